This is an optimization exercise on Yosys and OpenROAD, whose aim is a short achievable clock period and few clock cycles per item, not a production implementation. Only simulation tests tie the RTL to the original design; equivalence was not proved. The runs stand in the order in which they began. Some may have run side by side, so a run need not build on the results above it, and the first need not be the original design. Some runs may be left out. An edit can pass the tests and still lose a function that they never use. The clock port is modelled as an ideal driver; clocking choices that lean on that would not hold on a real chip. No activity file was given, so power comes from the tool's default toggle rates.

File: design.v
`timescale 1ns/1ps
package yRowPkg;
   typedef logic [256-1:0] rowData;        
   typedef logic [48-1:0] yEntry;       
   typedef logic [11-1:0] rowAddr;
   typedef logic [4-1:0] slotOneHot;        
   typedef logic [$clog2(4)-1:0] slotIndex;
endpackage
`timescale 1ns/1ps
`timescale 1ns/1ps
`timescale 1ns/1ps
`timescale 1ns/1ps
`timescale 1ns/1ps
module yWriteBack
(
   input logic clock,
   input logic reset,
   input logic dpDone,
   input logic cpDone,
   input yRowPkg::rowAddr diagAddr,
   input yRowPkg::rowAddr nonDiagAddr,
   input yRowPkg::slotOneHot diagSlot,
   input yRowPkg::slotOneHot nonDiagSlot,
   input yRowPkg::yEntry computedDiag,
   input yRowPkg::yEntry changeData,
   input yRowPkg::rowData readData1,
   input yRowPkg::rowData readData2,
   output yRowPkg::rowAddr readAddr1,
   output yRowPkg::rowAddr readAddr2,
   output yRowPkg::rowAddr writeAddr,
   output yRowPkg::rowData writeData,
   output logic writeEnable,
   output logic writeDone
);
   function automatic yRowPkg::rowData mergeRow
   (
      input yRowPkg::rowData row,
      input logic isA,
      input logic isB,
      input logic isC,
      input logic isD,
      input yRowPkg::slotOneHot ds1,
      input yRowPkg::slotOneHot ns1,
      input yRowPkg::yEntry dv1,
      input yRowPkg::yEntry cv1,
      input logic legal1,
      input yRowPkg::slotOneHot ds2,
      input yRowPkg::slotOneHot ns2,
      input yRowPkg::yEntry dv2,
      input yRowPkg::yEntry cv2,
      input logic legal2
   );
      yRowPkg::rowData merged;
      logic kill;
      kill = ((isA || isB) && !legal1) || ((isC || isD) && !legal2);
      for (int s = 0; s < 4; s++)
      begin
         if (legal2 && isC && ds2[s])
            merged[s * 64 +: 48] = dv2;
         else if (legal2 && isD && ns2[s])
            merged[s * 64 +: 48] = cv2;
         else if (kill)
            merged[s * 64 +: 48] = '0;
         else if (legal1 && isA && ds1[s])
            merged[s * 64 +: 48] = dv1;
         else if (legal1 && isB && ns1[s])
            merged[s * 64 +: 48] = cv1;
         else
            merged[s * 64 +: 48] = row[s * 64 +: 48];
         merged[s * 64 + 48 +: 64 - 48] = kill ? '0
            : row[s * 64 + 48 +: 64 - 48];
      end
      mergeRow = merged;
   endfunction
   function automatic logic oneHot(input yRowPkg::slotOneHot code);
      oneHot = (code == 4'b0001) || (code == 4'b0010) || (code == 4'b0100) || (code == 4'b1000);
   endfunction
   logic busy;        
   logic idle;
   logic load1;       
   logic accept;      
   logic fresh1;      
   logic fresh2;      
   yRowPkg::rowAddr aAddr, bAddr;
   yRowPkg::slotOneHot ds1, ns1;
   yRowPkg::yEntry dv1, cv1;
   logic legal1;
   logic eqAB;
   yRowPkg::rowAddr cAddr, dAddr;
   yRowPkg::slotOneHot ds2, ns2;
   yRowPkg::yEntry dv2, cv2;
   logic legal2;
   logic eqCB, eqDB, eqDC;
   yRowPkg::rowData row1, row2;
   logic pendB, pendC, pendD;
   logic inEqCA, inEqDA, inEqCB, inEqDB, inEqDC;
   logic inLegal2;
   logic hasB, hasC, hasD;
   yRowPkg::rowData firstRow;
   logic selB, selC;
   logic nextIsC, nextIsD;
   logic nextLast;
   yRowPkg::rowAddr nextAddr;
   yRowPkg::rowData nextRaw;
   yRowPkg::rowData nextRow;
   assign readAddr1 = diagAddr;
   assign readAddr2 = nonDiagAddr;
   assign idle = !busy;
   assign load1 = idle && dpDone && !cpDone;
   assign accept = idle && dpDone && cpDone;
   assign inEqCA = (diagAddr == aAddr);
   assign inEqDA = (nonDiagAddr == aAddr);
   assign inEqCB = (diagAddr == bAddr);
   assign inEqDB = (nonDiagAddr == bAddr);
   assign inEqDC = (nonDiagAddr == diagAddr);
   assign inLegal2 = oneHot(diagSlot) && oneHot(nonDiagSlot)
      && !(inEqDC && (diagSlot == nonDiagSlot));
   assign hasB = !eqAB;
   assign hasC = !inEqCA && !inEqCB;
   assign hasD = !inEqDA && !inEqDB && !inEqDC;
   assign firstRow = mergeRow(fresh1 ? readData1 : row1, 1'b1, eqAB, inEqCA, inEqDA,
      ds1, ns1, dv1, cv1, legal1, diagSlot, nonDiagSlot, computedDiag, changeData, inLegal2);
   assign selB = pendB;
   assign selC = !pendB && pendC;
   assign nextIsC = selB ? eqCB : selC;
   assign nextIsD = selB ? eqDB : (selC ? eqDC : 1'b1);
   assign nextLast = selB ? !(pendC || pendD) : (selC ? !pendD : 1'b1);
   assign nextAddr = selB ? bAddr : (selC ? cAddr : dAddr);
   assign nextRaw = selB ? row2 : (selC ? (fresh2 ? readData1 : row1) : (fresh2 ? readData2 : row2));
   assign nextRow = mergeRow(nextRaw, 1'b0, selB, nextIsC, nextIsD,
      ds1, ns1, dv1, cv1, legal1, ds2, ns2, dv2, cv2, legal2);
   always_ff @(posedge clock)
   begin
      if (!reset)
      begin
         busy <= 1'b0;
         fresh1 <= 1'b0;
         fresh2 <= 1'b0;
         pendB <= 1'b0;
         pendC <= 1'b0;
         pendD <= 1'b0;
         writeEnable <= 1'b0;
         writeDone <= 1'b0;
      end
      else
      begin
         fresh1 <= load1;
         fresh2 <= accept;
         if (accept)
         begin
            busy <= hasB || hasC || hasD;
            pendB <= hasB;
            pendC <= hasC;
            pendD <= hasD;
            writeEnable <= 1'b1;
            writeDone <= !(hasB || hasC || hasD);
         end
         else if (busy)
         begin
            busy <= !nextLast;
            if (selB)
               pendB <= 1'b0;
            else if (selC)
               pendC <= 1'b0;
            else
               pendD <= 1'b0;
            writeEnable <= 1'b1;
            writeDone <= nextLast;
         end
         else
         begin
            writeEnable <= 1'b0;
            writeDone <= 1'b0;
         end
      end
   end
   always_ff @(posedge clock)
   begin
      if (accept)
      begin
         writeAddr <= aAddr;
         writeData <= firstRow;
      end
      else
      begin
         writeAddr <= nextAddr;
         writeData <= nextRow;
      end
   end
   always_ff @(posedge clock)
   begin
      if (load1)
      begin
         aAddr <= diagAddr;
         bAddr <= nonDiagAddr;
         ds1 <= diagSlot;
         ns1 <= nonDiagSlot;
         dv1 <= computedDiag;
         cv1 <= changeData;
         eqAB <= (diagAddr == nonDiagAddr);
         legal1 <= oneHot(diagSlot) && oneHot(nonDiagSlot)
            && !((diagAddr == nonDiagAddr) && (diagSlot == nonDiagSlot));
      end
      if (accept)
      begin
         cAddr <= diagAddr;
         dAddr <= nonDiagAddr;
         ds2 <= diagSlot;
         ns2 <= nonDiagSlot;
         dv2 <= computedDiag;
         cv2 <= changeData;
         legal2 <= inLegal2;
         eqCB <= inEqCB;
         eqDB <= inEqDB;
         eqDC <= inEqDC;
      end
      if (fresh1 || fresh2)
      begin
         row1 <= readData1;
         row2 <= readData2;
      end
   end
endmodule
File: run.sh
#!/bin/bash
# synth_recipe.tcl (not shown) runs the flow's synth.tcl, then flattens the netlist and writes it again
# the make line also repeats each setting of config.mk as NAME=value (left out here)
make -C /OpenROAD-flow-scripts/flow DESIGN_CONFIG=/design/flow/config.mk WORK_HOME=/design/flow/orfs CLKGATE_MAP_FILE= SYNTH_SCRIPT=/design/flow/synth_recipe.tcl finish
File: config.mk
export PLATFORM = sky130hd
export DESIGN_NAME = yWriteBack
export DESIGN_NICKNAME = yWriteBack
export VERILOG_FILES = /design/flow/design.v
export SDC_FILE = /design/flow/constraint.sdc
export NUM_CORES = 4
export LEC_CHECK = 0
export ABC_CLOCK_PERIOD_IN_PS = 2300
export CAP_MARGIN = 20
export CORE_AREA = 10 10 390 390
export DIE_AREA = 0 0 400 400
export SETUP_SLACK_MARGIN = 2.7
export SLEW_MARGIN = 20
File: constraint.sdc
create_clock -name core_clock -period 5.0 [get_ports {clock}]
set_input_delay 1.0000 -clock core_clock [delete_from_list [all_inputs] [get_ports {clock}]]
set_output_delay 1.0000 -clock core_clock [all_outputs]
set_load 0.01 [all_outputs]
==> results of run 1 <==
[per-stage QoR]
step / power [mW] / worst slack, ns / hold WS (ns) / cells / utilization (%)
finish: 25.77 / 2.146 / 0.3591 / 8463 / 58.20
global route: 26.16 / 2.101 / 0.3391 / 8415 / 58.12
CTS: 25.19 / 2.337 / 0.3466 / 8258 / 56.39
detailed placement: 15.13 / 0.6148 / 0.5375 / 7632 / 46.73
global placement: 15.09 / 0.4648 / 0.5203 / 7632 / 46.73
floorplan: 12.51 / -0.1598 / 0.5018 / 5283 / -
[power breakdown]
part | switching, mW | total (mW) | internal [mW]
Combinational | 3.21 | 5.56 | 2.35
Clock | 4.19 | 9.58 | 5.39
Sequential | 0.570 | 10.6 | 10.1
[flip-flops by register name (all words and copies together) (netlist names), 4 cells and up]
name / flops
aAddr: 11
bAddr: 11
row1: 256
cAddr: 11
ds1: 4
dAddr: 11
writeAddr: 11
dv2: 48
dv1: 48
ns1: 4
cv1: 48
row2: 256
writeData: 256
ds2: 4
ns2: 4
cv2: 48
[cell usage after synthesis, drive strengths merged (2+ instances only)]
cell type    n
nand4        9
a2111oi    196
nor4         3
a32oi      150
clkbuf     452
nand2      168
a221oi      15
a211oi     426
nand3       84
and4         4
o21a         2
or2          3
a221o       70
a21oi      364
a211o        3
o221ai     136
nor3         6
edfxtp     770
o21bai      15
nor3b        2
nor2       348
xor2        17
o22ai      270
buf        187
o31ai        3
xnor2       44
and3        11
nand2b       8
o21ai      447
o211ai      89
mux2i      523
and2        10
inv        160
a21o         2
dfxtp      275
[worst max-delay path: stages, from the launching register on]
cell	delay, ns
edfxtp_1	0.45
buf_6	0.16
xnor2_2	0.11
nand4_1	0.12
nor3_4	0.07
buf_12	0.13
or2_4	0.26
buf_12	0.16
buf_12	0.16
buf_12	0.13
buf_16	0.15
a2111oi_0	0.54
a211oi_1	0.12
o22ai_1	0.20
[worst min-delay path by stage]
stage | slack, ns | depth (start not counted) | endpoint | start
6_report | 0.36 | 1 | bAddr[8] | nonDiagAddr[8]
5_1_grt | 0.34 | 1 | bAddr[8] | nonDiagAddr[8]
3_3_place_gp | 0.52 | 2 | writeData[254] | row2[254]
4_1_cts | 0.35 | 1 | bAddr[8] | nonDiagAddr[8]
2_1_floorplan | 0.50 | 2 | writeData[254] | row2[254]
3_5_place_dp | 0.54 | 2 | writeData[185] | row2[185]
[routing by layer]
metal  share of wire, %  vias to the layer above  routed length (microns)
li1                   -                    23270                        -
met1                 32                    29990                   120300
met2                 40                     6543                   148600
met3                 18                     2230                    65950
met4                 11                      104                    39740
met5               0.27                        -                     1005
[kinds of logic after synthesis]
kind of cell,Yosys count
AOI/OAI and AO/OA,2192
xor gates and xnor gates,61
adders and majority gates,1
buffers and inverters,800
DFF,1045
muxes,523
and+or+nand+nor,661
[cell type report]
| type | instances | area share [%] |
|---|---|---|
| Clock buffer | 172 | 4.122 |
| Timing Repair Buffer | 1498 | 22.31 |
| Inverter | 161 | 0.7716 |
| Multi-Input combinational cell | 3467 | 33.73 |
| Antenna cell | 155 | 0.4645 |
| Sequential cell | 1045 | 34.84 |
| Tap cell | 1903 | 2.851 |
| Clock inverter | 60 | 0.8930 |
| Timing Repair inverter | 2 | 0.02397 |
[repair_timing]
action	CTS	global route
endpoints found under the hold margin	0	0
hold buffers	0	0
pin swaps	315	202
setup buffers	260	42
resized for setup	2711	325
gates cloned	134	8
setup endpoints to repair	1153	640
==> impl_metrics.json, run 1 <==
{
  "portBuffers": 932,
  "io_pins": 933,
  "grt_usage_pct": 44.09,
  "syn_avg_cell_area_sq_um": 10.55,
  "met3_usage_pct": 26.12,
  "async_flop_share_pct": 0,
  "multi_input_area_sq_um": 28170,
  "r2r-start": "aAddr[9]",
  "die_h_microns": 400,
  "start_kind": "flip-flop",
  "ir_worst_vdd_mv": 0.3070,
  "worst_pin_slew_ns": 1.248,
  "root_buffer": "clkbuf_16",
  "via_per_inst": 7.342,
  "maxCapViolations": 0,
  "synth-xor-area-share_pct": 0.9585,
  "cts.path.max_buffers": 3,
  "antenna_left": 0,
  "dpl.hpwl_microns": 206000,
  "fin_crit_ns": 2.854,
  "gp_congestion": 0.9330,
  "wl_per_cell_microns": 44.38,
  "cts_buffers": 121,
  "finalInstanceArea_sq_um": 83510,
  "drive_above_1_share_pct": 28.68,
  "synth_edf_count": 770,
  "critical_path_class": "reg2reg",
  "fin_skew_ns": 0.1037,
  "p_leak_nw": 28.03,
  "globalRoute.busiestLayer": "met2",
  "slew_viol_final": 0,
  "synth_top_area_share_pct": 41.48,
  "overflow": 0,
  "ys.flop_type": "edfxtp_1",
  "p_per_area_nw_per_um2": 308.6,
  "dpl_cell_area_sq_um": 67050,
  "regArea_sq_um": 29090,
  "yosysTopAreaCell": "edfxtp_1",
  "drt-total-wl_microns": 375600,
  "grt_max_degree": 137,
  "endpoint_kind": "flip-flop",
  "yosysSeqAreaShare_pct": 51.36,
  "synthSimpleGateAreaFrac_pct": 4.999,
  "worstPathRequired_ns": 5.76,
  "gr-usage-met1_pct": 48.69,
  "ys_ff_latch": 1045,
  "die_w_microns": 400,
  "n_fill_cell": 11730,
  "crit_fanout": 5,
  "r2r-end": "writeData[175]",
  "status": "finished clean",
  "critPathCapture": "writeData[175]",
  "timing.final.crit_share_pct": 57.08,
  "r2r_cells": 13,
  "rsz0062_at_grt": "true",
  "cts_tree": "built",
  "final_common_cell": "edfxtp_1",
  "synth_warnings": 1,
  "first_pass_iters": 14,
  "max_freq_mhz": 350.4,
  "clkSinkCount": 1045,
  "grt_pass1_wl_microns": 491800,
  "htree_levels": 3,
  "synthAdderAreaFrac_pct": 0.01796,
  "via_count": 62140,
  "finalSetupTns_ns": 0,
  "area_growth_pct": 49.82,
  "antenna_found_initial": 202,
  "syn_inst": 5283,
  "synth_fp_nets": 5925,
  "layout_common_cells": "770 x edfxtp_1, 611 x clkdlybuf4s50_1, 520 x mux2i_1, 363 x a21oi_1, 338 x nor2_1",
  "synth_area_leaders": "edfxtp_1 41%, dfxtp_1 9.9%, mux2i_1 9.4%",
  "r2r_slack_ns": 2.15,
  "syn-cell-area_sq_um": 55740,
  "relSlewSlack_pct": 16.78,
  "dieArea_sq_um": 160000,
  "fp-row-count": 139,
  "layout.nets": 6938,
  "grt_pass1_vias": 57160,
  "worstSetupStartpoint": "aAddr[9]",
  "finalSetupViolations": 0,
  "clk_pin_slew_worst_paths_ns": 0.06,
  "start_util_pct": 38.85,
  "synth_mux_area_share_pct": 9.391,
  "hp-class": "in2reg",
  "worstSkewPairLatency_ns": 0.87,
  "gr-usage-met2_pct": 59.76,
  "crit_arrival_ns": 3.61,
  "core-area_sq_um": 143500,
  "first_iter_violations": 11560,
  "drc": 0,
  "synth_compound_area_share_pct": 27.06,
  "synth_comb_area_leader": "compound AO/OA/AOI/OAI gates",
  "ys_types": 63,
  "finalHoldViolCount": 0
}
Testbench counts, summed over its fixed seeds: cycles 90,679, pairs 24,000.
==> run 2, diff against run 1 <==
==> design.v (replaced) <==
`timescale 1ns/1ps
package yRowPkg;
   typedef logic [256-1:0] rowData;        
   typedef logic [48-1:0] yEntry;       
   typedef logic [11-1:0] rowAddr;
   typedef logic [4-1:0] slotOneHot;        
   typedef logic [$clog2(4)-1:0] slotIndex;
endpackage
`timescale 1ns/1ps
`timescale 1ns/1ps
`timescale 1ns/1ps
`timescale 1ns/1ps
`timescale 1ns/1ps
module yWriteBack
(
   input logic clock,
   input logic reset,
   input logic dpDone,
   input logic cpDone,
   input yRowPkg::rowAddr diagAddr,
   input yRowPkg::rowAddr nonDiagAddr,
   input yRowPkg::slotOneHot diagSlot,
   input yRowPkg::slotOneHot nonDiagSlot,
   input yRowPkg::yEntry computedDiag,
   input yRowPkg::yEntry changeData,
   input yRowPkg::rowData readData1,
   input yRowPkg::rowData readData2,
   output yRowPkg::rowAddr readAddr1,
   output yRowPkg::rowAddr readAddr2,
   output yRowPkg::rowAddr writeAddr,
   output yRowPkg::rowData writeData,
   output logic writeEnable,
   output logic writeDone
);
   function automatic logic oneHot(input yRowPkg::slotOneHot code);
      oneHot = (code == 4'b0001) || (code == 4'b0010) || (code == 4'b0100) || (code == 4'b1000);
   endfunction
   typedef struct packed
   {
      logic keepHi;
      logic [4-1:0] keepLo;
      logic [4-1:0] selCv1;
      logic [4-1:0] selDv2;
      logic [4-1:0] selCv2;
   } rowCtl;
   function automatic rowCtl ctlFor
   (
      input logic itemB,
      input logic itemC,
      input logic eqCB,
      input logic eqDB,
      input logic eqDC,
      input logic legal1,
      input yRowPkg::slotOneHot ns1,
      input logic legal2,
      input yRowPkg::slotOneHot ds2,
      input yRowPkg::slotOneHot ns2
   );
      rowCtl ctl;
      logic isC, isD, kill;
      isC = itemB ? eqCB : itemC;
      isD = itemB ? eqDB : (itemC ? eqDC : 1'b1);
      kill = (itemB && !legal1) || ((isC || isD) && !legal2);
      ctl.keepHi = !kill;
      for (int s = 0; s < 4; s++)
      begin
         ctl.selDv2[s] = legal2 && isC && ds2[s];
         ctl.selCv2[s] = legal2 && isD && ns2[s] && !ctl.selDv2[s];
         ctl.selCv1[s] = legal1 && itemB && ns1[s] && !kill && !ctl.selDv2[s] && !ctl.selCv2[s];
         ctl.keepLo[s] = !kill && !ctl.selDv2[s] && !ctl.selCv2[s] && !ctl.selCv1[s];
      end
      ctlFor = ctl;
   endfunction
   logic busy;        
   logic idle;
   logic load1;       
   logic accept;      
   logic fresh1;      
   logic fresh2;      
   yRowPkg::rowAddr aAddr, bAddr;
   yRowPkg::slotOneHot ns1;
   yRowPkg::yEntry dv1, cv1;
   logic legal1;
   logic eqAB;
   logic [4-1:0] aKeepLo, aSelDv1, aSelCv1;
   logic aKeepHi;
   yRowPkg::rowAddr cAddr, dAddr;
   yRowPkg::slotOneHot ds2, ns2;
   yRowPkg::yEntry dv2, cv2;
   logic legal2;
   logic eqCB, eqDB, eqDC;
   yRowPkg::rowData row1, row2;
   logic pendB, pendC, pendD;
   rowCtl nCtl;
   logic nSrcRow1, nSrcRow2, nSrcRd1, nSrcRd2;
   yRowPkg::rowAddr nAddr;
   logic nLast;
   logic inEqCA, inEqDA, inEqCB, inEqDB, inEqDC;
   logic inLegal2;
   logic hasB, hasC, hasD;
   logic aOh2, aLegalBoth;
   yRowPkg::rowData aRaw, aT1, aBoth, aDiag, aNonDiag;
   yRowPkg::rowData firstRow;
   logic curB, curC;
   logic restB, restC, restD;
   logic folB, folC, folD;
   yRowPkg::rowData nRaw;
   yRowPkg::rowData nextRow;
   logic firstB, firstC, firstD;
   rowCtl ctlIn;
   rowCtl ctlReg;
   assign readAddr1 = diagAddr;
   assign readAddr2 = nonDiagAddr;
   assign idle = !busy;
   assign load1 = idle && dpDone && !cpDone;
   assign accept = idle && dpDone && cpDone;
   assign inEqCA = (diagAddr == aAddr);
   assign inEqDA = (nonDiagAddr == aAddr);
   assign inEqCB = (diagAddr == bAddr);
   assign inEqDB = (nonDiagAddr == bAddr);
   assign inEqDC = (nonDiagAddr == diagAddr);
   assign inLegal2 = oneHot(diagSlot) && oneHot(nonDiagSlot)
      && !(inEqDC && (diagSlot == nonDiagSlot));
   assign hasB = !eqAB;
   assign hasC = !inEqCA && !inEqCB;
   assign hasD = !inEqDA && !inEqDB && !inEqDC;
   assign aRaw = fresh1 ? readData1 : row1;
   assign aOh2 = oneHot(diagSlot) && oneHot(nonDiagSlot);
   assign aLegalBoth = aOh2 && (diagSlot != nonDiagSlot);
   always_comb
   begin
      for (int s = 0; s < 4; s++)
      begin
         for (int b = 0; b < 64; b++)
         begin
            if (b < 48)
            begin
               aT1[s * 64 + b] = (aKeepLo[s] && aRaw[s * 64 + b])
                  || (aSelDv1[s] && dv1[b]) || (aSelCv1[s] && cv1[b]);
               aBoth[s * 64 + b] = aLegalBoth && (diagSlot[s] ? computedDiag[b]
                  : (nonDiagSlot[s] ? changeData[b] : aT1[s * 64 + b]));
               aDiag[s * 64 + b] = aOh2 && (diagSlot[s] ? computedDiag[b]
                  : aT1[s * 64 + b]);
               aNonDiag[s * 64 + b] = aOh2 && (nonDiagSlot[s] ? changeData[b]
                  : aT1[s * 64 + b]);
            end
            else
            begin
               aT1[s * 64 + b] = aKeepHi && aRaw[s * 64 + b];
               aBoth[s * 64 + b] = aLegalBoth && aT1[s * 64 + b];
               aDiag[s * 64 + b] = aOh2 && aT1[s * 64 + b];
               aNonDiag[s * 64 + b] = aOh2 && aT1[s * 64 + b];
            end
         end
      end
   end
   assign firstRow = inEqCA ? (inEqDA ? aBoth : aDiag) : (inEqDA ? aNonDiag : aT1);
   assign firstB = hasB;
   assign firstC = !hasB && hasC;
   assign firstD = !hasB && !hasC;
   assign ctlIn = ctlFor(firstB, firstC, inEqCB, inEqDB, inEqDC, legal1, ns1, inLegal2,
      diagSlot, nonDiagSlot);
   assign curB = pendB;
   assign curC = !pendB && pendC;
   assign restB = 1'b0;
   assign restC = pendC && !curC;
   assign restD = pendD && (curB || curC);
   assign folB = restB;
   assign folC = restC;
   assign folD = !restC && restD;
   assign ctlReg = ctlFor(folB, folC, eqCB, eqDB, eqDC, legal1, ns1, legal2, ds2, ns2);
   always_comb
   begin
      for (int i = 0; i < 256; i++)
         nRaw[i] = (nSrcRow1 && row1[i]) || (nSrcRow2 && row2[i]) || (nSrcRd1 && readData1[i])
            || (nSrcRd2 && readData2[i]);
      for (int s = 0; s < 4; s++)
      begin
         for (int b = 0; b < 48; b++)
            nextRow[s * 64 + b] = (nCtl.keepLo[s] && nRaw[s * 64 + b])
               || (nCtl.selCv1[s] && cv1[b]) || (nCtl.selDv2[s] && dv2[b])
               || (nCtl.selCv2[s] && cv2[b]);
         for (int b = 48; b < 64; b++)
            nextRow[s * 64 + b] = nCtl.keepHi && nRaw[s * 64 + b];
      end
   end
   always_ff @(posedge clock)
   begin
      if (!reset)
      begin
         busy <= 1'b0;
         fresh1 <= 1'b0;
         fresh2 <= 1'b0;
         pendB <= 1'b0;
         pendC <= 1'b0;
         pendD <= 1'b0;
         writeEnable <= 1'b0;
         writeDone <= 1'b0;
      end
      else
      begin
         fresh1 <= load1;
         fresh2 <= accept;
         if (accept)
         begin
            busy <= hasB || hasC || hasD;
            pendB <= hasB;
            pendC <= hasC;
            pendD <= hasD;
            writeEnable <= 1'b1;
            writeDone <= !(hasB || hasC || hasD);
         end
         else if (busy)
         begin
            busy <= !nLast;
            pendB <= 1'b0;
            if (curC)
               pendC <= 1'b0;
            if (!curB && !curC)
               pendD <= 1'b0;
            writeEnable <= 1'b1;
            writeDone <= nLast;
         end
         else
         begin
            writeEnable <= 1'b0;
            writeDone <= 1'b0;
         end
      end
   end
   always_ff @(posedge clock)
   begin
      if (accept)
      begin
         writeAddr <= aAddr;
         writeData <= firstRow;
         nCtl <= ctlIn;
         nSrcRow1 <= 1'b0;
         nSrcRow2 <= firstB;
         nSrcRd1 <= firstC;
         nSrcRd2 <= firstD;
         nAddr <= firstB ? bAddr : (firstC ? diagAddr : nonDiagAddr);
         nLast <= (hasB + hasC + hasD) == 2'd1;
      end
      else
      begin
         writeAddr <= nAddr;
         writeData <= nextRow;
         nCtl <= ctlReg;
         nSrcRow1 <= folC;
         nSrcRow2 <= folD;
         nSrcRd1 <= 1'b0;
         nSrcRd2 <= 1'b0;
         nAddr <= folC ? cAddr : dAddr;
         nLast <= !(folC && restD);
      end
   end
   always_ff @(posedge clock)
   begin
      if (load1)
      begin
         aAddr <= diagAddr;
         bAddr <= nonDiagAddr;
         ns1 <= nonDiagSlot;
         dv1 <= computedDiag;
         cv1 <= changeData;
         eqAB <= (diagAddr == nonDiagAddr);
         legal1 <= oneHot(diagSlot) && oneHot(nonDiagSlot)
            && !((diagAddr == nonDiagAddr) && (diagSlot == nonDiagSlot));
         aKeepHi <= oneHot(diagSlot) && oneHot(nonDiagSlot)
            && !((diagAddr == nonDiagAddr) && (diagSlot == nonDiagSlot));
         for (int s = 0; s < 4; s++)
         begin
            aSelDv1[s] <= diagSlot[s];
            aSelCv1[s] <= (diagAddr == nonDiagAddr) && nonDiagSlot[s];
            aKeepLo[s] <= !diagSlot[s] && !((diagAddr == nonDiagAddr) && nonDiagSlot[s]);
         end
         if (!(oneHot(diagSlot) && oneHot(nonDiagSlot)
            && !((diagAddr == nonDiagAddr) && (diagSlot == nonDiagSlot))))
         begin
            aSelDv1 <= '0;
            aSelCv1 <= '0;
            aKeepLo <= '0;
         end
      end
      if (accept)
      begin
         cAddr <= diagAddr;
         dAddr <= nonDiagAddr;
         ds2 <= diagSlot;
         ns2 <= nonDiagSlot;
         dv2 <= computedDiag;
         cv2 <= changeData;
         legal2 <= inLegal2;
         eqCB <= inEqCB;
         eqDB <= inEqDB;
         eqDC <= inEqDC;
      end
      if (fresh1 || fresh2)
      begin
         row1 <= readData1;
         row2 <= readData2;
      end
   end
endmodule
--- a/config.mk
+++ b/config.mk
@@ -5,9 +5,9 @@
 export SDC_FILE = /design/flow/constraint.sdc
 export NUM_CORES = 4
 export LEC_CHECK = 0
-export ABC_CLOCK_PERIOD_IN_PS = 2300
+export ABC_CLOCK_PERIOD_IN_PS = 2000
 export CAP_MARGIN = 20
 export CORE_AREA = 10 10 390 390
 export DIE_AREA = 0 0 400 400
-export SETUP_SLACK_MARGIN = 2.7
+export SETUP_SLACK_MARGIN = 3.0
 export SLEW_MARGIN = 20
==> impl_metrics.json, run 2 <==
{
  "grt_pass1_vias": 46370,
  "drc": 0,
  "yosys-top-cells-count": "776 x edfxtp_1, 385 x a22oi_1, 384 x a222oi_1, 348 x clkbuf_1, 308 x dfxtp_1",
  "final_util_pct": 50.18,
  "timing.final.crit_share_pct": 49.00,
  "fin_crit_ns": 2.450,
  "die_w_microns": 400,
  "portBuffers": 932,
  "root_buffer": "clkbuf_16",
  "p_int_mw": 17.50,
  "clkPwrFrac_pct": 40.5,
  "critical_path_class": "reg2reg",
  "antenna_found_initial": 92,
  "finalSetupTns_ns": 0,
  "endpoint_kind": "flip-flop",
  "crit_fanout": 13,
  "die_h_microns": 400,
  "first_iter_violations": 9925,
  "via_per_inst": 6.849,
  "finalSetupViolations": 0,
  "first_pass_iters": 14,
  "p_per_area_nw_per_um2": 333.2,
  "max_freq_mhz": 408.1,
  "async_flop_share_pct": 0,
  "yosysTopAreaCell": "edfxtp_1",
  "final_common_cell": "edfxtp_1",
  "io_pins": 933,
  "gp_congestion": 0.8635,
  "crit_arrival_ns": 3.13,
  "p_sw_mw": 6.494,
  "fp-row-count": 139,
  "wl_per_cell_microns": 38.50,
  "p_comb_share_pct": 14.5,
  "drt-total-wl_microns": 276200,
  "area_growth_pct": 40.94,
  "synth_top_area_share_pct": 45.61,
  "pwr-share-seq_pct": 45.0,
  "via_count": 49140,
  "maxCapViolations": 0,
  "worstPathRequired_ns": 5.68,
  "overflow": 0,
  "rsz0062_at_grt": "true",
  "ys.flop_type": "edfxtp_1",
  "hp-class": "reg2reg",
  "syn-cell-area_sq_um": 51090,
  "syn_avg_cell_area_sq_um": 11.99,
  "yosysSeqAreaShare_pct": 57.68,
  "htree_levels": 4,
  "layout.nets": 5745,
  "grt_usage_pct": 31.03,
  "cts.path.max_buffers": 3,
  "drive_above_1_share_pct": 29.77,
  "place_ws_ns": 0.6383,
  "synth_area_leaders": "edfxtp_1 46%, dfxtp_1 12%, a222oi_1 7.5%",
  "cts_tree": "built",
  "clkSinkCount": 1084,
  "worstSkewPairLatency_ns": 0.78,
  "p_leak_nw": 25.39,
  "core-area_sq_um": 143500,
  "dpl.hpwl_microns": 157600,
  "relSlewSlack_pct": 20.61,
  "ys_ff_latch": 1084,
  "synth_edf_count": 776,
  "slew_viol_final": 0,
  "largestRegisters": "row1 x256, row2 x256, writeData x256",
  "fin_skew_ns": 0.03062,
  "grt_max_degree": 96,
  "antenna_left": 0,
  "start_kind": "flip-flop",
  "start_util_pct": 35.61,
  "dieArea_sq_um": 160000,
  "synth_most_common_cell": "edfxtp_1",
  "synth_fp_nets": 4905,
  "syn_inst": 4262,
  "switching_share_pct": 27.07,
  "synth_warnings": 1,
  "postCtsHoldBufs": 0,
  "ir_worst_vdd_mv": 0.2712,
  "layout_common_cells": "776 x edfxtp_1, 611 x clkdlybuf4s50_1, 385 x a22oi_1, 384 x a222oi_1, 289 x buf_6",
  "worst_pin_slew_ns": 1.191,
  "clk_pin_slew_worst_paths_ns": 0.06,
  "status": "finished clean",
  "finalHoldViolCount": 0,
  "cts_buffers": 130,
  "grt_pass1_wl_microns": 360200,
  "ys_types": 51,
  "finalWorstSetupSlack_ns": 2.550
}
-- run 2: changes by cell type in the layout (fill, tap and decap cells not counted), moves of 116 or more --
cell | previous run | this run
a21boi_0 | 0 | 194
a2111oi_4 | 116 | 0
a32oi_1 | 150 | 0
a22oi_1 | 1 | 385
o221ai_1 | 135 | 0
a222oi_1 | 0 | 384
inv_1 | 157 | 3
o21ai_0 | 309 | 5
a211oi_1 | 294 | 128
mux2i_1 | 520 | 64
a21oi_1 | 363 | 198
nor2_1 | 338 | 172
mux2_2 | 0 | 192
-- run 2: what timing repair did --
item / 4_1_cts / 5_1_grt
endpoints found under the setup margin: 1325 / 721
gates cloned: 30 / 38
hold endpoints to repair: 0 / 0
pin swaps: 19 / 25
setup buffers: 95 / 32
resized for setup: 2122 / 287
-- run 2: worst paths after layout --
path	start	endpoint	slack, ns	cells after the start
max	aAddr[5]	writeData[18]	2.55	9
max reg2reg	aAddr[5]	writeData[18]	2.55	9
min reg2reg	nAddr[3]	writeAddr[3]	0.42	2
min	nAddr[3]	writeAddr[3]	0.42	2
-- run 2: area by class of cell --
type	count	area, sq um
flip-flops and latches	1084	29930
multi-input cells	2666	21160
fillers	12590	71480
well taps	1903	2381
diodes	61	152.6
repair buffers	1212	14020
clock inverters	50	613.1
repair inverters	2	17.52
inverters	6	57.56
clock buffers	190	3671
-- run 2: routing by layer --
metal	wire length (microns)	vias to the layer above	track usage (%)
li1	-	19470	-
met1	95730	24350	37.72
met2	124400	4261	48.55
met3	38990	998	10.81
met4	16750	58	15.86
met5	370	-	0
-- run 2: cell families after synthesis --
family,share of synthesized area [%]
AO/OA/AOI/OAI,27.10
multiplexers,5.486
adder cells (fa/ha/maj),0.03919
AND/OR/NAND/NOR,4.281
buffers and inverters,4.347
flip-flops,57.68
XOR/XNOR,1.063
-- run 2: power groups by stage --
stage               sequential, mW  combinational [mW]  clock (mW)
floorplan                     10.7                1.27           0
global placement              10.9                2.94           0
detailed placement            10.9                2.96           0
CTS                           10.8                3.22        9.76
global route                  10.8                3.61        10.1
finish                        10.8                3.48        9.71
-- run 2: critical path, cell delays in order (launching register included) --
cell,delay [ns]
edfxtp_1,0.47
xor2_2,0.22
nor4_4,0.31
buf_4,0.18
nand4_1,0.13
buf_12,0.21
bufbuf_16,0.33
a211oi_1,0.26
a21oi_1,0.08
o22ai_1,0.14
-- run 2: through the flow --
step | instance area [sq um] | hold WS [ns] | total power [mW] | instances
final | 72010 | 0.4150 | 23.99 | 7174
after floorplan | 51800 | 0.3990 | 12.00 | 4262
after CTS | 69350 | 0.3872 | 23.74 | 7043
after detailed placement | 62290 | 0.4117 | 13.86 | 6678
after global routing | 71960 | 0.4018 | 24.57 | 7154
after global placement | 62290 | 0.4157 | 13.83 | 6678
Testbench counts for the RTL of run 2, summed over its fixed seeds: cycles 90,679, pairs 24,000.
==> run 3, diff against run 2 <==
==> design.v (replaced) <==
`timescale 1ns/1ps
package yRowPkg;
   typedef logic [256-1:0] rowData;        
   typedef logic [48-1:0] yEntry;       
   typedef logic [11-1:0] rowAddr;
   typedef logic [4-1:0] slotOneHot;        
   typedef logic [$clog2(4)-1:0] slotIndex;
endpackage
`timescale 1ns/1ps
`timescale 1ns/1ps
`timescale 1ns/1ps
`timescale 1ns/1ps
`timescale 1ns/1ps
module yWriteBack
(
   input logic clock,
   input logic reset,
   input logic dpDone,
   input logic cpDone,
   input yRowPkg::rowAddr diagAddr,
   input yRowPkg::rowAddr nonDiagAddr,
   input yRowPkg::slotOneHot diagSlot,
   input yRowPkg::slotOneHot nonDiagSlot,
   input yRowPkg::yEntry computedDiag,
   input yRowPkg::yEntry changeData,
   input yRowPkg::rowData readData1,
   input yRowPkg::rowData readData2,
   output yRowPkg::rowAddr readAddr1,
   output yRowPkg::rowAddr readAddr2,
   output yRowPkg::rowAddr writeAddr,
   output yRowPkg::rowData writeData,
   output logic writeEnable,
   output logic writeDone
);
   function automatic logic oneHot(input yRowPkg::slotOneHot code);
      oneHot = (code == 4'b0001) || (code == 4'b0010) || (code == 4'b0100) || (code == 4'b1000);
   endfunction
   typedef struct packed
   {
      logic keepHi;
      logic [4-1:0] keepLo;
      logic [4-1:0] selDv1;
      logic [4-1:0] selCv1;
      logic [4-1:0] selDv2;
      logic [4-1:0] selCv2;
   } rowCtl;
   function automatic rowCtl ctlFor
   (
      input logic itemA,
      input logic itemB,
      input logic itemC,
      input logic eqAB,
      input logic eqCA,
      input logic eqDA,
      input logic eqCB,
      input logic eqDB,
      input logic eqDC,
      input logic legal1,
      input yRowPkg::slotOneHot ds1,
      input yRowPkg::slotOneHot ns1,
      input logic legal2,
      input yRowPkg::slotOneHot ds2,
      input yRowPkg::slotOneHot ns2
   );
      rowCtl ctl;
      logic isA, isB, isC, isD, kill;
      isA = itemA;
      isB = itemA ? eqAB : itemB;
      isC = itemA ? eqCA : (itemB ? eqCB : itemC);
      isD = itemA ? eqDA : (itemB ? eqDB : (itemC ? eqDC : 1'b1));
      kill = ((isA || isB) && !legal1) || ((isC || isD) && !legal2);
      ctl.keepHi = !kill;
      for (int s = 0; s < 4; s++)
      begin
         ctl.selDv2[s] = legal2 && isC && ds2[s];
         ctl.selCv2[s] = legal2 && isD && ns2[s] && !ctl.selDv2[s];
         ctl.selDv1[s] = legal1 && isA && ds1[s] && !kill && !ctl.selDv2[s] && !ctl.selCv2[s];
         ctl.selCv1[s] = legal1 && isB && ns1[s] && !kill && !ctl.selDv2[s] && !ctl.selCv2[s]
            && !ctl.selDv1[s];
         ctl.keepLo[s] = !kill && !ctl.selDv2[s] && !ctl.selCv2[s] && !ctl.selDv1[s]
            && !ctl.selCv1[s];
      end
      ctlFor = ctl;
   endfunction
   logic busy;        
   logic idle;
   logic load1;       
   logic accept;      
   logic fresh1;      
   logic fresh2;      
   yRowPkg::rowAddr aAddr, bAddr;
   yRowPkg::slotOneHot ds1, ns1;
   yRowPkg::yEntry dv1, cv1;
   logic legal1;
   logic eqAB;
   logic [4-1:0] aKeepLo, aSelDv1, aSelCv1;
   logic aKeepHi;
   yRowPkg::rowAddr cAddr, dAddr;
   yRowPkg::slotOneHot ds2, ns2;
   yRowPkg::yEntry dv2, cv2;
   logic legal2;
   logic eqCA, eqDA, eqCB, eqDB, eqDC;
   yRowPkg::rowData row1, row2;
   logic pendA, pendB, pendC, pendD;
   rowCtl nCtl;
   logic nSrcRow1, nSrcRow2, nSrcRd1, nSrcRd2;
   yRowPkg::rowAddr nAddr;
   logic nLast;
   logic inEqCA, inEqDA, inEqCB, inEqDB, inEqDC;
   logic inLegal2;
   logic hasA, hasB, hasC, hasD;
   yRowPkg::rowData aRaw, aSet1;
   logic firstA, firstB, firstC, firstD;
   logic firstLast;
   rowCtl ctlIn;
   logic curB, curA, curC;
   logic restA, restC, restD;
   logic folA, folC, folD;
   logic folLast;
   rowCtl ctlReg;
   yRowPkg::rowData nRaw;
   yRowPkg::rowData nextRow;
   assign readAddr1 = diagAddr;
   assign readAddr2 = nonDiagAddr;
   assign idle = !busy;
   assign load1 = idle && dpDone && !cpDone;
   assign accept = idle && dpDone && cpDone;
   assign aRaw = fresh1 ? readData1 : row1;
   always_comb
   begin
      for (int s = 0; s < 4; s++)
      begin
         for (int b = 0; b < 48; b++)
            aSet1[s * 64 + b] = (aKeepLo[s] && aRaw[s * 64 + b])
               || (aSelDv1[s] && dv1[b]) || (aSelCv1[s] && cv1[b]);
         for (int b = 48; b < 64; b++)
            aSet1[s * 64 + b] = aKeepHi && aRaw[s * 64 + b];
      end
   end
   assign inEqCA = (diagAddr == aAddr);
   assign inEqDA = (nonDiagAddr == aAddr);
   assign inEqCB = (diagAddr == bAddr);
   assign inEqDB = (nonDiagAddr == bAddr);
   assign inEqDC = (nonDiagAddr == diagAddr);
   assign inLegal2 = oneHot(diagSlot) && oneHot(nonDiagSlot)
      && !(inEqDC && (diagSlot == nonDiagSlot));
   assign hasB = !eqAB;
   assign hasA = inEqCA || inEqDA;
   assign hasC = !inEqCA && !inEqCB;
   assign hasD = !inEqDA && !inEqDB && !inEqDC;
   assign firstB = hasB;
   assign firstA = !hasB && hasA;
   assign firstC = !hasB && !hasA && hasC;
   assign firstD = !hasB && !hasA && !hasC;
   assign firstLast = hasB ? !(hasA || hasC || hasD) : (hasA ? !(hasC || hasD) : !hasD);
   assign ctlIn = ctlFor(firstA, firstB, firstC, eqAB, inEqCA, inEqDA, inEqCB, inEqDB, inEqDC,
      legal1, ds1, ns1, inLegal2, diagSlot, nonDiagSlot);
   assign curB = pendB;
   assign curA = !pendB && pendA;
   assign curC = !pendB && !pendA && pendC;
   assign restA = pendA && curB;
   assign restC = pendC && (curB || curA);
   assign restD = pendD && (curB || curA || curC);
   assign folA = restA;
   assign folC = !restA && restC;
   assign folD = !restA && !restC && restD;
   assign folLast = restA ? !(restC || restD) : !(restC && restD);
   assign ctlReg = ctlFor(folA, 1'b0, folC, eqAB, eqCA, eqDA, eqCB, eqDB, eqDC,
      legal1, ds1, ns1, legal2, ds2, ns2);
   always_comb
   begin
      for (int i = 0; i < 256; i++)
         nRaw[i] = (nSrcRow1 && row1[i]) || (nSrcRow2 && row2[i]) || (nSrcRd1 && readData1[i])
            || (nSrcRd2 && readData2[i]);
      for (int s = 0; s < 4; s++)
      begin
         for (int b = 0; b < 48; b++)
            nextRow[s * 64 + b] = (nCtl.keepLo[s] && nRaw[s * 64 + b])
               || (nCtl.selDv1[s] && dv1[b]) || (nCtl.selCv1[s] && cv1[b])
               || (nCtl.selDv2[s] && dv2[b]) || (nCtl.selCv2[s] && cv2[b]);
         for (int b = 48; b < 64; b++)
            nextRow[s * 64 + b] = nCtl.keepHi && nRaw[s * 64 + b];
      end
   end
   always_ff @(posedge clock)
   begin
      if (!reset)
      begin
         busy <= 1'b0;
         fresh1 <= 1'b0;
         fresh2 <= 1'b0;
         pendA <= 1'b0;
         pendB <= 1'b0;
         pendC <= 1'b0;
         pendD <= 1'b0;
         writeEnable <= 1'b0;
         writeDone <= 1'b0;
      end
      else
      begin
         fresh1 <= load1;
         fresh2 <= accept;
         if (accept)
         begin
            busy <= 1'b1;
            pendA <= hasA;
            pendB <= hasB;
            pendC <= hasC;
            pendD <= hasD;
            writeEnable <= 1'b1;
            writeDone <= 1'b0;
         end
         else if (busy)
         begin
            busy <= !nLast;
            pendB <= 1'b0;
            if (curA)
               pendA <= 1'b0;
            if (curC)
               pendC <= 1'b0;
            if (!curB && !curA && !curC)
               pendD <= 1'b0;
            writeEnable <= 1'b1;
            writeDone <= nLast;
         end
         else
         begin
            writeEnable <= 1'b0;
            writeDone <= 1'b0;
         end
      end
   end
   always_ff @(posedge clock)
   begin
      if (!reset)
      begin
         aAddr <= '0;
         bAddr <= '0;
      end
      else if (load1)
      begin
         aAddr <= diagAddr;
         bAddr <= nonDiagAddr;
      end
   end
   always_ff @(posedge clock)
   begin
      writeData <= busy ? nextRow : aSet1;
      writeAddr <= busy ? nAddr : aAddr;
   end
   always_ff @(posedge clock)
   begin
      if (accept)
      begin
         nCtl <= ctlIn;
         nSrcRow1 <= 1'b0;
         nSrcRow2 <= firstB;
         nSrcRd1 <= (firstA && inEqCA) || firstC;
         nSrcRd2 <= (firstA && !inEqCA) || firstD;
         nAddr <= firstB ? bAddr : ((firstA ? aAddr : (firstC ? diagAddr : nonDiagAddr)));
         nLast <= firstLast;
      end
      else
      begin
         nCtl <= ctlReg;
         nSrcRow1 <= (folA && eqCA) || folC;
         nSrcRow2 <= (folA && !eqCA) || folD;
         nSrcRd1 <= 1'b0;
         nSrcRd2 <= 1'b0;
         nAddr <= folA ? aAddr : (folC ? cAddr : dAddr);
         nLast <= folLast;
      end
   end
   always_ff @(posedge clock)
   begin
      if (load1)
      begin
         ds1 <= diagSlot;
         ns1 <= nonDiagSlot;
         dv1 <= computedDiag;
         cv1 <= changeData;
         eqAB <= (diagAddr == nonDiagAddr);
         legal1 <= oneHot(diagSlot) && oneHot(nonDiagSlot)
            && !((diagAddr == nonDiagAddr) && (diagSlot == nonDiagSlot));
         aKeepHi <= oneHot(diagSlot) && oneHot(nonDiagSlot)
            && !((diagAddr == nonDiagAddr) && (diagSlot == nonDiagSlot));
         for (int s = 0; s < 4; s++)
         begin
            aSelDv1[s] <= diagSlot[s];
            aSelCv1[s] <= (diagAddr == nonDiagAddr) && nonDiagSlot[s];
            aKeepLo[s] <= !diagSlot[s] && !((diagAddr == nonDiagAddr) && nonDiagSlot[s]);
         end
         if (!(oneHot(diagSlot) && oneHot(nonDiagSlot)
            && !((diagAddr == nonDiagAddr) && (diagSlot == nonDiagSlot))))
         begin
            aSelDv1 <= '0;
            aSelCv1 <= '0;
            aKeepLo <= '0;
         end
      end
      if (accept)
      begin
         cAddr <= diagAddr;
         dAddr <= nonDiagAddr;
         ds2 <= diagSlot;
         ns2 <= nonDiagSlot;
         dv2 <= computedDiag;
         cv2 <= changeData;
         legal2 <= inLegal2;
         eqCA <= inEqCA;
         eqDA <= inEqDA;
         eqCB <= inEqCB;
         eqDB <= inEqDB;
         eqDC <= inEqDC;
      end
      if (fresh1 || fresh2)
      begin
         row1 <= readData1;
         row2 <= readData2;
      end
   end
endmodule
==> impl_metrics.json, run 3 <==
{
  "dpl.hpwl_microns": 160300,
  "portBuffers": 932,
  "hp-class": "in2reg",
  "crit_fanout": 2,
  "fp-row-count": 139,
  "start_kind": "input pin",
  "synth_area_leaders": "edfxtp_1 45%, dfxtp_1 13%, a22oi_1 5.9%",
  "drc": 0,
  "async_flop_share_pct": 0,
  "ys.flop_type": "edfxtp_1",
  "final_util_pct": 47.79,
  "synth_warnings": 1,
  "postCtsHoldBufs": 0,
  "area_growth_pct": 35.34,
  "rsz0062_at_grt": "true",
  "grt_max_degree": 117,
  "cts_buffers": 131,
  "worstSkewPairLatency_ns": 0.79,
  "dpl_cell_area_sq_um": 61560,
  "finalPower_mw": 23.13,
  "critical_path_class": "in2out",
  "slew_viol_final": 0,
  "synth_fp_nets": 5116,
  "wl_per_cell_microns": 34.59,
  "antenna_found_initial": 103,
  "p_per_area_nw_per_um2": 337.3,
  "timing.final.crit_share_pct": 46.43,
  "grt_pass1_vias": 44560,
  "yosys-top-cells-count": "760 x edfxtp_1, 676 x nand2_1, 418 x a21oi_1, 395 x a22oi_1, 375 x clkbuf_1",
  "hold_slack_ns": 0.4333,
  "largestRegisters": "row1 x256, row2 x256, writeData x256",
  "relSlewSlack_pct": 24.51,
  "drive_above_1_share_pct": 25.11,
  "clkSinkCount": 1095,
  "worstPathRequired_ns": 4.00,
  "gp_congestion": 0.9001,
  "via_count": 45920,
  "gr-usage-met2_pct": 45.66,
  "maxCapViolations": 0,
  "clk_pin_slew_worst_paths_ns": 0.06,
  "synth_edf_count": 760,
  "io_pins": 933,
  "synth_most_common_cell": "edfxtp_1",
  "final_common_cell": "edfxtp_1",
  "cts.path.max_buffers": 3,
  "globalRoute.busiestLayer": "met2",
  "finalHoldViolCount": 0,
  "drt-total-wl_microns": 252200,
  "layout_common_cells": "760 x edfxtp_1, 665 x nand2_1, 608 x clkdlybuf4s50_1, 406 x a21oi_1, 395 x a22oi_1",
  "grt_pass1_wl_microns": 341900,
  "fin_skew_ns": 0.03015,
  "met3_usage_pct": 10.55,
  "core-area_sq_um": 143500,
  "htree_levels": 4,
  "dieArea_sq_um": 160000,
  "yosysTopAreaCell": "edfxtp_1",
  "status": "finished clean",
  "syn_inst": 4474,
  "ir_worst_vdd_mv": 0.2431,
  "die_w_microns": 400,
  "cts_tree": "built",
  "worst_pin_slew_ns": 1.132,
  "fin_crit_ns": 2.322,
  "first_pass_iters": 14,
  "synth_top_area_share_pct": 45.05,
  "via_per_inst": 6.299,
  "endpoint_kind": "output port",
  "first_iter_violations": 6990,
  "start_util_pct": 35.31,
  "layout.nets": 5863,
  "ys_ff_latch": 1095,
  "root_buffer": "clkbuf_16",
  "ys_types": 66,
  "yosysSeqAreaShare_pct": 58.28,
  "finalSetupViolations": 0,
  "syn-cell-area_sq_um": 50660,
  "crit_arrival_ns": 1.32,
  "syn_avg_cell_area_sq_um": 11.32,
  "antenna_left": 0,
  "die_h_microns": 400,
  "overflow": 0,
  "grt_usage_pct": 29.57,
  "finalInstanceArea_sq_um": 68570,
  "max_freq_mhz": 430.7,
  "p_leak_nw": 23.80,
  "gr-usage-met1_pct": 36.43
}
[run 3: changes by cell type in the layout (fill, tap and decap cells not counted), moves of 25 or more]
cell / before / now
dfxtp_1: 40 / 65
a21oi_1: 198 / 406
a211oi_1: 128 / 4
a211oi_2: 69 / 1
o22ai_2: 109 / 2
a21boi_0: 194 / 15
nor2_1: 172 / 11
a221oi_1: 67 / 248
nand2_1: 252 / 665
a222oi_1: 384 / 192
o22ai_1: 136 / 65
nand3_1: 5 / 202
[run 3: metrics by stage]
stage / TNS [ns] / instances / setup slack (ns)
floorplan: -10.11 / 4474 / -0.01974
global placement: 0 / 6867 / 1.141
detailed placement: 0 / 6867 / 1.117
CTS: 0 / 7198 / 2.656
global route: 0 / 7270 / 2.618
finish: 0 / 7289 / 2.678
[run 3: final cells by class]
type,instances,area [sq um]
multi-input combinational,2829,19550
fill,12890,74910
timing repair buffer,1150,12170
inverter,12,78.83
antenna,58,145.1
tap,1903,2381
clock buffer,182,3745
timing repair inverter,2,17.52
sequential,1095,29980
clock inverter,58,494.2
[run 3: worst max-delay path, stage by stage]
cell and delay (ns):
buf_6 0.09, buf_6 0.11, buf_6 0.12
[run 3: worst paths after layout]
| path | start | end | slack [ns] | depth (start not counted) |
|---|---|---|---|---|
| setup reg to reg | aAddr[6] | nCtl[19] | 2.78 | 9 |
| setup / recovery | diagAddr[9] | readAddr1[9] | 2.68 | 3 |
| hold reg to reg | nAddr[3] | writeAddr[3] | 0.48 | 1 |
| hold / removal | diagAddr[8] | cAddr[8] | 0.43 | 1 |
[run 3: cells by family (layout without fill, tap and decap cells)]
logic type	Yosys count	in the layout	synth area share, %
buf+inv	553	1404	4.386
other cells	0	58	0
mux	292	292	6.271
xor+xnor	62	62	1.072
compound gates	1500	1500	21.75
flops	1095	1095	58.28
fa+ha+maj	2	2	0.03952
simple gates	970	973	8.194
[run 3: routing by layer]
layer  routed length, microns  vias up  part of all wire [%]
li1                         -    19170                     -
met5                      458        -                  0.18
met4                    11730       68                   4.6
met1                    94020    22800                    37
met3                    30780      692                    12
met2                   115200     3188                    46
[run 3: what timing repair did]
item / CTS / global route
pin swaps: 39 / 25
setup buffers: 84 / 32
resized for setup: 1987 / 162
endpoints found under the setup margin: 1223 / 624
gates cloned: 7 / 1
[run 3: report_power, final]
group | total (mW) | internal, mW | switching, mW
registers | 10.7 | 10.3 | 0.446
clock network | 9.52 | 5.51 | 4.01
logic | 2.86 | 1.37 | 1.50
Testbench counts for the RTL of run 3, summed over its fixed seeds: cycles 93,160, pairs 24,000.
==> run 4, diff against run 3 <==
==> flow/run.sh (new file) <==
#!/bin/bash
# Own layout flow: the standard ORFS flow, unchanged synthesis, with one
# extra step at the end of CTS (flow/post_cts.tcl) that tightens the paths
# through the ports. Each tool's output goes to a log file in this folder.
set -euo pipefail
WORK=$(pwd)
bash standard.sh synth > "$WORK/synth.log" 2>&1
export POST_CTS_TCL="$WORK/flow/post_cts.tcl"
bash standard.sh > "$WORK/layout.log" 2>&1
==> flow/post_cts.tcl (new file) <==
# Run by ORFS at the end of CTS (POST_CTS_TCL): tighten the paths through
# the ports, then legalize the placement again.
# - each output port is driven by a plain buf_4 (no delay cell, no weak buffer)
# - a flip-flop that drives an output buffer gets the strongest drive
# - each readAddr output buffer hangs straight off its address input buffer,
#   and the input buffer's other loads move behind a buffer of their own
set block [ord::get_db_block]

# the buffer on a port: the instance its net connects to
proc port_inst { name } {
  set bterm [$::block findBTerm $name]
  if { $bterm == "NULL" } { return "NULL" }
  set net [$bterm getNet]
  foreach it [$net getITerms] {
    return [$it getInst]
  }
  return "NULL"
}

proc inst_pin { inst pin } {
  return [$inst findITerm $pin]
}

set n_out 0
set n_ff 0
foreach bterm [$block getBTerms] {
  if { [$bterm getIoType] != "OUTPUT" } { continue }
  set buf [port_inst [$bterm getName]]
  if { $buf == "NULL" } { continue }
  set ref [[$buf getMaster] getName]
  if { ![string match "sky130_fd_sc_hd__*buf*" $ref] } { continue }
  if { $ref != "sky130_fd_sc_hd__buf_4" && $ref != "sky130_fd_sc_hd__buf_6" && $ref != "sky130_fd_sc_hd__buf_8" } {
    replace_cell [$buf getName] sky130_fd_sc_hd__buf_4
    incr n_out
  }
  set in_net [[inst_pin $buf A] getNet]
  foreach it [$in_net getITerms] {
    if { ![$it isOutputSignal] } { continue }
    set d [$it getInst]
    if { [regexp {^sky130_fd_sc_hd__dfxtp_[12]$} [[$d getMaster] getName]] } {
      replace_cell [$d getName] sky130_fd_sc_hd__dfxtp_4
      incr n_ff
    }
  }
}
puts "post_cts: $n_out output buffers and $n_ff flip-flops resized"

set n_ft 0
foreach {src dst} {diagAddr readAddr1 nonDiagAddr readAddr2} {
  for {set i 0} {$i < 11} {incr i} {
    set ib [port_inst "$src\[$i\]"]
    set ob [port_inst "$dst\[$i\]"]
    if { $ib == "NULL" || $ob == "NULL" } { continue }
    set ib_net [[inst_pin $ib X] getNet]
    set ob_a [inst_pin $ob A]
    set ob_net [$ob_a getNet]
    if { [$ob_net getName] != [$ib_net getName] } {
      disconnect_pin [$ob_net getName] [$ob getName]/A
      connect_pin [$ib_net getName] [$ob getName]/A
    }
    set others {}
    foreach it [$ib_net getITerms] {
      if { [$it isInputSignal] && [[$it getInst] getName] != [$ob getName] } {
        lappend others [get_pins [[$it getInst] getName]/[[$it getMTerm] getName]]
      }
    }
    if { [llength $others] > 0 } {
      insert_buffer -buffer_cell sky130_fd_sc_hd__buf_4 -net [get_nets [$ib_net getName]] -load_pins $others
    }
    replace_cell [$ib getName] sky130_fd_sc_hd__buf_8
    incr n_ft
  }
}
puts "post_cts: $n_ft feedthroughs rewired"

estimate_parasitics -placement
detailed_placement
check_placement -verbose
estimate_parasitics -placement
report_worst_slack -max
==> standard.sh (new file) <==
#!/bin/bash
# synth_recipe.tcl (not shown) runs the flow's synth.tcl, then flattens the netlist and writes it again
# the make line also repeats each setting of config.mk as NAME=value (left out here)
make -C /OpenROAD-flow-scripts/flow DESIGN_CONFIG=/design/flow/config.mk WORK_HOME=/design/flow/orfs CLKGATE_MAP_FILE= SYNTH_SCRIPT=/design/flow/synth_recipe.tcl "${@:-finish}"
removed: run.sh
==> impl_metrics.json, run 4 <==
{
  "synth-xor-area-share_pct": 1.072,
  "synth_compound_area_share_pct": 21.75,
  "synth_comb_area_leader": "compound AO/OA/AOI/OAI gates",
  "die_w_microns": 400,
  "syn_inst": 4474,
  "tool.error": "Error: cts.tcl, 90 can't read \"::block\": no such variable",
  "synth_warnings": 1,
  "async_flop_share_pct": 0,
  "synth_mux_area_share_pct": 6.271,
  "synthSimpleGateAreaFrac_pct": 8.194,
  "io_pins": 933,
  "synth_fp_nets": 5116,
  "portBuffers": 932,
  "synth_top_area_share_pct": 45.05,
  "haltStage": "4_1_cts",
  "synth_area_leaders": "edfxtp_1 45%, dfxtp_1 13%, a22oi_1 5.9%",
  "yosysSeqAreaShare_pct": 58.28,
  "gp_congestion": 0.9001,
  "ys.flop_type": "edfxtp_1",
  "yosysTopAreaCell": "edfxtp_1",
  "syn_avg_cell_area_sq_um": 11.32,
  "ys_ff_latch": 1095,
  "die_h_microns": 400,
  "yosys-top-cells-count": "760 x edfxtp_1, 676 x nand2_1, 418 x a21oi_1, 395 x a22oi_1, 375 x clkbuf_1",
  "start_util_pct": 35.31,
  "dpl.hpwl_microns": 160300,
  "synthAdderAreaFrac_pct": 0.03951,
  "status": "stopped before the end",
  "synth_edf_count": 760,
  "dp_cells": 6867,
  "synth_most_common_cell": "edfxtp_1",
  "ys_types": 66,
  "syn-cell-area_sq_um": 50660,
  "fp-row-count": 139,
  "clkSinkCount": 1095
}
-- run 4: cell counts after synthesis --
Identical to the previous run, type by type.
-- run 4: worst min path at each step --
stage              from           end  slack [ns]  cells after the start
3_5_place_dp   nAddr[4]  writeAddr[4]        0.46                      1
3_3_place_gp   nAddr[2]  writeAddr[2]        0.47                      1
2_1_floorplan  nAddr[0]  writeAddr[0]        0.43                      1
-- run 4: cells by family after synthesis --
kind of cell | Yosys count
AO/OA/AOI/OAI | 1500
flip-flops | 1095
AND/OR/NAND/NOR | 970
buffers and inverters | 553
multiplexers | 292
XOR/XNOR | 62
adder cells (fa/ha/maj) | 2
-- run 4: power by group through the flow --
stage / logic (mW) / registers, mW / clock network [mW]
3_5_place_dp: 2.66 / 10.9 / 0
3_3_place_gp: 2.64 / 10.9 / 0
2_1_floorplan: 1.13 / 10.7 / 0
-- run 4: through the flow --
| stage | power, mW | setup slack (ns) | area [sq um] | utilization, % |
|---|---|---|---|---|
| after detailed placement | 13.52 | 1.117 | 61560 | 42.90 |
| after global placement | 13.49 | 1.141 | 61560 | 42.90 |
| after floorplan | 11.88 | -0.01974 | 51160 | - |
==> run 5, diff against run 4 <==
--- a/flow/post_cts.tcl
+++ b/flow/post_cts.tcl
@@ -4,7 +4,7 @@
 # - a flip-flop that drives an output buffer gets the strongest drive
 # - each readAddr output buffer hangs straight off its address input buffer,
 #   and the input buffer's other loads move behind a buffer of their own
-set block [ord::get_db_block]
+set ::block [ord::get_db_block]
 
 # the buffer on a port: the instance its net connects to
 proc port_inst { name } {
@@ -23,7 +23,7 @@
 
 set n_out 0
 set n_ff 0
-foreach bterm [$block getBTerms] {
+foreach bterm [$::block getBTerms] {
   if { [$bterm getIoType] != "OUTPUT" } { continue }
   set buf [port_inst [$bterm getName]]
   if { $buf == "NULL" } { continue }
==> impl_metrics.json, run 5 <==
{
  "status": "finished clean",
  "syn_avg_cell_area_sq_um": 11.32,
  "portBuffers": 932,
  "yosysSeqAreaShare_pct": 58.28,
  "met3_usage_pct": 10.53,
  "cts_tree": "built",
  "maxCapViolations": 0,
  "crit_arrival_ns": 3.12,
  "max_freq_mhz": 411.4,
  "fp-row-count": 139,
  "finalWorstSetupSlack_ns": 2.569,
  "timing.final.crit_share_pct": 48.62,
  "antenna_found_initial": 104,
  "synth_fp_nets": 5116,
  "gr-usage-met2_pct": 45.83,
  "dieArea_sq_um": 160000,
  "area_growth_pct": 37.75,
  "synth_edf_count": 760,
  "start_kind": "input pin",
  "worstPathRequired_ns": 5.68,
  "p_leak_nw": 24.09,
  "die_w_microns": 400,
  "ys_ff_latch": 1095,
  "synth_top_area_share_pct": 45.05,
  "crit_fanout": 4,
  "io_pins": 933,
  "synth_most_common_cell": "edfxtp_1",
  "syn-cell-area_sq_um": 50660,
  "synth_warnings": 1,
  "first_pass_iters": 13,
  "fin_skew_ns": 0.03026,
  "n_fill_cell": 12760,
  "core-area_sq_um": 143500,
  "p_per_area_nw_per_um2": 331.9,
  "synth_area_leaders": "edfxtp_1 45%, dfxtp_1 13%, a22oi_1 5.9%",
  "start_util_pct": 35.31,
  "gr-usage-met1_pct": 36.57,
  "finalSetupTns_ns": 0,
  "layout_common_cells": "760 x edfxtp_1, 665 x nand2_1, 609 x clkdlybuf4s50_1, 406 x a21oi_1, 395 x a22oi_1",
  "async_flop_share_pct": 0,
  "multi_input_area_sq_um": 19520,
  "yosys-top-cells-count": "760 x edfxtp_1, 676 x nand2_1, 418 x a21oi_1, 395 x a22oi_1, 375 x clkbuf_1",
  "gp_congestion": 0.9001,
  "overflow": 0,
  "finalSetupViolations": 0,
  "clkSinkCount": 1095,
  "final_common_cell": "edfxtp_1",
  "drive_above_1_share_pct": 26.13,
  "grt_max_degree": 117,
  "slew_viol_final": 0,
  "relSlewSlack_pct": 25.16,
  "ir_worst_vdd_mv": 0.2426,
  "dp_cells": 6867,
  "via_count": 45970,
  "hp-class": "reg2reg",
  "finalInstanceArea_sq_um": 69790,
  "ys_types": 66,
  "syn_inst": 4474,
  "finalPower_mw": 23.16,
  "ys.flop_type": "edfxtp_1",
  "wl_per_cell_microns": 34.60,
  "fin_crit_ns": 2.431,
  "drc": 0,
  "dpl_cell_area_sq_um": 61560,
  "grt_pass1_wl_microns": 343000,
  "first_iter_violations": 6892,
  "via_per_inst": 6.279,
  "yosysTopAreaCell": "edfxtp_1",
  "die_h_microns": 400,
  "antenna_left": 0,
  "final_cells": 7321,
  "worstSkewPairLatency_ns": 0.78,
  "hold_slack_ns": 0.4744,
  "rsz0062_at_grt": "true",
  "worst_pin_slew_ns": 1.123,
  "largestRegisters": "row1 x256, row2 x256, writeData x256",
  "grt_pass1_vias": 44770,
  "globalRoute.busiestLayer": "met2",
  "finalHoldViolCount": 0,
  "grt_usage_pct": 29.64,
  "final_util_pct": 48.64,
  "drt-total-wl_microns": 253300,
  "clk_pin_slew_worst_paths_ns": 0.06,
  "dpl.hpwl_microns": 160300,
  "endpoint_kind": "flip-flop",
  "critical_path_class": "in2reg",
  "place_ws_ns": 1.117,
  "layout.nets": 5892,
  "regArea_sq_um": 30660
}
[run 5: cell counts after synthesis]
No cell type changed its count.
[run 5: final cells by class, without the clock buffers]
| type | count | share of cell area [%] |
|---|---|---|
| Sequential cell | 1095 | 43.93 |
| Antenna cell | 61 | 0.2187 |
| Timing Repair inverter | 2 | 0.03227 |
| Multi-Input combinational cell | 2829 | 27.97 |
| Timing Repair Buffer | 1179 | 18.22 |
| Clock inverter | 58 | 0.7082 |
| Tap cell | 1903 | 3.412 |
| Inverter | 12 | 0.1452 |
[run 5: where the power goes]
group | leakage (nW) | internal [mW] | switching (mW)
clock network | 2.08 | 5.51 | 4.02
registers | 10.1 | 10.3 | 0.449
logic | 11.9 | 1.41 | 1.51
total | 24.1 | 17.2 | 5.98
[run 5: final timing paths]
check	start	end	slack [ns]	cells past startpoint
min reg2reg	nAddr[3]	writeAddr[3]	0.47	1
min	nAddr[3]	writeAddr[3]	0.47	1
max	nonDiagAddr[7]	nCtl[11]	2.57	13
max reg2reg	aAddr[7]	nCtl[11]	2.72	10
[run 5: cells by family after synthesis]
logic type / count (synthesis) / share of synthesized area [%]
AO/OA/AOI/OAI: 1500 / 21.75
adder cells (fa/ha/maj): 2 / 0.03952
flip-flops: 1095 / 58.28
multiplexers: 292 / 6.271
AND/OR/NAND/NOR: 970 / 8.194
XOR/XNOR: 62 / 1.072
buffers and inverters: 553 / 4.386
[run 5: layer usage]
layer / share of wire, % / wire length (microns)
met1: 37 / 93960
met2: 45 / 115000
met5: 0.15 / 369
met4: 4.8 / 12180
met3: 13 / 31830
[run 5: worst max-delay path: stages]
cell	delay, ns
buf_8	0.11
buf_6	0.12
buf_4	0.14
xor2_2	0.16
nor4_4	0.34
nand3_2	0.17
buf_12	0.17
clkinv_8	0.04
o21a_4	0.13
buf_4	0.11
a2111o_1	0.19
nand4_1	0.16
o32ai_2	0.27
==> run 6, diff against run 5 <==
==> flow/run.sh (replaced) <==
#!/bin/bash
# Own layout flow: the standard ORFS flow, unchanged synthesis, with two
# extra steps around CTS: flow/pre_cts.tcl moves the output flip-flops and
# their port buffers next to the ports, flow/post_cts.tcl tightens the port
# paths (buffer sizes, the read address feedthroughs). Each tool's output
# goes to a log file in this folder.
set -euo pipefail
WORK=$(pwd)
bash standard.sh synth > "$WORK/synth.log" 2>&1
export PRE_CTS_TCL="$WORK/flow/pre_cts.tcl"
export POST_CTS_TCL="$WORK/flow/post_cts.tcl"
bash standard.sh > "$WORK/layout.log" 2>&1
==> flow/pre_cts.tcl (new file) <==
# Run by ORFS before CTS (PRE_CTS_TCL): move each output port's buffer, and
# the flip-flop that drives it, to the edge of the core next to the port, so
# that the register-to-port path is short; then legalize the placement.
# The clock tree is built afterwards for these places.
set ::block [ord::get_db_block]
set core [$::block getCoreArea]
set cx0 [$core xMin]
set cy0 [$core yMin]
set cx1 [$core xMax]
set cy1 [$core yMax]
set step [expr {[$::block getDbUnitsPerMicron] * 4}]

proc clampv { v lo hi } {
  if { $v < $lo } { return $lo }
  if { $v > $hi } { return $hi }
  return $v
}

set n_mv 0
foreach bterm [$::block getBTerms] {
  if { [$bterm getIoType] != "OUTPUT" } { continue }
  set net [$bterm getNet]
  set buf "NULL"
  foreach it [$net getITerms] { set buf [$it getInst] }
  if { $buf == "NULL" } { continue }
  set ff "NULL"
  foreach it [[[$buf findITerm A] getNet] getITerms] {
    if { [$it isOutputSignal] } { set ff [$it getInst] }
  }
  if { $ff == "NULL" || ![string match "sky130_fd_sc_hd__dfxtp_*" [[$ff getMaster] getName]] } { continue }
  set bb [$bterm getBBox]
  set px [expr {([$bb xMin] + [$bb xMax]) / 2}]
  set py [expr {([$bb yMin] + [$bb yMax]) / 2}]
  # nearest point of the core, then one step further in for the flip-flop
  set bx [clampv $px $cx0 [expr {$cx1 - $step}]]
  set by [clampv $py $cy0 [expr {$cy1 - $step}]]
  set fx $bx
  set fy $by
  if { $px <= $cx0 } { set fx [expr {$bx + $step}] }
  if { $px >= $cx1 } { set fx [expr {$bx - $step}] }
  if { $py <= $cy0 } { set fy [expr {$by + $step}] }
  if { $py >= $cy1 } { set fy [expr {$by - $step}] }
  $buf setLocation $bx $by
  $ff setLocation $fx $fy
  incr n_mv
}
puts "pre_cts: $n_mv output flip-flops and buffers moved to their ports"
detailed_placement
check_placement -verbose
--- a/config.mk
+++ b/config.mk
@@ -8,6 +8,8 @@
 export ABC_CLOCK_PERIOD_IN_PS = 2000
 export CAP_MARGIN = 20
 export CORE_AREA = 10 10 390 390
+export CTS_CLUSTER_DIAMETER = 60
+export CTS_CLUSTER_SIZE = 30
 export DIE_AREA = 0 0 400 400
 export SETUP_SLACK_MARGIN = 3.0
 export SLEW_MARGIN = 20
==> impl_metrics.json, run 6 <==
{
  "status": "finished clean",
  "area_growth_pct": 38.40,
  "grt_max_degree": 117,
  "met3_usage_pct": 9.559,
  "timing.final.crit_share_pct": 49.46,
  "grt_pass1_vias": 45280,
  "async_flop_share_pct": 0,
  "hold_slack_ns": 0.5070,
  "max_freq_mhz": 404.4,
  "worstPathRequired_ns": 5.65,
  "antenna_found_initial": 104,
  "syn_inst": 4474,
  "finalSetupViolations": 0,
  "final_cells": 7317,
  "path_cells": "buf_8 > buf_4 > buf_4 > xor2_1 > nor4_2 > nand3_4 > o21ai_4 > buf_6 > a211oi_4 > buf_6 > a22o_4 > o32ai_2",
  "synth_most_common_cell": "edfxtp_1",
  "portBuffers": 932,
  "clkSinkCount": 1095,
  "die_w_microns": 400,
  "grt_usage_pct": 31.02,
  "synth_top_area_share_pct": 45.05,
  "grt_pass1_wl_microns": 358100,
  "drt-total-wl_microns": 265100,
  "rsz0062_at_grt": "true",
  "critPathSlowestCell": "nor4_2",
  "clk_pin_slew_worst_paths_ns": 0.08,
  "drive_above_1_share_pct": 27.19,
  "synth_warnings": 1,
  "ys.flop_type": "edfxtp_1",
  "slew_viol_final": 0,
  "first_pass_iters": 13,
  "die_h_microns": 400,
  "drc": 0,
  "finalHoldViolCount": 0,
  "slowest_delay_ns": 0.31,
  "p_leak_nw": 24.13,
  "core-area_sq_um": 143500,
  "gr-usage-met1_pct": 39.18,
  "yosys-top-cells-count": "760 x edfxtp_1, 676 x nand2_1, 418 x a21oi_1, 395 x a22oi_1, 375 x clkbuf_1",
  "relSlewSlack_pct": 22.84,
  "crit_fanout": 6,
  "yosysSeqAreaShare_pct": 58.28,
  "fin_skew_ns": 0.05465,
  "via_per_inst": 6.406,
  "crit_buf_inv": 5,
  "antenna_left": 0,
  "endpoint_kind": "flip-flop",
  "synth_fp_nets": 5116,
  "worstSkewPairLatency_ns": 0.78,
  "layout.nets": 5887,
  "synth_edf_count": 760,
  "syn_avg_cell_area_sq_um": 11.32,
  "start_kind": "input pin",
  "ys_types": 66,
  "gr-usage-met2_pct": 48.17,
  "dpl.hpwl_microns": 160300,
  "dieArea_sq_um": 160000,
  "via_count": 46870,
  "finalWorstSetupSlack_ns": 2.527,
  "hp-class": "reg2reg",
  "synth_area_leaders": "edfxtp_1 45%, dfxtp_1 13%, a22oi_1 5.9%",
  "crit_arrival_ns": 3.13,
  "r2r-start": "aAddr[7]",
  "fin_crit_ns": 2.473,
  "layout_common_cells": "760 x edfxtp_1, 666 x nand2_1, 610 x clkdlybuf4s50_1, 395 x a22oi_1, 380 x a21oi_1",
  "ir_worst_vdd_mv": 0.3834,
  "critical_path_class": "in2reg",
  "start_util_pct": 35.31,
  "ys_ff_latch": 1095,
  "gp_congestion": 0.9001,
  "first_iter_violations": 7176,
  "syn-cell-area_sq_um": 50660,
  "fp-row-count": 139,
  "dp_cells": 6867,
  "cts_tree": "built",
  "worst_pin_slew_ns": 1.157,
  "n_fill_cell": 12410,
  "largestRegisters": "row1 x256, row2 x256, writeData x256",
  "maxCapViolations": 0,
  "wl_per_cell_microns": 36.23,
  "place_ws_ns": 1.117,
  "critical-path-top-delay-family": "compound AO/OA/AOI/OAI gates",
  "overflow": 0,
  "yosysTopAreaCell": "edfxtp_1",
  "hold_path_startpoint": "nAddr[6]",
  "worstSetupStartpoint": "nonDiagAddr[1]",
  "globalRoute.busiestLayer": "met2",
  "finalSetupTns_ns": 0,
  "p_per_area_nw_per_um2": 324.7,
  "finalPower_mw": 22.77,
  "io_pins": 933,
  "final_common_cell": "edfxtp_1"
}
[run 6: worst register-to-register path, stage by stage (launching register included)]
cell,delay (ns)
dfxtp_2,0.38
xor2_1,0.18
nor4_2,0.36
nand3_2,0.18
buf_12,0.18
clkinv_8,0.04
o21a_4,0.13
a211oi_4,0.06
buf_6,0.15
a22o_4,0.26
o32ai_2,0.26
[run 6: through the flow]
stage          area (sq um)  utilization (%)
6_report              70110            48.87
5_1_grt               70020            48.80
3_5_place_dp          61560            42.90
3_3_place_gp          61560            42.90
2_1_floorplan         51160                -
[run 6: logic make-up (layout without fill, tap and decap cells)]
family          after synthesis  after routing  synth area share, %
other cells                   0             77                    0
compound gates             1500           1500                21.75
fa+ha+maj                     2              2              0.03952
buf+inv                     553           1413                4.386
simple gates                970            973                8.194
flops                      1095           1095                58.28
mux                         292            292                6.271
xor+xnor                     62             62                1.072
[run 6: final timing paths]
kind                                     end  slack [ns]  cells after the start
worst min register to register  writeAddr[6]        0.51                      1
worst max register to register      nCtl[12]        2.71                     10
worst max-delay path                nCtl[12]        2.53                     12
worst min-delay path            writeAddr[6]        0.51                      1
[run 6: layer usage]
metal	part of all wire, %	wire length [microns]
met4	5.0	13310
met5	0.14	360
met1	38	99470
met2	46	120800
met3	12	31090
[run 6: where the power goes]
part,total (mW),internal [mW],switching [mW]
Clock,9.06,4.61,4.45
Sequential,10.7,10.2,0.425
Combinational,3.04,1.43,1.62
Total,22.8,16.3,6.49
[run 6: cell type report, without the clock buffers]
type	instances	area (sq um)	share of cell area, %
antenna	77	192.7	0.2748
clock inverter	85	1170	1.669
inverter	12	91.34	0.1303
multi-input combinational	2829	19650	28.03
sequential	1095	30650	43.72
tap	1903	2381	3.396
timing repair buffer	1198	13130	18.73
timing repair inverter	4	52.55	0.07495
==> run 7, diff against run 6 <==
--- a/design.v
+++ b/design.v
@@ -46,15 +46,10 @@
    } rowCtl;
    function automatic rowCtl ctlFor
    (
-      input logic itemA,
-      input logic itemB,
-      input logic itemC,
-      input logic eqAB,
-      input logic eqCA,
-      input logic eqDA,
-      input logic eqCB,
-      input logic eqDB,
-      input logic eqDC,
+      input logic isA,
+      input logic isB,
+      input logic isC,
+      input logic isD,
       input logic legal1,
       input yRowPkg::slotOneHot ds1,
       input yRowPkg::slotOneHot ns1,
@@ -63,11 +58,7 @@
       input yRowPkg::slotOneHot ns2
    );
       rowCtl ctl;
-      logic isA, isB, isC, isD, kill;
-      isA = itemA;
-      isB = itemA ? eqAB : itemB;
-      isC = itemA ? eqCA : (itemB ? eqCB : itemC);
-      isD = itemA ? eqDA : (itemB ? eqDB : (itemC ? eqDC : 1'b1));
+      logic kill;
       kill = ((isA || isB) && !legal1) || ((isC || isD) && !legal2);
       ctl.keepHi = !kill;
       for (int s = 0; s < 4; s++)
@@ -102,6 +93,7 @@
    logic eqCA, eqDA, eqCB, eqDB, eqDC;
    yRowPkg::rowData row1, row2;
    logic pendA, pendB, pendC, pendD;
+   logic nIsA, nIsB, nIsC, nIsD;
    rowCtl nCtl;
    logic nSrcRow1, nSrcRow2, nSrcRd1, nSrcRd2;
    yRowPkg::rowAddr nAddr;
@@ -112,12 +104,10 @@
    yRowPkg::rowData aRaw, aSet1;
    logic firstA, firstB, firstC, firstD;
    logic firstLast;
-   rowCtl ctlIn;
    logic curB, curA, curC;
    logic restA, restC, restD;
    logic folA, folC, folD;
    logic folLast;
-   rowCtl ctlReg;
    yRowPkg::rowData nRaw;
    yRowPkg::rowData nextRow;
    assign readAddr1 = diagAddr;
@@ -153,8 +143,6 @@
    assign firstC = !hasB && !hasA && hasC;
    assign firstD = !hasB && !hasA && !hasC;
    assign firstLast = hasB ? !(hasA || hasC || hasD) : (hasA ? !(hasC || hasD) : !hasD);
-   assign ctlIn = ctlFor(firstA, firstB, firstC, eqAB, inEqCA, inEqDA, inEqCB, inEqDB, inEqDC,
-      legal1, ds1, ns1, inLegal2, diagSlot, nonDiagSlot);
    assign curB = pendB;
    assign curA = !pendB && pendA;
    assign curC = !pendB && !pendA && pendC;
@@ -165,8 +153,7 @@
    assign folC = !restA && restC;
    assign folD = !restA && !restC && restD;
    assign folLast = restA ? !(restC || restD) : !(restC && restD);
-   assign ctlReg = ctlFor(folA, 1'b0, folC, eqAB, eqCA, eqDA, eqCB, eqDB, eqDC,
-      legal1, ds1, ns1, legal2, ds2, ns2);
+   assign nCtl = ctlFor(nIsA, nIsB, nIsC, nIsD, legal1, ds1, ns1, legal2, ds2, ns2);
    always_comb
    begin
       for (int i = 0; i < 256; i++)
@@ -252,7 +239,10 @@
    begin
       if (accept)
       begin
-         nCtl <= ctlIn;
+         nIsA <= firstA;
+         nIsB <= firstA ? eqAB : firstB;
+         nIsC <= firstA ? inEqCA : (firstB ? inEqCB : firstC);
+         nIsD <= firstA ? inEqDA : (firstB ? inEqDB : (firstC ? inEqDC : 1'b1));
          nSrcRow1 <= 1'b0;
          nSrcRow2 <= firstB;
          nSrcRd1 <= (firstA && inEqCA) || firstC;
@@ -262,7 +252,10 @@
       end
       else
       begin
-         nCtl <= ctlReg;
+         nIsA <= folA;
+         nIsB <= folA && eqAB;
+         nIsC <= folA ? eqCA : folC;
+         nIsD <= folA ? eqDA : (folC ? eqDC : 1'b1);
          nSrcRow1 <= (folA && eqCA) || folC;
          nSrcRow2 <= (folA && !eqCA) || folD;
          nSrcRd1 <= 1'b0;
==> run.sh (new file) <==
#!/bin/bash
# synth_recipe.tcl (not shown) runs the flow's synth.tcl, then flattens the netlist and writes it again
# the make line also repeats each setting of config.mk as NAME=value (left out here)
make -C /OpenROAD-flow-scripts/flow DESIGN_CONFIG=/design/flow/config.mk WORK_HOME=/design/flow/orfs CLKGATE_MAP_FILE= SYNTH_SCRIPT=/design/flow/synth_recipe.tcl finish
--- a/config.mk
+++ b/config.mk
@@ -8,8 +8,6 @@
 export ABC_CLOCK_PERIOD_IN_PS = 2000
 export CAP_MARGIN = 20
 export CORE_AREA = 10 10 390 390
-export CTS_CLUSTER_DIAMETER = 60
-export CTS_CLUSTER_SIZE = 30
 export DIE_AREA = 0 0 400 400
 export SETUP_SLACK_MARGIN = 3.0
 export SLEW_MARGIN = 20
removed: flow/run.sh
removed: flow/post_cts.tcl
removed: flow/pre_cts.tcl
removed: standard.sh
==> impl_metrics.json, run 7 <==
{
  "antenna_found_initial": 115,
  "crit_fanout": 2,
  "p_comb_share_pct": 16.8,
  "die_h_microns": 400,
  "rsz0062_at_grt": "true",
  "crit_arrival_ns": 1.32,
  "htree_levels": 3,
  "drc": 0,
  "cts_tree": "built",
  "area_growth_pct": 45.77,
  "fin_skew_ns": 0.04738,
  "multi_input_area_sq_um": 21810,
  "async_flop_share_pct": 0,
  "portBuffers": 932,
  "layout.nets": 5983,
  "grt_pass1_vias": 45090,
  "finalSetupTns_ns": 0,
  "layout_common_cells": "760 x edfxtp_1, 641 x nand2_1, 608 x clkdlybuf4s50_1, 396 x a22oi_1, 321 x a21oi_1",
  "syn_avg_cell_area_sq_um": 11.47,
  "die_w_microns": 400,
  "io_pins": 933,
  "maxCapViolations": 0,
  "hp-class": "reg2reg",
  "clkSinkCount": 1078,
  "hold_slack_ns": 0.4789,
  "drive_above_1_share_pct": 33.90,
  "dpl_cell_area_sq_um": 61260,
  "r2r_slack_ns": 2.71,
  "via_count": 48170,
  "first_iter_violations": 6919,
  "grt_pass1_wl_microns": 374400,
  "finalSetupViolations": 0,
  "final_common_cell": "edfxtp_1",
  "yosysSeqAreaShare_pct": 57.81,
  "timing.final.crit_share_pct": 46.31,
  "yosys-top-cells-count": "760 x edfxtp_1, 651 x nand2_1, 581 x a22oi_1, 408 x a21oi_1, 318 x dfxtp_1",
  "ir_worst_vdd_mv": 0.2764,
  "first_pass_iters": 8,
  "syn_inst": 4403,
  "wl_per_cell_microns": 38.18,
  "synth_area_leaders": "edfxtp_1 45%, dfxtp_1 13%, a22oi_1 8.6%",
  "relSlewSlack_pct": 28.62,
  "cts.path.max_buffers": 3,
  "p_sw_mw": 6.544,
  "r2r-start": "legal2",
  "fin_crit_ns": 2.316,
  "endpoint_kind": "output port",
  "grt_usage_pct": 32.99,
  "core-area_sq_um": 143500,
  "start_kind": "input pin",
  "p_int_mw": 17.21,
  "max_freq_mhz": 431.9,
  "n_fill_cell": 12470,
  "overflow": 0,
  "finalHoldViolCount": 0,
  "synth_fp_nets": 5045,
  "cts_buffers": 120,
  "worstPathRequired_ns": 4.00,
  "dpl.hpwl_microns": 161500,
  "worstSetupStartpoint": "nonDiagAddr[9]",
  "synth_top_area_share_pct": 45.20,
  "root_buffer": "clkbuf_16",
  "clkPwrFrac_pct": 38.1,
  "synth_warnings": 1,
  "ys_ff_latch": 1078,
  "drt-total-wl_microns": 283700,
  "via_per_inst": 6.484,
  "worstSkewPairLatency_ns": 0.79,
  "pwr-share-seq_pct": 45.1,
  "syn-cell-area_sq_um": 50490,
  "hold_path_startpoint": "nAddr[3]",
  "finalPower_mw": 23.76,
  "worst_pin_slew_ns": 1.071,
  "grt_max_degree": 119,
  "ys_types": 61,
  "switching_share_pct": 27.55,
  "regArea_sq_um": 29660,
  "p_per_area_nw_per_um2": 322.8,
  "dieArea_sq_um": 160000,
  "largestRegisters": "row1 x256, row2 x256, writeData x256",
  "synth_edf_count": 760,
  "finalInstanceArea_sq_um": 73600,
  "slew_viol_final": 0,
  "p_leak_nw": 25.63,
  "fp-row-count": 139,
  "start_util_pct": 35.19,
  "clk_pin_slew_worst_paths_ns": 0.06,
  "synth_most_common_cell": "edfxtp_1",
  "critical_path_class": "in2out",
  "gp_congestion": 0.9033,
  "antenna_left": 0,
  "postCtsHoldBufs": 0,
  "status": "finished clean",
  "ys.flop_type": "edfxtp_1",
  "yosysTopAreaCell": "edfxtp_1"
}
[run 7: routing by layer]
metal	wire length (microns)	track usage, %
met4	16620	18.39
met1	106100	41.97
met5	502	0
met2	123800	48.91
met3	36630	11.16
[run 7: final timing paths]
kind,to,cells past startpoint
setup / recovery,readAddr2[9],3
hold / removal,writeAddr[3],1
setup reg to reg,writeData[136],13
hold reg to reg,writeAddr[3],1
[run 7: worst max-delay path, stage by stage]
cell and delay, ns:
buf_8 0.10, buf_6 0.11, buf_6 0.11
[run 7: cell families (layout without fill, tap and decap cells)]
group                    Yosys count  count (layout)  synth area share (%)
AO/OA/AOI/OAI                   1667            1667                 24.21
flip-flops                      1078            1078                 57.81
multiplexers                     272             272                 5.896
XOR/XNOR                          58              58                 1.021
AND/OR/NAND/NOR                  777             804                 6.337
adder cells (fa/ha/maj)            2               2               0.04213
buffers and inverters            549            1564                 4.686
other                              0              81                     0
[run 7: power groups by stage]
| stage | registers (mW) | logic [mW] | clock network (mW) |
|---|---|---|---|
| after floorplan | 10.7 | 1.34 | 0 |
| after global placement | 10.8 | 3.04 | 0 |
| after detailed placement | 10.8 | 3.07 | 0 |
| after CTS | 10.7 | 3.72 | 9.12 |
| after global routing | 10.8 | 4.12 | 9.45 |
| final | 10.7 | 3.99 | 9.04 |
[run 7: final cells by class]
cell class / count / area share (%)
Sequential cell: 1078 / 40.30
Multi-Input combinational cell: 2803 / 29.63
Timing Repair Buffer: 1317 / 21.04
Clock buffer: 171 / 4.589
Tap cell: 1903 / 3.235
Clock inverter: 55 / 0.7327
Antenna cell: 81 / 0.2754
Inverter: 17 / 0.1462
Timing Repair inverter: 4 / 0.04760
[run 7: through the flow]
step	cells	setup WS (ns)	utilization [%]
6_report	7429	2.684	51.29
5_1_grt	7406	2.671	51.25
2_1_floorplan	4403	-0.01910	-
3_5_place_dp	6802	1.208	42.69
3_3_place_gp	6800	1.263	42.67
4_1_cts	7289	2.664	49.98
[run 7: timing repair]
item	CTS	global route
endpoints found under the setup margin	1338	535
pin swaps	325	133
gates resized for setup	2471	240
gates cloned	65	7
setup buffers	196	52
Testbench counts for the RTL of run 7, summed over its fixed seeds: cycles 93,160, pairs 24,000.
==> run 8, diff against run 7 <==
--- a/config.mk
+++ b/config.mk
@@ -8,6 +8,8 @@
 export ABC_CLOCK_PERIOD_IN_PS = 2000
 export CAP_MARGIN = 20
 export CORE_AREA = 10 10 390 390
+export CTS_CLUSTER_DIAMETER = 60
+export CTS_CLUSTER_SIZE = 30
 export DIE_AREA = 0 0 400 400
 export SETUP_SLACK_MARGIN = 3.0
 export SLEW_MARGIN = 20
==> impl_metrics.json, run 8 <==
{
  "status": "finished clean",
  "yosysTopAreaCell": "edfxtp_1",
  "layout.nets": 5968,
  "synth_fp_nets": 5045,
  "io_pins": 933,
  "wl_per_cell_microns": 37.99,
  "dpl_cell_area_sq_um": 61260,
  "p_per_area_nw_per_um2": 322.2,
  "finalSetupTns_ns": 0,
  "synth_top_area_share_pct": 45.20,
  "r2r-end": "writeData[88]",
  "finalSetupViolations": 0,
  "maxCapViolations": 0,
  "rsz0062_at_grt": "true",
  "crit_top_cell": "buf_6",
  "worstSkewPairLatency_ns": 0.77,
  "grt_pass1_vias": 44960,
  "clk_pin_slew_worst_paths_ns": 0.07,
  "layout_common_cells": "760 x edfxtp_1, 641 x nand2_1, 608 x clkdlybuf4s50_1, 399 x a22oi_1, 322 x a21oi_1",
  "antenna_found_initial": 116,
  "relSlewSlack_pct": 28.02,
  "root_buffer": "clkbuf_16",
  "crit_arrival_ns": 3.03,
  "crit_buf_inv": 5,
  "core-area_sq_um": 143500,
  "yosys-top-cells-count": "760 x edfxtp_1, 651 x nand2_1, 581 x a22oi_1, 408 x a21oi_1, 318 x dfxtp_1",
  "finalPower_mw": 23.64,
  "path_cells": "buf_4 > nand3_4 > nand4b_1 > nor2b_4 > buf_6 > buf_6 > buf_6 > buf_12 > a22oi_2 > a21oi_2",
  "syn_avg_cell_area_sq_um": 11.47,
  "grt_max_degree": 161,
  "critical_path_class": "reg2reg",
  "slowest_delay_ns": 0.56,
  "fin_crit_ns": 2.370,
  "cts_tree": "built",
  "start_kind": "flip-flop",
  "synth_edf_count": 760,
  "top_layer": "met5",
  "max_freq_mhz": 421.9,
  "grt_usage_pct": 32.73,
  "r2r-start": "aKeepHi",
  "portBuffers": 932,
  "finalInstanceArea_sq_um": 73380,
  "worst_pin_slew_ns": 1.080,
  "ys.flop_type": "edfxtp_1",
  "finalWorstSetupSlack_ns": 2.630,
  "critPathSlowestCell": "edfxtp_1",
  "r2r_slack_ns": 2.63,
  "cts_buffers": 110,
  "endpoint_kind": "flip-flop",
  "drive_above_1_share_pct": 34.18,
  "overflow": 0,
  "hold_path_startpoint": "nAddr[3]",
  "final_common_cell": "edfxtp_1",
  "ir_worst_vdd_mv": 0.2661,
  "ys_ff_latch": 1078,
  "synth_area_leaders": "edfxtp_1 45%, dfxtp_1 13%, a22oi_1 8.6%",
  "grt_pass1_wl_microns": 372500,
  "htree_levels": 3,
  "die_w_microns": 400,
  "syn_inst": 4403,
  "finalHoldViolCount": 0,
  "drt-met1-wl_microns": 105600,
  "timing.final.crit_share_pct": 47.40,
  "worstPathRequired_ns": 5.66,
  "first_pass_iters": 7,
  "clkSinkCount": 1078,
  "synth_warnings": 1,
  "via_count": 48150,
  "via_per_inst": 6.495,
  "yosysSeqAreaShare_pct": 57.81,
  "dieArea_sq_um": 160000,
  "crit_fanout": 8,
  "drc": 0,
  "fin_skew_ns": 0.04105,
  "gp_congestion": 0.9033,
  "start_util_pct": 35.19,
  "syn-cell-area_sq_um": 50490,
  "largestRegisters": "row1 x256, row2 x256, writeData x256",
  "min_to": "writeAddr[3]",
  "place_ws_ns": 1.208,
  "r2r_cells": 10,
  "hold_depth": 1,
  "wl_met2_microns": 122500,
  "synth_most_common_cell": "edfxtp_1",
  "async_flop_share_pct": 0,
  "n_fill_cell": 12450,
  "critical-path-top-delay-family": "simple AND/OR/NAND/NOR gates",
  "ys_types": 61,
  "first_iter_violations": 6619,
  "die_h_microns": 400,
  "p_leak_nw": 25.51,
  "slew_viol_final": 0,
  "drt-total-wl_microns": 281700,
  "postCtsHoldBufs": 0,
  "area_growth_pct": 45.34,
  "fp-row-count": 139,
  "hp-class": "reg2reg",
  "dpl.hpwl_microns": 161500,
  "hold_slack_ns": 0.4773,
  "wl_met3_microns": 35990,
  "antenna_left": 0,
  "cts.path.max_buffers": 3
}
[run 8: cell counts after synthesis]
No cell type changed its count.
[run 8: layer usage]
metal | up-vias | GRT usage, %
met5 | - | 0
met4 | 54 | 17.63
met3 | 879 | 11.05
met2 | 3669 | 48.49
met1 | 24130 | 41.92
li1 | 19420 | -
[run 8: power by group]
part,total (mW),internal [mW],switching (mW),leakage (nW)
Clock,9.01,4.78,4.24,1.89
Combinational,3.92,1.85,2.06,13.8
Sequential,10.7,10.2,0.504,9.79
[run 8: repair_timing]
action | in CTS | in global routing
gates resized for setup | 2409 | 291
gates cloned | 61 | 8
endpoints found under the setup margin | 1341 | 518
pin swaps | 286 | 179
setup buffers | 198 | 48
[run 8: logic make-up (layout without fill, tap and decap cells)]
| kind of cell | count (synthesis) | count (layout) | share of synthesized area [%] |
|---|---|---|---|
| buf+inv | 549 | 1541 | 4.686 |
| simple gates | 777 | 805 | 6.337 |
| other cells | 0 | 87 | 0 |
| flops | 1078 | 1078 | 57.81 |
| mux | 272 | 272 | 5.896 |
| xor+xnor | 58 | 58 | 1.021 |
| compound gates | 1667 | 1668 | 24.21 |
| fa+ha+maj | 2 | 2 | 0.04213 |
[run 8: cell type report]
cell class | instances | area [sq um] | share of cell area (%)
antenna | 87 | 217.7 | 0.2967
clock buffer | 126 | 2945 | 4.014
clock inverter | 84 | 934.6 | 1.274
inverter | 17 | 107.6 | 0.1466
multi-input combinational | 2805 | 21780 | 29.68
sequential | 1078 | 29660 | 40.42
tap | 1903 | 2381 | 3.245
timing repair buffer | 1311 | 15330 | 20.89
timing repair inverter | 3 | 28.78 | 0.03922
[run 8: worst max-delay path by stage]
stage                     slack (ns)  cells past startpoint            from            end
after floorplan                -0.02                      5          fresh1        row1[0]
after global placement          1.26                      7  nonDiagAddr[2]          nLast
after detailed placement        1.21                      7  nonDiagAddr[2]          nLast
after CTS                       2.68                      3  nonDiagAddr[9]   readAddr2[9]
after global routing            2.61                     11          legal2  writeData[88]
final                           2.63                     10         aKeepHi  writeData[88]
[run 8: metrics by stage]
step | instances | utilization [%]
6_report | 7414 | 51.14
3_5_place_dp | 6802 | 42.69
5_1_grt | 7395 | 51.11
3_3_place_gp | 6800 | 42.67
2_1_floorplan | 4403 | -
4_1_cts | 7271 | 49.68
==> run 9, diff against run 8 <==
--- a/design.v
+++ b/design.v
@@ -35,44 +35,6 @@
    function automatic logic oneHot(input yRowPkg::slotOneHot code);
       oneHot = (code == 4'b0001) || (code == 4'b0010) || (code == 4'b0100) || (code == 4'b1000);
    endfunction
-   typedef struct packed
-   {
-      logic keepHi;
-      logic [4-1:0] keepLo;
-      logic [4-1:0] selDv1;
-      logic [4-1:0] selCv1;
-      logic [4-1:0] selDv2;
-      logic [4-1:0] selCv2;
-   } rowCtl;
-   function automatic rowCtl ctlFor
-   (
-      input logic isA,
-      input logic isB,
-      input logic isC,
-      input logic isD,
-      input logic legal1,
-      input yRowPkg::slotOneHot ds1,
-      input yRowPkg::slotOneHot ns1,
-      input logic legal2,
-      input yRowPkg::slotOneHot ds2,
-      input yRowPkg::slotOneHot ns2
-   );
-      rowCtl ctl;
-      logic kill;
-      kill = ((isA || isB) && !legal1) || ((isC || isD) && !legal2);
-      ctl.keepHi = !kill;
-      for (int s = 0; s < 4; s++)
-      begin
-         ctl.selDv2[s] = legal2 && isC && ds2[s];
-         ctl.selCv2[s] = legal2 && isD && ns2[s] && !ctl.selDv2[s];
-         ctl.selDv1[s] = legal1 && isA && ds1[s] && !kill && !ctl.selDv2[s] && !ctl.selCv2[s];
-         ctl.selCv1[s] = legal1 && isB && ns1[s] && !kill && !ctl.selDv2[s] && !ctl.selCv2[s]
-            && !ctl.selDv1[s];
-         ctl.keepLo[s] = !kill && !ctl.selDv2[s] && !ctl.selCv2[s] && !ctl.selDv1[s]
-            && !ctl.selCv1[s];
-      end
-      ctlFor = ctl;
-   endfunction
    logic busy;        
    logic idle;
    logic load1;       
@@ -93,8 +55,9 @@
    logic eqCA, eqDA, eqCB, eqDB, eqDC;
    yRowPkg::rowData row1, row2;
    logic pendA, pendB, pendC, pendD;
-   logic nIsA, nIsB, nIsC, nIsD;
-   rowCtl nCtl;
+   logic nHitA, nHitB, nHitC, nHitD, nKill;
+   logic isAIn, isBIn, isCIn, isDIn;
+   logic isAReg, isBReg, isCReg, isDReg;
    logic nSrcRow1, nSrcRow2, nSrcRd1, nSrcRd2;
    yRowPkg::rowAddr nAddr;
    logic nLast;
@@ -153,7 +116,14 @@
    assign folC = !restA && restC;
    assign folD = !restA && !restC && restD;
    assign folLast = restA ? !(restC || restD) : !(restC && restD);
-   assign nCtl = ctlFor(nIsA, nIsB, nIsC, nIsD, legal1, ds1, ns1, legal2, ds2, ns2);
+   assign isAIn = firstA;
+   assign isBIn = firstA ? eqAB : firstB;
+   assign isCIn = firstA ? inEqCA : (firstB ? inEqCB : firstC);
+   assign isDIn = firstA ? inEqDA : (firstB ? inEqDB : (firstC ? inEqDC : 1'b1));
+   assign isAReg = folA;
+   assign isBReg = folA && eqAB;
+   assign isCReg = folA ? eqCA : folC;
+   assign isDReg = folA ? eqDA : (folC ? eqDC : 1'b1);
    always_comb
    begin
       for (int i = 0; i < 256; i++)
@@ -162,11 +132,22 @@
       for (int s = 0; s < 4; s++)
       begin
          for (int b = 0; b < 48; b++)
-            nextRow[s * 64 + b] = (nCtl.keepLo[s] && nRaw[s * 64 + b])
-               || (nCtl.selDv1[s] && dv1[b]) || (nCtl.selCv1[s] && cv1[b])
-               || (nCtl.selDv2[s] && dv2[b]) || (nCtl.selCv2[s] && cv2[b]);
+         begin
+            if (nHitC && ds2[s])
+               nextRow[s * 64 + b] = dv2[b];
+            else if (nHitD && ns2[s])
+               nextRow[s * 64 + b] = cv2[b];
+            else if (nKill)
+               nextRow[s * 64 + b] = 1'b0;
+            else if (nHitA && ds1[s])
+               nextRow[s * 64 + b] = dv1[b];
+            else if (nHitB && ns1[s])
+               nextRow[s * 64 + b] = cv1[b];
+            else
+               nextRow[s * 64 + b] = nRaw[s * 64 + b];
+         end
          for (int b = 48; b < 64; b++)
-            nextRow[s * 64 + b] = nCtl.keepHi && nRaw[s * 64 + b];
+            nextRow[s * 64 + b] = !nKill && nRaw[s * 64 + b];
       end
    end
    always_ff @(posedge clock)
@@ -239,10 +220,11 @@
    begin
       if (accept)
       begin
-         nIsA <= firstA;
-         nIsB <= firstA ? eqAB : firstB;
-         nIsC <= firstA ? inEqCA : (firstB ? inEqCB : firstC);
-         nIsD <= firstA ? inEqDA : (firstB ? inEqDB : (firstC ? inEqDC : 1'b1));
+         nHitA <= legal1 && isAIn;
+         nHitB <= legal1 && isBIn;
+         nHitC <= inLegal2 && isCIn;
+         nHitD <= inLegal2 && isDIn;
+         nKill <= ((isAIn || isBIn) && !legal1) || ((isCIn || isDIn) && !inLegal2);
          nSrcRow1 <= 1'b0;
          nSrcRow2 <= firstB;
          nSrcRd1 <= (firstA && inEqCA) || firstC;
@@ -252,10 +234,11 @@
       end
       else
       begin
-         nIsA <= folA;
-         nIsB <= folA && eqAB;
-         nIsC <= folA ? eqCA : folC;
-         nIsD <= folA ? eqDA : (folC ? eqDC : 1'b1);
+         nHitA <= legal1 && isAReg;
+         nHitB <= legal1 && isBReg;
+         nHitC <= legal2 && isCReg;
+         nHitD <= legal2 && isDReg;
+         nKill <= ((isAReg || isBReg) && !legal1) || ((isCReg || isDReg) && !legal2);
          nSrcRow1 <= (folA && eqCA) || folC;
          nSrcRow2 <= (folA && !eqCA) || folD;
          nSrcRd1 <= 1'b0;
--- a/config.mk
+++ b/config.mk
@@ -8,8 +8,6 @@
 export ABC_CLOCK_PERIOD_IN_PS = 2000
 export CAP_MARGIN = 20
 export CORE_AREA = 10 10 390 390
-export CTS_CLUSTER_DIAMETER = 60
-export CTS_CLUSTER_SIZE = 30
 export DIE_AREA = 0 0 400 400
 export SETUP_SLACK_MARGIN = 3.0
 export SLEW_MARGIN = 20
==> impl_metrics.json, run 9 <==
{
  "status": "finished clean",
  "pwr-share-seq_pct": 43.4,
  "switching_share_pct": 27.26,
  "syn_avg_cell_area_sq_um": 11.80,
  "overflow": 0,
  "finalWorstSetupSlack_ns": 2.687,
  "layout.nets": 6122,
  "async_flop_share_pct": 0,
  "worstPathRequired_ns": 4.00,
  "final_util_pct": 54.43,
  "synth_top_area_share_pct": 43.57,
  "finalSetupViolations": 0,
  "finalHoldViolCount": 0,
  "portBuffers": 932,
  "yosys-top-cells-count": "760 x edfxtp_1, 591 x a21oi_1, 389 x a22oi_1, 319 x dfxtp_1, 300 x clkbuf_1",
  "syn-cell-area_sq_um": 52380,
  "crit_arrival_ns": 1.31,
  "r2r-end": "writeData[207]",
  "clkPwrFrac_pct": 40.5,
  "root_buffer": "clkbuf_16",
  "cts.path.max_buffers": 3,
  "final_common_cell": "edfxtp_1",
  "largestRegisters": "row1 x256, row2 x256, writeData x256",
  "min_to": "writeAddr[10]",
  "wl_per_cell_microns": 44.06,
  "r2r_slack_ns": 2.80,
  "die_w_microns": 400,
  "endpoint_kind": "output port",
  "fin_skew_ns": 0.03408,
  "yosysTopAreaCell": "edfxtp_1",
  "maxCapViolations": 0,
  "synth_edf_count": 760,
  "hold_path_startpoint": "nAddr[10]",
  "slowest_delay_ns": 0.42,
  "area_growth_pct": 49.11,
  "cts_buffers": 121,
  "synth_most_common_cell": "edfxtp_1",
  "synth_area_leaders": "edfxtp_1 44%, dfxtp_1 12%, a21oi_1 5.6%",
  "critical_path_class": "reg2out",
  "max_freq_mhz": 432.4,
  "start_util_pct": 36.50,
  "dpl_cell_area_sq_um": 63210,
  "drive_above_1_share_pct": 36.05,
  "start_kind": "flip-flop",
  "finalInstanceArea_sq_um": 78100,
  "grt_usage_pct": 36.31,
  "p_int_mw": 17.81,
  "worstSkewPairLatency_ns": 0.78,
  "hp-class": "reg2reg",
  "first_iter_violations": 9635,
  "crit_fanout": 1,
  "fp-row-count": 139,
  "syn_inst": 4439,
  "ys.flop_type": "edfxtp_1",
  "p_sw_mw": 6.674,
  "ys_types": 63,
  "fin_crit_ns": 2.313,
  "rsz0062_at_grt": "true",
  "p_per_area_nw_per_um2": 313.5,
  "n_fill_cell": 12010,
  "critical-path-top-delay-family": "flip-flops",
  "p_comb_share_pct": 16.1,
  "ir_worst_vdd_mv": 0.2900,
  "path_cells": "buf_6",
  "htree_levels": 3,
  "synth_warnings": 1,
  "clk_pin_slew_worst_paths_ns": 0.06,
  "first_pass_iters": 9,
  "drt-total-wl_microns": 335800,
  "clkSinkCount": 1079,
  "p_leak_nw": 27.78,
  "timing.final.crit_share_pct": 46.25,
  "relSlewSlack_pct": 23.27,
  "hold_depth": 1,
  "antenna_found_initial": 152,
  "via_per_inst": 7.118,
  "hold_slack_ns": 0.4842,
  "antenna_left": 0,
  "cts_tree": "built",
  "io_pins": 933,
  "r2r-start": "nHitB",
  "grt_pass1_wl_microns": 409400,
  "ys_ff_latch": 1079,
  "critPathSlowestCell": "dfxtp_4",
  "layout_common_cells": "760 x edfxtp_1, 609 x clkdlybuf4s50_1, 558 x a21oi_1, 320 x a22oi_1, 284 x buf_6",
  "worst_pin_slew_ns": 1.151,
  "die_h_microns": 400,
  "synth_fp_nets": 5081,
  "grt_max_degree": 129,
  "r2r_cells": 10,
  "yosysSeqAreaShare_pct": 55.77,
  "dieArea_sq_um": 160000,
  "core-area_sq_um": 143500,
  "dpl.hpwl_microns": 171600,
  "finalSetupTns_ns": 0,
  "place_ws_ns": 1.482,
  "drc": 0,
  "crit_buf_inv": 1,
  "via_count": 54260,
  "grt_pass1_vias": 48130,
  "gp_congestion": 0.9058,
  "slew_viol_final": 0
}
## run 9: changes by cell type after synthesis, sizes merged, moves of 19 or more
cell    delta
xnor2     +23
nor2     +183
clkbuf    -46
and3b    +192
nor2b     +55
a311oi   +192
buf       +60
nand2    -582
a22oi    -192
xor2      -19
a21oi    +184
## run 9: cell type report
type / count / area, sq um / area share, %
Sequential cell: 1079 / 29630 / 37.95
Multi-Input combinational cell: 2835 / 23900 / 30.60
Timing Repair Buffer: 1433 / 17390 / 22.26
Clock buffer: 169 / 3546 / 4.540
Tap cell: 1903 / 2381 / 3.049
Clock inverter: 63 / 817.0 / 1.046
Antenna cell: 131 / 327.8 / 0.4198
Inverter: 7 / 71.32 / 0.09132
Timing Repair inverter: 3 / 31.28 / 0.04005
## run 9: power by group through the flow
stage / logic, mW / registers, mW / clock network, mW
floorplan: 1.31 / 10.6 / 0
global placement: 2.94 / 10.7 / 0
detailed placement: 2.95 / 10.7 / 0
CTS: 3.35 / 10.6 / 9.88
global route: 4.03 / 10.6 / 10.2
finish: 3.95 / 10.6 / 9.91
## run 9: layer usage
metal | GRT usage (%) | wire length (microns)
met5 | 0.5749 | 649
met4 | 23.03 | 28280
met3 | 16.21 | 54560
met2 | 52.32 | 138500
met1 | 43.83 | 113900
## run 9: cell families (layout without fill, tap and decap cells)
logic type / after synthesis / count (layout) / synth area share [%]
AO/OA/AOI/OAI: 1841 / 1841 / 25.50
buffers and inverters: 553 / 1675 / 4.675
AND/OR/NAND/NOR: 623 / 651 / 7.116
XOR/XNOR: 62 / 62 / 1.065
other: 0 / 131 / 0
adder cells (fa/ha/maj): 1 / 1 / 0.01911
flip-flops: 1079 / 1079 / 55.77
multiplexers: 280 / 280 / 5.857
## run 9: repair_timing
action                                  in CTS  in global routing
gates resized for setup                   2141                584
hold buffers                                 0                  0
endpoints found under the setup margin    1287                693
setup buffers                              139                140
cloned                                      73                 65
pin swaps                                  145                417
## run 9: metrics by stage
step,cells,total power [mW]
2_1_floorplan,4439,11.94
3_3_place_gp,6843,13.66
3_5_place_dp,6843,13.68
4_1_cts,7287,23.81
5_1_grt,7564,24.91
6_report,7623,24.48
## run 9: worst reg2reg max path, delay by kind of cell, from the launching register on
family | cells | cell delay (ns)
compound gates | 4 | 0.77
buf+inv | 4 | 0.64
flops | 1 | 0.36
simple gates | 2 | 0.29
## run 9: how the worst max path moves through the flow
stage                              start              to  slack [ns]  depth (start not counted)
after floorplan                   fresh1         row1[0]       -0.01                          5
after detailed placement     diagAddr[0]        nAddr[4]        1.48                          7
final                      writeData[81]   writeData[81]        2.69                          1
after CTS                 writeData[101]  writeData[101]        2.67                          1
after global placement       diagAddr[0]        nAddr[4]        1.46                          7
after global routing       writeData[34]   writeData[34]        2.69                          1
Testbench counts for the RTL of run 9, summed over its fixed seeds: cycles 93,160, pairs 24,000.
==> run 10, diff against run 9 <==
==> flow/run.sh (new file) <==
#!/bin/bash
# Own layout flow: the standard ORFS flow, unchanged synthesis, with one
# extra step at the end of CTS (flow/post_cts.tcl) that tightens the paths
# through the ports, and flow/pre_final.tcl that clears its don't-touch marks
# before the final report. Each tool's output goes to a log file in this
# folder.
set -euo pipefail
WORK=$(pwd)
bash standard.sh synth > "$WORK/synth.log" 2>&1
export POST_CTS_TCL="$WORK/flow/post_cts.tcl"
export PRE_FINAL_REPORT_TCL="$WORK/flow/pre_final.tcl"
bash standard.sh > "$WORK/layout.log" 2>&1
==> flow/post_cts.tcl (new file) <==
# Run by ORFS at the end of CTS (POST_CTS_TCL): tighten the paths through
# the ports, then legalize the placement again.
# - each output port is driven by a plain buf_4 (no delay cell, no weak buffer)
# - a flip-flop that drives an output buffer gets the strongest drive
# - each readAddr output buffer hangs straight off its address input buffer,
#   and the input buffer's other loads move behind a buffer of their own
# The nets and buffers of these paths are marked don't-touch so that the
# later repair steps leave them as they are; flow/pre_final.tcl clears the
# marks before the final power connection.
set ::block [ord::get_db_block]

# the buffer on a port: the instance its net connects to
proc port_inst { name } {
  set bterm [$::block findBTerm $name]
  if { $bterm == "NULL" } { return "NULL" }
  set net [$bterm getNet]
  foreach it [$net getITerms] {
    return [$it getInst]
  }
  return "NULL"
}

proc inst_pin { inst pin } {
  return [$inst findITerm $pin]
}

set n_out 0
set n_ff 0
foreach bterm [$::block getBTerms] {
  if { [$bterm getIoType] != "OUTPUT" } { continue }
  set buf [port_inst [$bterm getName]]
  if { $buf == "NULL" } { continue }
  set ref [[$buf getMaster] getName]
  if { ![string match "sky130_fd_sc_hd__*buf*" $ref] } { continue }
  if { $ref != "sky130_fd_sc_hd__buf_4" && $ref != "sky130_fd_sc_hd__buf_6" && $ref != "sky130_fd_sc_hd__buf_8" } {
    replace_cell [$buf getName] sky130_fd_sc_hd__buf_4
    incr n_out
  }
  set in_net [[inst_pin $buf A] getNet]
  foreach it [$in_net getITerms] {
    if { ![$it isOutputSignal] } { continue }
    set d [$it getInst]
    if { [regexp {^sky130_fd_sc_hd__dfxtp_[12]$} [[$d getMaster] getName]] } {
      replace_cell [$d getName] sky130_fd_sc_hd__dfxtp_4
      incr n_ff
    }
    if { [string match "sky130_fd_sc_hd__dfxtp_*" [[$d getMaster] getName]] } {
      set_dont_touch [get_nets [$in_net getName]]
      set_dont_touch [get_cells [$buf getName]]
    }
  }
}
puts "post_cts: $n_out output buffers and $n_ff flip-flops resized"

set n_ft 0
foreach {src dst} {diagAddr readAddr1 nonDiagAddr readAddr2} {
  for {set i 0} {$i < 11} {incr i} {
    set ib [port_inst "$src\[$i\]"]
    set ob [port_inst "$dst\[$i\]"]
    if { $ib == "NULL" || $ob == "NULL" } { continue }
    set ib_net [[inst_pin $ib X] getNet]
    set ob_a [inst_pin $ob A]
    set ob_net [$ob_a getNet]
    if { [$ob_net getName] != [$ib_net getName] } {
      disconnect_pin [$ob_net getName] [$ob getName]/A
      connect_pin [$ib_net getName] [$ob getName]/A
    }
    set others {}
    foreach it [$ib_net getITerms] {
      if { [$it isInputSignal] && [[$it getInst] getName] != [$ob getName] } {
        lappend others [get_pins [[$it getInst] getName]/[[$it getMTerm] getName]]
      }
    }
    if { [llength $others] > 0 } {
      insert_buffer -buffer_cell sky130_fd_sc_hd__buf_4 -net [get_nets [$ib_net getName]] -load_pins $others
    }
    replace_cell [$ib getName] sky130_fd_sc_hd__buf_8
    set_dont_touch [get_nets [$ib_net getName]]
    set_dont_touch [get_cells [$ib getName]]
    set_dont_touch [get_cells [$ob getName]]
    incr n_ft
  }
}
puts "post_cts: $n_ft feedthroughs rewired"

# the new and resized cells onto the power nets
global_connect
estimate_parasitics -placement
detailed_placement
check_placement -verbose
estimate_parasitics -placement
report_worst_slack -max
==> flow/pre_final.tcl (new file) <==
# Run by ORFS before the final report (PRE_FINAL_REPORT_TCL): clear the
# don't-touch marks that flow/post_cts.tcl set, so that the final
# global_connect puts every cell on the power nets.
foreach inst [[ord::get_db_block] getInsts] {
  if { [$inst isDoNotTouch] } { $inst setDoNotTouch 0 }
}
foreach net [[ord::get_db_block] getNets] {
  if { [$net isDoNotTouch] } { $net setDoNotTouch 0 }
}
global_connect
==> standard.sh (new file) <==
#!/bin/bash
# synth_recipe.tcl (not shown) runs the flow's synth.tcl, then flattens the netlist and writes it again
# the make line also repeats each setting of config.mk as NAME=value (left out here)
make -C /OpenROAD-flow-scripts/flow DESIGN_CONFIG=/design/flow/config.mk WORK_HOME=/design/flow/orfs CLKGATE_MAP_FILE= SYNTH_SCRIPT=/design/flow/synth_recipe.tcl "${@:-finish}"
removed: run.sh
==> impl_metrics.json, run 10 <==
{
  "crit_arrival_ns": 1.39,
  "grt_pass1_vias": 48310,
  "critical_path_class": "reg2out",
  "clkSinkCount": 1079,
  "grt_usage_pct": 36.32,
  "crit_fanout": 1,
  "final_common_cell": "edfxtp_1",
  "start_kind": "flip-flop",
  "cts_tree": "built",
  "yosysTopAreaCell": "edfxtp_1",
  "yosys-top-cells-count": "760 x edfxtp_1, 591 x a21oi_1, 389 x a22oi_1, 319 x dfxtp_1, 300 x clkbuf_1",
  "maxCapViolations": 0,
  "critical-path-top-delay-family": "flip-flops",
  "first_iter_violations": 9677,
  "finalHoldViolCount": 0,
  "worstPathRequired_ns": 4.00,
  "max_freq_mhz": 418.2,
  "worst_pin_slew_ns": 1.215,
  "slowest_delay_ns": 0.47,
  "ys.flop_type": "edfxtp_1",
  "dpl_cell_area_sq_um": 63210,
  "synth_warnings": 1,
  "synth_most_common_cell": "edfxtp_1",
  "crit_buf_inv": 1,
  "via_count": 53830,
  "yosysSeqAreaShare_pct": 55.77,
  "antenna_found_initial": 141,
  "overflow": 0,
  "rsz0062_at_grt": "true",
  "dpl.hpwl_microns": 171600,
  "layout_common_cells": "760 x edfxtp_1, 608 x clkdlybuf4s50_1, 563 x a21oi_1, 343 x a22oi_1, 303 x buf_4",
  "area_growth_pct": 50.06,
  "regArea_sq_um": 30260,
  "drt-total-wl_microns": 333700,
  "portBuffers": 932,
  "syn_inst": 4439,
  "fin_crit_ns": 2.391,
  "ys_types": 63,
  "dp_cells": 6843,
  "path_cells": "buf_6",
  "syn_avg_cell_area_sq_um": 11.80,
  "die_w_microns": 400,
  "drive_above_1_share_pct": 36.79,
  "fp-row-count": 139,
  "n_fill_cell": 11950,
  "final_cells": 7630,
  "via_per_inst": 7.055,
  "synth_edf_count": 760,
  "largestRegisters": "row1 x256, row2 x256, writeData x256",
  "wl_per_cell_microns": 43.74,
  "p_leak_nw": 27.87,
  "die_h_microns": 400,
  "status": "finished clean",
  "final_util_pct": 54.78,
  "synth_area_leaders": "edfxtp_1 44%, dfxtp_1 12%, a21oi_1 5.6%",
  "ys_ff_latch": 1079,
  "ir_worst_vdd_mv": 0.2883,
  "drc": 0,
  "slew_viol_final": 0,
  "synth_top_area_share_pct": 43.57,
  "clk_pin_slew_worst_paths_ns": 0.06,
  "layout.nets": 6143,
  "synth_fp_nets": 5081,
  "first_pass_iters": 13,
  "antenna_left": 0,
  "worstSkewPairLatency_ns": 0.79,
  "hold_slack_ns": 0.4772,
  "grt_pass1_wl_microns": 409900,
  "relSlewSlack_pct": 19.02,
  "finalInstanceArea_sq_um": 78600,
  "syn-cell-area_sq_um": 52380,
  "start_util_pct": 36.50,
  "grt_max_degree": 129,
  "finalPower_mw": 24.40,
  "io_pins": 933,
  "p_per_area_nw_per_um2": 310.4,
  "dieArea_sq_um": 160000,
  "fin_skew_ns": 0.03486,
  "async_flop_share_pct": 0,
  "core-area_sq_um": 143500,
  "hp-class": "reg2reg",
  "critPathSlowestCell": "dfxtp_4",
  "gp_congestion": 0.9058,
  "multi_input_area_sq_um": 23820,
  "endpoint_kind": "output port",
  "timing.final.crit_share_pct": 47.82,
  "finalSetupViolations": 0
}
[run 10: path summary, 6_finish.rpt]
check / from / endpoint / slack (ns) / cells after the start
max: writeData[162] / writeData[162] / 2.61 / 1
min: nLast / busy / 0.48 / 1
max reg2reg: ds1[3] / writeData[230] / 2.78 / 7
min reg2reg: nLast / busy / 0.48 / 1
[run 10: cell type report, without the clock buffers]
| class | instances | area share, % |
|---|---|---|
| Clock inverter | 63 | 1.040 |
| Timing Repair Buffer | 1453 | 22.11 |
| Timing Repair inverter | 3 | 0.03980 |
| Tap cell | 1903 | 3.029 |
| Sequential cell | 1079 | 38.50 |
| Inverter | 7 | 0.09711 |
| Multi-Input combinational cell | 2836 | 30.30 |
| Antenna cell | 117 | 0.3725 |
[run 10: power breakdown]
part | internal, mW | switching, mW
sequential | 10.1 | 0.440
combinational | 1.87 | 2.06
clock | 5.75 | 4.14
[run 10: logic make-up (layout without fill, tap and decap cells)]
group           Yosys count  count (layout)  share of synthesized area (%)
compound gates         1841            1841                          25.50
flops                  1079            1079                          55.77
simple gates            623             652                          7.116
buf+inv                 553            1695                          4.675
mux                     280             280                          5.857
xor+xnor                 62              62                          1.065
fa+ha+maj                 1               1                        0.01911
other cells               0             117                              0
[run 10: per-stage QoR]
step           setup slack (ns)  TNS [ns]
2_1_floorplan          -0.01449    -7.417
6_report                  2.609         0
5_1_grt                   2.613         0
3_3_place_gp              1.459         0
3_5_place_dp              1.482         0
[run 10: per-layer routing]
layer | global-route usage, % | wire [microns] | up-vias
met5 | 0.5749 | 618 | -
met4 | 22.64 | 27330 | 50
met3 | 15.92 | 53220 | 1548
met2 | 52.59 | 137700 | 5439
met1 | 43.98 | 114900 | 26390
li1 | - | - | 20400
==> run 11, diff against run 10 <==
==> run.sh (new file) <==
#!/bin/bash
# synth_recipe.tcl (not shown) runs the flow's synth.tcl, then flattens the netlist and writes it again
# the make line also repeats each setting of config.mk as NAME=value (left out here)
make -C /OpenROAD-flow-scripts/flow DESIGN_CONFIG=/design/flow/config.mk WORK_HOME=/design/flow/orfs CLKGATE_MAP_FILE= SYNTH_SCRIPT=/design/flow/synth_recipe.tcl finish
--- a/config.mk
+++ b/config.mk
@@ -7,7 +7,7 @@
 export LEC_CHECK = 0
 export ABC_CLOCK_PERIOD_IN_PS = 2000
 export CAP_MARGIN = 20
-export CORE_AREA = 10 10 390 390
-export DIE_AREA = 0 0 400 400
+export CORE_AREA = 10 10 340 340
+export DIE_AREA = 0 0 350 350
 export SETUP_SLACK_MARGIN = 3.0
 export SLEW_MARGIN = 20
removed: flow/run.sh
removed: flow/post_cts.tcl
removed: flow/pre_final.tcl
removed: standard.sh
==> impl_metrics.json, run 11 <==
{
  "die_h_microns": 350,
  "p_sw_mw": 6.526,
  "fin_skew_ns": 0.04766,
  "synth_mux_area_share_pct": 5.857,
  "n_fill_cell": 7718,
  "worst_pin_slew_ns": 1.204,
  "overflow": 0,
  "synth_fp_nets": 5081,
  "area_growth_pct": 46.36,
  "hold_path_startpoint": "diagAddr[0]",
  "io_pins": 933,
  "grt_pass1_wl_microns": 397600,
  "ir_worst_vdd_mv": 0.2820,
  "path_cells": "buf_12 > buf_6 > buf_6 > buf_6 > buf_4 > a22oi_1 > a311oi_4 > a21oi_1 > nor2_1 > a21oi_1 > a221oi_2",
  "critPathSlowestCell": "a311oi_4",
  "r2r-start": "nSrcRd1",
  "synth_area_leaders": "edfxtp_1 44%, dfxtp_1 12%, a21oi_1 5.6%",
  "syn-cell-area_sq_um": 52380,
  "finalHoldViolCount": 0,
  "synth_compound_area_share_pct": 25.50,
  "cts.path.max_buffers": 3,
  "gp_congestion": 0.9175,
  "start_kind": "flip-flop",
  "portBuffers": 932,
  "drc": 0,
  "antenna_left": 0,
  "worstSetupStartpoint": "nSrcRd1",
  "synth_most_common_cell": "edfxtp_1",
  "p_per_area_nw_per_um2": 311.5,
  "relSlewSlack_pct": 19.71,
  "timing.final.crit_share_pct": 49.36,
  "die_w_microns": 350,
  "grt_usage_pct": 45.77,
  "drt-total-wl_microns": 320200,
  "dpl.hpwl_microns": 165700,
  "clkSinkCount": 1079,
  "finalPower_mw": 23.88,
  "finalSetupViolations": 0,
  "core-area_sq_um": 108600,
  "postCtsHoldBufs": 0,
  "endpoint_kind": "flip-flop",
  "async_flop_share_pct": 0,
  "dieArea_sq_um": 122500,
  "syn_inst": 4439,
  "hold_depth": 1,
  "grt_max_degree": 98,
  "max_freq_mhz": 405.2,
  "first_iter_violations": 10810,
  "pwr-share-seq_pct": 44.5,
  "syn_avg_cell_area_sq_um": 11.80,
  "via_per_inst": 7.772,
  "critical_path_class": "reg2reg",
  "ys_types": 63,
  "drive_above_1_share_pct": 34.71,
  "start_util_pct": 48.25,
  "layout.nets": 6126,
  "cts_tree": "built",
  "grt_pass1_vias": 47760,
  "final_common_cell": "edfxtp_1",
  "p_leak_nw": 27.52,
  "synth-xor-area-share_pct": 1.065,
  "status": "finished clean",
  "wl_per_cell_microns": 44.98,
  "r2r_cells": 11,
  "cts_buffers": 117,
  "htree_levels": 3,
  "crit_top_cell": "buf_6",
  "root_buffer": "clkbuf_16",
  "layout_common_cells": "760 x edfxtp_1, 590 x clkdlybuf4s50_1, 568 x a21oi_1, 331 x a22oi_1, 304 x buf_6",
  "slowest_delay_ns": 0.72,
  "synth_warnings": 1,
  "synthSimpleGateAreaFrac_pct": 7.116,
  "synth_top_area_share_pct": 43.57,
  "synthAdderAreaFrac_pct": 0.01911,
  "finalWorstSetupSlack_ns": 2.532,
  "rsz0062_at_grt": "true",
  "yosysSeqAreaShare_pct": 55.77,
  "antenna_found_initial": 126,
  "ys_ff_latch": 1079,
  "crit_arrival_ns": 3.11,
  "synth_edf_count": 760,
  "clkPwrFrac_pct": 38.9,
  "ys.flop_type": "edfxtp_1",
  "first_pass_iters": 9,
  "largestRegisters": "row1 x256, row2 x256, writeData x256",
  "place_ws_ns": 1.332,
  "p_int_mw": 17.36,
  "crit_fanout": 4,
  "fp-row-count": 121,
  "fin_crit_ns": 2.468,
  "p_comb_share_pct": 16.6,
  "yosys-top-cells-count": "760 x edfxtp_1, 591 x a21oi_1, 389 x a22oi_1, 319 x dfxtp_1, 300 x clkbuf_1",
  "worstPathRequired_ns": 5.64,
  "synth_comb_area_leader": "compound AO/OA/AOI/OAI gates",
  "via_count": 55330,
  "yosysTopAreaCell": "edfxtp_1",
  "slew_viol_final": 0,
  "final_util_pct": 70.62,
  "switching_share_pct": 27.33,
  "hp-class": "in2reg",
  "maxCapViolations": 0,
  "worstSkewPairLatency_ns": 0.77,
  "clk_pin_slew_worst_paths_ns": 0.06
}
## run 11: changes by cell type in the layout (fill, tap and decap cells not counted), moves of 21 or more
| cell | delta |
|---|---|
| buf_4 | -101 |
| dfxtp_4 | -225 |
| dfxtp_1 | +56 |
| buf_12 | +21 |
| buf_6 | +45 |
| buf_16 | -29 |
| dfxtp_2 | +169 |
| nor2b_1 | +23 |
| buf_2 | +55 |
## run 11: worst paths after layout
kind	to	slack, ns
max	writeData[221]	2.53
min	cAddr[0]	0.44
max reg2reg	writeData[221]	2.53
min reg2reg	writeAddr[6]	0.46
## run 11: layer usage
metal,vias to the layer above,routed length (microns),GRT usage [%]
li1,20360,-,-
met1,26810,103800,54.87
met2,6156,128300,64.54
met3,1941,55690,20.21
met4,60,31640,33.60
met5,-,735,1.059
## run 11: stage by stage
stage	hold WS (ns)	TNS, ns	std cells	area, sq um
2_1_floorplan	0.4094	-7.417	4439	52880
3_3_place_gp	0.4500	0	6359	62700
3_5_place_dp	0.4505	0	6359	62700
4_1_cts	0.4395	0	6803	70920
5_1_grt	0.4319	0	7070	76540
6_report	0.4390	0	7119	76660
## run 11: cell families (layout without fill, tap and decap cells)
| group | count (synthesis) | in the layout |
|---|---|---|
| simple gates | 623 | 660 |
| mux | 280 | 280 |
| other cells | 0 | 116 |
| xor+xnor | 62 | 62 |
| buf+inv | 553 | 1666 |
| fa+ha+maj | 1 | 1 |
| compound gates | 1841 | 1841 |
| flops | 1079 | 1079 |
## run 11: cell type report
| type | instances | area (sq um) | area share, % |
|---|---|---|---|
| repair inverters | 3 | 26.28 | 0.03428 |
| clock inverters | 65 | 738.2 | 0.9630 |
| diodes | 116 | 290.3 | 0.3787 |
| flip-flops and latches | 1079 | 29630 | 38.65 |
| clock buffers | 159 | 3297 | 4.301 |
| repair buffers | 1432 | 16940 | 22.10 |
| inverters | 7 | 73.82 | 0.09630 |
| multi-input cells | 2844 | 23900 | 31.17 |
| well taps | 1414 | 1769 | 2.308 |
## run 11: power groups by stage
stage / Combinational (mW) / Sequential, mW / Clock (mW)
3_3_place_gp: 2.97 / 10.7 / 0
5_1_grt: 4.00 / 10.6 / 9.56
2_1_floorplan: 1.31 / 10.6 / 0
3_5_place_dp: 2.98 / 10.7 / 0
4_1_cts: 3.37 / 10.6 / 9.20
6_report: 3.96 / 10.6 / 9.30
## run 11: what timing repair did
action                      CTS  global route
gates cloned                 58            65
pin swaps                    62           430
resized for setup          2151           576
setup endpoints to repair  1331           516
setup buffers               162           135
## run 11: critical path, delay by kind of cell, from the launching register on
| kind | cells | cell delay, ns |
|---|---|---|
| flip-flops | 1 | 0.40 |
| buffers and inverters | 5 | 0.56 |
| AND/OR/NAND/NOR | 1 | 0.11 |
| AO/OA/AOI/OAI | 5 | 1.29 |
==> run 12, diff against run 11 <==
==> flow/run.sh (new file) <==
#!/bin/bash
# Own layout flow: the standard ORFS flow, unchanged synthesis, with one
# extra step at the end of CTS (flow/post_cts.tcl) that tightens the paths
# through the ports, and flow/pre_final.tcl that clears its don't-touch marks
# before the final report. Each tool's output goes to a log file in this
# folder.
set -euo pipefail
WORK=$(pwd)
bash standard.sh synth > "$WORK/synth.log" 2>&1
export POST_CTS_TCL="$WORK/flow/post_cts.tcl"
export PRE_FINAL_REPORT_TCL="$WORK/flow/pre_final.tcl"
bash standard.sh > "$WORK/layout.log" 2>&1
==> flow/post_cts.tcl: back to that of run 10 <==
==> flow/pre_final.tcl (new file) <==
# Run by ORFS before the final report (PRE_FINAL_REPORT_TCL): clear the
# don't-touch marks that flow/post_cts.tcl set, so that the final
# global_connect puts every cell on the power nets.
foreach inst [[ord::get_db_block] getInsts] {
  if { [$inst isDoNotTouch] } { $inst setDoNotTouch 0 }
}
foreach net [[ord::get_db_block] getNets] {
  if { [$net isDoNotTouch] } { $net setDoNotTouch 0 }
}
global_connect
==> standard.sh (new file) <==
#!/bin/bash
# synth_recipe.tcl (not shown) runs the flow's synth.tcl, then flattens the netlist and writes it again
# the make line also repeats each setting of config.mk as NAME=value (left out here)
make -C /OpenROAD-flow-scripts/flow DESIGN_CONFIG=/design/flow/config.mk WORK_HOME=/design/flow/orfs CLKGATE_MAP_FILE= SYNTH_SCRIPT=/design/flow/synth_recipe.tcl "${@:-finish}"
removed: run.sh
==> impl_metrics.json, run 12 <==
{
  "status": "finished clean",
  "p_comb_share_pct": 16.6,
  "hp-class": "reg2reg",
  "switching_share_pct": 27.39,
  "synth_fp_nets": 5081,
  "clkSinkCount": 1079,
  "synthSimpleGateAreaFrac_pct": 7.116,
  "hold_slack_ns": 0.4620,
  "antenna_found_initial": 122,
  "yosys-top-cells-count": "760 x edfxtp_1, 591 x a21oi_1, 389 x a22oi_1, 319 x dfxtp_1, 300 x clkbuf_1",
  "grt_pass1_vias": 48160,
  "maxCapViolations": 0,
  "drt-total-wl_microns": 321500,
  "ys_types": 63,
  "worstPathRequired_ns": 5.62,
  "die_h_microns": 350,
  "syn_inst": 4439,
  "dpl.hpwl_microns": 165700,
  "core-area_sq_um": 108600,
  "crit_arrival_ns": 2.97,
  "rsz0062_at_grt": "true",
  "layout_common_cells": "760 x edfxtp_1, 591 x clkdlybuf4s50_1, 569 x a21oi_1, 348 x a22oi_1, 305 x buf_4",
  "first_pass_iters": 13,
  "synth_mux_area_share_pct": 5.857,
  "fin_skew_ns": 0.05145,
  "p_leak_nw": 27.69,
  "yosysSeqAreaShare_pct": 55.77,
  "start_kind": "flip-flop",
  "synth-xor-area-share_pct": 1.065,
  "p_per_area_nw_per_um2": 307.7,
  "synthAdderAreaFrac_pct": 0.01911,
  "syn_avg_cell_area_sq_um": 11.80,
  "drive_above_1_share_pct": 35.85,
  "gp_congestion": 0.9175,
  "syn-cell-area_sq_um": 52380,
  "endpoint_kind": "flip-flop",
  "relSlewSlack_pct": 24.61,
  "antenna_left": 0,
  "synth_warnings": 1,
  "final_common_cell": "edfxtp_1",
  "p_sw_mw": 6.531,
  "grt_pass1_wl_microns": 398600,
  "multi_input_area_sq_um": 23860,
  "slew_viol_final": 0,
  "max_freq_mhz": 425.7,
  "via_count": 55540,
  "clkPwrFrac_pct": 39.1,
  "finalPower_mw": 23.84,
  "crit_fanout": 7,
  "fin_crit_ns": 2.349,
  "synth_comb_area_leader": "compound AO/OA/AOI/OAI gates",
  "grt_usage_pct": 45.87,
  "wl_per_cell_microns": 44.91,
  "regArea_sq_um": 30260,
  "fp-row-count": 121,
  "critical_path_class": "reg2reg",
  "drc": 0,
  "grt_max_degree": 98,
  "clk_pin_slew_worst_paths_ns": 0.07,
  "synth_compound_area_share_pct": 25.50,
  "finalSetupViolations": 0,
  "portBuffers": 932,
  "worst_pin_slew_ns": 1.131,
  "async_flop_share_pct": 0,
  "cts_tree": "built",
  "pwr-share-seq_pct": 44.3,
  "largestRegisters": "row1 x256, row2 x256, writeData x256",
  "p_int_mw": 17.31,
  "layout.nets": 6152,
  "synth_area_leaders": "edfxtp_1 44%, dfxtp_1 12%, a21oi_1 5.6%",
  "yosysTopAreaCell": "edfxtp_1",
  "via_per_inst": 7.757,
  "start_util_pct": 48.25,
  "timing.final.crit_share_pct": 46.99,
  "area_growth_pct": 47.96,
  "ys_ff_latch": 1079,
  "synth_most_common_cell": "edfxtp_1",
  "r2r_cells": 9,
  "n_fill_cell": 7578,
  "overflow": 0,
  "dieArea_sq_um": 122500,
  "ys.flop_type": "edfxtp_1",
  "ir_worst_vdd_mv": 0.2818,
  "first_iter_violations": 10960,
  "die_w_microns": 350,
  "io_pins": 933,
  "synth_edf_count": 760,
  "hold_depth": 1,
  "synth_top_area_share_pct": 43.57,
  "finalHoldViolCount": 0,
  "worstSkewPairLatency_ns": 0.78
}
run 12: cell types whose count changed in the layout (fill, tap and decap cells not counted), moves of 22 or more:
cell,delta
buf_6,-29
buf_4,+103
buf_8,+26
buf_2,-57
dfxtp_4,+222
dfxtp_1,-58
dfxtp_2,-164
buf_12,-22
run 12: metal layers:
layer	routed length, microns	share of wire, %	global-route usage, %
met1	102300	32	54.90
met4	33000	10	33.53
met2	127700	40	64.95
met5	540	0.17	1.098
met3	57960	18	20.11
run 12: layout make-up, without the clock buffers:
class | instances | share of cell area (%)
diodes | 131 | 0.4230
clock inverters | 65 | 0.9526
inverters | 7 | 0.09526
multi-input cells | 2845 | 30.79
flip-flops and latches | 1079 | 39.04
well taps | 1414 | 2.283
repair buffers | 1457 | 22.13
repair inverters | 3 | 0.03391
run 12: logic make-up after synthesis:
kind of cell,count (synthesis)
adders and majority gates,1
DFF,1079
AOI/OAI and AO/OA,1841
buffers and inverters,553
xor gates and xnor gates,62
and+or+nand+nor,623
muxes,280
run 12: power by group through the flow:
stage	Combinational [mW]	Sequential [mW]	Clock, mW
floorplan	1.31	10.6	0
global placement	2.97	10.7	0
detailed placement	2.98	10.7	0
global route	3.98	10.6	9.59
finish	3.95	10.6	9.32
run 12: metrics by stage:
step                setup TNS [ns]  setup WS [ns]  util [%]  std cells  area (sq um)
floorplan                   -7.417       -0.01449         -       4439         52880
global placement                 0          1.349     57.76       6359         62700
detailed placement               0          1.332     57.76       6359         62700
global route                     0          2.672     71.25       7097         77340
finish                           0          2.651     71.39       7160         77490
run 12: critical path, cell delays in order, from the launching register on:
cell and delay (ns):
edfxtp_1 0.44, buf_4 0.18, buf_12 0.15, buf_16 0.18, and3b_1 0.21, a311oi_2 0.27
a21oi_1 0.09, nor2_1 0.14, a21oi_1 0.09, a221oi_2 0.45
run 12: final timing paths:
kind,from,to,slack [ns]
min reg2reg,nAddr[6],writeAddr[6],0.46
max reg2reg,ns1[3],writeData[208],2.65
max,ns1[3],writeData[208],2.65
min,nAddr[6],writeAddr[6],0.46
==> run 13, diff against run 12 <==
--- a/flow/post_cts.tcl
+++ b/flow/post_cts.tcl
@@ -1,7 +1,8 @@
 # Run by ORFS at the end of CTS (POST_CTS_TCL): tighten the paths through
 # the ports, then legalize the placement again.
-# - each output port is driven by a plain buf_4 (no delay cell, no weak buffer)
-# - a flip-flop that drives an output buffer gets the strongest drive
+# - each output port is driven by a plain buffer (no delay cell, no weak
+#   buffer); a register's port buffer is a buf_8 placed next to the
+#   register, and the register gets the strongest drive
 # - each readAddr output buffer hangs straight off its address input buffer,
 #   and the input buffer's other loads move behind a buffer of their own
 # The nets and buffers of these paths are marked don't-touch so that the
@@ -32,23 +33,33 @@
   if { $buf == "NULL" } { continue }
   set ref [[$buf getMaster] getName]
   if { ![string match "sky130_fd_sc_hd__*buf*" $ref] } { continue }
-  if { $ref != "sky130_fd_sc_hd__buf_4" && $ref != "sky130_fd_sc_hd__buf_6" && $ref != "sky130_fd_sc_hd__buf_8" } {
-    replace_cell [$buf getName] sky130_fd_sc_hd__buf_4
-    incr n_out
-  }
   set in_net [[inst_pin $buf A] getNet]
+  set ff "NULL"
   foreach it [$in_net getITerms] {
-    if { ![$it isOutputSignal] } { continue }
-    set d [$it getInst]
-    if { [regexp {^sky130_fd_sc_hd__dfxtp_[12]$} [[$d getMaster] getName]] } {
-      replace_cell [$d getName] sky130_fd_sc_hd__dfxtp_4
-      incr n_ff
-    }
-    if { [string match "sky130_fd_sc_hd__dfxtp_*" [[$d getMaster] getName]] } {
-      set_dont_touch [get_nets [$in_net getName]]
-      set_dont_touch [get_cells [$buf getName]]
+    if { [$it isOutputSignal] && [string match "sky130_fd_sc_hd__dfxtp_*" [[[$it getInst] getMaster] getName]] } {
+      set ff [$it getInst]
     }
   }
+  if { $ff == "NULL" } {
+    if { $ref != "sky130_fd_sc_hd__buf_4" && $ref != "sky130_fd_sc_hd__buf_6" && $ref != "sky130_fd_sc_hd__buf_8" } {
+      replace_cell [$buf getName] sky130_fd_sc_hd__buf_4
+      incr n_out
+    }
+    continue
+  }
+  # a register output: the port buffer sits next to the flip-flop and
+  # drives the wire to the port itself
+  if { [regexp {^sky130_fd_sc_hd__dfxtp_[12]$} [[$ff getMaster] getName]] } {
+    replace_cell [$ff getName] sky130_fd_sc_hd__dfxtp_4
+    incr n_ff
+  }
+  replace_cell [$buf getName] sky130_fd_sc_hd__buf_8
+  set loc [$ff getLocation]
+  $buf setLocation [lindex $loc 0] [lindex $loc 1]
+  incr n_out
+  set_dont_touch [get_nets [$in_net getName]]
+  set_dont_touch [get_nets [[[inst_pin $buf X] getNet] getName]]
+  set_dont_touch [get_cells [$buf getName]]
 }
 puts "post_cts: $n_out output buffers and $n_ff flip-flops resized"
 
--- a/config.mk
+++ b/config.mk
@@ -7,7 +7,7 @@
 export LEC_CHECK = 0
 export ABC_CLOCK_PERIOD_IN_PS = 2000
 export CAP_MARGIN = 20
-export CORE_AREA = 10 10 340 340
-export DIE_AREA = 0 0 350 350
+export CORE_AREA = 10 10 390 390
+export DIE_AREA = 0 0 400 400
 export SETUP_SLACK_MARGIN = 3.0
 export SLEW_MARGIN = 20
==> impl_metrics.json, run 13 <==
{
  "dpl.hpwl_microns": 171600,
  "area_growth_pct": 53.11,
  "r2r_cells": 4,
  "io_pins": 933,
  "via_per_inst": 7.139,
  "synth_top_area_share_pct": 43.57,
  "grt_pass1_wl_microns": 416900,
  "final_common_cell": "edfxtp_1",
  "layout_common_cells": "760 x edfxtp_1, 609 x clkdlybuf4s50_1, 553 x a21oi_1, 335 x a22oi_1, 316 x buf_8",
  "die_w_microns": 400,
  "core-area_sq_um": 143500,
  "drt-total-wl_microns": 339600,
  "yosys-top-cells-count": "760 x edfxtp_1, 591 x a21oi_1, 389 x a22oi_1, 319 x dfxtp_1, 300 x clkbuf_1",
  "critical_path_class": "reg2reg",
  "ir_worst_vdd_mv": 0.2872,
  "start_util_pct": 36.50,
  "dieArea_sq_um": 160000,
  "fp-row-count": 139,
  "antenna_left": 0,
  "syn_inst": 4439,
  "worstSkewPairLatency_ns": 0.79,
  "finalSetupViolations": 0,
  "grt_pass1_vias": 48580,
  "hold_path_startpoint": "nAddr[2]",
  "hold_depth": 1,
  "max_freq_mhz": 438.7,
  "worstPathRequired_ns": 5.58,
  "synth_warnings": 1,
  "die_h_microns": 400,
  "status": "finished clean",
  "r2r-start": "busy",
  "timing.final.crit_share_pct": 45.59,
  "syn-cell-area_sq_um": 52380,
  "layout.nets": 6135,
  "fin_skew_ns": 0.03615,
  "ys.flop_type": "edfxtp_1",
  "p_leak_nw": 28.35,
  "grt_usage_pct": 36.92,
  "hold_slack_ns": 0.4836,
  "drc": 0,
  "endpoint_kind": "flip-flop",
  "syn_avg_cell_area_sq_um": 11.80,
  "clkSinkCount": 1079,
  "wl_per_cell_microns": 44.46,
  "synth_fp_nets": 5081,
  "slew_viol_final": 0,
  "yosysTopAreaCell": "edfxtp_1",
  "hp-class": "reg2reg",
  "via_count": 54530,
  "largestRegisters": "row1 x256, row2 x256, writeData x256",
  "gp_congestion": 0.9058,
  "drive_above_1_share_pct": 37.40,
  "first_pass_iters": 7,
  "start_kind": "flip-flop",
  "rsz0062_at_grt": "true",
  "cts_tree": "built",
  "synth_area_leaders": "edfxtp_1 44%, dfxtp_1 12%, a21oi_1 5.6%",
  "finalHoldViolCount": 0,
  "p_per_area_nw_per_um2": 307.8,
  "clk_pin_slew_worst_paths_ns": 0.06,
  "relSlewSlack_pct": 25.93,
  "finalSetupTns_ns": 0,
  "worst_pin_slew_ns": 1.111,
  "fin_crit_ns": 2.280,
  "overflow": 0,
  "first_iter_violations": 9434,
  "r2r-end": "writeData[132]",
  "min_to": "writeAddr[2]",
  "portBuffers": 932,
  "ys_types": 63,
  "grt_max_degree": 129,
  "ys_ff_latch": 1079,
  "crit_fanout": 120,
  "synth_most_common_cell": "edfxtp_1",
  "synth_edf_count": 760,
  "yosysSeqAreaShare_pct": 55.77,
  "r2r_slack_ns": 2.72,
  "maxCapViolations": 0,
  "antenna_found_initial": 143,
  "async_flop_share_pct": 0,
  "crit_arrival_ns": 2.86
}
-- run 13: cell counts after synthesis --
No cell type changed its count.
-- run 13: critical path, cell delays in order (launching register included) --
cell and delay, ns:
dfxtp_4 0.44, buf_4 0.18, buf_16 0.31, nor2b_2 0.58, a221oi_2 0.18
-- run 13: worst max path at each step --
stage	start	cells after the start	slack (ns)	endpoint
6_report	busy	4	2.72	writeData[132]
2_1_floorplan	fresh1	5	-0.01	row1[0]
5_1_grt	writeData[37]	1	2.71	writeData[37]
3_5_place_dp	diagAddr[0]	7	1.48	nAddr[4]
3_3_place_gp	diagAddr[0]	7	1.46	nAddr[4]
-- run 13: power breakdown --
group / switching, mW / leakage (nW) / total (mW) / internal, mW
Clock: 4.15 / 2.14 / 9.91 / 5.75
Sequential: 0.425 / 9.92 / 10.6 / 10.1
Combinational: 2.17 / 16.3 / 4.21 / 2.04
Total: 6.75 / 28.3 / 24.7 / 17.9
-- run 13: per-layer routing --
metal  GRT usage (%)  up-vias  wire length (microns)
met1           44.20    26730                 114700
met2           53.28     5596                 140600
met4           23.45       71                  28250
li1                -    20410                      -
met3           16.93     1724                  55350
met5          0.5749        -                    733
-- run 13: final cells by class, without the clock buffers --
class,instances,area (sq um)
timing repair inverter,3,31.28
clock inverter,63,817.0
tap,1903,2381
inverter,7,76.32
fill,11750,63290
antenna,133,332.8
sequential,1079,30260
timing repair buffer,1445,18710
multi-input combinational,2836,24040
-- run 13: logic make-up after synthesis --
family	count (synthesis)	share of synthesized area, %
compound gates	1841	25.50
xor+xnor	62	1.065
fa+ha+maj	1	0.01911
buf+inv	553	4.675
flops	1079	55.77
mux	280	5.857
simple gates	623	7.116
-- run 13: stage by stage --
step | instance area, sq um | utilization [%] | power (mW) | setup slack, ns | std cells
after global placement | 63210 | 44.05 | 13.66 | 1.459 | 6843
after floorplan | 52880 | - | 11.94 | -0.01449 | 4439
after detailed placement | 63210 | 44.05 | 13.68 | 1.482 | 6843
final | 80200 | 55.89 | 24.68 | 2.720 | 7638
after global routing | 80030 | 55.78 | 25.13 | 2.712 | 7572
==> run 14, diff against run 13 <==
--- a/config.mk
+++ b/config.mk
@@ -7,7 +7,7 @@
 export LEC_CHECK = 0
 export ABC_CLOCK_PERIOD_IN_PS = 2000
 export CAP_MARGIN = 20
-export CORE_AREA = 10 10 390 390
-export DIE_AREA = 0 0 400 400
+export CORE_AREA = 10 10 370 370
+export DIE_AREA = 0 0 380 380
 export SETUP_SLACK_MARGIN = 3.0
 export SLEW_MARGIN = 20
==> impl_metrics.json, run 14 <==
{
  "slew_viol_final": 0,
  "hold_depth": 1,
  "ys_ff_latch": 1079,
  "die_h_microns": 380,
  "antenna_left": 0,
  "clk_pin_slew_worst_paths_ns": 0.07,
  "dpl.hpwl_microns": 169600,
  "core-area_sq_um": 129200,
  "relSlewSlack_pct": 31.78,
  "fin_crit_ns": 2.375,
  "via_per_inst": 7.215,
  "grt_pass1_wl_microns": 414200,
  "synth_area_leaders": "edfxtp_1 44%, dfxtp_1 12%, a21oi_1 5.6%",
  "via_count": 53220,
  "dieArea_sq_um": 144400,
  "ys.flop_type": "edfxtp_1",
  "crit_buf_inv": 4,
  "crit_fanout": 7,
  "overflow": 0,
  "hp-class": "reg2reg",
  "grt_max_degree": 104,
  "worstSkewPairLatency_ns": 0.77,
  "fp-row-count": 132,
  "portBuffers": 932,
  "grt_pass1_vias": 49030,
  "synth_most_common_cell": "edfxtp_1",
  "ir_worst_vdd_mv": 0.3510,
  "start_util_pct": 40.55,
  "syn_avg_cell_area_sq_um": 11.80,
  "clkSinkCount": 1079,
  "start_kind": "flip-flop",
  "largestRegisters": "row1 x256, row2 x256, writeData x256",
  "die_w_microns": 380,
  "timing.final.crit_share_pct": 47.50,
  "gp_congestion": 0.9033,
  "finalWorstSetupSlack_ns": 2.625,
  "ys_types": 63,
  "layout.nets": 6094,
  "yosysTopAreaCell": "edfxtp_1",
  "path_cells": "buf_12 > buf_16 > buf_12 > buf_16 > and3b_1 > a311oi_2 > a21oi_2 > nor2_1 > a21oi_1 > a221oi_2",
  "finalPower_mw": 24.14,
  "p_per_area_nw_per_um2": 307.2,
  "yosysSeqAreaShare_pct": 55.77,
  "crit_cells": 10,
  "grt_usage_pct": 40.03,
  "fin_skew_ns": 0.04420,
  "rsz0062_at_grt": "true",
  "max_freq_mhz": 421.1,
  "status": "finished clean",
  "endpoint_kind": "flip-flop",
  "synth_edf_count": 760,
  "r2r_cells": 10,
  "first_iter_violations": 9717,
  "finalHoldViolCount": 0,
  "antenna_found_initial": 105,
  "synth_fp_nets": 5081,
  "slowest_delay_ns": 0.49,
  "syn_inst": 4439,
  "layout_common_cells": "760 x edfxtp_1, 607 x clkdlybuf4s50_1, 563 x a21oi_1, 366 x a22oi_1, 312 x buf_8",
  "drt-total-wl_microns": 317400,
  "yosys-top-cells-count": "760 x edfxtp_1, 591 x a21oi_1, 389 x a22oi_1, 319 x dfxtp_1, 300 x clkbuf_1",
  "final_common_cell": "edfxtp_1",
  "finalSetupViolations": 0,
  "place_ws_ns": 1.210,
  "critical-path-top-delay-family": "compound AO/OA/AOI/OAI gates",
  "area_growth_pct": 50.03,
  "crit_arrival_ns": 2.98,
  "first_pass_iters": 9,
  "critical_path_class": "reg2reg",
  "worstPathRequired_ns": 5.61,
  "syn-cell-area_sq_um": 52380,
  "drc": 0,
  "finalInstanceArea_sq_um": 78580,
  "worst_pin_slew_ns": 1.023,
  "drive_above_1_share_pct": 35.94,
  "maxCapViolations": 0,
  "wl_per_cell_microns": 43.03,
  "critPathSlowestCell": "a221oi_2",
  "final_util_pct": 60.84,
  "hold_slack_ns": 0.4635,
  "synth_top_area_share_pct": 43.57,
  "synth_warnings": 1,
  "io_pins": 933,
  "async_flop_share_pct": 0,
  "p_leak_nw": 27.81,
  "dpl_cell_area_sq_um": 63200,
  "cts_tree": "built"
}
run 14: cell counts after synthesis:
No cell type changed its count.
run 14: worst paths after layout:
check           start              to  slack, ns
max             nHitB  writeData[208]       2.63
min          nAddr[2]    writeAddr[2]       0.46
max reg2reg     nHitB  writeData[208]       2.63
min reg2reg  nAddr[2]    writeAddr[2]       0.46
run 14: power breakdown:
| group | switching, mW | internal, mW | total (mW) | leakage (nW) |
|---|---|---|---|---|
| logic | 2.16 | 1.98 | 4.13 | 15.9 |
| registers | 0.396 | 10.1 | 10.5 | 9.92 |
| clock network | 3.97 | 5.50 | 9.47 | 2.00 |
| total | 6.52 | 17.6 | 24.1 | 27.8 |
run 14: logic make-up (layout without fill, tap and decap cells):
kind of cell / Yosys count / after routing / share of synthesized area (%)
XOR/XNOR: 62 / 62 / 1.065
buffers and inverters: 553 / 1631 / 4.675
flip-flops: 1079 / 1079 / 55.77
multiplexers: 280 / 280 / 5.857
AO/OA/AOI/OAI: 1841 / 1841 / 25.50
adder cells (fa/ha/maj): 1 / 1 / 0.01911
other: 0 / 82 / 0
AND/OR/NAND/NOR: 623 / 659 / 7.116
run 14: cell type report, without the clock buffers:
class	count	area, sq um
diodes	82	205.2
clock inverters	73	827.0
fillers	10150	50570
inverters	7	62.56
multi-input cells	2843	23950
flip-flops and latches	1079	30260
well taps	1742	2180
repair buffers	1402	17780
repair inverters	2	20.02
run 14: per-layer routing:
metal	wire length, microns	GRT usage (%)
met1	109400	48.03
met2	131000	57.94
met3	48600	17.41
met4	27960	26.46
met5	363	0.5618
run 14: metrics by stage:
stage,cells,setup TNS (ns)
finish,7377,0
global route,7336,0
detailed placement,6707,0
global placement,6707,0
floorplan,4439,-7.417
==> run 15, diff against run 14 <==
--- a/design.v
+++ b/design.v
@@ -46,8 +46,6 @@
    yRowPkg::yEntry dv1, cv1;
    logic legal1;
    logic eqAB;
-   logic [4-1:0] aKeepLo, aSelDv1, aSelCv1;
-   logic aKeepHi;
    yRowPkg::rowAddr cAddr, dAddr;
    yRowPkg::slotOneHot ds2, ns2;
    yRowPkg::yEntry dv2, cv2;
@@ -64,7 +62,7 @@
    logic inEqCA, inEqDA, inEqCB, inEqDB, inEqDC;
    logic inLegal2;
    logic hasA, hasB, hasC, hasD;
-   yRowPkg::rowData aRaw, aSet1;
+   logic inLegal1;
    logic firstA, firstB, firstC, firstD;
    logic firstLast;
    logic curB, curA, curC;
@@ -78,18 +76,6 @@
    assign idle = !busy;
    assign load1 = idle && dpDone && !cpDone;
    assign accept = idle && dpDone && cpDone;
-   assign aRaw = fresh1 ? readData1 : row1;
-   always_comb
-   begin
-      for (int s = 0; s < 4; s++)
-      begin
-         for (int b = 0; b < 48; b++)
-            aSet1[s * 64 + b] = (aKeepLo[s] && aRaw[s * 64 + b])
-               || (aSelDv1[s] && dv1[b]) || (aSelCv1[s] && cv1[b]);
-         for (int b = 48; b < 64; b++)
-            aSet1[s * 64 + b] = aKeepHi && aRaw[s * 64 + b];
-      end
-   end
    assign inEqCA = (diagAddr == aAddr);
    assign inEqDA = (nonDiagAddr == aAddr);
    assign inEqCB = (diagAddr == bAddr);
@@ -213,12 +199,33 @@
    end
    always_ff @(posedge clock)
    begin
-      writeData <= busy ? nextRow : aSet1;
-      writeAddr <= busy ? nAddr : aAddr;
-   end
-   always_ff @(posedge clock)
-   begin
-      if (accept)
+      writeData <= nextRow;
+      writeAddr <= nAddr;
+   end
+   assign inLegal1 = oneHot(diagSlot) && oneHot(nonDiagSlot)
+      && !((diagAddr == nonDiagAddr) && (diagSlot == nonDiagSlot));
+   always_ff @(posedge clock)
+   begin
+      if (load1)
+      begin
+         nHitA <= inLegal1;
+         nHitB <= inLegal1 && (diagAddr == nonDiagAddr);
+         nHitC <= 1'b0;
+         nHitD <= 1'b0;
+         nKill <= !inLegal1;
+         nSrcRow1 <= 1'b0;
+         nSrcRow2 <= 1'b0;
+         nSrcRd1 <= 1'b1;
+         nSrcRd2 <= 1'b0;
+         nAddr <= diagAddr;
+         nLast <= 1'b0;
+      end
+      else if (idle && !accept)
+      begin
+         nSrcRow1 <= 1'b1;
+         nSrcRd1 <= 1'b0;
+      end
+      else if (accept)
       begin
          nHitA <= legal1 && isAIn;
          nHitB <= legal1 && isBIn;
@@ -256,23 +263,7 @@
          dv1 <= computedDiag;
          cv1 <= changeData;
          eqAB <= (diagAddr == nonDiagAddr);
-         legal1 <= oneHot(diagSlot) && oneHot(nonDiagSlot)
-            && !((diagAddr == nonDiagAddr) && (diagSlot == nonDiagSlot));
-         aKeepHi <= oneHot(diagSlot) && oneHot(nonDiagSlot)
-            && !((diagAddr == nonDiagAddr) && (diagSlot == nonDiagSlot));
-         for (int s = 0; s < 4; s++)
-         begin
-            aSelDv1[s] <= diagSlot[s];
-            aSelCv1[s] <= (diagAddr == nonDiagAddr) && nonDiagSlot[s];
-            aKeepLo[s] <= !diagSlot[s] && !((diagAddr == nonDiagAddr) && nonDiagSlot[s]);
-         end
-         if (!(oneHot(diagSlot) && oneHot(nonDiagSlot)
-            && !((diagAddr == nonDiagAddr) && (diagSlot == nonDiagSlot))))
-         begin
-            aSelDv1 <= '0;
-            aSelCv1 <= '0;
-            aKeepLo <= '0;
-         end
+         legal1 <= inLegal1;
       end
       if (accept)
       begin
--- a/config.mk
+++ b/config.mk
@@ -7,7 +7,7 @@
 export LEC_CHECK = 0
 export ABC_CLOCK_PERIOD_IN_PS = 2000
 export CAP_MARGIN = 20
-export CORE_AREA = 10 10 370 370
-export DIE_AREA = 0 0 380 380
+export CORE_AREA = 10 10 390 390
+export DIE_AREA = 0 0 400 400
 export SETUP_SLACK_MARGIN = 3.0
 export SLEW_MARGIN = 20
==> impl_metrics.json, run 15 <==
{
  "status": "finished clean",
  "rsz0062_at_grt": "true",
  "p_per_area_nw_per_um2": 377.5,
  "finalPower_mw": 24.81,
  "clkSinkCount": 1067,
  "pwr-share-seq_pct": 43.4,
  "grt_pass1_vias": 38250,
  "via_count": 39840,
  "finalHoldViolCount": 0,
  "hold_depth": 0,
  "place_ws_ns": 1.223,
  "drc": 0,
  "r2r_slack_ns": 2.76,
  "clkPwrFrac_pct": 36.2,
  "drive_above_1_share_pct": 25.76,
  "via_per_inst": 5.828,
  "gr-usage-met2_pct": 42.48,
  "maxCapViolations": 0,
  "switching_share_pct": 28.17,
  "met3_usage_pct": 8.980,
  "p_int_mw": 17.82,
  "relSlewSlack_pct": 49.49,
  "layout_common_cells": "762 x edfxtp_1, 696 x a22oi_1, 609 x clkdlybuf4s50_1, 585 x o21ai_0, 445 x nand2_1",
  "final_common_cell": "edfxtp_1",
  "timing.final.crit_share_pct": 46.58,
  "portBuffers": 932,
  "yosysTopAreaCell": "edfxtp_1",
  "io_pins": 933,
  "grt_max_degree": 95,
  "yosysSeqAreaShare_pct": 66.08,
  "worstSkewPairLatency_ns": 0.76,
  "ys_ff_latch": 1067,
  "finalSetupTns_ns": 0,
  "p_comb_share_pct": 20.3,
  "die_h_microns": 400,
  "slew_viol_final": 0,
  "hp-class": "reg2reg",
  "synth_most_common_cell": "edfxtp_1",
  "first_pass_iters": 9,
  "synth_edf_count": 762,
  "syn-cell-area_sq_um": 43870,
  "crit_arrival_ns": 2.82,
  "synth_fp_nets": 4371,
  "start_util_pct": 30.57,
  "hold_slack_ns": 0.3672,
  "start_kind": "input pin",
  "core-area_sq_um": 143500,
  "worstPathRequired_ns": 5.49,
  "layout.nets": 5405,
  "cts_tree": "built",
  "max_freq_mhz": 429.4,
  "gp_congestion": 0.8950,
  "yosys-top-cells-count": "762 x edfxtp_1, 706 x a22oi_1, 602 x o21ai_0, 462 x nand2_1, 305 x dfxtp_1",
  "r2r_cells": 7,
  "fp-row-count": 139,
  "p_sw_mw": 6.990,
  "antenna_left": 0,
  "grt_usage_pct": 27.18,
  "finalSetupViolations": 0,
  "gr-usage-met1_pct": 34.11,
  "synth_top_area_share_pct": 52.16,
  "antenna_found_initial": 90,
  "dpl_cell_area_sq_um": 55300,
  "worst_pin_slew_ns": 0.7568,
  "drt-total-wl_microns": 236100,
  "clk_pin_slew_worst_paths_ns": 0.06,
  "hold_path_startpoint": "nAddr[4]",
  "globalRoute.busiestLayer": "met2",
  "ir_worst_vdd_mv": 0.3172,
  "fin_crit_ns": 2.329,
  "fin_skew_ns": 0.04493,
  "min_to": "writeAddr[4]",
  "p_leak_nw": 22.95,
  "crit_fanout": 7,
  "synth_area_leaders": "edfxtp_1 52%, dfxtp_1 14%, a22oi_1 12%",
  "syn_avg_cell_area_sq_um": 11.76,
  "async_flop_share_pct": 0,
  "largestRegisters": "row1 x256, row2 x256, writeData x256",
  "finalWorstSetupSlack_ns": 2.671,
  "r2r-end": "nKill",
  "area_growth_pct": 49.84,
  "ys.flop_type": "edfxtp_1",
  "syn_inst": 3729,
  "dpl.hpwl_microns": 137400,
  "dieArea_sq_um": 160000,
  "wl_per_cell_microns": 34.54,
  "ys_types": 63,
  "grt_pass1_wl_microns": 310500,
  "synth_warnings": 1,
  "die_w_microns": 400,
  "endpoint_kind": "flip-flop",
  "overflow": 0,
  "r2r-start": "bAddr[6]",
  "finalInstanceArea_sq_um": 65730,
  "first_iter_violations": 5211,
  "critical_path_class": "in2reg"
}
==> run 15: worst max-delay path by stage <==
| stage | start | slack, ns | end | depth (start not counted) |
|---|---|---|---|---|
| global placement | dpDone | 1.27 | nKill | 7 |
| floorplan | fresh1 | 0.55 | row1[0] | 1 |
| global route | diagAddr[5] | 2.67 | nKill | 10 |
| detailed placement | dpDone | 1.22 | nAddr[5] | 8 |
| finish | diagAddr[5] | 2.67 | nKill | 10 |
==> run 15: cell type report, without the clock buffers <==
class	instances	area (sq um)
repair buffers	1242	14710
repair inverters	2	17.52
well taps	1903	2381
diodes	67	167.7
fillers	12990	77750
flip-flops and latches	1067	30040
clock inverters	44	554.3
multi-input cells	2316	14300
inverters	20	103.9
==> run 15: through the flow <==
| step | util (%) | std cells |
|---|---|---|
| after floorplan | - | 3729 |
| after global placement | 38.54 | 6301 |
| after detailed placement | 38.54 | 6301 |
| after global routing | 45.76 | 6805 |
| final | 45.81 | 6835 |
==> run 15: power groups by stage <==
stage | clock [mW] | combinational (mW) | sequential (mW)
finish | 8.99 | 5.05 | 10.8
global route | 9.43 | 5.25 | 10.8
detailed placement | 0 | 3.94 | 10.8
global placement | 0 | 3.92 | 10.8
floorplan | 0 | 1.51 | 10.8
==> run 15: worst max-delay path, stage by stage <==
cell and delay, ns:
buf_8 0.10, buf_6 0.10, buf_8 0.13, xor2_4 0.15
nor4_4 0.35, nand3_4 0.27, a21boi_4 0.20, or2b_1 0.17
nand4_1 0.12, a22o_1 0.23
==> run 15: logic make-up (layout without fill, tap and decap cells) <==
kind of cell / after synthesis / count (layout) / share of synthesized area (%)
AOI/OAI and AO/OA: 1474 / 1474 / 21.44
and+or+nand+nor: 750 / 774 / 7.564
other: 0 / 67 / 0
adders and majority gates: 1 / 1 / 0.02282
muxes: 9 / 9 / 0.2054
buffers and inverters: 370 / 1482 / 3.525
DFF: 1067 / 1067 / 66.08
xor gates and xnor gates: 58 / 58 / 1.158
==> run 15: metal layers <==
| metal | share of wire (%) | vias up |
|---|---|---|
| met3 | 13 | 560 |
| met2 | 45 | 3008 |
| met4 | 4.7 | 52 |
| met5 | 0.14 | - |
| met1 | 37 | 19730 |
| li1 | - | 16480 |
Testbench counts for the RTL of run 15, summed over its fixed seeds: cycles 93,160, pairs 24,000.
==> run 16, diff against run 15 <==
==> run.sh (new file) <==
#!/bin/bash
# synth_recipe.tcl (not shown) runs the flow's synth.tcl, then flattens the netlist and writes it again
# the make line also repeats each setting of config.mk as NAME=value (left out here)
make -C /OpenROAD-flow-scripts/flow DESIGN_CONFIG=/design/flow/config.mk WORK_HOME=/design/flow/orfs CLKGATE_MAP_FILE= SYNTH_SCRIPT=/design/flow/synth_recipe.tcl finish
removed: flow/run.sh
removed: flow/post_cts.tcl
removed: flow/pre_final.tcl
removed: standard.sh
==> impl_metrics.json, run 16 <==
{
  "antenna_left": 0,
  "worst_pin_slew_ns": 0.7575,
  "async_flop_share_pct": 0,
  "area_growth_pct": 46.08,
  "critPathSlowestCell": "dfxtp_4",
  "p_comb_share_pct": 19.2,
  "min_to": "writeAddr[4]",
  "ys_ff_latch": 1067,
  "pwr-share-seq_pct": 44.0,
  "yosysSeqAreaShare_pct": 66.08,
  "p_per_area_nw_per_um2": 380.5,
  "hold_depth": 0,
  "fin_crit_ns": 2.270,
  "cts_tree": "built",
  "max_freq_mhz": 440.5,
  "first_pass_iters": 9,
  "layout_common_cells": "762 x edfxtp_1, 697 x a22oi_1, 609 x clkdlybuf4s50_1, 580 x o21ai_0, 445 x nand2_1",
  "overflow": 0,
  "dieArea_sq_um": 160000,
  "wl_per_cell_microns": 34.04,
  "dpl_cell_area_sq_um": 55300,
  "critical_path_class": "reg2out",
  "hold_slack_ns": 0.3709,
  "grt_usage_pct": 26.51,
  "synth_most_common_cell": "edfxtp_1",
  "start_kind": "flip-flop",
  "largestRegisters": "row1 x256, row2 x256, writeData x256",
  "synth_comb_area_leader": "compound AO/OA/AOI/OAI gates",
  "r2r_slack_ns": 2.79,
  "yosysTopAreaCell": "edfxtp_1",
  "synth_compound_area_share_pct": 21.44,
  "worstSkewPairLatency_ns": 0.76,
  "p_int_mw": 17.54,
  "start_util_pct": 30.57,
  "maxCapViolations": 0,
  "drc": 0,
  "die_w_microns": 400,
  "synth_area_leaders": "edfxtp_1 52%, dfxtp_1 14%, a22oi_1 12%",
  "fin_skew_ns": 0.04820,
  "synth_top_area_share_pct": 52.16,
  "slowest_delay_ns": 0.40,
  "finalHoldViolCount": 0,
  "crit_buf_inv": 1,
  "r2r-start": "bAddr[0]",
  "core-area_sq_um": 143500,
  "synth-xor-area-share_pct": 1.158,
  "via_count": 39180,
  "cts.path.max_buffers": 3,
  "syn_avg_cell_area_sq_um": 11.76,
  "ir_worst_vdd_mv": 0.3139,
  "synth_warnings": 1,
  "syn_inst": 3729,
  "root_buffer": "clkbuf_16",
  "crit_fanout": 1,
  "portBuffers": 932,
  "drive_above_1_share_pct": 25.55,
  "r2r-end": "nKill",
  "status": "finished clean",
  "die_h_microns": 400,
  "finalInstanceArea_sq_um": 64080,
  "cts_buffers": 114,
  "synth_mux_area_share_pct": 0.2054,
  "io_pins": 933,
  "ys_types": 63,
  "postCtsHoldBufs": 0,
  "hp-class": "reg2reg",
  "fp-row-count": 139,
  "finalPower_mw": 24.38,
  "clkPwrFrac_pct": 36.8,
  "gp_congestion": 0.8950,
  "grt_pass1_wl_microns": 302200,
  "antenna_found_initial": 102,
  "yosys-top-cells-count": "762 x edfxtp_1, 706 x a22oi_1, 602 x o21ai_0, 462 x nand2_1, 305 x dfxtp_1",
  "synth_edf_count": 762,
  "timing.final.crit_share_pct": 45.41,
  "via_per_inst": 5.747,
  "layout.nets": 5394,
  "grt_pass1_vias": 37660,
  "synthAdderAreaFrac_pct": 0.02282,
  "relSlewSlack_pct": 49.50,
  "htree_levels": 3,
  "endpoint_kind": "output port",
  "path_cells": "buf_6",
  "worstPathRequired_ns": 4.00,
  "crit_arrival_ns": 1.27,
  "finalSetupTns_ns": 0,
  "p_leak_nw": 22.55,
  "switching_share_pct": 28.08,
  "critical-path-top-delay-family": "flip-flops",
  "first_iter_violations": 5046,
  "final_common_cell": "edfxtp_1",
  "synthSimpleGateAreaFrac_pct": 7.564,
  "rsz0062_at_grt": "true",
  "clk_pin_slew_worst_paths_ns": 0.06,
  "slew_viol_final": 0,
  "grt_max_degree": 95,
  "hold_path_startpoint": "nAddr[4]",
  "r2r_cells": 9,
  "synth_fp_nets": 4371,
  "finalSetupViolations": 0,
  "p_sw_mw": 6.846,
  "clkSinkCount": 1067,
  "dpl.hpwl_microns": 137400,
  "ys.flop_type": "edfxtp_1",
  "syn-cell-area_sq_um": 43870,
  "drt-total-wl_microns": 232100
}
## run 16: logic make-up (layout without fill, tap and decap cells)
group                      count (synthesis)  after routing
AOI/OAI and AO/OA                       1474           1474
xor gates and xnor gates                  58             58
adders and majority gates                  1              1
buffers and inverters                    370           1471
DFF                                     1067           1067
muxes                                      9              9
other                                      0             61
and+or+nand+nor                          750            774
## run 16: metal layers
metal / up-vias / GRT usage, % / wire, microns
li1: 16450 / - / -
met1: 19270 / 33.16 / 86800
met2: 2817 / 41.96 / 105800
met3: 578 / 8.794 / 28730
met4: 70 / 10.86 / 10300
met5: - / 0 / 453
## run 16: area by class of cell
type / instances / area [sq um]
clock inverters: 44 / 554.3
flip-flops and latches: 1067 / 29410
repair buffers: 1231 / 13630
clock buffers: 174 / 3447
repair inverters: 2 / 17.52
well taps: 1903 / 2381
diodes: 61 / 152.6
inverters: 20 / 103.9
multi-input cells: 2316 / 14380
fillers: 13200 / 79400
## run 16: worst max path at each step
stage,cells after the start,endpoint,start
finish,1,writeData[124],writeData[124]
global route,1,writeData[124],writeData[124]
CTS,1,writeData[124],writeData[124]
detailed placement,8,nAddr[5],dpDone
global placement,7,nKill,dpDone
floorplan,1,row1[0],fresh1
## run 16: power by group through the flow
| stage | clock [mW] | combinational, mW | sequential (mW) |
|---|---|---|---|
| final | 8.97 | 4.68 | 10.7 |
| after global routing | 9.41 | 4.89 | 10.8 |
| after CTS | 9.05 | 4.45 | 10.7 |
| after detailed placement | 0 | 3.94 | 10.8 |
| after global placement | 0 | 3.92 | 10.8 |
| after floorplan | 0 | 1.51 | 10.8 |
## run 16: what timing repair did
action                      CTS  global route
setup buffers               140            52
pin swaps                    45            55
gates cloned                 31            15
setup endpoints to repair  1000           481
gates resized for setup    2143           188
## run 16: per-stage QoR
step	cells	utilization (%)	worst slack [ns]
finish	6818	44.66	2.730
detailed placement	6301	38.54	1.223
floorplan	3729	-	0.5505
CTS	6690	43.53	2.655
global route	6791	44.61	2.668
global placement	6301	38.54	1.273
==> run 17, diff against run 16 <==
--- a/design.v
+++ b/design.v
@@ -222,8 +222,17 @@
       end
       else if (idle && !accept)
       begin
+         nHitA <= legal1;
+         nHitB <= legal1 && eqAB;
+         nHitC <= 1'b0;
+         nHitD <= 1'b0;
+         nKill <= !legal1;
          nSrcRow1 <= 1'b1;
+         nSrcRow2 <= 1'b0;
          nSrcRd1 <= 1'b0;
+         nSrcRd2 <= 1'b0;
+         nAddr <= aAddr;
+         nLast <= 1'b0;
       end
       else if (accept)
       begin
==> impl_metrics.json, run 17 <==
{
  "status": "finished clean",
  "layout.nets": 5164,
  "n_fill_cell": 13160,
  "overflow": 0,
  "cts_buffers": 115,
  "timing.final.crit_share_pct": 45.39,
  "start_kind": "flip-flop",
  "ys.flop_type": "edfxtp_1",
  "final_common_cell": "edfxtp_1",
  "antenna_left": 0,
  "slowest_delay_ns": 0.38,
  "hold_depth": 0,
  "grt_pass1_wl_microns": 306400,
  "yosys-top-cells-count": "748 x edfxtp_1, 512 x a22oi_1, 319 x dfxtp_1, 299 x a21oi_1, 270 x nand2_1",
  "die_h_microns": 400,
  "r2r_slack_ns": 2.86,
  "drive_above_1_share_pct": 25.66,
  "die_w_microns": 400,
  "crit_arrival_ns": 1.27,
  "dpl.hpwl_microns": 141100,
  "p_leak_nw": 21.67,
  "syn-cell-area_sq_um": 43740,
  "gp_congestion": 0.8674,
  "place_ws_ns": 1.158,
  "fin_skew_ns": 0.06664,
  "clkSinkCount": 1067,
  "start_util_pct": 30.49,
  "crit_cells": 1,
  "synth_comb_area_leader": "compound AO/OA/AOI/OAI gates",
  "htree_levels": 3,
  "critical_path_class": "reg2out",
  "io_pins": 933,
  "maxCapViolations": 0,
  "area_growth_pct": 43.92,
  "root_buffer": "clkbuf_16",
  "wl_per_cell_microns": 36.13,
  "ys_types": 68,
  "finalHoldViolCount": 0,
  "largestRegisters": "row1 x256, row2 x256, writeData x256",
  "ys_ff_latch": 1067,
  "dieArea_sq_um": 160000,
  "via_count": 38970,
  "grt_usage_pct": 27.13,
  "fin_crit_ns": 2.269,
  "max_freq_mhz": 440.6,
  "crit_fanout": 1,
  "synth_area_leaders": "edfxtp_1 51%, dfxtp_1 15%, a22oi_1 8.8%",
  "synth_most_common_cell": "edfxtp_1",
  "worstPathRequired_ns": 4.00,
  "synth_edf_count": 748,
  "worstSkewPairLatency_ns": 0.78,
  "synth_top_area_share_pct": 51.35,
  "drc": 0,
  "hp-class": "reg2reg",
  "antenna_found_initial": 110,
  "fp-row-count": 139,
  "synthSimpleGateAreaFrac_pct": 5.375,
  "synthAdderAreaFrac_pct": 0.02288,
  "drt-total-wl_microns": 238300,
  "syn_inst": 3536,
  "clk_pin_slew_worst_paths_ns": 0.06,
  "synth_fp_nets": 4178,
  "via_per_inst": 5.907,
  "cts.path.max_buffers": 3,
  "yosysSeqAreaShare_pct": 65.95,
  "dp_cells": 6093,
  "worst_pin_slew_ns": 0.9833,
  "async_flop_share_pct": 0,
  "endpoint_kind": "output port",
  "finalSetupViolations": 0,
  "yosysTopAreaCell": "edfxtp_1",
  "syn_avg_cell_area_sq_um": 12.37,
  "postCtsHoldBufs": 0,
  "portBuffers": 932,
  "crit_buf_inv": 1,
  "path_cells": "buf_6",
  "ir_worst_vdd_mv": 0.3346,
  "relSlewSlack_pct": 34.45,
  "finalSetupTns_ns": 0,
  "synth_compound_area_share_pct": 23.44,
  "grt_max_degree": 97,
  "first_iter_violations": 4960,
  "synth_mux_area_share_pct": 0.1144,
  "synth_warnings": 1,
  "grt_pass1_vias": 37010,
  "slew_viol_final": 0,
  "critical-path-top-delay-family": "flip-flops",
  "rsz0062_at_grt": "true",
  "layout_common_cells": "748 x edfxtp_1, 609 x clkdlybuf4s50_1, 512 x a22oi_1, 294 x a21oi_1, 289 x buf_6",
  "synth-xor-area-share_pct": 1.261,
  "p_per_area_nw_per_um2": 368.1,
  "r2r_cells": 9,
  "core-area_sq_um": 143500,
  "first_pass_iters": 7,
  "critPathSlowestCell": "dfxtp_4",
  "finalWorstSetupSlack_ns": 2.731,
  "cts_tree": "built",
  "final_cells": 6596
}
## run 17: cell types whose count changed after synthesis, sizes merged, moves of 34 or more
cell,before,now
a311oi,2,195
a22oi,706,512
buf,106,170
nand3,205,21
nand2,464,271
o21ai,606,206
a2bb2oi,0,192
a21oi,76,302
nor2,19,218
xnor2,0,34
clkbuf,244,188
## run 17: per-layer routing
| layer | track usage, % | part of all wire (%) | vias up |
|---|---|---|---|
| met5 | 0 | 0.18 | - |
| met4 | 11.65 | 4.4 | 66 |
| met3 | 9.223 | 12 | 590 |
| met2 | 42.61 | 46 | 2713 |
| met1 | 33.84 | 37 | 19600 |
| li1 | - | - | 16000 |
## run 17: timing repair
item	4_1_cts	5_1_grt
endpoints found under the setup margin	1220	454
gates cloned	31	14
pin swaps	27	46
gates resized for setup	1990	198
setup buffers	129	40
## run 17: power breakdown
part	internal [mW]	switching, mW
logic	1.82	2.02
clock network	4.99	3.80
registers	10.2	0.382
## run 17: cells by family after synthesis
logic type      count (synthesis)
compound gates               1462
buf+inv                       370
simple gates                  568
xor+xnor                       63
mux                             5
flops                        1067
fa+ha+maj                       1
## run 17: stage by stage
step | total power, mW | util, % | hold slack [ns] | area [sq um]
detailed placement | 13.93 | 38.32 | 0.3269 | 54990
CTS | 23.05 | 42.82 | 0.3403 | 61440
global route | 23.81 | 43.84 | 0.3477 | 62900
floorplan | 12.03 | - | 0.3096 | 44200
finish | 23.17 | 43.87 | 0.3444 | 62950
global placement | 13.91 | 38.32 | 0.3548 | 54980
## run 17: area by class of cell
class	count	area, sq um	area share (%)
clock buffers	161	3293	5.231
inverters	12	118.9	0.1888
multi-input cells	2133	14380	22.84
diodes	68	170.2	0.2703
well taps	1903	2381	3.782
repair inverters	2	32.53	0.05168
clock inverters	59	618.1	0.9819
flip-flops and latches	1067	29190	46.36
repair buffers	1191	12770	20.29
## run 17: path summary, 6_finish.rpt
| path | from | endpoint |
|---|---|---|
| max | writeData[166] | writeData[166] |
| min | nAddr[7] | writeAddr[7] |
| max reg2reg | nSrcRd2 | writeData[65] |
| min reg2reg | nAddr[7] | writeAddr[7] |
Testbench counts for the RTL of run 17, summed over its fixed seeds: cycles 93,160, pairs 24,000.

[separate check: timing with driven ports]
The flow's constraints put no driver on any port. The routed layouts listed below were extracted and timed again, unchanged, in two steps.
Step 1, drivers: a clkbuf_16 drives clock and a buf_2 each remaining input, both assumed.
Step 2 times the ports against the registers' clock, not the clock port: input delays grow and output delays shrink by t, the midpoint of the rising clock arrivals with the driver on.
Slacks: ideal / step 1 / step 2; pairs: ideal / step 1.
run	t (ns)	setup slack, ns	clock arrival spread, ns	cell pins on the clock port's net
run 1	0.904	2.146 / 2.146 / 1.252	0.104 / 0.104	1
run 2	0.846	2.550 / 2.550 / 1.745	0.034 / 0.034	1
run 3	0.857	2.678 / 2.630 / 1.856	0.032 / 0.033	1
run 5	0.852	2.569 / 2.607 / 1.756	0.039 / 0.040	1
run 6	0.828	2.527 / 2.564 / 1.736	0.062 / 0.062	1
run 7	0.851	2.684 / 2.605 / 2.172	0.056 / 0.056	1
run 8	0.833	2.630 / 2.630 / 2.181	0.044 / 0.044	1
run 9	0.862	2.687 / 2.599 / 2.099	0.054 / 0.054	1
run 10	0.853	2.609 / 2.521 / 2.046	0.045 / 0.045	1
run 11	0.829	2.532 / 2.532 / 1.723	0.051 / 0.051	1
run 12	0.836	2.651 / 2.584 / 2.014	0.054 / 0.055	1
run 13	0.850	2.720 / 2.641 / 1.965	0.056 / 0.056	1
run 14	0.820	2.625 / 2.625 / 1.904	0.049 / 0.049	1
run 15	0.818	2.671 / 2.676 / 1.888	0.050 / 0.051	1
run 16	0.816	2.730 / 2.653 / 1.983	0.051 / 0.051	1
run 17	0.820	2.731 / 2.655 / 2.109	0.070 / 0.071	1
After both steps every run listed still meets setup and hold. The setup slack of run 1, which loses most, moves by 0.000 ns with the drivers and by -0.894 ns with both steps.
